Source: an optimization exercise on an open RTL-to-GDS flow (aim: a short achievable clock period and few clock cycles per item). Production flows keep margins and buffers that such runs may drop. The RTL was checked by simulation tests, not by an equivalence proof against the original design. The runs stand in the order in which they began. Some may have run side by side, so a run need not build on the results above it, and the first need not be the original design. Some runs may be left out. An edit can pass the tests and still lose a function that they never use. Power is estimated from default activity; no workload was simulated.

==> flow/design.v <==
`default_nettype none
module hilo_md_unit #(
    parameter int DATA_W    = 32,
    parameter int DIV_CNT_W = 6
) (
    input  logic              cpu_clk_50M,
    input  logic              cpu_rst_n,
    input  logic              flush_i,
    input  logic              op_valid_i,
    output logic              op_ready_o,
    input  logic [2:0]        op_i,
    input  logic              sign_i,
    input  logic [DATA_W-1:0] src_a_i,
    input  logic [DATA_W-1:0] src_b_i,
    output logic [DATA_W-1:0] hi_o,
    output logic [DATA_W-1:0] lo_o,
    output logic              done_o
);
    localparam int c_w2 = 2 * DATA_W;
    localparam logic [2:0] c_op_mthi = 3'd1;
    localparam logic [2:0] c_op_mtlo = 3'd2;
    localparam logic [2:0] c_op_mult = 3'd3;
    localparam logic [2:0] c_op_madd = 3'd4;
    localparam logic [2:0] c_op_msub = 3'd5;
    localparam logic [2:0] c_op_div  = 3'd6;
    localparam logic [1:0] c_st_idle    = 2'd0;
    localparam logic [1:0] c_st_mul     = 2'd1;
    localparam logic [1:0] c_st_div_run = 2'd2;
    localparam logic [1:0] c_st_div_fix = 2'd3;
    logic [1:0]           state_q, state_d;
    logic [DATA_W-1:0]    hi_q, hi_d, lo_q, lo_d;
    logic                 done_q, done_d;
    logic [c_w2-1:0]      prod_q, prod_d;      
    logic [c_w2-1:0]      acc_q, acc_d;        
    logic [2:0]           mop_q, mop_d;
    logic [DATA_W-1:0]    quo_q, quo_d;        
    logic [DATA_W-1:0]    rem_q, rem_d;
    logic [DATA_W-1:0]    dvs_q, dvs_d;
    logic [DATA_W-1:0]    dvd_raw_q, dvd_raw_d;
    logic                 qneg_q, qneg_d, rneg_q, rneg_d, dz_q, dz_d;
    logic [DIV_CNT_W-1:0] cnt_q, cnt_d;
    logic                 w_accept;
    logic [c_w2-1:0]      w_a_ext, w_b_ext, w_prod, w_mul_res;
    logic                 w_a_neg, w_b_neg;
    logic [DATA_W-1:0]    w_a_mag, w_b_mag, w_q_fix, w_r_fix;
    logic [DATA_W:0]      w_rem_sh, w_diff;
    assign op_ready_o = (state_q == c_st_idle);
    assign hi_o       = hi_q;
    assign lo_o       = lo_q;
    assign done_o     = done_q;
    assign w_accept = op_valid_i & op_ready_o & ~flush_i;
    assign w_a_ext = sign_i ? {{DATA_W{src_a_i[DATA_W-1]}}, src_a_i} : {{DATA_W{1'b0}}, src_a_i};
    assign w_b_ext = sign_i ? {{DATA_W{src_b_i[DATA_W-1]}}, src_b_i} : {{DATA_W{1'b0}}, src_b_i};
    assign w_prod  = w_a_ext * w_b_ext;
    always_comb begin
        case (mop_q)
            c_op_madd: w_mul_res = acc_q + prod_q;
            c_op_msub: w_mul_res = acc_q - prod_q;
            default:   w_mul_res = prod_q;
        endcase
    end
    assign w_a_neg = sign_i & src_a_i[DATA_W-1];
    assign w_b_neg = sign_i & src_b_i[DATA_W-1];
    assign w_a_mag = w_a_neg ? -src_a_i : src_a_i;
    assign w_b_mag = w_b_neg ? -src_b_i : src_b_i;
    assign w_rem_sh = {rem_q, quo_q[DATA_W-1]};
    assign w_diff   = w_rem_sh - {1'b0, dvs_q};
    assign w_q_fix = qneg_q ? -quo_q : quo_q;
    assign w_r_fix = rneg_q ? -rem_q : rem_q;
    always_comb begin
        state_d   = state_q;
        hi_d      = hi_q;
        lo_d      = lo_q;
        done_d    = 1'b0;
        prod_d    = prod_q;
        acc_d     = acc_q;
        mop_d     = mop_q;
        quo_d     = quo_q;
        rem_d     = rem_q;
        dvs_d     = dvs_q;
        dvd_raw_d = dvd_raw_q;
        qneg_d    = qneg_q;
        rneg_d    = rneg_q;
        dz_d      = dz_q;
        cnt_d     = cnt_q;
        case (state_q)
            c_st_idle: begin
                if (w_accept) begin
                    case (op_i)
                        c_op_mthi: hi_d = src_a_i;
                        c_op_mtlo: lo_d = src_a_i;
                        c_op_mult, c_op_madd, c_op_msub: begin
                            prod_d  = w_prod;
                            acc_d   = {hi_q, lo_q};
                            mop_d   = op_i;
                            state_d = c_st_mul;
                        end
                        c_op_div: begin
                            quo_d     = w_a_mag;
                            rem_d     = '0;
                            dvs_d     = w_b_mag;
                            dvd_raw_d = src_a_i;
                            qneg_d    = w_a_neg ^ w_b_neg;
                            rneg_d    = w_a_neg;
                            dz_d      = (src_b_i == '0);
                            cnt_d     = DIV_CNT_W'(DATA_W);
                            state_d   = c_st_div_run;
                        end
                        default: ;
                    endcase
                end
            end
            c_st_mul: begin
                state_d = c_st_idle;
                if (!flush_i) begin
                    {hi_d, lo_d} = w_mul_res;
                    done_d       = 1'b1;
                end
            end
            c_st_div_run: begin
                if (flush_i) begin
                    state_d = c_st_idle;
                end else begin
                    quo_d = {quo_q[DATA_W-2:0], ~w_diff[DATA_W]};
                    rem_d = w_diff[DATA_W] ? w_rem_sh[DATA_W-1:0] : w_diff[DATA_W-1:0];
                    cnt_d = cnt_q - DIV_CNT_W'(1);
                    if (cnt_q == DIV_CNT_W'(1)) begin
                        state_d = c_st_div_fix;
                    end
                end
            end
            default: begin  
                state_d = c_st_idle;
                if (!flush_i) begin
                    done_d = 1'b1;
                    if (dz_q) begin
                        lo_d = '1;
                        hi_d = dvd_raw_q;
                    end else begin
                        lo_d = w_q_fix;
                        hi_d = w_r_fix;
                    end
                end
            end
        endcase
    end
    always_ff @(posedge cpu_clk_50M or posedge cpu_rst_n) begin
        if (cpu_rst_n) begin
            state_q   <= c_st_idle;
            hi_q      <= '0;
            lo_q      <= '0;
            done_q    <= 1'b0;
            prod_q    <= '0;
            acc_q     <= '0;
            mop_q     <= '0;
            quo_q     <= '0;
            rem_q     <= '0;
            dvs_q     <= '0;
            dvd_raw_q <= '0;
            qneg_q    <= 1'b0;
            rneg_q    <= 1'b0;
            dz_q      <= 1'b0;
            cnt_q     <= '0;
        end else begin
            state_q   <= state_d;
            hi_q      <= hi_d;
            lo_q      <= lo_d;
            done_q    <= done_d;
            prod_q    <= prod_d;
            acc_q     <= acc_d;
            mop_q     <= mop_d;
            quo_q     <= quo_d;
            rem_q     <= rem_d;
            dvs_q     <= dvs_d;
            dvd_raw_q <= dvd_raw_d;
            qneg_q    <= qneg_d;
            rneg_q    <= rneg_d;
            dz_q      <= dz_d;
            cnt_q     <= cnt_d;
        end
    end
endmodule
`default_nettype wire
==> flow/run.sh <==
#!/bin/bash
# synth_recipe.tcl (not shown) runs the flow's synth.tcl, then flattens the netlist and writes it again
# the make line also repeats each setting of config.mk as NAME=value (left out here)
make -C /OpenROAD-flow-scripts/flow DESIGN_CONFIG=/design/flow/config.mk WORK_HOME=/design/flow/orfs CLKGATE_MAP_FILE= SYNTH_SCRIPT=/design/flow/synth_recipe.tcl finish
==> flow/config.mk <==
export PLATFORM = sky130hd
export DESIGN_NAME = hilo_md_unit
export DESIGN_NICKNAME = hilo_md_unit
export VERILOG_FILES = /design/flow/design.v
export SDC_FILE = /design/flow/constraint.sdc
export NUM_CORES = 4
export LEC_CHECK = 0
export CAP_MARGIN = 20
export CORE_MARGIN = 2
export CORE_UTILIZATION = 40
export SLEW_MARGIN = 20
==> flow/constraint.sdc <==
create_clock -name core_clock -period 20.0 [get_ports {cpu_clk_50M}]
set_input_delay 4.0000 -clock core_clock [delete_from_list [all_inputs] [get_ports {cpu_clk_50M}]]
set_output_delay 4.0000 -clock core_clock [all_outputs]
set_load 0.01 [all_outputs]
==> results of run 1 <==
[worst max-delay path by stage]
stage / to / from / slack (ps) / depth (start not counted)
2_1_floorplan: acc_q[0] / cpu_rst_n / 6720 / 1
5_1_grt: prod_q[58] / src_a_i[31] / 5430 / 31
3_3_place_gp: prod_q[63] / src_a_i[31] / 5420 / 34
3_5_place_dp: prod_q[63] / src_a_i[31] / 5350 / 34
6_report: prod_q[63] / src_a_i[31] / 5820 / 34
4_1_cts: prod_q[63] / src_a_i[31] / 5940 / 34
[cells in the final DEF (no fill, tap or decap), types with 34 or more instances in the layout]
cell and instances:
buf_4 118, nor2_1 238, clkdlybuf4s50_1 103, ha_1 419
xor2_1 153, o31ai_1 52, nand3_1 53, clkbuf_16 41
nor3_1 43, nand2_1 1195, a21oi_1 256, xnor2_1 229
a31oi_1 58, inv_1 1579, fa_1 1414, and3_1 38
a21o_1 84, dfrtp_1 332, o21ai_0 364, nand2b_1 34
and2_1 578
[cell families (layout without fill, tap and decap cells)]
kind of cell	count (synthesis)	after routing	synth area share [%]
fa+ha+maj	1833	1833	47.2
other cells	0	6	0
flops	335	335	11.8
buf+inv	2011	1907	10.8
mux	37	37	0.528
xor+xnor	383	383	4.72
compound gates	1080	1080	9.35
simple gates	2353	2353	15.6
[critical path, delay by kind of cell]
family / cells / cell delay (ps)
AO/OA/AOI/OAI: 7 / 2000
adder cells (fa/ha/maj): 11 / 5360
multiplexers: 1 / 260
buffers and inverters: 10 / 1690
XOR/XNOR: 1 / 150
AND/OR/NAND/NOR: 4 / 1110
[flip-flops by register name, summed over array words and instances (netlist names)]
register / flops
acc_q: 64
prod_q: 64
dvd_raw_q: 32
dvs_q: 32
hi_q: 32
lo_q: 32
quo_q: 32
rem_q: 32
cnt_q: 6
mop_q: 3
state_q: 2
done_q: 1
dz_q: 1
qneg_q: 1
rneg_q: 1
[cell type report]
cell class | count | area share (%)
repair buffers | 255 | 2.76
well taps | 2340 | 3.86
diodes | 6 | 0.0198
flip-flops and latches | 335 | 11.1
inverters | 1580 | 7.83
clock buffers | 55 | 1.51
multi-input cells | 5686 | 72.7
clock inverters | 17 | 0.269
[stage by stage]
| stage | area [um2] | instances |
|---|---|---|
| after detailed placement | 74500 | 10196 |
| after global routing | 75800 | 10269 |
| final | 75800 | 10274 |
| after floorplan | 71100 | 8032 |
| after global placement | 74500 | 10196 |
| after CTS | 75800 | 10268 |
[metal layers]
metal | share of wire [%] | vias to the layer above | track usage, %
li1 | - | 24294 | -
met1 | 40 | 28292 | 33.5
met2 | 48 | 1876 | 45.2
met3 | 6.1 | 450 | 3.31
met4 | 5.4 | 2 | 12.0
met5 | 0.0056 | - | 0
==> run summary, run 1 <==
clock skew=28.3 ps; R2R Path End=hi_q[25]; critical-path maximum fanout=37; worst hold endpoint=dvd_raw_q[6]; I/O Buffers=137; antenna-violating nets left=0; wirelength, routed=234,000 um; DR WL/cell=22.7 um; Die ar.=181,000 um2; CTS buffer count=41; Top FF cell, synth=dfrtp_1; DRC=0; CTS tree=done; H-tree depth=2; Die Span Y=426 um; top cell type's share of synthesized area=39.8%; worst hold slack=477 ps; Area Overhead vs Synth=6.62%; First-pass DRT Iterations=6; IO Count=138; Reg-to-Reg Start=prod_q[8]; DPL Wire Length=183,000 um; grt total ovfl=0; final hold viol count=0; first-pass GRT wire length=364,000 um; EDFF count, synth=0; top post-synthesis cells by count=inv_1, fa_1, nand2_1, and2_1, ha_1; Worst-Skew Late Latency=590 ps; outcome=no timing/DRC/antenna violations; Slew Limit Fails=0; Clock Tree Root=clkbuf_16; GRT Resource Usage Total=26.5%; die width=426 um; cell depth of the worst flop-to-flop path=20; RSZ-0062 raised after global routing=no; setup TNS=0 ps; routed vias=54,914; Syn Inst Count=8,032; fin util=43.0%; cts hold-fix bufs=0; CP Data Required Time=20,470 ps; fraction of registers with async set/reset=100%; global placement routability congestion=0.966; core footprint=176,000 um2; critical path's slowest cell=fa_1; Setup crit start kind=input port; CP most frequent cell=fa_1; worst-margin pin slew=1060 ps; post-route minimum period=14,180 ps; Slew Limit Headroom=29.4%; CP Data Arrival Time=14,650 ps; vias in the first global route=59,412; Netlist cell types=79; r2r setup slk=13,050 ps; clock sinks=335; max frequency=70.5 MHz; slowest stage delay, CP=610 ps; part of the cycle the worst path needs=70.9%; row cnt=154; cts repair resizes=0; number of setup buffers added after CTS=0; WHS Path Cells=2; share of cells above drive strength 1=3.38%; largest net degree at the start of global routing=98; Setup Crit Path Kind=input port to flop; sequential fraction of the synthesis area=11.8%; hold crit path type=flop to flop; starting DRC count in detailed routing=4,110; Filler cells=17,514; cell type with the highest aggregate area in the netlist=fa_1; CP endpoint kind=flop; multi-input combinational cell area=55,100 um2; CTS clk-pin slew, worst paths=60 ps; Finish-stage setup viols=0; Vias/cell=5.34; final worst slack=5820 ps; Cell Area, Synth=71,100 um2; Place WS=5350 ps; Seq. cell area=8390 um2; count leader, synth=inv_1; CTS max path bufs=3; Layout Nets=9,804; YS warnings=1; initial antenna violation count=16; MaxCap Viol Count=0; syn_area_per_cell=8.86 um2; synth top area cells=fa_1, dfrtp_1, inv_1, ha_1, nand2_1; Worst Hold Launch=dvd_raw_q[6]; Starting Density=40.3%; Seq cells post-synth=335
Testbench counts, summed over its fixed seeds: cycles 78,351, ops 12,000.
Power of run 1 is left out: the tool's default activity adds up to more than one toggle a clock period on the data nets, which glitch-free logic cannot reach.
--- run 2: outline of the changes from run 1 ---
flow/design.v: 183 -> 2740 lines; modules unchanged: 0
  hilo_md_unit: edited, 181 -> 2738 lines, shown in part
==> module hilo_md_unit, changes in run 2, first 41 of 2858 lines <==
@@ -17,3 +17,2 @@
 );
-    localparam int c_w2 = 2 * DATA_W;
     localparam logic [2:0] c_op_mthi = 3'd1;
@@ -24,122 +23,2686 @@
     localparam logic [2:0] c_op_div  = 3'd6;
-    localparam logic [1:0] c_st_idle    = 2'd0;
-    localparam logic [1:0] c_st_mul     = 2'd1;
-    localparam logic [1:0] c_st_div_run = 2'd2;
-    localparam logic [1:0] c_st_div_fix = 2'd3;
-    logic [1:0]           state_q, state_d;
-    logic [DATA_W-1:0]    hi_q, hi_d, lo_q, lo_d;
-    logic                 done_q, done_d;
-    logic [c_w2-1:0]      prod_q, prod_d;      
-    logic [c_w2-1:0]      acc_q, acc_d;        
-    logic [2:0]           mop_q, mop_d;
-    logic [DATA_W-1:0]    quo_q, quo_d;        
-    logic [DATA_W-1:0]    rem_q, rem_d;
-    logic [DATA_W-1:0]    dvs_q, dvs_d;
-    logic [DATA_W-1:0]    dvd_raw_q, dvd_raw_d;
-    logic                 qneg_q, qneg_d, rneg_q, rneg_d, dz_q, dz_d;
-    logic [DIV_CNT_W-1:0] cnt_q, cnt_d;
-    logic                 w_accept;
-    logic [c_w2-1:0]      w_a_ext, w_b_ext, w_prod, w_mul_res;
-    logic                 w_a_neg, w_b_neg;
-    logic [DATA_W-1:0]    w_a_mag, w_b_mag, w_q_fix, w_r_fix;
-    logic [DATA_W:0]      w_rem_sh, w_diff;
-    assign op_ready_o = (state_q == c_st_idle);
-    assign hi_o       = hi_q;
-    assign lo_o       = lo_q;
+    logic [63:0]    s_q, s_d, c_q, c_d;    
+    logic           done_q, done_d;
+    logic           busy_q, busy_d;        
+    logic [2:0]     cnt_q, cnt_d;          
+    logic [31:0]    dp_q, dp_d;            
+    logic [31:0]    da_q, da_d;            
+    logic [31:0]    dq_q, dq_d;            
+    logic [15:1][36:0] dx_q;           
+    logic [15:1][36:0] dx_d;
+    logic           dcin_q, dcin_d;
+    logic           qneg_q, qneg_d, rneg_q, rneg_d;
removed: flow/run.sh
==> flow/flow/run.sh (new file) <==
#!/bin/bash
# Standard ORFS layout, with repair_timing asked to reach a setup margin well
# above the default, so that it sizes and buffers the real critical paths
# (the 20 ns clock otherwise leaves every path positive and unrepaired).
set -euo pipefail
MARGIN=${MARGIN:-13}
bash standard.sh synth > synth.log 2>&1
bash standard.sh SETUP_SLACK_MARGIN=$MARGIN finish > layout.log 2>&1
==> flow/standard.sh (new file) <==
#!/bin/bash
# synth_recipe.tcl (not shown) runs the flow's synth.tcl, then flattens the netlist and writes it again
# the make line also repeats each setting of config.mk as NAME=value (left out here)
make -C /OpenROAD-flow-scripts/flow DESIGN_CONFIG=/design/flow/config.mk WORK_HOME=/design/flow/orfs CLKGATE_MAP_FILE= SYNTH_SCRIPT=/design/flow/synth_recipe.tcl "${@:-finish}"
==> run summary, run 2 <==
outcome=no timing/DRC/antenna violations; clock sinks=493 (+47%); Slew Limit Headroom=8.09% (-21 points); Seq. cell area=12,400 um2 (+47%); fraction of registers with async set/reset=100% (unchanged); syn_area_per_cell=7.45 um2 (-16%); setup TNS=0 ps (unchanged); share of cells above drive strength 1=19.2% (+16 points); area post-placement=135,000 um2 (+81%); CTS tree=done; CP most frequent cell=buf_4; Syn Inst Count=16,935 (+110%); row cnt=206 (+34%); first-pass GRT wire length=1,150,000 um (+210%); Slew Limit Fails=0 (unchanged); routed vias=155,409 (+180%); slowest stage delay, CP=810 ps (+200 ps); commonest non-fill, non-tap cells in the layout=nand2_1, a21oi_1, xnor2_1, ha_1, nor2_1; Die ar.=320,000 um2 (+77%); Netlist cell types=103 (+30%); Vias/cell=7.01 (+31%); hold crit path type=flop to flop; CTS max path bufs=3 (unchanged); clock skew=81.0 ps (+52.7 ps); Seq cells post-synth=493 (+47%); EDFF count, synth=0 (unchanged); count leader, synth=nand2_1; initial antenna violation count=100 (+84); top post-synthesis cells by count=nand2_1, a21oi_1, xnor2_1, ha_1, nor2_1; YS warnings=1 (unchanged); CTS buffer count=61 (+49%); worst-margin pin slew=1370 ps (+315 ps); critical path's slowest cell=dfrtp_1; CP Data Arrival Time=11,350 ps (-3300 ps); Clock Tree Root=clkbuf_16; DRC=0 (unchanged); Finish-stage setup viols=0 (unchanged); vias in the first global route=142,409 (+140%); part of the cycle the worst path needs=53.6% (-17 points); post-route minimum period=10,720 ps (-3460 ps); H-tree depth=2 (unchanged); top cell type's share of synthesized area=14.5% (-25 points); Worst-Skew Late Latency=780 ps (+190 ps); sequential fraction of the synthesis area=9.78% (-2.0 points); starting DRC count in detailed routing=23,385 (+470%); max frequency=93.3 MHz (+32%); leading registers by flop count=dx_q x270, c_q x64, s_q x64; CP Data Required Time=20,620 ps (+150 ps); CTS clk-pin slew, worst paths=70 ps (about the same); CP endpoint kind=flop; Starting Density=40.1% (-0.17 points); grt total ovfl=0 (unchanged); Top FF cell, synth=dfrtp_1; wirelength, routed=861,000 um (+270%); First-pass DRT Iterations=10 (+4); commonest non-fill, non-tap cell in the layout=nand2_1; fin area=162,000 um2 (+110%); Area Overhead vs Synth=28.1%; IO Count=138 (unchanged); GRT Resource Usage Total=51.1% (+25 points); DPL Wire Length=605,000 um (+230%); Layout Nets=19,966 (+100%); antenna-violating nets left=0 (unchanged); core footprint=314,000 um2 (+78%); DR WL/cell=38.8 um (+71%); die width=566 um (+33%); Setup Crit Path Kind=flop to flop; MaxCap Viol Count=0 (unchanged); final hold viol count=0 (unchanged); worst hold slack=469 ps (-7.58 ps); number of flip-flops in the largest register=270; RSZ-0062 raised after global routing=yes; Largest Register=dx_q; fin util=51.4% (+8.4 points); cell type with the highest aggregate area in the netlist=ha_1; largest net degree at the start of global routing=145 (+48%); multi-input combinational cell area=118,000 um2 (+110%); global placement routability congestion=1.14 (+18%); Filler cells=30,206 (+72%); Die Span Y=566 um (+33%); critical-path maximum fanout=16 (-57%); synth top area cells=ha_1, xnor2_1, dfrtp_1, fa_1, a21oi_1; I/O Buffers=137 (unchanged); Cell Area, Synth=126,000 um2 (+77%); Setup crit start kind=flop
## run 2: cell types whose count changed in the layout (fill, tap and decap cells not counted), sizes merged, moves of 874 or more
| cell | change |
|---|---|
| buf | +1454 |
| a21oi | +1359 |
| xnor2 | +1288 |
| nor2 | +1054 |
| ha | +1048 |
| o21ai | +923 |
| fa | -874 |
## run 2: per-stage QoR
step                instances  worst slack (ps)
floorplan               16939              9310
global placement        20956              5310
detailed placement      20956              5730
CTS                     21826             10010
global route            22106              9620
finish                  22184              9280
## run 2: worst max-delay path, delay by kind of cell (launching register included)
family | cells | cell delay, ps
flops | 1 | 810
mux | 1 | 240
fa+ha+maj | 2 | 930
simple gates | 7 | 1370
buf+inv | 9 | 1800
compound gates | 19 | 5320
## run 2: repair_timing
action	in CTS	in global routing
setup endpoints to repair	604	651
cloned	88	43
hold buffers	0	0
setup buffers	670	218
pin swaps	440	406
hold endpoints to repair	0	0
resized for setup	2281	854
## run 2: final cells by class
class | count | share of cell area, %
multi-input cells | 14710 | 73.3
repair buffers | 1719 | 12.2
flip-flops and latches | 493 | 7.65
well taps | 4160 | 3.22
inverters | 901 | 2.22
clock buffers | 79 | 1.05
clock inverters | 33 | 0.249
diodes | 88 | 0.136
repair inverters | 1 | 0.00310
## run 2: cells by family after synthesis
logic type / Yosys count / share of synthesized area [%]
compound gates: 5801 / 29.7
flops: 493 / 9.78
mux: 122 / 1.00
buf+inv: 1746 / 5.27
other cells: 2 / 0.00595
xor+xnor: 2002 / 13.9
fa+ha+maj: 2007 / 23.1
simple gates: 4762 / 17.2
## run 2: layer usage
layer / vias to the layer above / routed length [um] / track usage, %
li1: 63268 / - / -
met1: 74274 / 288000 / 56.7
met2: 13046 / 337000 / 71.6
met3: 4773 / 127000 / 22.7
met4: 48 / 109000 / 50.3
met5: - / 476 / 0.119
## run 2: final timing paths
kind | from | to | slack (ps) | cells past startpoint
worst max register to register | dx_q[344] | s_q[40] | 9280 | 38
worst max-delay path | dx_q[344] | s_q[40] | 9280 | 38
worst min-delay path | dx_q[291] | dx_q[291] | 470 | 2
min in group asynchronous | cpu_rst_n | dx_q[404] | 3890 | 2
max in group asynchronous | cpu_rst_n | busy_q | 13300 | 5
worst min register to register | dx_q[291] | dx_q[291] | 470 | 2
Testbench counts for the RTL of run 2, summed over its fixed seeds: cycles 13,358, ops 12,000.
Power of run 2 is not shown: the default activity estimate is doubtful for this run.
==> run 3: changes to the inputs <==
--- a/flow/design.v
+++ b/flow/design.v
@@ -25,2 +25,3 @@
     logic [63:0]    s_q, s_d, c_q, c_d;    
+    logic           cin_q, cin_d, cin_o;
     logic           done_q, done_d;
@@ -29,10 +30,9 @@
     logic [31:0]    dp_q, dp_d;            
-    logic [31:0]    da_q, da_d;            
-    logic [31:0]    dq_q, dq_d;            
-    logic [15:1][36:0] dx_q;           
-    logic [15:1][36:0] dx_d;
+    logic [35:0]    da_q, da_d;            
+    logic [35:0]    dq_q, dq_d;            
+    logic [7:1][36:0] dx_q, dx_d;    
     logic           dcin_q, dcin_d;
     logic           qneg_q, qneg_d, rneg_q, rneg_d;
-    logic [63:0]    hl;                    
-    assign hl         = s_q + c_q;
+    logic [63:0] hl;                       
+    hmd_add64 u_add (.a(s_q), .b(c_q), .cin(cin_q), .s(hl));
     assign hi_o       = hl[63:32];
@@ -43,13 +43,200 @@
     assign w_accept = op_valid_i & ~busy_q & ~flush_i;
-    logic        sa, sb, is_msub, is_acc;
-    logic [33:0] am;                       
-    logic [33:0] bm;                       
-    assign sa = sign_i & src_a_i[31];
-    assign sb = sign_i & src_b_i[31];
-    assign am = {sa, sa, src_a_i};
-    assign bm = {sb, sb, src_b_i};
-    assign is_msub = (op_i == c_op_msub);
-    assign is_acc  = (op_i == c_op_madd) | (op_i == c_op_msub);
+    logic [63:0] s_v, c_v;
+    logic        div_last, mul_wr;
+    assign div_last = busy_q & ~flush_i & (cnt_q == 3'd1);
+    assign mul_wr   = w_accept & ((op_i == c_op_mult) | (op_i == c_op_madd) | (op_i == c_op_msub));
+    hmd_mul u_mul (
+        .a(src_a_i), .b(src_b_i), .sign(sign_i),
+        .msub(op_i == c_op_msub),
+        .acc_en((op_i == c_op_madd) | (op_i == c_op_msub)),
+        .acc_in(hl), .sel(mul_wr), .alt_s(s_v), .alt_c(c_v), .y_s(s_d), .y_c(c_d));
+    logic        f_bz, f_lt1, f_lt2, f_qneg;
+    logic [31:0] f_r1;
+    hmd_divfast u_fast (.a(src_a_i), .b(src_b_i), .sign(sign_i),
+        .bz(f_bz), .lt1(f_lt1), .lt2(f_lt2), .qneg(f_qneg), .r1(f_r1));
+    logic [2:0]     s_ncyc;
+    logic [31:0]    s_p0;
+    logic [35:0]    s_a0;
+    logic [7:1][36:0] s_dx;
+    logic           s_dcin;
+    hmd_divset u_set (.a(src_a_i), .b(src_b_i), .sign(sign_i),
+        .ncyc(s_ncyc), .p0(s_p0), .a0(s_a0), .dx(s_dx), .dcin(s_dcin));
+    logic [5:0]     it_q;
+    logic [35:0]    qfull;
+    logic [63:0]    s_o, c_o;              
+    logic [31:0]    st0_p;
+    hmd_divstep3 u_step0 (.p(dp_q), .abits(da_q[35:33]), .dx(dx_q), .dcin(dcin_q),
+        .p_out(st0_p), .q(it_q[5:3]));
+    logic [31:0]    st1_p;
+    hmd_divlast3 u_step1 (.p(st0_p), .abits(da_q[32:30]), .dx(dx_q), .dcin(dcin_q),
+        .sel(div_last), .rneg(rneg_q), .qneg(qneg_q), .qhead(qfull[31:3]),
+        .alt_s(s_o), .alt_c(c_o), .y_s(s_v), .y_c(c_v),
+        .p_out(st1_p), .q(it_q[2:0]));
+    logic [31:0]    it_p;
+    assign it_p = st1_p;
+    assign qfull = {dq_q[29:0], it_q};
+    always_comb begin
+        s_o    = s_q;
+        c_o    = c_q;
+        cin_o  = cin_q;
+        done_d = 1'b0;
+        busy_d = busy_q;
+        cnt_d  = cnt_q;
+        dp_d   = dp_q;
+        da_d   = da_q;
+        dq_d   = dq_q;
+        dx_d   = dx_q;
+        dcin_d = dcin_q;
+        qneg_d = qneg_q;
+        rneg_d = rneg_q;
+        if (busy_q) begin
+            if (flush_i) begin
+                busy_d = 1'b0;
+            end else begin
+                cnt_d = cnt_q - 3'd1;
+                dp_d  = it_p;
+                da_d  = da_q << 6;
+                dq_d  = qfull;
+                if (cnt_q == 3'd1) begin
+                    busy_d = 1'b0;
+                    done_d = 1'b1;
+                end
+            end
+        end else if (w_accept) begin
+            case (op_i)
+                c_op_mthi: begin
+                    s_o = {src_a_i, hl[31:0]};
+                    c_o = '0;
+                    cin_o = 1'b0;
+                end
+                c_op_mtlo: begin
+                    s_o = {hl[63:32], src_a_i};
+                    c_o = '0;
+                    cin_o = 1'b0;
+                end
+                c_op_mult, c_op_madd, c_op_msub: begin
+                    done_d = 1'b1;
+                end
+                c_op_div: begin
+                    if (f_bz) begin
+                        s_o    = {src_a_i, 32'hFFFF_FFFF};
+                        c_o    = '0;
+                        cin_o  = 1'b0;
+                        done_d = 1'b1;
+                    end else if (f_lt1) begin
+                        s_o    = {src_a_i, 32'd0};
+                        c_o    = '0;
+                        cin_o  = 1'b0;
+                        done_d = 1'b1;
+                    end else if (f_lt2) begin
+                        s_o    = {f_r1, f_qneg ? 32'hFFFF_FFFF : 32'd1};
+                        c_o    = '0;
+                        cin_o  = 1'b0;
+                        done_d = 1'b1;
+                    end else begin
+                        busy_d = 1'b1;
+                        cnt_d  = s_ncyc;
+                        dp_d   = s_p0;
+                        da_d   = s_a0;
+                        dq_d   = '0;
+                        dx_d   = s_dx;
+                        dcin_d = s_dcin;
+                        qneg_d = f_qneg;
+                        rneg_d = sign_i & src_a_i[31];
+                    end
+                end
+                default: ;
+            endcase
+        end
+    end
+    assign cin_d = mul_wr ? (op_i == c_op_msub) : (div_last ? 1'b0 : cin_o);
+    always_ff @(posedge cpu_clk_50M or posedge cpu_rst_n) begin
+        if (cpu_rst_n) begin
+            s_q    <= '0;
+            c_q    <= '0;
+            cin_q  <= 1'b0;
+            done_q <= 1'b0;
+            busy_q <= 1'b0;
+            cnt_q  <= '0;
+            dp_q   <= '0;
+            da_q   <= '0;
+            dq_q   <= '0;
+            dx_q   <= '0;
+            dcin_q <= 1'b0;
+            qneg_q <= 1'b0;
+            rneg_q <= 1'b0;
+        end else begin
+            s_q    <= s_d;
+            c_q    <= c_d;
+            cin_q  <= cin_d;
+            done_q <= done_d;
+            busy_q <= busy_d;
+            cnt_q  <= cnt_d;
+            dp_q   <= dp_d;
+            da_q   <= da_d;
+            dq_q   <= dq_d;
+            dx_q   <= dx_d;
+            dcin_q <= dcin_d;
+            qneg_q <= qneg_d;
+            rneg_q <= rneg_d;
+        end
+    end
+endmodule
+module hmd_add64 (
+    input  logic [63:0] a,
+    input  logic [63:0] b,
+    input  logic        cin,
+    output logic [63:0] s
+);
+    logic [63:0] ad_p, ad_g0;
+    assign ad_p  = (a) ^ (b);
+    logic [63:0] ad_gg;
+    assign ad_gg = (a) & (b);
+    assign ad_g0 = {ad_gg[63:1], ad_gg[0] | (ad_p[0] & (cin))};
+    logic [63:0] ad_g1, ad_q1;
+    assign ad_g1 = {ad_g0[63:1] | (ad_p[63:1] & ad_g0[62:0]), ad_g0[0:0]};
+    assign ad_q1 = {ad_p[63:1] & ad_p[62:0], ad_p[0:0]};
+    logic [63:0] ad_g2, ad_q2;
+    assign ad_g2 = {ad_g1[63:2] | (ad_q1[63:2] & ad_g1[61:0]), ad_g1[1:0]};
+    assign ad_q2 = {ad_q1[63:2] & ad_q1[61:0], ad_q1[1:0]};
+    logic [63:0] ad_g3, ad_q3;
+    assign ad_g3 = {ad_g2[63:4] | (ad_q2[63:4] & ad_g2[59:0]), ad_g2[3:0]};
+    assign ad_q3 = {ad_q2[63:4] & ad_q2[59:0], ad_q2[3:0]};
+    logic [63:0] ad_g4, ad_q4;
+    assign ad_g4 = {ad_g3[63:8] | (ad_q3[63:8] & ad_g3[55:0]), ad_g3[7:0]};
+    assign ad_q4 = {ad_q3[63:8] & ad_q3[55:0], ad_q3[7:0]};
+    logic [63:0] ad_g5, ad_q5;
+    assign ad_g5 = {ad_g4[63:16] | (ad_q4[63:16] & ad_g4[47:0]), ad_g4[15:0]};
+    assign ad_q5 = {ad_q4[63:16] & ad_q4[47:0], ad_q4[15:0]};
+    logic [63:0] ad_g6, ad_q6;
+    assign ad_g6 = {ad_g5[63:32] | (ad_q5[63:32] & ad_g5[31:0]), ad_g5[31:0]};
+    assign ad_q6 = {ad_q5[63:32] & ad_q5[31:0], ad_q5[31:0]};
+    logic ad_co;
+    assign ad_co = ad_g6[63];
+    logic [63:0] ad_s;
+    assign ad_s = ad_p ^ {ad_g6[62:0], (cin)};
+    assign s = ad_s;
+endmodule
+module hmd_mul (
+    input  logic [31:0] a,
+    input  logic [31:0] b,
+    input  logic        sign,
+    input  logic        msub,
+    input  logic        acc_en,
+    input  logic [63:0] acc_in,
+    input  logic        sel,
+    input  logic [63:0] alt_s,
+    input  logic [63:0] alt_c,
+    output logic [63:0] y_s,
+    output logic [63:0] y_c
+);
+    logic [63:0] m_s, m_c;
+    logic        sa, sb;
+    logic [33:0] am, bm;
+    assign sa = sign & a[31];
+    assign sb = sign & b[31];
+    assign am = {sa, sa, a};
+    assign bm = {sb, sb, b};
     logic [63:0] acc;
-    assign acc = is_acc ? hl : 64'd0;
+    assign acc = (acc_in ^ {64{msub}}) & {64{acc_en}};
     logic [16:0][33:0] pp_x;
@@ -64,3 +251,3 @@
             two = (b2 ^ b1) & ~(b1 ^ b0);
-            pp_neg[i] = b2 ^ is_msub;
+            pp_neg[i] = b2;
             for (int j = 0; j < 34; j++) begin
@@ -2430,310 +2617,762 @@
     assign t1179 = t1173 ^ t1178 ^ t1175;
-    logic [63:0] m_s, m_c;
     assign m_s = {t1177, t1171, t1165, t1157, t1149, t1139, t1129, t1117, t1105, t1091, t1077, t1061, t1045, t1027, t1009, t989, t969, t947, t925, t901, t877, t851, t825, t797, t769, t739, t709, t677, t645, t611, t577, t543, t511, t479, t449, t419, t416, t388, t337, t311, t287, t263, t241, t219, t199, t196, t176, t143, t127, t111, t97, t94, t80, t59, t49, t46, t36, t23, t20, t14, t8, t4, pp_x[0][1], pp_x[0][0]};
     assign m_c = {t1179, t1176, t1170, t1164, t1156, t1148, t1138, t1128, t1116, t1104, t1090, t1076, t1060, t1044, t1026, t1008, t988, t968, t946, t924, t900, t876, t850, t824, t796, t768, t738, t708, t676, t644, t610, t576, t542, t510, t478, t448, t418, t390, t362, t336, t310, t286, t262, t240, t218, t198, t178, t160, t142, t126, t110, t96, t82, t70, t58, t48, t38, t30, t22, t16, t10, t6, t2, t0};
-    logic [34:0] ax, bx;
-    assign ax = {{3{sa}}, src_a_i};
-    assign bx = {{3{sb}}, src_b_i};
-    logic [34:0] d1, d2;
-    assign d1 = (sa == sb) ? ax - bx : ax + bx;
-    assign d2 = (sa == sb) ? ax - {bx[33:0], 1'b0} : ax + {bx[33:0], 1'b0};
-    logic bz, lt1, lt2;
-    assign bz  = (src_b_i == 32'd0);
-    assign lt1 = sa ? (~d1[34] & (d1 != 35'd0)) : d1[34];    
-    assign lt2 = sa ? (~d2[34] & (d2 != 35'd0)) : d2[34];    
-    logic [31:0] ua;
-    assign ua = sa ? -src_a_i : src_a_i;
-    function automatic logic [5:0] bitlen(input logic [31:0] v);
-        bitlen = 6'd0;
-        for (int k = 0; k < 32; k++) if (v[k]) bitlen = 6'(k + 1);
-    endfunction
-    logic [6:0] na, nb;
-    assign na = {1'b0, bitlen(src_a_i ^ {32{sa}})} + {6'd0, sa};
-    assign nb = {1'b0, bitlen(src_b_i ^ {32{sb}})};
-    logic [2:0] ncyc;
-    always_comb begin
-        ncyc = 3'd4;
-        if (na + 7'd1 <= nb + 7'd24) ncyc = 3'd3;
-        if (na + 7'd1 <= nb + 7'd16) ncyc = 3'd2;
-        if (na + 7'd1 <= nb + 7'd8) ncyc = 3'd1;
-    end
-    logic [31:0]    p0;
-    logic [31:0]    a0;
+    assign y_s = sel ? m_s ^ {64{msub}} : alt_s;
+    assign y_c = sel ? m_c ^ {64{msub}} : alt_c;
+endmodule
+module hmd_divfast (
+    input  logic [31:0] a,
+    input  logic [31:0] b,
+    input  logic        sign,
+    output logic        bz,
+    output logic        lt1,
+    output logic        lt2,
+    output logic        qneg,
+    output logic [31:0] r1
+);
+    logic        sa, sb, eq;
+    logic [34:0] ax, bx, bx2;
+    assign sa  = sign & a[31];
+    assign sb  = sign & b[31];
+    assign eq  = (sa == sb);
+    assign ax  = {{3{sa}}, a};
+    assign bx  = {{3{sb}}, b} ^ {35{eq}};
+    assign bx2 = {{2{sb}}, b, 1'b0} ^ {35{eq}};
+    logic [34:0] d1_p, d1_g0;
+    assign d1_p  = (ax) ^ (bx);
+    logic [34:0] d1_gg;
+    assign d1_gg = (ax) & (bx);
+    assign d1_g0 = {d1_gg[34:1], d1_gg[0] | (d1_p[0] & (eq))};
+    logic [34:0] d1_g1, d1_q1;
+    assign d1_g1 = {d1_g0[34:1] | (d1_p[34:1] & d1_g0[33:0]), d1_g0[0:0]};
+    assign d1_q1 = {d1_p[34:1] & d1_p[33:0], d1_p[0:0]};
+    logic [34:0] d1_g2, d1_q2;
+    assign d1_g2 = {d1_g1[34:2] | (d1_q1[34:2] & d1_g1[32:0]), d1_g1[1:0]};
+    assign d1_q2 = {d1_q1[34:2] & d1_q1[32:0], d1_q1[1:0]};
+    logic [34:0] d1_g3, d1_q3;
+    assign d1_g3 = {d1_g2[34:4] | (d1_q2[34:4] & d1_g2[30:0]), d1_g2[3:0]};
+    assign d1_q3 = {d1_q2[34:4] & d1_q2[30:0], d1_q2[3:0]};
+    logic [34:0] d1_g4, d1_q4;
+    assign d1_g4 = {d1_g3[34:8] | (d1_q3[34:8] & d1_g3[26:0]), d1_g3[7:0]};
+    assign d1_q4 = {d1_q3[34:8] & d1_q3[26:0], d1_q3[7:0]};
+    logic [34:0] d1_g5, d1_q5;
+    assign d1_g5 = {d1_g4[34:16] | (d1_q4[34:16] & d1_g4[18:0]), d1_g4[15:0]};
+    assign d1_q5 = {d1_q4[34:16] & d1_q4[18:0], d1_q4[15:0]};
+    logic [34:0] d1_g6, d1_q6;
+    assign d1_g6 = {d1_g5[34:32] | (d1_q5[34:32] & d1_g5[2:0]), d1_g5[31:0]};
+    assign d1_q6 = {d1_q5[34:32] & d1_q5[2:0], d1_q5[31:0]};
+    logic d1_co;
+    assign d1_co = d1_g6[34];
+    logic [34:0] d1_s;
+    assign d1_s = d1_p ^ {d1_g6[33:0], (eq)};
+    logic [34:0] d2_p, d2_g0;
+    assign d2_p  = (ax) ^ (bx2);
+    logic [34:0] d2_gg;
+    assign d2_gg = (ax) & (bx2);
+    assign d2_g0 = {d2_gg[34:1], d2_gg[0] | (d2_p[0] & (eq))};
+    logic [34:0] d2_g1, d2_q1;
+    assign d2_g1 = {d2_g0[34:1] | (d2_p[34:1] & d2_g0[33:0]), d2_g0[0:0]};
+    assign d2_q1 = {d2_p[34:1] & d2_p[33:0], d2_p[0:0]};
+    logic [34:0] d2_g2, d2_q2;
+    assign d2_g2 = {d2_g1[34:2] | (d2_q1[34:2] & d2_g1[32:0]), d2_g1[1:0]};
+    assign d2_q2 = {d2_q1[34:2] & d2_q1[32:0], d2_q1[1:0]};
+    logic [34:0] d2_g3, d2_q3;
+    assign d2_g3 = {d2_g2[34:4] | (d2_q2[34:4] & d2_g2[30:0]), d2_g2[3:0]};
+    assign d2_q3 = {d2_q2[34:4] & d2_q2[30:0], d2_q2[3:0]};
+    logic [34:0] d2_g4, d2_q4;
+    assign d2_g4 = {d2_g3[34:8] | (d2_q3[34:8] & d2_g3[26:0]), d2_g3[7:0]};
+    assign d2_q4 = {d2_q3[34:8] & d2_q3[26:0], d2_q3[7:0]};
+    logic [34:0] d2_g5, d2_q5;
+    assign d2_g5 = {d2_g4[34:16] | (d2_q4[34:16] & d2_g4[18:0]), d2_g4[15:0]};
+    assign d2_q5 = {d2_q4[34:16] & d2_q4[18:0], d2_q4[15:0]};
+    logic [34:0] d2_g6, d2_q6;
+    assign d2_g6 = {d2_g5[34:32] | (d2_q5[34:32] & d2_g5[2:0]), d2_g5[31:0]};
+    assign d2_q6 = {d2_q5[34:32] & d2_q5[2:0], d2_q5[31:0]};
+    logic d2_co;
+    assign d2_co = d2_g6[34];
+    logic [34:0] z1v, z2v;
+    assign z1v = (ax ^ bx) ^ {ax[33:0] | bx[33:0], eq};
+    assign z2v = (ax ^ bx2) ^ {ax[33:0] | bx2[33:0], eq};
+    logic d2n;
+    assign d2n = ax[34] ^ bx2[34] ^ d2_g6[33];
+    assign bz   = ~|b;
+    assign lt1  = sa ? (~d1_s[34] & (|z1v)) : d1_s[34];
+    assign lt2  = sa ? (~d2n & (|z2v)) : d2n;
+    assign qneg = ~eq;
+    assign r1   = d1_s[31:0];
+endmodule
+module hmd_divset (
+    input  logic [31:0] a,
+    input  logic [31:0] b,
+    input  logic        sign,
+    output logic [2:0]  ncyc,
+    output logic [31:0] p0,
+    output logic [35:0] a0,
+    output logic [7:1][36:0] dx,
+    output logic        dcin
+);
+    logic sa, sb;
+    assign sa = sign & a[31];
+    assign sb = sign & b[31];
+    logic [31:0] uab_p, uab_g0;
+    assign uab_p  = (a ^ {32{sa}}) ^ (32'd0);
+    logic [31:0] uab_gg;
+    assign uab_gg = (a ^ {32{sa}}) & (32'd0);
+    assign uab_g0 = {uab_gg[31:1], uab_gg[0] | (uab_p[0] & (sa))};
+    logic [31:0] uab_g1, uab_q1;
+    assign uab_g1 = {uab_g0[31:1] | (uab_p[31:1] & uab_g0[30:0]), uab_g0[0:0]};
+    assign uab_q1 = {uab_p[31:1] & uab_p[30:0], uab_p[0:0]};
+    logic [31:0] uab_g2, uab_q2;
+    assign uab_g2 = {uab_g1[31:2] | (uab_q1[31:2] & uab_g1[29:0]), uab_g1[1:0]};
+    assign uab_q2 = {uab_q1[31:2] & uab_q1[29:0], uab_q1[1:0]};
+    logic [31:0] uab_g3, uab_q3;
+    assign uab_g3 = {uab_g2[31:4] | (uab_q2[31:4] & uab_g2[27:0]), uab_g2[3:0]};
+    assign uab_q3 = {uab_q2[31:4] & uab_q2[27:0], uab_q2[3:0]};
+    logic [31:0] uab_g4, uab_q4;
+    assign uab_g4 = {uab_g3[31:8] | (uab_q3[31:8] & uab_g3[23:0]), uab_g3[7:0]};
+    assign uab_q4 = {uab_q3[31:8] & uab_q3[23:0], uab_q3[7:0]};
+    logic [31:0] uab_g5, uab_q5;
+    assign uab_g5 = {uab_g4[31:16] | (uab_q4[31:16] & uab_g4[15:0]), uab_g4[15:0]};
+    assign uab_q5 = {uab_q4[31:16] & uab_q4[15:0], uab_q4[15:0]};
+    logic uab_co;
+    assign uab_co = uab_g5[31];
+    logic [31:0] uab_s;
+    assign uab_s = uab_p ^ {uab_g5[30:0], (sa)};
+    logic [31:0] ua;                      
+    assign ua = uab_s;
+    logic [31:0] ap, bp, ta, tb;
+    assign ap = a ^ {32{sa}};
+    assign bp = b ^ {32{sb}};
+    logic [31:0] ta1;
+    assign ta1 = ap | {1'd0, ap[31:1]};
+    logic [31:0] ta2;
+    assign ta2 = ta1 | {2'd0, ta1[31:2]};
+    logic [31:0] ta3;
+    assign ta3 = ta2 | {4'd0, ta2[31:4]};
+    logic [31:0] ta4;
+    assign ta4 = ta3 | {8'd0, ta3[31:8]};
+    logic [31:0] ta5;
+    assign ta5 = ta4 | {16'd0, ta4[31:16]};
+    assign ta = ta5;
+    logic [31:0] tb1;
+    assign tb1 = bp | {1'd0, bp[31:1]};
+    logic [31:0] tb2;
+    assign tb2 = tb1 | {2'd0, tb1[31:2]};
+    logic [31:0] tb3;
+    assign tb3 = tb2 | {4'd0, tb2[31:4]};
+    logic [31:0] tb4;
+    assign tb4 = tb3 | {8'd0, tb3[31:8]};
+    logic [31:0] tb5;
+    assign tb5 = tb4 | {16'd0, tb4[31:16]};
+    assign tb = tb5;
+    logic [6:1] fit0, fit1, fit;
+    assign fit0[1] = ~((ta[5] & ~tb[0]) | (ta[6] & ~tb[1]) | (ta[7] & ~tb[2]) | (ta[8] & ~tb[3]) | (ta[9] & ~tb[4]) | (ta[10] & ~tb[5]) | (ta[11] & ~tb[6]) | (ta[12] & ~tb[7]) | (ta[13] & ~tb[8]) | (ta[14] & ~tb[9]) | (ta[15] & ~tb[10]) | (ta[16] & ~tb[11]) | (ta[17] & ~tb[12]) | (ta[18] & ~tb[13]) | (ta[19] & ~tb[14]) | (ta[20] & ~tb[15]) | (ta[21] & ~tb[16]) | (ta[22] & ~tb[17]) | (ta[23] & ~tb[18]) | (ta[24] & ~tb[19]) | (ta[25] & ~tb[20]) | (ta[26] & ~tb[21]) | (ta[27] & ~tb[22]) | (ta[28] & ~tb[23]) | (ta[29] & ~tb[24]) | (ta[30] & ~tb[25]) | (ta[31] & ~tb[26]));
+    assign fit1[1] = ~((ta[4] & ~tb[0]) | (ta[5] & ~tb[1]) | (ta[6] & ~tb[2]) | (ta[7] & ~tb[3]) | (ta[8] & ~tb[4]) | (ta[9] & ~tb[5]) | (ta[10] & ~tb[6]) | (ta[11] & ~tb[7]) | (ta[12] & ~tb[8]) | (ta[13] & ~tb[9]) | (ta[14] & ~tb[10]) | (ta[15] & ~tb[11]) | (ta[16] & ~tb[12]) | (ta[17] & ~tb[13]) | (ta[18] & ~tb[14]) | (ta[19] & ~tb[15]) | (ta[20] & ~tb[16]) | (ta[21] & ~tb[17]) | (ta[22] & ~tb[18]) | (ta[23] & ~tb[19]) | (ta[24] & ~tb[20]) | (ta[25] & ~tb[21]) | (ta[26] & ~tb[22]) | (ta[27] & ~tb[23]) | (ta[28] & ~tb[24]) | (ta[29] & ~tb[25]) | (ta[30] & ~tb[26]) | (ta[31] & ~tb[27]));
+    assign fit0[2] = ~((ta[11] & ~tb[0]) | (ta[12] & ~tb[1]) | (ta[13] & ~tb[2]) | (ta[14] & ~tb[3]) | (ta[15] & ~tb[4]) | (ta[16] & ~tb[5]) | (ta[17] & ~tb[6]) | (ta[18] & ~tb[7]) | (ta[19] & ~tb[8]) | (ta[20] & ~tb[9]) | (ta[21] & ~tb[10]) | (ta[22] & ~tb[11]) | (ta[23] & ~tb[12]) | (ta[24] & ~tb[13]) | (ta[25] & ~tb[14]) | (ta[26] & ~tb[15]) | (ta[27] & ~tb[16]) | (ta[28] & ~tb[17]) | (ta[29] & ~tb[18]) | (ta[30] & ~tb[19]) | (ta[31] & ~tb[20]));
+    assign fit1[2] = ~((ta[10] & ~tb[0]) | (ta[11] & ~tb[1]) | (ta[12] & ~tb[2]) | (ta[13] & ~tb[3]) | (ta[14] & ~tb[4]) | (ta[15] & ~tb[5]) | (ta[16] & ~tb[6]) | (ta[17] & ~tb[7]) | (ta[18] & ~tb[8]) | (ta[19] & ~tb[9]) | (ta[20] & ~tb[10]) | (ta[21] & ~tb[11]) | (ta[22] & ~tb[12]) | (ta[23] & ~tb[13]) | (ta[24] & ~tb[14]) | (ta[25] & ~tb[15]) | (ta[26] & ~tb[16]) | (ta[27] & ~tb[17]) | (ta[28] & ~tb[18]) | (ta[29] & ~tb[19]) | (ta[30] & ~tb[20]) | (ta[31] & ~tb[21]));
+    assign fit0[3] = ~((ta[17] & ~tb[0]) | (ta[18] & ~tb[1]) | (ta[19] & ~tb[2]) | (ta[20] & ~tb[3]) | (ta[21] & ~tb[4]) | (ta[22] & ~tb[5]) | (ta[23] & ~tb[6]) | (ta[24] & ~tb[7]) | (ta[25] & ~tb[8]) | (ta[26] & ~tb[9]) | (ta[27] & ~tb[10]) | (ta[28] & ~tb[11]) | (ta[29] & ~tb[12]) | (ta[30] & ~tb[13]) | (ta[31] & ~tb[14]));
+    assign fit1[3] = ~((ta[16] & ~tb[0]) | (ta[17] & ~tb[1]) | (ta[18] & ~tb[2]) | (ta[19] & ~tb[3]) | (ta[20] & ~tb[4]) | (ta[21] & ~tb[5]) | (ta[22] & ~tb[6]) | (ta[23] & ~tb[7]) | (ta[24] & ~tb[8]) | (ta[25] & ~tb[9]) | (ta[26] & ~tb[10]) | (ta[27] & ~tb[11]) | (ta[28] & ~tb[12]) | (ta[29] & ~tb[13]) | (ta[30] & ~tb[14]) | (ta[31] & ~tb[15]));
+    assign fit0[4] = ~((ta[23] & ~tb[0]) | (ta[24] & ~tb[1]) | (ta[25] & ~tb[2]) | (ta[26] & ~tb[3]) | (ta[27] & ~tb[4]) | (ta[28] & ~tb[5]) | (ta[29] & ~tb[6]) | (ta[30] & ~tb[7]) | (ta[31] & ~tb[8]));
+    assign fit1[4] = ~((ta[22] & ~tb[0]) | (ta[23] & ~tb[1]) | (ta[24] & ~tb[2]) | (ta[25] & ~tb[3]) | (ta[26] & ~tb[4]) | (ta[27] & ~tb[5]) | (ta[28] & ~tb[6]) | (ta[29] & ~tb[7]) | (ta[30] & ~tb[8]) | (ta[31] & ~tb[9]));
+    assign fit0[5] = ~((ta[29] & ~tb[0]) | (ta[30] & ~tb[1]) | (ta[31] & ~tb[2]));
+    assign fit1[5] = ~((ta[28] & ~tb[0]) | (ta[29] & ~tb[1]) | (ta[30] & ~tb[2]) | (ta[31] & ~tb[3]));
+    assign fit0[6] = 1'b1;
+    assign fit1[6] = 1'b1;
+    assign fit = sa ? fit1 : fit0;
     always_comb begin
-        p0 = '0;
-        a0 = '0;
-        case (ncyc)
-            3'd1: begin p0 = ua >> 8; a0 = ua << 24; end
-            3'd2: begin p0 = ua >> 16; a0 = ua << 16; end
-            3'd3: begin p0 = ua >> 24; a0 = ua << 8; end
-            3'd4: begin p0 = 32'd0; a0 = ua << 0; end
-            default: ;
-        endcase
+        ncyc = 3'd6;
+        p0   = '0;
+        a0   = 36'(ua);
+        if (fit[5]) begin
+            ncyc = 3'd5;
+            p0   = ua >> 30;
+            a0   = 36'(ua) << 6;
+        end
+        if (fit[4]) begin
+            ncyc = 3'd4;
+            p0   = ua >> 24;
+            a0   = 36'(ua) << 12;
+        end
+        if (fit[3]) begin
+            ncyc = 3'd3;
+            p0   = ua >> 18;
+            a0   = 36'(ua) << 18;
+        end
+        if (fit[2]) begin
+            ncyc = 3'd2;
+            p0   = ua >> 12;
+            a0   = 36'(ua) << 24;
+        end
+        if (fit[1]) begin
+            ncyc = 3'd1;
+            p0   = ua >> 6;
+            a0   = 36'(ua) << 30;
+        end
     end
     logic [36:0] bb;
-    logic [15:1][36:0] mb;
-    assign bb = {{5{sb}}, src_b_i};
-    assign mb[1]  = bb;
-    assign mb[2]  = bb << 1;
-    assign mb[3]  = bb + (bb << 1);
-    assign mb[4]  = bb << 2;
-    assign mb[5]  = bb + (bb << 2);
-    assign mb[6]  = (bb << 1) + (bb << 2);
-    assign mb[7]  = (bb << 3) - bb;
-    assign mb[8]  = bb << 3;
-    assign mb[9]  = (bb << 3) + bb;
-    assign mb[10] = (bb << 3) + (bb << 1);
-    assign mb[11] = (bb << 3) + (bb << 1) + bb;
-    assign mb[12] = (bb << 3) + (bb << 2);
-    assign mb[13] = (bb << 3) + (bb << 2) + bb;
-    assign mb[14] = (bb << 4) - (bb << 1);
-    assign mb[15] = (bb << 4) - bb;
-    logic [7:0]     it_q;
-    logic [31:0]    it_p;
-    logic [35:0] s0_pn;
-    assign s0_pn = {dp_q, da_q[31:28]};
-    logic [36:0] s0_d1;
-    assign s0_d1 = {1'b0, s0_pn} + dx_q[1] + {36'd0, dcin_q};
-    logic [36:0] s0_d2;
-    assign s0_d2 = {1'b0, s0_pn} + dx_q[2] + {36'd0, dcin_q};
-    logic [36:0] s0_d3;
-    assign s0_d3 = {1'b0, s0_pn} + dx_q[3] + {36'd0, dcin_q};
-    logic [36:0] s0_d4;
-    assign s0_d4 = {1'b0, s0_pn} + dx_q[4] + {36'd0, dcin_q};
-    logic [36:0] s0_d5;
-    assign s0_d5 = {1'b0, s0_pn} + dx_q[5] + {36'd0, dcin_q};
-    logic [36:0] s0_d6;
-    assign s0_d6 = {1'b0, s0_pn} + dx_q[6] + {36'd0, dcin_q};
-    logic [36:0] s0_d7;
-    assign s0_d7 = {1'b0, s0_pn} + dx_q[7] + {36'd0, dcin_q};
-    logic [36:0] s0_d8;
-    assign s0_d8 = {1'b0, s0_pn} + dx_q[8] + {36'd0, dcin_q};
-    logic [36:0] s0_d9;
-    assign s0_d9 = {1'b0, s0_pn} + dx_q[9] + {36'd0, dcin_q};
-    logic [36:0] s0_d10;
-    assign s0_d10 = {1'b0, s0_pn} + dx_q[10] + {36'd0, dcin_q};
-    logic [36:0] s0_d11;
-    assign s0_d11 = {1'b0, s0_pn} + dx_q[11] + {36'd0, dcin_q};
-    logic [36:0] s0_d12;
-    assign s0_d12 = {1'b0, s0_pn} + dx_q[12] + {36'd0, dcin_q};
-    logic [36:0] s0_d13;
-    assign s0_d13 = {1'b0, s0_pn} + dx_q[13] + {36'd0, dcin_q};
-    logic [36:0] s0_d14;
-    assign s0_d14 = {1'b0, s0_pn} + dx_q[14] + {36'd0, dcin_q};
-    logic [36:0] s0_d15;
-    assign s0_d15 = {1'b0, s0_pn} + dx_q[15] + {36'd0, dcin_q};
-    logic [16:1] s0_ge;
-    assign s0_ge[16] = 1'b0;
-    assign s0_ge[1] = ~s0_d1[36];
-    assign s0_ge[2] = ~s0_d2[36];
-    assign s0_ge[3] = ~s0_d3[36];
-    assign s0_ge[4] = ~s0_d4[36];
-    assign s0_ge[5] = ~s0_d5[36];
-    assign s0_ge[6] = ~s0_d6[36];
-    assign s0_ge[7] = ~s0_d7[36];
-    assign s0_ge[8] = ~s0_d8[36];
-    assign s0_ge[9] = ~s0_d9[36];
-    assign s0_ge[10] = ~s0_d10[36];
-    assign s0_ge[11] = ~s0_d11[36];
-    assign s0_ge[12] = ~s0_d12[36];
-    assign s0_ge[13] = ~s0_d13[36];
-    assign s0_ge[14] = ~s0_d14[36];
-    assign s0_ge[15] = ~s0_d15[36];
-    logic [31:0] s0_p;
-    logic [3:0]  s0_dg;
+    assign bb = {{5{sb}}, b};
+    logic [7:1][36:0] mb;
+    assign mb[1] = bb;
+    assign mb[2] = bb << 1;
+    logic [36:0] mb3_p, mb3_g0;
+    assign mb3_p  = (bb) ^ ((bb << 1));
+    assign mb3_g0 = (bb) & ((bb << 1));
+    logic [36:0] mb3_g1, mb3_q1;
+    assign mb3_g1 = {mb3_g0[36:1] | (mb3_p[36:1] & mb3_g0[35:0]), mb3_g0[0:0]};
+    assign mb3_q1 = {mb3_p[36:1] & mb3_p[35:0], mb3_p[0:0]};
+    logic [36:0] mb3_g2, mb3_q2;
+    assign mb3_g2 = {mb3_g1[36:2] | (mb3_q1[36:2] & mb3_g1[34:0]), mb3_g1[1:0]};
+    assign mb3_q2 = {mb3_q1[36:2] & mb3_q1[34:0], mb3_q1[1:0]};
+    logic [36:0] mb3_g3, mb3_q3;
+    assign mb3_g3 = {mb3_g2[36:4] | (mb3_q2[36:4] & mb3_g2[32:0]), mb3_g2[3:0]};
+    assign mb3_q3 = {mb3_q2[36:4] & mb3_q2[32:0], mb3_q2[3:0]};
+    logic [36:0] mb3_g4, mb3_q4;
+    assign mb3_g4 = {mb3_g3[36:8] | (mb3_q3[36:8] & mb3_g3[28:0]), mb3_g3[7:0]};
+    assign mb3_q4 = {mb3_q3[36:8] & mb3_q3[28:0], mb3_q3[7:0]};
+    logic [36:0] mb3_g5, mb3_q5;
+    assign mb3_g5 = {mb3_g4[36:16] | (mb3_q4[36:16] & mb3_g4[20:0]), mb3_g4[15:0]};
+    assign mb3_q5 = {mb3_q4[36:16] & mb3_q4[20:0], mb3_q4[15:0]};
+    logic [36:0] mb3_g6, mb3_q6;
+    assign mb3_g6 = {mb3_g5[36:32] | (mb3_q5[36:32] & mb3_g5[4:0]), mb3_g5[31:0]};
+    assign mb3_q6 = {mb3_q5[36:32] & mb3_q5[4:0], mb3_q5[31:0]};
+    logic mb3_co;
+    assign mb3_co = mb3_g6[36];
+    logic [36:0] mb3_s;
+    assign mb3_s = mb3_p ^ {mb3_g6[35:0], 1'b0};
+    assign mb[3] = mb3_s;
+    assign mb[4] = bb << 2;
+    logic [36:0] mb5_p, mb5_g0;
+    assign mb5_p  = (bb) ^ ((bb << 2));
+    assign mb5_g0 = (bb) & ((bb << 2));
+    logic [36:0] mb5_g1, mb5_q1;
+    assign mb5_g1 = {mb5_g0[36:1] | (mb5_p[36:1] & mb5_g0[35:0]), mb5_g0[0:0]};
+    assign mb5_q1 = {mb5_p[36:1] & mb5_p[35:0], mb5_p[0:0]};
+    logic [36:0] mb5_g2, mb5_q2;
+    assign mb5_g2 = {mb5_g1[36:2] | (mb5_q1[36:2] & mb5_g1[34:0]), mb5_g1[1:0]};
+    assign mb5_q2 = {mb5_q1[36:2] & mb5_q1[34:0], mb5_q1[1:0]};
+    logic [36:0] mb5_g3, mb5_q3;
+    assign mb5_g3 = {mb5_g2[36:4] | (mb5_q2[36:4] & mb5_g2[32:0]), mb5_g2[3:0]};
+    assign mb5_q3 = {mb5_q2[36:4] & mb5_q2[32:0], mb5_q2[3:0]};
+    logic [36:0] mb5_g4, mb5_q4;
+    assign mb5_g4 = {mb5_g3[36:8] | (mb5_q3[36:8] & mb5_g3[28:0]), mb5_g3[7:0]};
+    assign mb5_q4 = {mb5_q3[36:8] & mb5_q3[28:0], mb5_q3[7:0]};
+    logic [36:0] mb5_g5, mb5_q5;
+    assign mb5_g5 = {mb5_g4[36:16] | (mb5_q4[36:16] & mb5_g4[20:0]), mb5_g4[15:0]};
+    assign mb5_q5 = {mb5_q4[36:16] & mb5_q4[20:0], mb5_q4[15:0]};
+    logic [36:0] mb5_g6, mb5_q6;
+    assign mb5_g6 = {mb5_g5[36:32] | (mb5_q5[36:32] & mb5_g5[4:0]), mb5_g5[31:0]};
+    assign mb5_q6 = {mb5_q5[36:32] & mb5_q5[4:0], mb5_q5[31:0]};
+    logic mb5_co;
+    assign mb5_co = mb5_g6[36];
+    logic [36:0] mb5_s;
+    assign mb5_s = mb5_p ^ {mb5_g6[35:0], 1'b0};
+    assign mb[5] = mb5_s;
+    logic [36:0] mb6_p, mb6_g0;
+    assign mb6_p  = ((bb << 1)) ^ ((bb << 2));
+    assign mb6_g0 = ((bb << 1)) & ((bb << 2));
+    logic [36:0] mb6_g1, mb6_q1;
+    assign mb6_g1 = {mb6_g0[36:1] | (mb6_p[36:1] & mb6_g0[35:0]), mb6_g0[0:0]};
+    assign mb6_q1 = {mb6_p[36:1] & mb6_p[35:0], mb6_p[0:0]};
+    logic [36:0] mb6_g2, mb6_q2;
+    assign mb6_g2 = {mb6_g1[36:2] | (mb6_q1[36:2] & mb6_g1[34:0]), mb6_g1[1:0]};
+    assign mb6_q2 = {mb6_q1[36:2] & mb6_q1[34:0], mb6_q1[1:0]};
+    logic [36:0] mb6_g3, mb6_q3;
+    assign mb6_g3 = {mb6_g2[36:4] | (mb6_q2[36:4] & mb6_g2[32:0]), mb6_g2[3:0]};
+    assign mb6_q3 = {mb6_q2[36:4] & mb6_q2[32:0], mb6_q2[3:0]};
+    logic [36:0] mb6_g4, mb6_q4;
+    assign mb6_g4 = {mb6_g3[36:8] | (mb6_q3[36:8] & mb6_g3[28:0]), mb6_g3[7:0]};
+    assign mb6_q4 = {mb6_q3[36:8] & mb6_q3[28:0], mb6_q3[7:0]};
+    logic [36:0] mb6_g5, mb6_q5;
+    assign mb6_g5 = {mb6_g4[36:16] | (mb6_q4[36:16] & mb6_g4[20:0]), mb6_g4[15:0]};
+    assign mb6_q5 = {mb6_q4[36:16] & mb6_q4[20:0], mb6_q4[15:0]};
+    logic [36:0] mb6_g6, mb6_q6;
+    assign mb6_g6 = {mb6_g5[36:32] | (mb6_q5[36:32] & mb6_g5[4:0]), mb6_g5[31:0]};
+    assign mb6_q6 = {mb6_q5[36:32] & mb6_q5[4:0], mb6_q5[31:0]};
+    logic mb6_co;
+    assign mb6_co = mb6_g6[36];
+    logic [36:0] mb6_s;
+    assign mb6_s = mb6_p ^ {mb6_g6[35:0], 1'b0};
+    assign mb[6] = mb6_s;
+    logic [36:0] mb7_p, mb7_g0;
+    assign mb7_p  = ((bb << 3)) ^ (~bb);
+    logic [36:0] mb7_gg;
+    assign mb7_gg = ((bb << 3)) & (~bb);
+    assign mb7_g0 = {mb7_gg[36:1], mb7_gg[0] | (mb7_p[0] & (1'b1))};
+    logic [36:0] mb7_g1, mb7_q1;
+    assign mb7_g1 = {mb7_g0[36:1] | (mb7_p[36:1] & mb7_g0[35:0]), mb7_g0[0:0]};
+    assign mb7_q1 = {mb7_p[36:1] & mb7_p[35:0], mb7_p[0:0]};
+    logic [36:0] mb7_g2, mb7_q2;
+    assign mb7_g2 = {mb7_g1[36:2] | (mb7_q1[36:2] & mb7_g1[34:0]), mb7_g1[1:0]};
+    assign mb7_q2 = {mb7_q1[36:2] & mb7_q1[34:0], mb7_q1[1:0]};
+    logic [36:0] mb7_g3, mb7_q3;
+    assign mb7_g3 = {mb7_g2[36:4] | (mb7_q2[36:4] & mb7_g2[32:0]), mb7_g2[3:0]};
+    assign mb7_q3 = {mb7_q2[36:4] & mb7_q2[32:0], mb7_q2[3:0]};
+    logic [36:0] mb7_g4, mb7_q4;
+    assign mb7_g4 = {mb7_g3[36:8] | (mb7_q3[36:8] & mb7_g3[28:0]), mb7_g3[7:0]};
+    assign mb7_q4 = {mb7_q3[36:8] & mb7_q3[28:0], mb7_q3[7:0]};
+    logic [36:0] mb7_g5, mb7_q5;
+    assign mb7_g5 = {mb7_g4[36:16] | (mb7_q4[36:16] & mb7_g4[20:0]), mb7_g4[15:0]};
+    assign mb7_q5 = {mb7_q4[36:16] & mb7_q4[20:0], mb7_q4[15:0]};
+    logic [36:0] mb7_g6, mb7_q6;
+    assign mb7_g6 = {mb7_g5[36:32] | (mb7_q5[36:32] & mb7_g5[4:0]), mb7_g5[31:0]};
+    assign mb7_q6 = {mb7_q5[36:32] & mb7_q5[4:0], mb7_q5[31:0]};
+    logic mb7_co;
+    assign mb7_co = mb7_g6[36];
+    logic [36:0] mb7_s;
+    assign mb7_s = mb7_p ^ {mb7_g6[35:0], (1'b1)};
+    assign mb[7] = mb7_s;
     always_comb begin
-        s0_dg = 4'd0;
-        s0_p  = s0_pn[31:0];
-        if (s0_ge[1] & ~s0_ge[2]) begin s0_dg = 4'd1; s0_p = s0_d1[31:0]; end
-        if (s0_ge[2] & ~s0_ge[3]) begin s0_dg = 4'd2; s0_p = s0_d2[31:0]; end
-        if (s0_ge[3] & ~s0_ge[4]) begin s0_dg = 4'd3; s0_p = s0_d3[31:0]; end
-        if (s0_ge[4] & ~s0_ge[5]) begin s0_dg = 4'd4; s0_p = s0_d4[31:0]; end
-        if (s0_ge[5] & ~s0_ge[6]) begin s0_dg = 4'd5; s0_p = s0_d5[31:0]; end
-        if (s0_ge[6] & ~s0_ge[7]) begin s0_dg = 4'd6; s0_p = s0_d6[31:0]; end
-        if (s0_ge[7] & ~s0_ge[8]) begin s0_dg = 4'd7; s0_p = s0_d7[31:0]; end
-        if (s0_ge[8] & ~s0_ge[9]) begin s0_dg = 4'd8; s0_p = s0_d8[31:0]; end
-        if (s0_ge[9] & ~s0_ge[10]) begin s0_dg = 4'd9; s0_p = s0_d9[31:0]; end
-        if (s0_ge[10] & ~s0_ge[11]) begin s0_dg = 4'd10; s0_p = s0_d10[31:0]; end
-        if (s0_ge[11] & ~s0_ge[12]) begin s0_dg = 4'd11; s0_p = s0_d11[31:0]; end
-        if (s0_ge[12] & ~s0_ge[13]) begin s0_dg = 4'd12; s0_p = s0_d12[31:0]; end
-        if (s0_ge[13] & ~s0_ge[14]) begin s0_dg = 4'd13; s0_p = s0_d13[31:0]; end
-        if (s0_ge[14] & ~s0_ge[15]) begin s0_dg = 4'd14; s0_p = s0_d14[31:0]; end
-        if (s0_ge[15] & ~s0_ge[16]) begin s0_dg = 4'd15; s0_p = s0_d15[31:0]; end
+        for (int m = 1; m <= 7; m++) dx[m] = mb[m] ^ {37{~sb}};
     end
-    assign it_q[7:4] = s0_dg;
-    logic [35:0] s1_pn;
-    assign s1_pn = {s0_p, da_q[27:24]};
-    logic [36:0] s1_d1;
-    assign s1_d1 = {1'b0, s1_pn} + dx_q[1] + {36'd0, dcin_q};
-    logic [36:0] s1_d2;
-    assign s1_d2 = {1'b0, s1_pn} + dx_q[2] + {36'd0, dcin_q};
-    logic [36:0] s1_d3;
-    assign s1_d3 = {1'b0, s1_pn} + dx_q[3] + {36'd0, dcin_q};
-    logic [36:0] s1_d4;
-    assign s1_d4 = {1'b0, s1_pn} + dx_q[4] + {36'd0, dcin_q};
-    logic [36:0] s1_d5;
-    assign s1_d5 = {1'b0, s1_pn} + dx_q[5] + {36'd0, dcin_q};
-    logic [36:0] s1_d6;
-    assign s1_d6 = {1'b0, s1_pn} + dx_q[6] + {36'd0, dcin_q};
-    logic [36:0] s1_d7;
-    assign s1_d7 = {1'b0, s1_pn} + dx_q[7] + {36'd0, dcin_q};
-    logic [36:0] s1_d8;
-    assign s1_d8 = {1'b0, s1_pn} + dx_q[8] + {36'd0, dcin_q};
-    logic [36:0] s1_d9;
-    assign s1_d9 = {1'b0, s1_pn} + dx_q[9] + {36'd0, dcin_q};
-    logic [36:0] s1_d10;
-    assign s1_d10 = {1'b0, s1_pn} + dx_q[10] + {36'd0, dcin_q};
-    logic [36:0] s1_d11;
-    assign s1_d11 = {1'b0, s1_pn} + dx_q[11] + {36'd0, dcin_q};
-    logic [36:0] s1_d12;
-    assign s1_d12 = {1'b0, s1_pn} + dx_q[12] + {36'd0, dcin_q};
-    logic [36:0] s1_d13;
-    assign s1_d13 = {1'b0, s1_pn} + dx_q[13] + {36'd0, dcin_q};
-    logic [36:0] s1_d14;
-    assign s1_d14 = {1'b0, s1_pn} + dx_q[14] + {36'd0, dcin_q};
-    logic [36:0] s1_d15;
-    assign s1_d15 = {1'b0, s1_pn} + dx_q[15] + {36'd0, dcin_q};
-    logic [16:1] s1_ge;
-    assign s1_ge[16] = 1'b0;
-    assign s1_ge[1] = ~s1_d1[36];
-    assign s1_ge[2] = ~s1_d2[36];
-    assign s1_ge[3] = ~s1_d3[36];
-    assign s1_ge[4] = ~s1_d4[36];
-    assign s1_ge[5] = ~s1_d5[36];
-    assign s1_ge[6] = ~s1_d6[36];
-    assign s1_ge[7] = ~s1_d7[36];
-    assign s1_ge[8] = ~s1_d8[36];
-    assign s1_ge[9] = ~s1_d9[36];
-    assign s1_ge[10] = ~s1_d10[36];
-    assign s1_ge[11] = ~s1_d11[36];
-    assign s1_ge[12] = ~s1_d12[36];
-    assign s1_ge[13] = ~s1_d13[36];
-    assign s1_ge[14] = ~s1_d14[36];
-    assign s1_ge[15] = ~s1_d15[36];
-    logic [31:0] s1_p;
-    logic [3:0]  s1_dg;
+    assign dcin = ~sb;
+endmodule
+module hmd_divstep3 (
+    input  logic [31:0] p,
+    input  logic [2:0]  abits,
+    input  logic [7:1][36:0] dx,
+    input  logic        dcin,
+    output logic [31:0] p_out,
+    output logic [2:0]  q
+);
+    logic [34:0] pn;
+    assign pn = {p, abits};
+    logic [8:1] ge;
+    assign ge[8] = 1'b0;
+    logic [36:0] d1_p, d1_g0;
+    assign d1_p  = ({2'd0, pn}) ^ (dx[1]);
+    logic [36:0] d1_gg;
+    assign d1_gg = ({2'd0, pn}) & (dx[1]);
+    assign d1_g0 = {d1_gg[36:1], d1_gg[0] | (d1_p[0] & (dcin))};
+    logic [36:0] d1_g1, d1_q1;
+    assign d1_g1 = {d1_g0[36:1] | (d1_p[36:1] & d1_g0[35:0]), d1_g0[0:0]};
+    assign d1_q1 = {d1_p[36:1] & d1_p[35:0], d1_p[0:0]};
+    logic [36:0] d1_g2, d1_q2;
+    assign d1_g2 = {d1_g1[36:2] | (d1_q1[36:2] & d1_g1[34:0]), d1_g1[1:0]};
+    assign d1_q2 = {d1_q1[36:2] & d1_q1[34:0], d1_q1[1:0]};
+    logic [36:0] d1_g3, d1_q3;
+    assign d1_g3 = {d1_g2[36:4] | (d1_q2[36:4] & d1_g2[32:0]), d1_g2[3:0]};
+    assign d1_q3 = {d1_q2[36:4] & d1_q2[32:0], d1_q2[3:0]};
+    logic [36:0] d1_g4, d1_q4;
+    assign d1_g4 = {d1_g3[36:8] | (d1_q3[36:8] & d1_g3[28:0]), d1_g3[7:0]};
+    assign d1_q4 = {d1_q3[36:8] & d1_q3[28:0], d1_q3[7:0]};
+    logic [36:0] d1_g5, d1_q5;
+    assign d1_g5 = {d1_g4[36:16] | (d1_q4[36:16] & d1_g4[20:0]), d1_g4[15:0]};
+    assign d1_q5 = {d1_q4[36:16] & d1_q4[20:0], d1_q4[15:0]};
+    logic [36:0] d1_g6, d1_q6;
+    assign d1_g6 = {d1_g5[36:32] | (d1_q5[36:32] & d1_g5[4:0]), d1_g5[31:0]};
+    assign d1_q6 = {d1_q5[36:32] & d1_q5[4:0], d1_q5[31:0]};
+    logic d1_co;
+    assign d1_co = d1_g6[36];
+    logic [36:0] d1_s;
+    assign d1_s = d1_p ^ {d1_g6[35:0], (dcin)};
+    assign ge[1] = d1_g6[35];    
+    logic [36:0] d2_p, d2_g0;
+    assign d2_p  = ({2'd0, pn}) ^ (dx[2]);
+    logic [36:0] d2_gg;
+    assign d2_gg = ({2'd0, pn}) & (dx[2]);
+    assign d2_g0 = {d2_gg[36:1], d2_gg[0] | (d2_p[0] & (dcin))};
+    logic [36:0] d2_g1, d2_q1;
+    assign d2_g1 = {d2_g0[36:1] | (d2_p[36:1] & d2_g0[35:0]), d2_g0[0:0]};
+    assign d2_q1 = {d2_p[36:1] & d2_p[35:0], d2_p[0:0]};
+    logic [36:0] d2_g2, d2_q2;
+    assign d2_g2 = {d2_g1[36:2] | (d2_q1[36:2] & d2_g1[34:0]), d2_g1[1:0]};
+    assign d2_q2 = {d2_q1[36:2] & d2_q1[34:0], d2_q1[1:0]};
+    logic [36:0] d2_g3, d2_q3;
+    assign d2_g3 = {d2_g2[36:4] | (d2_q2[36:4] & d2_g2[32:0]), d2_g2[3:0]};
+    assign d2_q3 = {d2_q2[36:4] & d2_q2[32:0], d2_q2[3:0]};
+    logic [36:0] d2_g4, d2_q4;
+    assign d2_g4 = {d2_g3[36:8] | (d2_q3[36:8] & d2_g3[28:0]), d2_g3[7:0]};
+    assign d2_q4 = {d2_q3[36:8] & d2_q3[28:0], d2_q3[7:0]};
+    logic [36:0] d2_g5, d2_q5;
+    assign d2_g5 = {d2_g4[36:16] | (d2_q4[36:16] & d2_g4[20:0]), d2_g4[15:0]};
+    assign d2_q5 = {d2_q4[36:16] & d2_q4[20:0], d2_q4[15:0]};
+    logic [36:0] d2_g6, d2_q6;
+    assign d2_g6 = {d2_g5[36:32] | (d2_q5[36:32] & d2_g5[4:0]), d2_g5[31:0]};
+    assign d2_q6 = {d2_q5[36:32] & d2_q5[4:0], d2_q5[31:0]};
+    logic d2_co;
+    assign d2_co = d2_g6[36];
+    logic [36:0] d2_s;
+    assign d2_s = d2_p ^ {d2_g6[35:0], (dcin)};
+    assign ge[2] = d2_g6[35];    
+    logic [36:0] d3_p, d3_g0;
+    assign d3_p  = ({2'd0, pn}) ^ (dx[3]);
+    logic [36:0] d3_gg;
+    assign d3_gg = ({2'd0, pn}) & (dx[3]);
+    assign d3_g0 = {d3_gg[36:1], d3_gg[0] | (d3_p[0] & (dcin))};
+    logic [36:0] d3_g1, d3_q1;
+    assign d3_g1 = {d3_g0[36:1] | (d3_p[36:1] & d3_g0[35:0]), d3_g0[0:0]};
+    assign d3_q1 = {d3_p[36:1] & d3_p[35:0], d3_p[0:0]};
+    logic [36:0] d3_g2, d3_q2;
+    assign d3_g2 = {d3_g1[36:2] | (d3_q1[36:2] & d3_g1[34:0]), d3_g1[1:0]};
+    assign d3_q2 = {d3_q1[36:2] & d3_q1[34:0], d3_q1[1:0]};
+    logic [36:0] d3_g3, d3_q3;
+    assign d3_g3 = {d3_g2[36:4] | (d3_q2[36:4] & d3_g2[32:0]), d3_g2[3:0]};
+    assign d3_q3 = {d3_q2[36:4] & d3_q2[32:0], d3_q2[3:0]};
+    logic [36:0] d3_g4, d3_q4;
+    assign d3_g4 = {d3_g3[36:8] | (d3_q3[36:8] & d3_g3[28:0]), d3_g3[7:0]};
+    assign d3_q4 = {d3_q3[36:8] & d3_q3[28:0], d3_q3[7:0]};
+    logic [36:0] d3_g5, d3_q5;
+    assign d3_g5 = {d3_g4[36:16] | (d3_q4[36:16] & d3_g4[20:0]), d3_g4[15:0]};
+    assign d3_q5 = {d3_q4[36:16] & d3_q4[20:0], d3_q4[15:0]};
+    logic [36:0] d3_g6, d3_q6;
+    assign d3_g6 = {d3_g5[36:32] | (d3_q5[36:32] & d3_g5[4:0]), d3_g5[31:0]};
+    assign d3_q6 = {d3_q5[36:32] & d3_q5[4:0], d3_q5[31:0]};
+    logic d3_co;
+    assign d3_co = d3_g6[36];
+    logic [36:0] d3_s;
+    assign d3_s = d3_p ^ {d3_g6[35:0], (dcin)};
+    assign ge[3] = d3_g6[35];    
+    logic [36:0] d4_p, d4_g0;
+    assign d4_p  = ({2'd0, pn}) ^ (dx[4]);
+    logic [36:0] d4_gg;
+    assign d4_gg = ({2'd0, pn}) & (dx[4]);
+    assign d4_g0 = {d4_gg[36:1], d4_gg[0] | (d4_p[0] & (dcin))};
+    logic [36:0] d4_g1, d4_q1;
+    assign d4_g1 = {d4_g0[36:1] | (d4_p[36:1] & d4_g0[35:0]), d4_g0[0:0]};
+    assign d4_q1 = {d4_p[36:1] & d4_p[35:0], d4_p[0:0]};
+    logic [36:0] d4_g2, d4_q2;
+    assign d4_g2 = {d4_g1[36:2] | (d4_q1[36:2] & d4_g1[34:0]), d4_g1[1:0]};
+    assign d4_q2 = {d4_q1[36:2] & d4_q1[34:0], d4_q1[1:0]};
+    logic [36:0] d4_g3, d4_q3;
+    assign d4_g3 = {d4_g2[36:4] | (d4_q2[36:4] & d4_g2[32:0]), d4_g2[3:0]};
+    assign d4_q3 = {d4_q2[36:4] & d4_q2[32:0], d4_q2[3:0]};
+    logic [36:0] d4_g4, d4_q4;
+    assign d4_g4 = {d4_g3[36:8] | (d4_q3[36:8] & d4_g3[28:0]), d4_g3[7:0]};
+    assign d4_q4 = {d4_q3[36:8] & d4_q3[28:0], d4_q3[7:0]};
+    logic [36:0] d4_g5, d4_q5;
+    assign d4_g5 = {d4_g4[36:16] | (d4_q4[36:16] & d4_g4[20:0]), d4_g4[15:0]};
+    assign d4_q5 = {d4_q4[36:16] & d4_q4[20:0], d4_q4[15:0]};
+    logic [36:0] d4_g6, d4_q6;
+    assign d4_g6 = {d4_g5[36:32] | (d4_q5[36:32] & d4_g5[4:0]), d4_g5[31:0]};
+    assign d4_q6 = {d4_q5[36:32] & d4_q5[4:0], d4_q5[31:0]};
+    logic d4_co;
+    assign d4_co = d4_g6[36];
+    logic [36:0] d4_s;
+    assign d4_s = d4_p ^ {d4_g6[35:0], (dcin)};
+    assign ge[4] = d4_g6[35];    
+    logic [36:0] d5_p, d5_g0;
+    assign d5_p  = ({2'd0, pn}) ^ (dx[5]);
+    logic [36:0] d5_gg;
+    assign d5_gg = ({2'd0, pn}) & (dx[5]);
+    assign d5_g0 = {d5_gg[36:1], d5_gg[0] | (d5_p[0] & (dcin))};
+    logic [36:0] d5_g1, d5_q1;
+    assign d5_g1 = {d5_g0[36:1] | (d5_p[36:1] & d5_g0[35:0]), d5_g0[0:0]};
+    assign d5_q1 = {d5_p[36:1] & d5_p[35:0], d5_p[0:0]};
+    logic [36:0] d5_g2, d5_q2;
+    assign d5_g2 = {d5_g1[36:2] | (d5_q1[36:2] & d5_g1[34:0]), d5_g1[1:0]};
+    assign d5_q2 = {d5_q1[36:2] & d5_q1[34:0], d5_q1[1:0]};
+    logic [36:0] d5_g3, d5_q3;
+    assign d5_g3 = {d5_g2[36:4] | (d5_q2[36:4] & d5_g2[32:0]), d5_g2[3:0]};
+    assign d5_q3 = {d5_q2[36:4] & d5_q2[32:0], d5_q2[3:0]};
+    logic [36:0] d5_g4, d5_q4;
+    assign d5_g4 = {d5_g3[36:8] | (d5_q3[36:8] & d5_g3[28:0]), d5_g3[7:0]};
+    assign d5_q4 = {d5_q3[36:8] & d5_q3[28:0], d5_q3[7:0]};
+    logic [36:0] d5_g5, d5_q5;
+    assign d5_g5 = {d5_g4[36:16] | (d5_q4[36:16] & d5_g4[20:0]), d5_g4[15:0]};
+    assign d5_q5 = {d5_q4[36:16] & d5_q4[20:0], d5_q4[15:0]};
+    logic [36:0] d5_g6, d5_q6;
+    assign d5_g6 = {d5_g5[36:32] | (d5_q5[36:32] & d5_g5[4:0]), d5_g5[31:0]};
+    assign d5_q6 = {d5_q5[36:32] & d5_q5[4:0], d5_q5[31:0]};
+    logic d5_co;
+    assign d5_co = d5_g6[36];
+    logic [36:0] d5_s;
+    assign d5_s = d5_p ^ {d5_g6[35:0], (dcin)};
+    assign ge[5] = d5_g6[35];    
+    logic [36:0] d6_p, d6_g0;
+    assign d6_p  = ({2'd0, pn}) ^ (dx[6]);
+    logic [36:0] d6_gg;
+    assign d6_gg = ({2'd0, pn}) & (dx[6]);
+    assign d6_g0 = {d6_gg[36:1], d6_gg[0] | (d6_p[0] & (dcin))};
+    logic [36:0] d6_g1, d6_q1;
+    assign d6_g1 = {d6_g0[36:1] | (d6_p[36:1] & d6_g0[35:0]), d6_g0[0:0]};
+    assign d6_q1 = {d6_p[36:1] & d6_p[35:0], d6_p[0:0]};
+    logic [36:0] d6_g2, d6_q2;
+    assign d6_g2 = {d6_g1[36:2] | (d6_q1[36:2] & d6_g1[34:0]), d6_g1[1:0]};
+    assign d6_q2 = {d6_q1[36:2] & d6_q1[34:0], d6_q1[1:0]};
+    logic [36:0] d6_g3, d6_q3;
+    assign d6_g3 = {d6_g2[36:4] | (d6_q2[36:4] & d6_g2[32:0]), d6_g2[3:0]};
+    assign d6_q3 = {d6_q2[36:4] & d6_q2[32:0], d6_q2[3:0]};
+    logic [36:0] d6_g4, d6_q4;
+    assign d6_g4 = {d6_g3[36:8] | (d6_q3[36:8] & d6_g3[28:0]), d6_g3[7:0]};
+    assign d6_q4 = {d6_q3[36:8] & d6_q3[28:0], d6_q3[7:0]};
+    logic [36:0] d6_g5, d6_q5;
+    assign d6_g5 = {d6_g4[36:16] | (d6_q4[36:16] & d6_g4[20:0]), d6_g4[15:0]};
+    assign d6_q5 = {d6_q4[36:16] & d6_q4[20:0], d6_q4[15:0]};
+    logic [36:0] d6_g6, d6_q6;
+    assign d6_g6 = {d6_g5[36:32] | (d6_q5[36:32] & d6_g5[4:0]), d6_g5[31:0]};
+    assign d6_q6 = {d6_q5[36:32] & d6_q5[4:0], d6_q5[31:0]};
+    logic d6_co;
+    assign d6_co = d6_g6[36];
+    logic [36:0] d6_s;
+    assign d6_s = d6_p ^ {d6_g6[35:0], (dcin)};
+    assign ge[6] = d6_g6[35];    
+    logic [36:0] d7_p, d7_g0;
+    assign d7_p  = ({2'd0, pn}) ^ (dx[7]);
+    logic [36:0] d7_gg;
+    assign d7_gg = ({2'd0, pn}) & (dx[7]);
+    assign d7_g0 = {d7_gg[36:1], d7_gg[0] | (d7_p[0] & (dcin))};
+    logic [36:0] d7_g1, d7_q1;
+    assign d7_g1 = {d7_g0[36:1] | (d7_p[36:1] & d7_g0[35:0]), d7_g0[0:0]};
+    assign d7_q1 = {d7_p[36:1] & d7_p[35:0], d7_p[0:0]};
+    logic [36:0] d7_g2, d7_q2;
+    assign d7_g2 = {d7_g1[36:2] | (d7_q1[36:2] & d7_g1[34:0]), d7_g1[1:0]};
+    assign d7_q2 = {d7_q1[36:2] & d7_q1[34:0], d7_q1[1:0]};
+    logic [36:0] d7_g3, d7_q3;
+    assign d7_g3 = {d7_g2[36:4] | (d7_q2[36:4] & d7_g2[32:0]), d7_g2[3:0]};
+    assign d7_q3 = {d7_q2[36:4] & d7_q2[32:0], d7_q2[3:0]};
+    logic [36:0] d7_g4, d7_q4;
+    assign d7_g4 = {d7_g3[36:8] | (d7_q3[36:8] & d7_g3[28:0]), d7_g3[7:0]};
+    assign d7_q4 = {d7_q3[36:8] & d7_q3[28:0], d7_q3[7:0]};
+    logic [36:0] d7_g5, d7_q5;
+    assign d7_g5 = {d7_g4[36:16] | (d7_q4[36:16] & d7_g4[20:0]), d7_g4[15:0]};
+    assign d7_q5 = {d7_q4[36:16] & d7_q4[20:0], d7_q4[15:0]};
+    logic [36:0] d7_g6, d7_q6;
+    assign d7_g6 = {d7_g5[36:32] | (d7_q5[36:32] & d7_g5[4:0]), d7_g5[31:0]};
+    assign d7_q6 = {d7_q5[36:32] & d7_q5[4:0], d7_q5[31:0]};
+    logic d7_co;
+    assign d7_co = d7_g6[36];
+    logic [36:0] d7_s;
+    assign d7_s = d7_p ^ {d7_g6[35:0], (dcin)};
+    assign ge[7] = d7_g6[35];    
     always_comb begin
-        s1_dg = 4'd0;
-        s1_p  = s1_pn[31:0];
-        if (s1_ge[1] & ~s1_ge[2]) begin s1_dg = 4'd1; s1_p = s1_d1[31:0]; end
-        if (s1_ge[2] & ~s1_ge[3]) begin s1_dg = 4'd2; s1_p = s1_d2[31:0]; end
-        if (s1_ge[3] & ~s1_ge[4]) begin s1_dg = 4'd3; s1_p = s1_d3[31:0]; end
-        if (s1_ge[4] & ~s1_ge[5]) begin s1_dg = 4'd4; s1_p = s1_d4[31:0]; end
-        if (s1_ge[5] & ~s1_ge[6]) begin s1_dg = 4'd5; s1_p = s1_d5[31:0]; end
-        if (s1_ge[6] & ~s1_ge[7]) begin s1_dg = 4'd6; s1_p = s1_d6[31:0]; end
-        if (s1_ge[7] & ~s1_ge[8]) begin s1_dg = 4'd7; s1_p = s1_d7[31:0]; end
-        if (s1_ge[8] & ~s1_ge[9]) begin s1_dg = 4'd8; s1_p = s1_d8[31:0]; end
-        if (s1_ge[9] & ~s1_ge[10]) begin s1_dg = 4'd9; s1_p = s1_d9[31:0]; end
-        if (s1_ge[10] & ~s1_ge[11]) begin s1_dg = 4'd10; s1_p = s1_d10[31:0]; end
-        if (s1_ge[11] & ~s1_ge[12]) begin s1_dg = 4'd11; s1_p = s1_d11[31:0]; end
-        if (s1_ge[12] & ~s1_ge[13]) begin s1_dg = 4'd12; s1_p = s1_d12[31:0]; end
-        if (s1_ge[13] & ~s1_ge[14]) begin s1_dg = 4'd13; s1_p = s1_d13[31:0]; end
-        if (s1_ge[14] & ~s1_ge[15]) begin s1_dg = 4'd14; s1_p = s1_d14[31:0]; end
-        if (s1_ge[15] & ~s1_ge[16]) begin s1_dg = 4'd15; s1_p = s1_d15[31:0]; end
+        q     = '0;
+        p_out = pn[31:0];
+        if (ge[1] & ~ge[2]) begin q = 3'd1; p_out = d1_s[31:0]; end
+        if (ge[2] & ~ge[3]) begin q = 3'd2; p_out = d2_s[31:0]; end
+        if (ge[3] & ~ge[4]) begin q = 3'd3; p_out = d3_s[31:0]; end
+        if (ge[4] & ~ge[5]) begin q = 3'd4; p_out = d4_s[31:0]; end
+        if (ge[5] & ~ge[6]) begin q = 3'd5; p_out = d5_s[31:0]; end
+        if (ge[6] & ~ge[7]) begin q = 3'd6; p_out = d6_s[31:0]; end
+        if (ge[7] & ~ge[8]) begin q = 3'd7; p_out = d7_s[31:0]; end
     end
-    assign it_q[3:0] = s1_dg;
-    assign it_p = s1_p;
-    logic [31:0] qfull;
-    assign qfull = {dq_q[23:0], it_q};
+endmodule
+module hmd_divlast3 (
+    input  logic [31:0] p,
+    input  logic [2:0]  abits,
+    input  logic [7:1][36:0] dx,
+    input  logic        dcin,
+    input  logic        sel,
+    input  logic        rneg,
+    input  logic        qneg,
+    input  logic [28:0] qhead,
+    input  logic [63:0] alt_s,
+    input  logic [63:0] alt_c,
+    output logic [63:0] y_s,
+    output logic [63:0] y_c,
+    output logic [31:0] p_out,
+    output logic [2:0]  q
+);
+    logic [34:0] pn;
+    assign pn = {p, abits};
+    logic [8:1] ge;
+    assign ge[8] = 1'b0;
+    logic [36:0] d1_p, d1_g0;
+    assign d1_p  = ({2'd0, pn}) ^ (dx[1]);
+    logic [36:0] d1_gg;
+    assign d1_gg = ({2'd0, pn}) & (dx[1]);
+    assign d1_g0 = {d1_gg[36:1], d1_gg[0] | (d1_p[0] & (dcin))};
+    logic [36:0] d1_g1, d1_q1;
+    assign d1_g1 = {d1_g0[36:1] | (d1_p[36:1] & d1_g0[35:0]), d1_g0[0:0]};
+    assign d1_q1 = {d1_p[36:1] & d1_p[35:0], d1_p[0:0]};
+    logic [36:0] d1_g2, d1_q2;
+    assign d1_g2 = {d1_g1[36:2] | (d1_q1[36:2] & d1_g1[34:0]), d1_g1[1:0]};
+    assign d1_q2 = {d1_q1[36:2] & d1_q1[34:0], d1_q1[1:0]};
+    logic [36:0] d1_g3, d1_q3;
+    assign d1_g3 = {d1_g2[36:4] | (d1_q2[36:4] & d1_g2[32:0]), d1_g2[3:0]};
+    assign d1_q3 = {d1_q2[36:4] & d1_q2[32:0], d1_q2[3:0]};
+    logic [36:0] d1_g4, d1_q4;
+    assign d1_g4 = {d1_g3[36:8] | (d1_q3[36:8] & d1_g3[28:0]), d1_g3[7:0]};
+    assign d1_q4 = {d1_q3[36:8] & d1_q3[28:0], d1_q3[7:0]};
+    logic [36:0] d1_g5, d1_q5;
+    assign d1_g5 = {d1_g4[36:16] | (d1_q4[36:16] & d1_g4[20:0]), d1_g4[15:0]};
+    assign d1_q5 = {d1_q4[36:16] & d1_q4[20:0], d1_q4[15:0]};
+    logic [36:0] d1_g6, d1_q6;
+    assign d1_g6 = {d1_g5[36:32] | (d1_q5[36:32] & d1_g5[4:0]), d1_g5[31:0]};
+    assign d1_q6 = {d1_q5[36:32] & d1_q5[4:0], d1_q5[31:0]};
+    logic d1_co;
+    assign d1_co = d1_g6[36];
+    logic [36:0] d1_s;
+    assign d1_s = d1_p ^ {d1_g6[35:0], (dcin)};
+    assign ge[1] = d1_g6[35];    
+    logic [36:0] d2_p, d2_g0;
+    assign d2_p  = ({2'd0, pn}) ^ (dx[2]);
+    logic [36:0] d2_gg;
+    assign d2_gg = ({2'd0, pn}) & (dx[2]);
+    assign d2_g0 = {d2_gg[36:1], d2_gg[0] | (d2_p[0] & (dcin))};
+    logic [36:0] d2_g1, d2_q1;
+    assign d2_g1 = {d2_g0[36:1] | (d2_p[36:1] & d2_g0[35:0]), d2_g0[0:0]};
+    assign d2_q1 = {d2_p[36:1] & d2_p[35:0], d2_p[0:0]};
+    logic [36:0] d2_g2, d2_q2;
+    assign d2_g2 = {d2_g1[36:2] | (d2_q1[36:2] & d2_g1[34:0]), d2_g1[1:0]};
+    assign d2_q2 = {d2_q1[36:2] & d2_q1[34:0], d2_q1[1:0]};
+    logic [36:0] d2_g3, d2_q3;
+    assign d2_g3 = {d2_g2[36:4] | (d2_q2[36:4] & d2_g2[32:0]), d2_g2[3:0]};
+    assign d2_q3 = {d2_q2[36:4] & d2_q2[32:0], d2_q2[3:0]};
+    logic [36:0] d2_g4, d2_q4;
+    assign d2_g4 = {d2_g3[36:8] | (d2_q3[36:8] & d2_g3[28:0]), d2_g3[7:0]};
+    assign d2_q4 = {d2_q3[36:8] & d2_q3[28:0], d2_q3[7:0]};
+    logic [36:0] d2_g5, d2_q5;
+    assign d2_g5 = {d2_g4[36:16] | (d2_q4[36:16] & d2_g4[20:0]), d2_g4[15:0]};
+    assign d2_q5 = {d2_q4[36:16] & d2_q4[20:0], d2_q4[15:0]};
+    logic [36:0] d2_g6, d2_q6;
+    assign d2_g6 = {d2_g5[36:32] | (d2_q5[36:32] & d2_g5[4:0]), d2_g5[31:0]};
+    assign d2_q6 = {d2_q5[36:32] & d2_q5[4:0], d2_q5[31:0]};
+    logic d2_co;
+    assign d2_co = d2_g6[36];
+    logic [36:0] d2_s;
+    assign d2_s = d2_p ^ {d2_g6[35:0], (dcin)};
+    assign ge[2] = d2_g6[35];    
+    logic [36:0] d3_p, d3_g0;
+    assign d3_p  = ({2'd0, pn}) ^ (dx[3]);
+    logic [36:0] d3_gg;
+    assign d3_gg = ({2'd0, pn}) & (dx[3]);
+    assign d3_g0 = {d3_gg[36:1], d3_gg[0] | (d3_p[0] & (dcin))};
+    logic [36:0] d3_g1, d3_q1;
+    assign d3_g1 = {d3_g0[36:1] | (d3_p[36:1] & d3_g0[35:0]), d3_g0[0:0]};
+    assign d3_q1 = {d3_p[36:1] & d3_p[35:0], d3_p[0:0]};
+    logic [36:0] d3_g2, d3_q2;
+    assign d3_g2 = {d3_g1[36:2] | (d3_q1[36:2] & d3_g1[34:0]), d3_g1[1:0]};
+    assign d3_q2 = {d3_q1[36:2] & d3_q1[34:0], d3_q1[1:0]};
+    logic [36:0] d3_g3, d3_q3;
+    assign d3_g3 = {d3_g2[36:4] | (d3_q2[36:4] & d3_g2[32:0]), d3_g2[3:0]};
+    assign d3_q3 = {d3_q2[36:4] & d3_q2[32:0], d3_q2[3:0]};
+    logic [36:0] d3_g4, d3_q4;
+    assign d3_g4 = {d3_g3[36:8] | (d3_q3[36:8] & d3_g3[28:0]), d3_g3[7:0]};
+    assign d3_q4 = {d3_q3[36:8] & d3_q3[28:0], d3_q3[7:0]};
+    logic [36:0] d3_g5, d3_q5;
+    assign d3_g5 = {d3_g4[36:16] | (d3_q4[36:16] & d3_g4[20:0]), d3_g4[15:0]};
+    assign d3_q5 = {d3_q4[36:16] & d3_q4[20:0], d3_q4[15:0]};
+    logic [36:0] d3_g6, d3_q6;
+    assign d3_g6 = {d3_g5[36:32] | (d3_q5[36:32] & d3_g5[4:0]), d3_g5[31:0]};
+    assign d3_q6 = {d3_q5[36:32] & d3_q5[4:0], d3_q5[31:0]};
+    logic d3_co;
+    assign d3_co = d3_g6[36];
+    logic [36:0] d3_s;
+    assign d3_s = d3_p ^ {d3_g6[35:0], (dcin)};
+    assign ge[3] = d3_g6[35];    
+    logic [36:0] d4_p, d4_g0;
+    assign d4_p  = ({2'd0, pn}) ^ (dx[4]);
+    logic [36:0] d4_gg;
+    assign d4_gg = ({2'd0, pn}) & (dx[4]);
+    assign d4_g0 = {d4_gg[36:1], d4_gg[0] | (d4_p[0] & (dcin))};
+    logic [36:0] d4_g1, d4_q1;
+    assign d4_g1 = {d4_g0[36:1] | (d4_p[36:1] & d4_g0[35:0]), d4_g0[0:0]};
+    assign d4_q1 = {d4_p[36:1] & d4_p[35:0], d4_p[0:0]};
+    logic [36:0] d4_g2, d4_q2;
+    assign d4_g2 = {d4_g1[36:2] | (d4_q1[36:2] & d4_g1[34:0]), d4_g1[1:0]};
+    assign d4_q2 = {d4_q1[36:2] & d4_q1[34:0], d4_q1[1:0]};
+    logic [36:0] d4_g3, d4_q3;
+    assign d4_g3 = {d4_g2[36:4] | (d4_q2[36:4] & d4_g2[32:0]), d4_g2[3:0]};
+    assign d4_q3 = {d4_q2[36:4] & d4_q2[32:0], d4_q2[3:0]};
+    logic [36:0] d4_g4, d4_q4;
+    assign d4_g4 = {d4_g3[36:8] | (d4_q3[36:8] & d4_g3[28:0]), d4_g3[7:0]};
+    assign d4_q4 = {d4_q3[36:8] & d4_q3[28:0], d4_q3[7:0]};
+    logic [36:0] d4_g5, d4_q5;
+    assign d4_g5 = {d4_g4[36:16] | (d4_q4[36:16] & d4_g4[20:0]), d4_g4[15:0]};
+    assign d4_q5 = {d4_q4[36:16] & d4_q4[20:0], d4_q4[15:0]};
+    logic [36:0] d4_g6, d4_q6;
+    assign d4_g6 = {d4_g5[36:32] | (d4_q5[36:32] & d4_g5[4:0]), d4_g5[31:0]};
+    assign d4_q6 = {d4_q5[36:32] & d4_q5[4:0], d4_q5[31:0]};
+    logic d4_co;
+    assign d4_co = d4_g6[36];
+    logic [36:0] d4_s;
+    assign d4_s = d4_p ^ {d4_g6[35:0], (dcin)};
+    assign ge[4] = d4_g6[35];    
+    logic [36:0] d5_p, d5_g0;
+    assign d5_p  = ({2'd0, pn}) ^ (dx[5]);
+    logic [36:0] d5_gg;
+    assign d5_gg = ({2'd0, pn}) & (dx[5]);
+    assign d5_g0 = {d5_gg[36:1], d5_gg[0] | (d5_p[0] & (dcin))};
+    logic [36:0] d5_g1, d5_q1;
+    assign d5_g1 = {d5_g0[36:1] | (d5_p[36:1] & d5_g0[35:0]), d5_g0[0:0]};
+    assign d5_q1 = {d5_p[36:1] & d5_p[35:0], d5_p[0:0]};
+    logic [36:0] d5_g2, d5_q2;
+    assign d5_g2 = {d5_g1[36:2] | (d5_q1[36:2] & d5_g1[34:0]), d5_g1[1:0]};
+    assign d5_q2 = {d5_q1[36:2] & d5_q1[34:0], d5_q1[1:0]};
+    logic [36:0] d5_g3, d5_q3;
+    assign d5_g3 = {d5_g2[36:4] | (d5_q2[36:4] & d5_g2[32:0]), d5_g2[3:0]};
+    assign d5_q3 = {d5_q2[36:4] & d5_q2[32:0], d5_q2[3:0]};
+    logic [36:0] d5_g4, d5_q4;
+    assign d5_g4 = {d5_g3[36:8] | (d5_q3[36:8] & d5_g3[28:0]), d5_g3[7:0]};
+    assign d5_q4 = {d5_q3[36:8] & d5_q3[28:0], d5_q3[7:0]};
+    logic [36:0] d5_g5, d5_q5;
+    assign d5_g5 = {d5_g4[36:16] | (d5_q4[36:16] & d5_g4[20:0]), d5_g4[15:0]};
+    assign d5_q5 = {d5_q4[36:16] & d5_q4[20:0], d5_q4[15:0]};
+    logic [36:0] d5_g6, d5_q6;
+    assign d5_g6 = {d5_g5[36:32] | (d5_q5[36:32] & d5_g5[4:0]), d5_g5[31:0]};
+    assign d5_q6 = {d5_q5[36:32] & d5_q5[4:0], d5_q5[31:0]};
+    logic d5_co;
+    assign d5_co = d5_g6[36];
+    logic [36:0] d5_s;
+    assign d5_s = d5_p ^ {d5_g6[35:0], (dcin)};
+    assign ge[5] = d5_g6[35];    
+    logic [36:0] d6_p, d6_g0;
+    assign d6_p  = ({2'd0, pn}) ^ (dx[6]);
+    logic [36:0] d6_gg;
+    assign d6_gg = ({2'd0, pn}) & (dx[6]);
+    assign d6_g0 = {d6_gg[36:1], d6_gg[0] | (d6_p[0] & (dcin))};
+    logic [36:0] d6_g1, d6_q1;
+    assign d6_g1 = {d6_g0[36:1] | (d6_p[36:1] & d6_g0[35:0]), d6_g0[0:0]};
+    assign d6_q1 = {d6_p[36:1] & d6_p[35:0], d6_p[0:0]};
+    logic [36:0] d6_g2, d6_q2;
+    assign d6_g2 = {d6_g1[36:2] | (d6_q1[36:2] & d6_g1[34:0]), d6_g1[1:0]};
+    assign d6_q2 = {d6_q1[36:2] & d6_q1[34:0], d6_q1[1:0]};
+    logic [36:0] d6_g3, d6_q3;
+    assign d6_g3 = {d6_g2[36:4] | (d6_q2[36:4] & d6_g2[32:0]), d6_g2[3:0]};
+    assign d6_q3 = {d6_q2[36:4] & d6_q2[32:0], d6_q2[3:0]};
+    logic [36:0] d6_g4, d6_q4;
+    assign d6_g4 = {d6_g3[36:8] | (d6_q3[36:8] & d6_g3[28:0]), d6_g3[7:0]};
+    assign d6_q4 = {d6_q3[36:8] & d6_q3[28:0], d6_q3[7:0]};
+    logic [36:0] d6_g5, d6_q5;
+    assign d6_g5 = {d6_g4[36:16] | (d6_q4[36:16] & d6_g4[20:0]), d6_g4[15:0]};
+    assign d6_q5 = {d6_q4[36:16] & d6_q4[20:0], d6_q4[15:0]};
+    logic [36:0] d6_g6, d6_q6;
+    assign d6_g6 = {d6_g5[36:32] | (d6_q5[36:32] & d6_g5[4:0]), d6_g5[31:0]};
+    assign d6_q6 = {d6_q5[36:32] & d6_q5[4:0], d6_q5[31:0]};
+    logic d6_co;
+    assign d6_co = d6_g6[36];
+    logic [36:0] d6_s;
+    assign d6_s = d6_p ^ {d6_g6[35:0], (dcin)};
+    assign ge[6] = d6_g6[35];    
+    logic [36:0] d7_p, d7_g0;
+    assign d7_p  = ({2'd0, pn}) ^ (dx[7]);
+    logic [36:0] d7_gg;
+    assign d7_gg = ({2'd0, pn}) & (dx[7]);
+    assign d7_g0 = {d7_gg[36:1], d7_gg[0] | (d7_p[0] & (dcin))};
+    logic [36:0] d7_g1, d7_q1;
+    assign d7_g1 = {d7_g0[36:1] | (d7_p[36:1] & d7_g0[35:0]), d7_g0[0:0]};
+    assign d7_q1 = {d7_p[36:1] & d7_p[35:0], d7_p[0:0]};
+    logic [36:0] d7_g2, d7_q2;
+    assign d7_g2 = {d7_g1[36:2] | (d7_q1[36:2] & d7_g1[34:0]), d7_g1[1:0]};
+    assign d7_q2 = {d7_q1[36:2] & d7_q1[34:0], d7_q1[1:0]};
+    logic [36:0] d7_g3, d7_q3;
+    assign d7_g3 = {d7_g2[36:4] | (d7_q2[36:4] & d7_g2[32:0]), d7_g2[3:0]};
+    assign d7_q3 = {d7_q2[36:4] & d7_q2[32:0], d7_q2[3:0]};
+    logic [36:0] d7_g4, d7_q4;
+    assign d7_g4 = {d7_g3[36:8] | (d7_q3[36:8] & d7_g3[28:0]), d7_g3[7:0]};
+    assign d7_q4 = {d7_q3[36:8] & d7_q3[28:0], d7_q3[7:0]};
+    logic [36:0] d7_g5, d7_q5;
+    assign d7_g5 = {d7_g4[36:16] | (d7_q4[36:16] & d7_g4[20:0]), d7_g4[15:0]};
+    assign d7_q5 = {d7_q4[36:16] & d7_q4[20:0], d7_q4[15:0]};
+    logic [36:0] d7_g6, d7_q6;
+    assign d7_g6 = {d7_g5[36:32] | (d7_q5[36:32] & d7_g5[4:0]), d7_g5[31:0]};
+    assign d7_q6 = {d7_q5[36:32] & d7_q5[4:0], d7_q5[31:0]};
+    logic d7_co;
+    assign d7_co = d7_g6[36];
+    logic [36:0] d7_s;
+    assign d7_s = d7_p ^ {d7_g6[35:0], (dcin)};
+    assign ge[7] = d7_g6[35];    
     always_comb begin
-        s_d    = s_q;
-        c_d    = c_q;
-        done_d = 1'b0;
-        busy_d = busy_q;
-        cnt_d  = cnt_q;
-        dp_d   = dp_q;
-        da_d   = da_q;
-        dq_d   = dq_q;
-        dx_d   = dx_q;
-        dcin_d = dcin_q;
-        qneg_d = qneg_q;
-        rneg_d = rneg_q;
-        if (busy_q) begin
-            if (flush_i) begin
-                busy_d = 1'b0;
-            end else begin
-                cnt_d = cnt_q - 3'd1;
-                dp_d  = it_p;
-                da_d  = da_q << 8;
-                dq_d  = qfull;
-                if (cnt_q == 3'd1) begin
-                    busy_d = 1'b0;
-                    done_d = 1'b1;
-                    s_d = {it_p ^ {32{rneg_q}}, qfull[31:0] ^ {32{qneg_q}}};
-                    c_d = {31'd0, rneg_q, 31'd0, qneg_q};
-                end
-            end
-        end else if (w_accept) begin
-            case (op_i)
-                c_op_mthi: begin
-                    s_d = {src_a_i, hl[31:0]};
-                    c_d = '0;
-                end
-                c_op_mtlo: begin
-                    s_d = {hl[63:32], src_a_i};
-                    c_d = '0;
-                end
-                c_op_mult, c_op_madd, c_op_msub: begin
-                    s_d    = m_s;
-                    c_d    = m_c;
-                    done_d = 1'b1;
-                end
-                c_op_div: begin
-                    if (bz) begin
-                        s_d    = {src_a_i, 32'hFFFF_FFFF};
-                        c_d    = '0;
-                        done_d = 1'b1;
-                    end else if (lt1) begin
-                        s_d    = {src_a_i, 32'd0};
-                        c_d    = '0;
-                        done_d = 1'b1;
-                    end else if (lt2) begin
-                        s_d    = {d1[31:0], (sa ^ sb) ? 32'hFFFF_FFFF : 32'd1};
-                        c_d    = '0;
-                        done_d = 1'b1;
-                    end else begin
-                        busy_d = 1'b1;
-                        cnt_d  = ncyc;
-                        dp_d   = p0;
-                        da_d   = a0;
-                        dq_d   = '0;
-                        for (int m = 1; m < 16; m++) dx_d[m] = mb[m] ^ {37{~sb}};
-                        dcin_d = ~sb;
-                        qneg_d = sa ^ sb;
-                        rneg_d = sa;
-                    end
-                end
-                default: ;
-            endcase
-        end
-    end
-    always_ff @(posedge cpu_clk_50M or posedge cpu_rst_n) begin
-        if (cpu_rst_n) begin
-            s_q    <= '0;
-            c_q    <= '0;
-            done_q <= 1'b0;
-            busy_q <= 1'b0;
-            cnt_q  <= '0;
-            dp_q   <= '0;
-            da_q   <= '0;
-            dq_q   <= '0;
-            dx_q   <= '0;
-            dcin_q <= 1'b0;
-            qneg_q <= 1'b0;
-            rneg_q <= 1'b0;
-        end else begin
-            s_q    <= s_d;
-            c_q    <= c_d;
-            done_q <= done_d;
-            busy_q <= busy_d;
-            cnt_q  <= cnt_d;
-            dp_q   <= dp_d;
-            da_q   <= da_d;
-            dq_q   <= dq_d;
-            dx_q   <= dx_d;
-            dcin_q <= dcin_d;
-            qneg_q <= qneg_d;
-            rneg_q <= rneg_d;
-        end
+        q     = '0;
+        p_out = pn[31:0];
+        if (ge[1] & ~ge[2]) begin q = 3'd1; p_out = d1_s[31:0]; end
+        if (ge[2] & ~ge[3]) begin q = 3'd2; p_out = d2_s[31:0]; end
+        if (ge[3] & ~ge[4]) begin q = 3'd3; p_out = d3_s[31:0]; end
+        if (ge[4] & ~ge[5]) begin q = 3'd4; p_out = d4_s[31:0]; end
+        if (ge[5] & ~ge[6]) begin q = 3'd5; p_out = d5_s[31:0]; end
+        if (ge[6] & ~ge[7]) begin q = 3'd6; p_out = d6_s[31:0]; end
+        if (ge[7] & ~ge[8]) begin q = 3'd7; p_out = d7_s[31:0]; end
     end
+    assign y_s = sel ? {p_out ^ {32{rneg}}, {qhead, q} ^ {32{qneg}}} : alt_s;
+    assign y_c = sel ? {31'd0, rneg, 31'd0, qneg} : alt_c;
 endmodule
--- a/flow/config.mk
+++ b/flow/config.mk
@@ -11 +11,2 @@
 export SLEW_MARGIN = 20
+export SYNTH_HIERARCHICAL = 1
==> run summary, run 3 <==
Starting Density=40.1% (about the same); Largest Register=dx_q; initial antenna violation count=34 (-66%); core footprint=265,000 um2 (-16%); Peak supply drop=0.309 mV; RSZ-0062 raised after global routing=yes; CTS buffer count=60 (-1.6%); total power=25,300 uW; antenna-violating nets left=0 (unchanged); max frequency=116 MHz (+25%); IO Count=138 (unchanged); largest net degree at the start of global routing=140 (-3.4%); DPL Wire Length=417,000 um (-31%); First-pass DRT Iterations=13 (+3); grt total ovfl=0 (unchanged); worst setup path end=s_q[57]; Clock Tree Root=clkbuf_16; Cell Area, Synth=106,000 um2 (-16%); Finish-stage setup viols=0 (unchanged); final hold viol count=0 (unchanged); Layout Nets=15,639 (-22%); routed vias=121,285 (-22%); global placement routability congestion=1.09 (-4.5%); die width=519 um (-8.2%); Area Overhead vs Synth=30.9%; clock sinks=483 (-2.0%); first-pass GRT wire length=856,000 um (-25%); commonest non-fill, non-tap cells in the layout=a21oi_1, nor2_1, nand2_1, o21ai_0, inv_1; Slew Limit Fails=0 (unchanged); LEAKAGE=0.0598 uW; MaxCap Viol Count=0 (unchanged); setup TNS=0 ps (unchanged); H-tree depth=2 (unchanged); leading registers by flop count=dx_q x252, c_q x64, s_q x64; row cnt=189 (-8.3%); CP most frequent cell=buf_12; WHS Path Cells=2 (unchanged); starting DRC count in detailed routing=18,834 (-19%); CP bufs+invs=6 (-3); final worst slack=11,420 ps (+2140 ps); YS warnings=11 (+10); worst-margin pin slew=1360 ps (-10.4 ps); CP Data Arrival Time=9160 ps (-2190 ps); Syn Inst Count=13,817 (-18%); I/O Buffers=137 (unchanged); DRC=0 (unchanged); clock skew=60.5 ps (-20.5 ps); Vias/cell=6.82 (-2.6%); hold crit path type=flop to flop; Die Span Y=519 um (-8.2%); r2r setup slk=11,420 ps (+2140 ps); Setup Crit Path Kind=flop to flop; Worst Hold Launch=da_q[13]; CTS clk-pin slew, worst paths=80 ps (about the same); wirelength, routed=626,000 um (-27%); CTS tree=done; part of the cycle the worst path needs=42.9% (-11 points); outcome=no timing/DRC/antenna violations; slowest stage delay, CP=530 ps (-280 ps); critical-path maximum fanout=7 (-9); DR WL/cell=35.2 um (-9.4%); share of cells above drive strength 1=25.8% (+6.6 points); number of flip-flops in the largest register=252 (-6.7%); Worst-Skew Late Latency=780 ps (about the same); R2R Path End=s_q[57]; power per cell area=182 nW/um2; cell depth of the worst flop-to-flop path=32 (-16%); Slew Limit Headroom=9.10% (+1.0 points); CP Data Required Time=20,580 ps (-40 ps); GRT Resource Usage Total=43.7% (-7.4 points); commonest non-fill, non-tap cell in the layout=a21oi_1; post-route minimum period=8580 ps (-2140 ps); Die ar.=269,000 um2 (-16%); Setup crit start kind=flop; vias in the first global route=112,927 (-21%); Place WS=8440 ps (+2710 ps); CP endpoint kind=flop; critical path's slowest cell=o211ai_1; Reg-to-Reg Start=da_q[33]; crit path from=da_q[33]; syn_area_per_cell=7.68 um2 (+3.1%); fin util=52.5% (+1.1 points); CTS max path bufs=3 (unchanged); delay-heaviest family, CP=compound AO/OA/AOI/OAI gates; cts hold-fix bufs=0 (unchanged); Stages on worst setup path=32 (-16%)
## run 3: metrics by stage
step                      cell area, um2  cells  hold WS (ps)
after detailed placement          111000  16616           478
after global routing              139000  17768           514
after CTS                         133000  17502           482
after global placement            111000  16616           471
after floorplan                   109000  13834           457
final                             139000  17784           489
## run 3: worst min path at each step
stage / end / slack [ps]
floorplan: rneg_q / 460
global route: da_q[9] / 510
detailed placement: da_q[26] / 480
CTS: da_q[8] / 480
finish: da_q[13] / 490
global placement: da_q[26] / 470
## run 3: what timing repair did
item,CTS,global route
pin swaps,499,424
setup buffers,585,246
endpoints found under the setup margin,544,544
cloned,188,15
resized for setup,2352,780
## run 3: routing by layer
| layer | global-route usage (%) | up-vias | wire length (um) |
|---|---|---|---|
| li1 | - | 50498 | - |
| met1 | 49.4 | 58092 | 209000 |
| met2 | 64.4 | 9558 | 257000 |
| met3 | 12.7 | 3119 | 78600 |
| met4 | 44.3 | 18 | 80900 |
| met5 | 0.0178 | - | 150 |
## run 3: layout make-up
cell class | instances | area (um2)
antenna | 21 | 52.6
tap | 3533 | 4420
fill | 24226 | 126000
multi-input combinational | 11330 | 96600
inverter | 829 | 3200
clock inverter | 31 | 429
timing repair inverter | 3 | 22.5
timing repair buffer | 1472 | 20400
sequential | 483 | 12100
clock buffer | 82 | 1720
## run 3: power by group
part	internal, uW	switching [uW]	total (uW)
combinational	9720	12400	22100
clock	700	570	1270
sequential	1290	630	1920
total	11700	13600	25300
## run 3: worst reg2reg max path: cells and delay by family (launching register included)
kind                       cells  cell delay (ps)
AOI/OAI and AO/OA             17             4950
DFF                            1              470
buffers and inverters          6              870
and+or+nand+nor                5              820
muxes                          1              310
adders and majority gates      3              960
Testbench counts for the RTL of run 3, summed over its fixed seeds: cycles 13,707, ops 12,000.
==> run 4: changes to the inputs <==
--- a/flow/design.v
+++ b/flow/design.v
@@ -25,3 +25,3 @@
     logic [63:0]    s_q, s_d, c_q, c_d;    
-    logic           cin_q, cin_d, cin_o;
+    logic           inv_q, inv_d;
     logic           done_q, done_d;
@@ -36,3 +36,3 @@
     logic [63:0] hl;                       
-    hmd_add64 u_add (.a(s_q), .b(c_q), .cin(cin_q), .s(hl));
+    hmd_add64 u_add (.a(s_q), .b(c_q), .inv(inv_q), .s(hl));
     assign hi_o       = hl[63:32];
@@ -41,17 +41,19 @@
     assign op_ready_o = ~busy_q;
-    logic w_accept;
+    logic w_accept, is_mul, is_msub, mul_wr, div_acc, div_last, mt_wr;
     assign w_accept = op_valid_i & ~busy_q & ~flush_i;
-    logic [63:0] s_v, c_v;
-    logic        div_last, mul_wr;
+    assign is_msub  = (op_i == c_op_msub);
+    assign is_mul   = (op_i == c_op_mult) | (op_i == c_op_madd) | is_msub;
+    assign mul_wr   = w_accept & is_mul;
+    assign div_acc  = w_accept & (op_i == c_op_div);
+    assign mt_wr    = w_accept & ((op_i == c_op_mthi) | (op_i == c_op_mtlo));
     assign div_last = busy_q & ~flush_i & (cnt_q == 3'd1);
-    assign mul_wr   = w_accept & ((op_i == c_op_mult) | (op_i == c_op_madd) | (op_i == c_op_msub));
+    logic [63:0] m_s, m_c;
     hmd_mul u_mul (
-        .a(src_a_i), .b(src_b_i), .sign(sign_i),
-        .msub(op_i == c_op_msub),
-        .acc_en((op_i == c_op_madd) | (op_i == c_op_msub)),
-        .acc_in(hl), .sel(mul_wr), .alt_s(s_v), .alt_c(c_v), .y_s(s_d), .y_c(c_d));
-    logic        f_bz, f_lt1, f_lt2, f_qneg;
-    logic [31:0] f_r1;
-    hmd_divfast u_fast (.a(src_a_i), .b(src_b_i), .sign(sign_i),
-        .bz(f_bz), .lt1(f_lt1), .lt2(f_lt2), .qneg(f_qneg), .r1(f_r1));
+        .a(src_a_i), .b(src_b_i), .sign(sign_i), .msub(is_msub),
+        .acc_en((op_i == c_op_madd) | is_msub),
+        .acc_in(hl), .y_s(m_s), .y_c(m_c));
+    logic        f_fast, f_qneg;
+    logic [63:0] f_s;
+    hmd_divfast u_fast (.a(src_a_i), .b(src_b_i), .sign(sign_i), .hold(s_q),
+        .fast(f_fast), .qneg(f_qneg), .y_s(f_s));
     logic [2:0]     s_ncyc;
@@ -65,3 +67,3 @@
     logic [35:0]    qfull;
-    logic [63:0]    s_o, c_o;              
+    logic [63:0]    l_s;
     logic [31:0]    st0_p;
@@ -71,4 +73,3 @@
     hmd_divlast3 u_step1 (.p(st0_p), .abits(da_q[32:30]), .dx(dx_q), .dcin(dcin_q),
-        .sel(div_last), .rneg(rneg_q), .qneg(qneg_q), .qhead(qfull[31:3]),
-        .alt_s(s_o), .alt_c(c_o), .y_s(s_v), .y_c(c_v),
+        .rneg(rneg_q), .qneg(qneg_q), .qhead(qfull[31:3]), .y_s(l_s),
         .p_out(st1_p), .q(it_q[2:0]));
@@ -77,77 +78,34 @@
     assign qfull = {dq_q[29:0], it_q};
+    logic [63:0] o_s, o_c, l_c, f_c;
+    assign o_s = ~mt_wr ? s_q : (op_i == c_op_mthi) ? {src_a_i, hl[31:0]} : {hl[63:32], src_a_i};
+    assign o_c = mt_wr ? 64'd0 : c_q;
+    assign l_c = {31'd0, rneg_q, 31'd0, qneg_q};
+    assign f_c = f_fast ? 64'd0 : c_q;
+    hmd_sel u_sel_s (.sel_m(mul_wr), .sel_l(div_last), .sel_f(div_acc), .m(m_s), .l(l_s), .f(f_s), .o(o_s), .y(s_d));
+    hmd_sel u_sel_c (.sel_m(mul_wr), .sel_l(div_last), .sel_f(div_acc), .m(m_c), .l(l_c), .f(f_c), .o(o_c), .y(c_d));
+    assign inv_d = mul_wr ? is_msub : (div_last | mt_wr) ? 1'b0 : div_acc ? (inv_q & ~f_fast) : inv_q;
     always_comb begin
-        s_o    = s_q;
-        c_o    = c_q;
-        cin_o  = cin_q;
-        done_d = 1'b0;
-        busy_d = busy_q;
-        cnt_d  = cnt_q;
-        dp_d   = dp_q;
-        da_d   = da_q;
-        dq_d   = dq_q;
-        dx_d   = dx_q;
-        dcin_d = dcin_q;
-        qneg_d = qneg_q;
-        rneg_d = rneg_q;
+        done_d = mul_wr | div_last | (div_acc & f_fast);
         if (busy_q) begin
-            if (flush_i) begin
-                busy_d = 1'b0;
-            end else begin
-                cnt_d = cnt_q - 3'd1;
-                dp_d  = it_p;
-                da_d  = da_q << 6;
-                dq_d  = qfull;
-                if (cnt_q == 3'd1) begin
-                    busy_d = 1'b0;
-                    done_d = 1'b1;
-                end
-            end
-        end else if (w_accept) begin
-            case (op_i)
-                c_op_mthi: begin
-                    s_o = {src_a_i, hl[31:0]};
-                    c_o = '0;
-                    cin_o = 1'b0;
-                end
-                c_op_mtlo: begin
-                    s_o = {hl[63:32], src_a_i};
-                    c_o = '0;
-                    cin_o = 1'b0;
-                end
-                c_op_mult, c_op_madd, c_op_msub: begin
-                    done_d = 1'b1;
-                end
-                c_op_div: begin
-                    if (f_bz) begin
-                        s_o    = {src_a_i, 32'hFFFF_FFFF};
-                        c_o    = '0;
-                        cin_o  = 1'b0;
-                        done_d = 1'b1;
-                    end else if (f_lt1) begin
-                        s_o    = {src_a_i, 32'd0};
-                        c_o    = '0;
-                        cin_o  = 1'b0;
-                        done_d = 1'b1;
-                    end else if (f_lt2) begin
-                        s_o    = {f_r1, f_qneg ? 32'hFFFF_FFFF : 32'd1};
-                        c_o    = '0;
-                        cin_o  = 1'b0;
-                        done_d = 1'b1;
-                    end else begin
-                        busy_d = 1'b1;
-                        cnt_d  = s_ncyc;
-                        dp_d   = s_p0;
-                        da_d   = s_a0;
-                        dq_d   = '0;
-                        dx_d   = s_dx;
-                        dcin_d = s_dcin;
-                        qneg_d = f_qneg;
-                        rneg_d = sign_i & src_a_i[31];
-                    end
-                end
-                default: ;
-            endcase
+            busy_d = ~flush_i & ~div_last;
+            cnt_d  = cnt_q - 3'd1;
+            dp_d   = it_p;
+            da_d   = da_q << 6;
+            dq_d   = qfull;
+            dx_d   = dx_q;
+            dcin_d = dcin_q;
+            qneg_d = qneg_q;
+            rneg_d = rneg_q;
+        end else begin
+            busy_d = div_acc & ~f_fast;
+            cnt_d  = s_ncyc;
+            dp_d   = s_p0;
+            da_d   = s_a0;
+            dq_d   = '0;
+            dx_d   = s_dx;
+            dcin_d = s_dcin;
+            qneg_d = f_qneg;
+            rneg_d = sign_i & src_a_i[31];
         end
     end
-    assign cin_d = mul_wr ? (op_i == c_op_msub) : (div_last ? 1'b0 : cin_o);
     always_ff @(posedge cpu_clk_50M or posedge cpu_rst_n) begin
@@ -156,3 +114,3 @@
             c_q    <= '0;
-            cin_q  <= 1'b0;
+            inv_q  <= 1'b0;
             done_q <= 1'b0;
@@ -170,3 +128,3 @@
             c_q    <= c_d;
-            cin_q  <= cin_d;
+            inv_q  <= inv_d;
             done_q <= done_d;
@@ -184,2 +142,10 @@
 endmodule
+module hmd_sel (
+    input  logic        sel_m, sel_l, sel_f,
+    input  logic [63:0] m, l, f, o,
+    output logic [63:0] y
+);
+    assign y = ({64{sel_m}} & m) | ({64{sel_l}} & l) | ({64{sel_f}} & f) |
+               ({64{~(sel_m | sel_l | sel_f)}} & o);
+endmodule
 module hmd_add64 (
@@ -187,3 +153,3 @@
     input  logic [63:0] b,
-    input  logic        cin,
+    input  logic        inv,
     output logic [63:0] s
@@ -192,5 +158,3 @@
     assign ad_p  = (a) ^ (b);
-    logic [63:0] ad_gg;
-    assign ad_gg = (a) & (b);
-    assign ad_g0 = {ad_gg[63:1], ad_gg[0] | (ad_p[0] & (cin))};
+    assign ad_g0 = (a) & (b);
     logic [63:0] ad_g1, ad_q1;
@@ -215,5 +179,3 @@
     assign ad_co = ad_g6[63];
-    logic [63:0] ad_s;
-    assign ad_s = ad_p ^ {ad_g6[62:0], (cin)};
-    assign s = ad_s;
+    assign s = (ad_p ^ {64{inv}}) ^ {ad_g6[62:0], 1'b0};
 endmodule
@@ -226,5 +188,2 @@
     input  logic [63:0] acc_in,
-    input  logic        sel,
-    input  logic [63:0] alt_s,
-    input  logic [63:0] alt_c,
     output logic [63:0] y_s,
@@ -2619,4 +2578,4 @@
     assign m_c = {t1179, t1176, t1170, t1164, t1156, t1148, t1138, t1128, t1116, t1104, t1090, t1076, t1060, t1044, t1026, t1008, t988, t968, t946, t924, t900, t876, t850, t824, t796, t768, t738, t708, t676, t644, t610, t576, t542, t510, t478, t448, t418, t390, t362, t336, t310, t286, t262, t240, t218, t198, t178, t160, t142, t126, t110, t96, t82, t70, t58, t48, t38, t30, t22, t16, t10, t6, t2, t0};
-    assign y_s = sel ? m_s ^ {64{msub}} : alt_s;
-    assign y_c = sel ? m_c ^ {64{msub}} : alt_c;
+    assign y_s = m_s;
+    assign y_c = m_c;
 endmodule
@@ -2626,8 +2585,8 @@
     input  logic        sign,
-    output logic        bz,
-    output logic        lt1,
-    output logic        lt2,
+    input  logic [63:0] hold,
+    output logic        fast,
     output logic        qneg,
-    output logic [31:0] r1
+    output logic [63:0] y_s
 );
+    logic bz, lt1, lt2;
     logic        sa, sb, eq;
@@ -2701,3 +2660,6 @@
     assign qneg = ~eq;
-    assign r1   = d1_s[31:0];
+    assign fast = bz | lt1 | lt2;
+    assign y_s  = bz  ? {a, 32'hFFFF_FFFF} :
+                  lt1 ? {a, 32'd0} :
+                  lt2 ? {d1_s[31:0], qneg ? 32'hFFFF_FFFF : 32'd1} : hold;
 endmodule
@@ -2813,8 +2775,11 @@
     assign bb = {{5{sb}}, b};
-    logic [7:1][36:0] mb;
-    assign mb[1] = bb;
-    assign mb[2] = bb << 1;
+    logic inv;                            
+    assign inv = ~sb;
+    assign dx[1] = bb ^ {37{inv}};
+    assign dx[2] = (bb << 1) ^ {37{inv}};
     logic [36:0] mb3_p, mb3_g0;
-    assign mb3_p  = (bb) ^ ((bb << 1));
-    assign mb3_g0 = (bb) & ((bb << 1));
+    assign mb3_p  = (bb ^ {37{inv}}) ^ ((bb << 1) ^ {37{inv}});
+    logic [36:0] mb3_gg;
+    assign mb3_gg = (bb ^ {37{inv}}) & ((bb << 1) ^ {37{inv}});
+    assign mb3_g0 = {mb3_gg[36:1], mb3_gg[0] | (mb3_p[0] & (1'b0 ^ inv))};
     logic [36:0] mb3_g1, mb3_q1;
@@ -2840,8 +2805,10 @@
     logic [36:0] mb3_s;
-    assign mb3_s = mb3_p ^ {mb3_g6[35:0], 1'b0};
-    assign mb[3] = mb3_s;
-    assign mb[4] = bb << 2;
+    assign mb3_s = mb3_p ^ {mb3_g6[35:0], (1'b0 ^ inv)};
+    assign dx[3] = mb3_s;
+    assign dx[4] = (bb << 2) ^ {37{inv}};
     logic [36:0] mb5_p, mb5_g0;
-    assign mb5_p  = (bb) ^ ((bb << 2));
-    assign mb5_g0 = (bb) & ((bb << 2));
+    assign mb5_p  = (bb ^ {37{inv}}) ^ ((bb << 2) ^ {37{inv}});
+    logic [36:0] mb5_gg;
+    assign mb5_gg = (bb ^ {37{inv}}) & ((bb << 2) ^ {37{inv}});
+    assign mb5_g0 = {mb5_gg[36:1], mb5_gg[0] | (mb5_p[0] & (1'b0 ^ inv))};
     logic [36:0] mb5_g1, mb5_q1;
@@ -2867,7 +2834,9 @@
     logic [36:0] mb5_s;
-    assign mb5_s = mb5_p ^ {mb5_g6[35:0], 1'b0};
-    assign mb[5] = mb5_s;
+    assign mb5_s = mb5_p ^ {mb5_g6[35:0], (1'b0 ^ inv)};
+    assign dx[5] = mb5_s;
     logic [36:0] mb6_p, mb6_g0;
-    assign mb6_p  = ((bb << 1)) ^ ((bb << 2));
-    assign mb6_g0 = ((bb << 1)) & ((bb << 2));
+    assign mb6_p  = ((bb << 1) ^ {37{inv}}) ^ ((bb << 2) ^ {37{inv}});
+    logic [36:0] mb6_gg;
+    assign mb6_gg = ((bb << 1) ^ {37{inv}}) & ((bb << 2) ^ {37{inv}});
+    assign mb6_g0 = {mb6_gg[36:1], mb6_gg[0] | (mb6_p[0] & (1'b0 ^ inv))};
     logic [36:0] mb6_g1, mb6_q1;
@@ -2893,9 +2862,9 @@
     logic [36:0] mb6_s;
-    assign mb6_s = mb6_p ^ {mb6_g6[35:0], 1'b0};
-    assign mb[6] = mb6_s;
+    assign mb6_s = mb6_p ^ {mb6_g6[35:0], (1'b0 ^ inv)};
+    assign dx[6] = mb6_s;
     logic [36:0] mb7_p, mb7_g0;
-    assign mb7_p  = ((bb << 3)) ^ (~bb);
+    assign mb7_p  = ((bb << 3) ^ {37{inv}}) ^ (~bb ^ {37{inv}});
     logic [36:0] mb7_gg;
-    assign mb7_gg = ((bb << 3)) & (~bb);
-    assign mb7_g0 = {mb7_gg[36:1], mb7_gg[0] | (mb7_p[0] & (1'b1))};
+    assign mb7_gg = ((bb << 3) ^ {37{inv}}) & (~bb ^ {37{inv}});
+    assign mb7_g0 = {mb7_gg[36:1], mb7_gg[0] | (mb7_p[0] & (1'b1 ^ inv))};
     logic [36:0] mb7_g1, mb7_q1;
@@ -2921,7 +2890,4 @@
     logic [36:0] mb7_s;
-    assign mb7_s = mb7_p ^ {mb7_g6[35:0], (1'b1)};
-    assign mb[7] = mb7_s;
-    always_comb begin
-        for (int m = 1; m <= 7; m++) dx[m] = mb[m] ^ {37{~sb}};
-    end
+    assign mb7_s = mb7_p ^ {mb7_g6[35:0], (1'b1 ^ inv)};
+    assign dx[7] = mb7_s;
     assign dcin = ~sb;
@@ -3136,12 +3102,28 @@
     assign ge[7] = d7_g6[35];    
+    logic [7:0] sel;
+    assign sel[0] = ~ge[1];
+    assign sel[1] = ge[1] & ~ge[2];
+    assign sel[2] = ge[2] & ~ge[3];
+    assign sel[3] = ge[3] & ~ge[4];
+    assign sel[4] = ge[4] & ~ge[5];
+    assign sel[5] = ge[5] & ~ge[6];
+    assign sel[6] = ge[6] & ~ge[7];
+    assign sel[7] = ge[7] & ~ge[8];
+    assign p_out = ({32{sel[0]}} & pn[31:0])
+                 | ({32{sel[1]}} & d1_s[31:0])
+                 | ({32{sel[2]}} & d2_s[31:0])
+                 | ({32{sel[3]}} & d3_s[31:0])
+                 | ({32{sel[4]}} & d4_s[31:0])
+                 | ({32{sel[5]}} & d5_s[31:0])
+                 | ({32{sel[6]}} & d6_s[31:0])
+                 | ({32{sel[7]}} & d7_s[31:0]);
     always_comb begin
-        q     = '0;
-        p_out = pn[31:0];
-        if (ge[1] & ~ge[2]) begin q = 3'd1; p_out = d1_s[31:0]; end
-        if (ge[2] & ~ge[3]) begin q = 3'd2; p_out = d2_s[31:0]; end
-        if (ge[3] & ~ge[4]) begin q = 3'd3; p_out = d3_s[31:0]; end
-        if (ge[4] & ~ge[5]) begin q = 3'd4; p_out = d4_s[31:0]; end
-        if (ge[5] & ~ge[6]) begin q = 3'd5; p_out = d5_s[31:0]; end
-        if (ge[6] & ~ge[7]) begin q = 3'd6; p_out = d6_s[31:0]; end
-        if (ge[7] & ~ge[8]) begin q = 3'd7; p_out = d7_s[31:0]; end
+        q = '0;
+        if (sel[1]) q = 3'd1;
+        if (sel[2]) q = 3'd2;
+        if (sel[3]) q = 3'd3;
+        if (sel[4]) q = 3'd4;
+        if (sel[5]) q = 3'd5;
+        if (sel[6]) q = 3'd6;
+        if (sel[7]) q = 3'd7;
     end
@@ -3153,3 +3135,2 @@
     input  logic        dcin,
-    input  logic        sel,
     input  logic        rneg,
@@ -3157,6 +3138,3 @@
     input  logic [28:0] qhead,
-    input  logic [63:0] alt_s,
-    input  logic [63:0] alt_c,
     output logic [63:0] y_s,
-    output logic [63:0] y_c,
     output logic [31:0] p_out,
@@ -3364,15 +3342,53 @@
     assign ge[7] = d7_g6[35];    
+    logic [7:0] sel;
+    assign sel[0] = ~ge[1];
+    assign sel[1] = ge[1] & ~ge[2];
+    assign sel[2] = ge[2] & ~ge[3];
+    assign sel[3] = ge[3] & ~ge[4];
+    assign sel[4] = ge[4] & ~ge[5];
+    assign sel[5] = ge[5] & ~ge[6];
+    assign sel[6] = ge[6] & ~ge[7];
+    assign sel[7] = ge[7] & ~ge[8];
+    assign p_out = ({32{sel[0]}} & pn[31:0])
+                 | ({32{sel[1]}} & d1_s[31:0])
+                 | ({32{sel[2]}} & d2_s[31:0])
+                 | ({32{sel[3]}} & d3_s[31:0])
+                 | ({32{sel[4]}} & d4_s[31:0])
+                 | ({32{sel[5]}} & d5_s[31:0])
+                 | ({32{sel[6]}} & d6_s[31:0])
+                 | ({32{sel[7]}} & d7_s[31:0]);
     always_comb begin
-        q     = '0;
-        p_out = pn[31:0];
-        if (ge[1] & ~ge[2]) begin q = 3'd1; p_out = d1_s[31:0]; end
-        if (ge[2] & ~ge[3]) begin q = 3'd2; p_out = d2_s[31:0]; end
-        if (ge[3] & ~ge[4]) begin q = 3'd3; p_out = d3_s[31:0]; end
-        if (ge[4] & ~ge[5]) begin q = 3'd4; p_out = d4_s[31:0]; end
-        if (ge[5] & ~ge[6]) begin q = 3'd5; p_out = d5_s[31:0]; end
-        if (ge[6] & ~ge[7]) begin q = 3'd6; p_out = d6_s[31:0]; end
-        if (ge[7] & ~ge[8]) begin q = 3'd7; p_out = d7_s[31:0]; end
+        q = '0;
+        if (sel[1]) q = 3'd1;
+        if (sel[2]) q = 3'd2;
+        if (sel[3]) q = 3'd3;
+        if (sel[4]) q = 3'd4;
+        if (sel[5]) q = 3'd5;
+        if (sel[6]) q = 3'd6;
+        if (sel[7]) q = 3'd7;
     end
-    assign y_s = sel ? {p_out ^ {32{rneg}}, {qhead, q} ^ {32{qneg}}} : alt_s;
-    assign y_c = sel ? {31'd0, rneg, 31'd0, qneg} : alt_c;
+    logic [31:0] rn;
+    logic [31:0] dn1;
+    assign dn1 = (d1_p[31:0] ^ {32{rneg}}) ^ {d1_g6[30:0], dcin};
+    logic [31:0] dn2;
+    assign dn2 = (d2_p[31:0] ^ {32{rneg}}) ^ {d2_g6[30:0], dcin};
+    logic [31:0] dn3;
+    assign dn3 = (d3_p[31:0] ^ {32{rneg}}) ^ {d3_g6[30:0], dcin};
+    logic [31:0] dn4;
+    assign dn4 = (d4_p[31:0] ^ {32{rneg}}) ^ {d4_g6[30:0], dcin};
+    logic [31:0] dn5;
+    assign dn5 = (d5_p[31:0] ^ {32{rneg}}) ^ {d5_g6[30:0], dcin};
+    logic [31:0] dn6;
+    assign dn6 = (d6_p[31:0] ^ {32{rneg}}) ^ {d6_g6[30:0], dcin};
+    logic [31:0] dn7;
+    assign dn7 = (d7_p[31:0] ^ {32{rneg}}) ^ {d7_g6[30:0], dcin};
+    assign rn = ({32{sel[0]}} & (pn[31:0] ^ {32{rneg}}))
+              | ({32{sel[1]}} & dn1)
+              | ({32{sel[2]}} & dn2)
+              | ({32{sel[3]}} & dn3)
+              | ({32{sel[4]}} & dn4)
+              | ({32{sel[5]}} & dn5)
+              | ({32{sel[6]}} & dn6)
+              | ({32{sel[7]}} & dn7);
+    assign y_s = {rn, {qhead, q} ^ {32{qneg}}};
 endmodule
==> run summary, run 4 <==
internal power=11,600 uW (-1.0%); CTS clk-pin slew, worst paths=90 ps (about the same); Place WS=9230 ps (+795 ps); number of flip-flops in the largest register=252 (unchanged); CP Data Arrival Time=9330 ps (+170 ps); GR Layer Usage met1=53.1% (+3.7 points); Worst-Skew Late Latency=880 ps (+100 ps); YS warnings=11 (unchanged); DPL Wire Length=414,000 um (-0.65%); first-pass GRT wire length=898,000 um (+4.9%); commonest non-fill, non-tap cell in the layout=buf_4; hold crit path type=flop to flop; global placement routability congestion=1.07 (-1.9%); GRT Resource Usage Total=42.7% (-0.97 points); Setup Crit Path Kind=input port to flop; clock sinks=483 (unchanged); Comb power frac=88.7% (+1.3 points); starting DRC count in detailed routing=25,950 (+38%); CP endpoint kind=flop; syn_area_per_cell=7.79 um2 (+1.4%); Die ar.=287,000 um2 (+6.7%); Finish-stage setup viols=0 (unchanged); IO Count=138 (unchanged); DRC=0 (unchanged); power per cell area=175 nW/um2 (-3.8%); LEAKAGE=0.0624 uW (+4.3%); H-tree depth=3 (+1); post-route minimum period=8630 ps (+42.3 ps); WHS Path Cells=1 (-1); share of cells above drive strength 1=30.3% (+4.4 points); CTS max path bufs=4 (+1); worst hold endpoint=da_q[21]; I/O Buffers=137 (unchanged); leading registers by flop count=dx_q x252, c_q x64, s_q x64; Slew Limit Fails=0 (unchanged); Switching Fraction=56.1% (+2.4 points); global route hottest layer=met2; worst-margin pin slew=1300 ps (-59.4 ps); Worst Hold Launch=da_q[15]; Syn Inst Count=14,544 (+5.3%); Finished Layout Cells=18,845 (+6.0%); vias in the first global route=118,716 (+5.1%); placed instance count=17,198 (+3.5%); final hold viol count=0 (unchanged); core footprint=282,000 um2 (+6.6%); First-pass DRT Iterations=20 (+7); CTS buffer count=76 (+27%); critical-path maximum fanout=7 (unchanged); Clock Tree Root=clkbuf_16; CTS tree=done; Cell Area, Synth=113,000 um2 (+6.7%); Slew Limit Headroom=13.1% (+4.0 points); largest net degree at the start of global routing=194 (+39%); Area Overhead vs Synth=33.2%; commonest non-fill, non-tap cells in the layout=buf_4, a21oi_1, nand2_1, nor2_1, inv_1; Layout Nets=16,387 (+4.8%); Clock Power Share=5.3% (+0.3 points); outcome=no timing/DRC/antenna violations; wirelength, routed=662,000 um (+5.8%); Setup crit start kind=input port; routed vias=133,700 (+10%); max frequency=116 MHz (-0.49%); Die Span Y=536 um (+3.3%); initial antenna violation count=47 (+38%); final worst slack=11,370 ps (-42.3 ps); Vias/cell=7.09 (+4.0%); R2R Path End=s_q[53]; Starting Density=40.2% (+0.062 points); antenna-violating nets left=0 (unchanged); r2r setup slk=11,610 ps (+190 ps); RSZ-0062 raised after global routing=yes; CP Data Required Time=20,700 ps (+120 ps); cts hold-fix bufs=0 (unchanged); part of the cycle the worst path needs=43.1% (+0.21 points); Psw=14,800 uW (+9.2%); row cnt=195 (+3.2%); MaxCap Viol Count=0 (unchanged); Sequential Power Share=6.1% (-1.5 points); Peak supply drop=0.184 mV (-40%); met3 usage=23.6% (+11 points); Largest Register=dx_q; die width=536 um (+3.3%); met2 Usage GRT=54.5% (-9.9 points); clock skew=127 ps (+66.9 ps); grt total ovfl=0 (unchanged); setup TNS=0 ps (unchanged); cell depth of the worst flop-to-flop path=36 (+13%); DR WL/cell=35.1 um (-0.19%); Reg-to-Reg Start=da_q[33]
[run 4: area by class of cell]
| class | instances | area, um2 |
|---|---|---|
| clock inverter | 28 | 241 |
| clock buffer | 102 | 2100 |
| antenna | 39 | 97.6 |
| fill | 25135 | 131000 |
| timing repair inverter | 6 | 60.1 |
| multi-input combinational | 11609 | 103000 |
| sequential | 483 | 12100 |
| timing repair buffer | 1863 | 24500 |
| tap | 3743 | 4680 |
| inverter | 972 | 3880 |
[run 4: per-stage QoR]
step	power, uW	utilization [%]	hold slack [ps]	instance area (um2)
after floorplan	13800	-	454	118000
after global placement	18100	41.3	458	116000
after detailed placement	18100	41.3	464	117000
after CTS	23500	51.2	460	144000
after global routing	26900	53.5	485	151000
final	26400	53.5	452	151000
[run 4: layer usage]
| layer | part of all wire, % | wire length (um) | vias up |
|---|---|---|---|
| li1 | - | - | 54253 |
| met1 | 36 | 236000 | 63771 |
| met2 | 36 | 239000 | 12065 |
| met3 | 18 | 121000 | 3540 |
| met4 | 9.6 | 63500 | 71 |
| met5 | 0.37 | 2430 | - |
[run 4: power groups by stage]
stage | clock network, uW | logic (uW) | registers (uW)
floorplan | 0 | 12500 | 1350
global placement | 0 | 16600 | 1550
detailed placement | 0 | 16500 | 1550
CTS | 1380 | 20600 | 1570
global route | 1420 | 23900 | 1590
finish | 1390 | 23400 | 1600
[run 4: what timing repair did]
item | CTS | global route
pin swaps | 765 | 581
setup buffers | 947 | 299
cloned | 213 | 19
gates resized for setup | 2766 | 751
endpoints found under the setup margin | 457 | 403
[run 4: worst max path at each step]
stage	to	cells after the start	slack [ps]	from
4_1_cts	c_q[33]	19	11850	src_b_i[12]
3_5_place_dp	c_q[27]	20	9230	src_b_i[19]
5_1_grt	dp_q[3]	24	11440	sign_i
3_3_place_gp	dx_q[180]	22	9230	sign_i
2_1_floorplan	busy_q	1	9450	cpu_rst_n
6_report	cnt_q[0]	21	11370	sign_i
[run 4: critical path: stages]
cell and delay (ps):
buf_16 130, buf_16 140, buf_6 110, buf_6 100
buf_8 120, buf_16 120, a21o_1 160, or4_4 440
a221oi_4 360, buf_6 150, o21ai_4 90, or2_4 290
a222oi_1 1090, nand4_1 350, nor4_4 290, a41o_4 190
buf_12 130, inv_16 40, and2_4 210, a21oi_4 510
mux2_4 260
Testbench counts for the RTL of run 4, summed over its fixed seeds: cycles 13,707, ops 12,000.
==> run 5: changes to the inputs <==
--- a/flow/design.v
+++ b/flow/design.v
@@ -3102,29 +3102,20 @@
     assign ge[7] = d7_g6[35];    
-    logic [7:0] sel;
-    assign sel[0] = ~ge[1];
-    assign sel[1] = ge[1] & ~ge[2];
-    assign sel[2] = ge[2] & ~ge[3];
-    assign sel[3] = ge[3] & ~ge[4];
-    assign sel[4] = ge[4] & ~ge[5];
-    assign sel[5] = ge[5] & ~ge[6];
-    assign sel[6] = ge[6] & ~ge[7];
-    assign sel[7] = ge[7] & ~ge[8];
-    assign p_out = ({32{sel[0]}} & pn[31:0])
-                 | ({32{sel[1]}} & d1_s[31:0])
-                 | ({32{sel[2]}} & d2_s[31:0])
-                 | ({32{sel[3]}} & d3_s[31:0])
-                 | ({32{sel[4]}} & d4_s[31:0])
-                 | ({32{sel[5]}} & d5_s[31:0])
-                 | ({32{sel[6]}} & d6_s[31:0])
-                 | ({32{sel[7]}} & d7_s[31:0]);
-    always_comb begin
-        q = '0;
-        if (sel[1]) q = 3'd1;
-        if (sel[2]) q = 3'd2;
-        if (sel[3]) q = 3'd3;
-        if (sel[4]) q = 3'd4;
-        if (sel[5]) q = 3'd5;
-        if (sel[6]) q = 3'd6;
-        if (sel[7]) q = 3'd7;
-    end
+    logic [31:0] mp_0_1;
+    assign mp_0_1 = ge[1] ? d1_s[31:0] : pn[31:0];
+    logic [31:0] mp_2_3;
+    assign mp_2_3 = ge[3] ? d3_s[31:0] : d2_s[31:0];
+    logic [31:0] mp_0_3;
+    assign mp_0_3 = ge[2] ? mp_2_3 : mp_0_1;
+    logic [31:0] mp_4_5;
+    assign mp_4_5 = ge[5] ? d5_s[31:0] : d4_s[31:0];
+    logic [31:0] mp_6_7;
+    assign mp_6_7 = ge[7] ? d7_s[31:0] : d6_s[31:0];
+    logic [31:0] mp_4_7;
+    assign mp_4_7 = ge[6] ? mp_6_7 : mp_4_5;
+    logic [31:0] mp_0_7;
+    assign mp_0_7 = ge[4] ? mp_4_7 : mp_0_3;
+    assign p_out = mp_0_7;
+    assign q[0] = (ge[4] ? (ge[6] ? (ge[7] ? 1'b1 : 1'b0) : (ge[5] ? 1'b1 : 1'b0)) : (ge[2] ? (ge[3] ? 1'b1 : 1'b0) : (ge[1] ? 1'b1 : 1'b0)));
+    assign q[1] = (ge[4] ? (ge[6] ? 1'b1 : 1'b0) : (ge[2] ? 1'b1 : 1'b0));
+    assign q[2] = (ge[4] ? 1'b1 : 1'b0);
 endmodule
@@ -3342,30 +3333,20 @@
     assign ge[7] = d7_g6[35];    
-    logic [7:0] sel;
-    assign sel[0] = ~ge[1];
-    assign sel[1] = ge[1] & ~ge[2];
-    assign sel[2] = ge[2] & ~ge[3];
-    assign sel[3] = ge[3] & ~ge[4];
-    assign sel[4] = ge[4] & ~ge[5];
-    assign sel[5] = ge[5] & ~ge[6];
-    assign sel[6] = ge[6] & ~ge[7];
-    assign sel[7] = ge[7] & ~ge[8];
-    assign p_out = ({32{sel[0]}} & pn[31:0])
-                 | ({32{sel[1]}} & d1_s[31:0])
-                 | ({32{sel[2]}} & d2_s[31:0])
-                 | ({32{sel[3]}} & d3_s[31:0])
-                 | ({32{sel[4]}} & d4_s[31:0])
-                 | ({32{sel[5]}} & d5_s[31:0])
-                 | ({32{sel[6]}} & d6_s[31:0])
-                 | ({32{sel[7]}} & d7_s[31:0]);
-    always_comb begin
-        q = '0;
-        if (sel[1]) q = 3'd1;
-        if (sel[2]) q = 3'd2;
-        if (sel[3]) q = 3'd3;
-        if (sel[4]) q = 3'd4;
-        if (sel[5]) q = 3'd5;
-        if (sel[6]) q = 3'd6;
-        if (sel[7]) q = 3'd7;
-    end
-    logic [31:0] rn;
+    logic [31:0] mp_0_1;
+    assign mp_0_1 = ge[1] ? d1_s[31:0] : pn[31:0];
+    logic [31:0] mp_2_3;
+    assign mp_2_3 = ge[3] ? d3_s[31:0] : d2_s[31:0];
+    logic [31:0] mp_0_3;
+    assign mp_0_3 = ge[2] ? mp_2_3 : mp_0_1;
+    logic [31:0] mp_4_5;
+    assign mp_4_5 = ge[5] ? d5_s[31:0] : d4_s[31:0];
+    logic [31:0] mp_6_7;
+    assign mp_6_7 = ge[7] ? d7_s[31:0] : d6_s[31:0];
+    logic [31:0] mp_4_7;
+    assign mp_4_7 = ge[6] ? mp_6_7 : mp_4_5;
+    logic [31:0] mp_0_7;
+    assign mp_0_7 = ge[4] ? mp_4_7 : mp_0_3;
+    assign p_out = mp_0_7;
+    assign q[0] = (ge[4] ? (ge[6] ? (ge[7] ? 1'b1 : 1'b0) : (ge[5] ? 1'b1 : 1'b0)) : (ge[2] ? (ge[3] ? 1'b1 : 1'b0) : (ge[1] ? 1'b1 : 1'b0)));
+    assign q[1] = (ge[4] ? (ge[6] ? 1'b1 : 1'b0) : (ge[2] ? 1'b1 : 1'b0));
+    assign q[2] = (ge[4] ? 1'b1 : 1'b0);
     logic [31:0] dn1;
@@ -3384,10 +3365,18 @@
     assign dn7 = (d7_p[31:0] ^ {32{rneg}}) ^ {d7_g6[30:0], dcin};
-    assign rn = ({32{sel[0]}} & (pn[31:0] ^ {32{rneg}}))
-              | ({32{sel[1]}} & dn1)
-              | ({32{sel[2]}} & dn2)
-              | ({32{sel[3]}} & dn3)
-              | ({32{sel[4]}} & dn4)
-              | ({32{sel[5]}} & dn5)
-              | ({32{sel[6]}} & dn6)
-              | ({32{sel[7]}} & dn7);
+    logic [31:0] rn;
+    logic [31:0] mr_0_1;
+    assign mr_0_1 = ge[1] ? dn1 : (pn[31:0] ^ {32{rneg}});
+    logic [31:0] mr_2_3;
+    assign mr_2_3 = ge[3] ? dn3 : dn2;
+    logic [31:0] mr_0_3;
+    assign mr_0_3 = ge[2] ? mr_2_3 : mr_0_1;
+    logic [31:0] mr_4_5;
+    assign mr_4_5 = ge[5] ? dn5 : dn4;
+    logic [31:0] mr_6_7;
+    assign mr_6_7 = ge[7] ? dn7 : dn6;
+    logic [31:0] mr_4_7;
+    assign mr_4_7 = ge[6] ? mr_6_7 : mr_4_5;
+    logic [31:0] mr_0_7;
+    assign mr_0_7 = ge[4] ? mr_4_7 : mr_0_3;
+    assign rn = mr_0_7;
     assign y_s = {rn, {qhead, q} ^ {32{qneg}}};
==> run summary, run 5 <==
outcome=no timing/DRC/antenna violations; Starting Density=40.3% (+0.092 points); Die ar.=289,000 um2 (+0.49%); core footprint=283,000 um2 (+0.26%); First-pass DRT Iterations=17 (-15%); Slew Limit Fails=0 (unchanged); Sequential Power Share=6.8% (+0.7 points); DRC=0 (unchanged); clock sinks=483 (unchanged); Area Overhead vs Synth=32.9%; Die Span Y=537 um (+0.24%); leading registers by flop count=dx_q x252, c_q x64, s_q x64; Worst-Skew Late Latency=740 ps (-140 ps); Setup Crit Path Kind=input port to flop; placed instance count=17,333 (+0.78%); Cell Area, Synth=114,000 um2 (+0.49%); Finish-stage setup viols=0 (unchanged); slowest stage delay, CP=350 ps (-740 ps); Place WS=9160 ps (-67.4 ps); Reg-to-Reg Start=dcin_q; first-pass GRT wire length=894,000 um (-0.40%); die width=537 um (+0.24%); wirelength, routed=660,000 um (-0.33%); CTS max path bufs=3 (-1); grt total ovfl=0 (unchanged); Syn Inst Count=14,676 (+0.91%); LEAKAGE=0.0629 uW (+0.81%); Peak supply drop=0.288 mV (+57%); post-route minimum period=8230 ps (-396 ps); part of the cycle the worst path needs=41.2% (-2.0 points); Finished Layout Cells=18,859 (+0.074%); cell depth of the worst flop-to-flop path=35 (-2.8%); CP Data Required Time=20,540 ps (-160 ps); Switching Fraction=55.5% (-0.63 points); worst hold slack=472 ps (+20.3 ps); final hold viol count=0 (unchanged); starting DRC count in detailed routing=25,864 (-0.33%); I/O Buffers=137 (unchanged); cts hold-fix bufs=0 (unchanged); global placement routability congestion=1.07 (+0.54%); Stages on worst setup path=27 (+29%); YS warnings=9 (-2); hold crit path type=flop to flop; Vias/cell=7.12 (+0.34%); routed vias=134,254 (+0.41%); delay-heaviest family, CP=compound AO/OA/AOI/OAI gates; commonest non-fill, non-tap cell in the layout=a21oi_1; Setup crit start kind=input port; GRT Resource Usage Total=42.4% (-0.28 points); largest net degree at the start of global routing=194 (unchanged); setup TNS=0 ps (unchanged); CP bufs+invs=11 (+2); r2r setup slk=11,850 ps (+240 ps); CTS tree=done; crit path from=src_b_i[31]; CP endpoint kind=flop; initial antenna violation count=44 (-6.4%); critical path's slowest cell=ha_2; DPL Wire Length=403,000 um (-2.8%); internal power=10,300 uW (-11%); row cnt=195 (unchanged); Layout Nets=16,416 (+0.18%); worst-margin pin slew=1280 ps (-22.3 ps); number of flip-flops in the largest register=252 (unchanged); commonest non-fill, non-tap cells in the layout=a21oi_1, buf_4, nor2_1, inv_1, nand2_1; syn_area_per_cell=7.76 um2 (-0.41%); CP most frequent cell=buf_6; antenna-violating nets left=0 (unchanged); CTS clk-pin slew, worst paths=70 ps (-20 ps); Slew Limit Headroom=14.5% (+1.5 points); Largest Register=dx_q; CTS buffer count=66 (-13%); max frequency=122 MHz (+4.8%); power per cell area=153 nW/um2 (-13%); Comb power frac=87.6% (-1.1 points); RSZ-0062 raised after global routing=yes; Clock Tree Root=clkbuf_16; R2R Path End=s_q[36]; worst setup path end=s_q[57]; H-tree depth=3 (unchanged); share of cells above drive strength 1=28.8% (-1.4 points); CP Data Arrival Time=8780 ps (-550 ps); MaxCap Viol Count=0 (unchanged); Clock Power Share=5.6% (+0.3 points); vias in the first global route=119,137 (+0.35%); IO Count=138 (unchanged); DR WL/cell=35.0 um (-0.40%); critical-path maximum fanout=8 (+1); final worst slack=11,770 ps (+396 ps); Psw=12,800 uW (-13%); clock skew=44.9 ps (-82.5 ps)
[run 5: how the worst min path moves through the flow]
stage             start       end  slack (ps)  depth (start not counted)
2_1_floorplan   da_q[4]  da_q[10]         450                          1
3_3_place_gp    da_q[8]  da_q[14]         460                          1
3_5_place_dp    da_q[8]  da_q[14]         460                          1
4_1_cts         da_q[7]  da_q[13]         470                          1
5_1_grt         da_q[7]  da_q[13]         480                          1
6_report       da_q[19]  da_q[25]         470                          1
[run 5: layout make-up]
class                      count  area (um2)
antenna                       32        80.1
multi-input combinational  11715      103000
tap                         3743        4680
clock inverter                26         298
sequential                   483       12100
clock buffer                  86        1890
timing repair inverter         6        68.8
timing repair buffer        1802       25800
fill                       24951      131000
inverter                     966        3870
[run 5: power groups by stage]
| stage | logic, uW | registers [uW] | clock network, uW |
|---|---|---|---|
| floorplan | 11400 | 1350 | 0 |
| global placement | 15000 | 1510 | 0 |
| detailed placement | 15000 | 1510 | 0 |
| CTS | 18200 | 1530 | 1290 |
| global route | 20600 | 1550 | 1330 |
| finish | 20300 | 1560 | 1300 |
[run 5: what timing repair did]
item	4_1_cts	5_1_grt
cloned	234	31
endpoints found under the setup margin	376	399
resized for setup	2859	667
setup buffers	843	274
pin swaps	632	444
[run 5: through the flow]
stage	utilization [%]	total power, uW	area [um2]
CTS	51.3	21100	145000
global placement	41.2	16600	116000
finish	53.5	23100	151000
global route	53.5	23500	151000
detailed placement	41.2	16500	116000
floorplan	-	12700	118000
[run 5: per-layer routing]
layer  up-vias  share of wire, %  global-route usage [%]
li1      54312                 -                       -
met1     63966                36                    53.9
met2     12496                36                    54.2
met3      3423                18                    22.4
met4        57               9.3                    28.5
met5         -              0.33                    2.62
Testbench counts for the RTL of run 5, summed over its fixed seeds: cycles 13,707, ops 12,000.
==> run 6: changes to the inputs <==
--- a/flow/config.mk
+++ b/flow/config.mk
@@ -9,3 +9,3 @@
 export CORE_MARGIN = 2
-export CORE_UTILIZATION = 40
+export CORE_UTILIZATION = 35
 export SLEW_MARGIN = 20
==> run summary, run 6 <==
Filler cells=30,446 (+22%); Setup crit start kind=input port; Seq. cell area=12,100 um2 (about the same); multi-input combinational cell area=103,000 um2 (about the same); final worst slack=11,740 ps (-29.9 ps); post-route minimum period=8260 ps (+29.9 ps); DRC=0 (unchanged); share of cells above drive strength 1=29.4% (+0.54 points); power per cell area=146 nW/um2 (-4.7%); clock sinks=483 (unchanged); I/O Buffers=137 (unchanged); RSZ-0062 raised after global routing=yes; IO Count=138 (unchanged); hold crit path type=flop to flop; Area Overhead vs Synth=33.4%; commonest non-fill, non-tap cells in the layout=a21oi_1, buf_4, nor2_1, nand2_1, inv_1; initial antenna violation count=27 (-39%); global placement routability congestion=1.03 (-4.2%); antenna-violating nets left=0 (unchanged); CP endpoint kind=flop; Die Span Y=574 um (+6.9%); largest net degree at the start of global routing=129 (-34%); first-pass GRT wire length=887,000 um (-0.84%); Place WS=9230 ps (+60.8 ps); syn_area_per_cell=7.76 um2 (unchanged); Comb power frac=86.8% (-0.8 points); R2R Path End=s_q[47]; routed vias=131,427 (-2.1%); Clock Power Share=6.3% (+0.7 points); CP Data Required Time=20,610 ps (+70 ps); grt total ovfl=0 (unchanged); CP Data Arrival Time=8870 ps (+90 ps); DPL Wire Length=402,000 um (-0.23%); Psw=12,000 uW (-6.4%); First-pass DRT Iterations=27 (+10); Vias/cell=6.74 (-5.3%); CTS tree=done; critical-path maximum fanout=20 (+12); number of flip-flops in the largest register=252 (unchanged); H-tree depth=3 (unchanged); max frequency=121 MHz (-0.36%); starting DRC count in detailed routing=22,306 (-14%); Finish-stage setup viols=0 (unchanged); MaxCap Viol Count=0 (unchanged); GRT Resource Usage Total=36.4% (-6.1 points); commonest non-fill, non-tap cell in the layout=a21oi_1; LEAKAGE=0.0627 uW (-0.24%); Die ar.=330,000 um2 (+14%); Starting Density=35.1% (-5.1 points); clock skew=70.4 ps (+25.5 ps); Layout Nets=16,466 (+0.30%); internal power=10,100 uW (-1.8%); Setup Crit Path Kind=input port to flop; worst hold slack=423 ps (-49.1 ps); CP most frequent cell=fa_2; Worst-Skew Late Latency=760 ps (+20 ps); Sequential Power Share=6.9% (about the same); Switching Fraction=54.3% (-1.2 points); r2r setup slk=11,990 ps (+140 ps); crit-path cells=buf_6 -> buf_16 -> a21o_1 -> a31oi_1 -> a221o_1 -> fa_1 -> inv_1 -> fa_1 -> fa_1 -> fa_2 -> inv_2 -> fa_2 -> fa_2 -> inv_2 -> fa_2 -> a222oi_1 -> o21ai_1; setup TNS=0 ps (unchanged); vias in the first global route=119,660 (+0.44%); Slew Limit Fails=0 (unchanged); cell depth of the worst flop-to-flop path=32 (-8.6%); critical path's slowest cell=fa_1; worst setup path end=c_q[33]; crit path from=src_a_i[12]; outcome=no timing/DRC/antenna violations; Clock Tree Root=clkbuf_16; Syn Inst Count=14,676 (unchanged); YS warnings=9 (unchanged); Cell Area, Synth=114,000 um2 (unchanged); wirelength, routed=643,000 um (-2.5%); row cnt=209 (+7.2%); core footprint=324,000 um2 (+15%); slowest stage delay, CP=500 ps (+150 ps); CTS clk-pin slew, worst paths=70 ps (about the same); CTS max path bufs=3 (unchanged); DR WL/cell=33.0 um (-5.7%); CTS buffer count=67 (+1.5%); part of the cycle the worst path needs=41.3% (+0.15 points); final hold viol count=0 (unchanged); Peak supply drop=0.209 mV (-27%); worst-margin pin slew=1180 ps (-104 ps); Reg-to-Reg Start=dcin_q; die width=574 um (+6.9%); Largest Register=dx_q; leading registers by flop count=dx_q x252, c_q x64, s_q x64; Slew Limit Headroom=20.9% (+6.4 points)
run 6: how the worst min path moves through the flow:
stage                   from  endpoint  depth (start not counted)
finish              da_q[18]  da_q[24]                          1
global route        da_q[18]  da_q[24]                          1
CTS                 da_q[18]  da_q[24]                          1
detailed placement  da_q[19]  da_q[25]                          1
global placement    da_q[19]  da_q[25]                          1
floorplan            da_q[4]  da_q[10]                          1
run 6: power groups by stage:
stage	sequential, uW	combinational, uW	clock [uW]
floorplan	1350	11400	0
global placement	1500	14600	0
detailed placement	1500	14500	0
CTS	1510	17500	1390
global route	1540	20000	1430
finish	1530	19200	1390
run 6: worst max-delay path, delay by kind of cell:
| family | cells | cell delay (ps) |
|---|---|---|
| adder cells (fa/ha/maj) | 7 | 2990 |
| AO/OA/AOI/OAI | 5 | 920 |
| buffers and inverters | 5 | 890 |
run 6: through the flow:
step	area, um2	utilization, %	total power (uW)	cells
after floorplan	118000	-	12700	14754
after global placement	117000	36.2	16100	17925
after detailed placement	117000	36.2	16000	17926
after CTS	146000	45.0	20400	19162
after global routing	152000	46.9	22900	19473
final	152000	46.9	22100	19486
run 6: layout make-up:
class / count / share of cell area [%]
antenna: 16 / 0.0264
clock buffer: 90 / 1.26
clock inverter: 34 / 0.333
inverter: 966 / 2.54
multi-input combinational: 11716 / 67.5
sequential: 483 / 7.98
tap: 4325 / 3.56
timing repair buffer: 1849 / 16.7
timing repair inverter: 7 / 0.0453
run 6: metal layers:
metal	track usage, %	part of all wire, %	vias up
met2	49.0	38	10774
met4	25.9	9.4	30
met5	0.115	0.074	-
met3	13.7	15	2865
met1	47.2	37	63394
li1	-	-	54364
run 6: timing repair:
item,4_1_cts,5_1_grt
endpoints found under the hold margin,0,0
resized for setup,2840,668
pin swaps,586,499
cloned,224,27
hold buffers,0,0
setup buffers,888,281
setup endpoints to repair,374,329
==> run 7: changes to the inputs <==
--- a/flow/config.mk
+++ b/flow/config.mk
@@ -9,3 +9,3 @@
 export CORE_MARGIN = 2
-export CORE_UTILIZATION = 35
+export CORE_UTILIZATION = 30
 export SLEW_MARGIN = 20
==> run summary, run 7 <==
I/O Buffers=137 (unchanged); post-route minimum period=8370 ps (+105 ps); worst hold endpoint=da_q[26]; Peak supply drop=0.208 mV (-0.35%); routed vias=132,286 (+0.65%); Area Overhead vs Synth=32.5%; leading registers by flop count=dx_q x252, c_q x64, s_q x64; antenna-violating nets left=0 (unchanged); hold crit path type=flop to flop; LEAKAGE=0.0618 uW (-1.5%); DR WL/cell=33.7 um (+2.2%); Slew Limit Headroom=14.3% (-6.6 points); global route hottest layer=met2; commonest non-fill, non-tap cells in the layout=a21oi_1, buf_4, nor2_1, nand2_1, inv_1; H-tree depth=3 (unchanged); CP endpoint kind=flop; Worst-Skew Late Latency=800 ps (+40 ps); IO Count=138 (unchanged); Finish-stage setup viols=0 (unchanged); worst-margin pin slew=1280 ps (+97.9 ps); Starting Density=30.1% (-5.0 points); GRT Resource Usage Total=32.7% (-3.7 points); First-pass DRT Iterations=14 (-48%); DRC=0 (unchanged); critical path's slowest cell=fa_1; Vias/cell=6.59 (-2.3%); CTS tree=done; met2 Usage GRT=47.3% (-1.7 points); outcome=no timing/DRC/antenna violations; MaxCap Viol Count=0 (unchanged); initial antenna violation count=46 (+70%); grt total ovfl=0 (unchanged); Setup crit start kind=input port; core footprint=378,000 um2 (+17%); number of flip-flops in the largest register=252 (unchanged); die width=620 um (+8.0%); Cell Area, Synth=114,000 um2 (unchanged); WHS Path Cells=1 (unchanged); power per cell area=157 nW/um2 (+7.7%); met3 usage=12.5% (-1.2 points); fin util=39.9% (-7.0 points); cts hold-fix bufs=0 (unchanged); CP Data Required Time=20,580 ps (-30 ps); Clock Tree Root=clkbuf_16; setup TNS=0 ps (unchanged); Syn Inst Count=14,676 (unchanged); Setup Crit Path Kind=input port to flop; share of cells above drive strength 1=28.8% (-0.53 points); YS warnings=9 (unchanged); Die ar.=384,000 um2 (+17%); clock sinks=483 (unchanged); Filler cells=37,137 (+22%); R2R Path End=s_q[35]; GR Layer Usage met1=39.3% (-7.9 points); syn_area_per_cell=7.76 um2 (unchanged); total power=23,600 uW (+6.9%); final hold viol count=0 (unchanged); RSZ-0062 raised after global routing=yes; first-pass GRT wire length=912,000 um (+2.8%); slowest stage delay, CP=510 ps (about the same); starting DRC count in detailed routing=22,950 (+2.9%); CTS max path bufs=3 (unchanged); CP Data Arrival Time=8940 ps (+70 ps); worst hold slack=474 ps (+51.0 ps); Reg-to-Reg Start=dcin_q; wirelength, routed=677,000 um (+5.4%); row cnt=226 (+8.1%); part of the cycle the worst path needs=41.8% (+0.52 points); Largest Register=dx_q; largest net degree at the start of global routing=145 (+12%); CTS buffer count=74 (+10%); Layout Nets=16,348 (-0.72%); CTS clk-pin slew, worst paths=60 ps (about the same); cell depth of the worst flop-to-flop path=28 (-13%); max frequency=120 MHz (-1.3%); commonest non-fill, non-tap cell in the layout=a21oi_1; r2r setup slk=11,980 ps (about the same); DPL Wire Length=429,000 um (+6.9%); Worst Hold Launch=da_q[20]; vias in the first global route=119,836 (+0.15%); critical-path maximum fanout=6 (-70%); global placement routability congestion=1.03 (+0.50%); Slew Limit Fails=0 (unchanged); Die Span Y=620 um (+8.0%); clock skew=72.6 ps (+2.19 ps); crit-path cells=buf_16 -> buf_16 -> buf_16 -> xor2_4 -> and2_4 -> buf_4 -> buf_6 -> buf_6 -> a221o_1 -> fa_2 -> inv_2 -> fa_1 -> inv_2 -> fa_2 -> inv_2 -> fa_2 -> inv_2 -> fa_2 -> fa_1 -> inv_1 -> ha_2 -> a222oi_1 -> o21ai_1
run 7: cell types whose count changed in the layout (fill, tap and decap cells not counted), sizes merged, moves of 3 or more:
cell,before,now
buf,1672,1576
bufbuf,134,105
diode,16,32
clkbuf,121,130
clkinvlp,18,23
bufinv,7,10
run 7: worst max-delay path: cells and delay by family:
kind,cells,cell delay [ps]
buffers and inverters,11,1220
xor gates and xnor gates,1,150
adders and majority gates,7,2630
AOI/OAI and AO/OA,3,740
and+or+nand+nor,1,190
run 7: through the flow:
step,instances,cell area (um2),worst slack [ps]
detailed placement,18611,118000,9060
floorplan,14754,118000,9450
CTS,19706,144000,11720
finish,20080,151000,11630
global route,20052,151000,11550
global placement,18610,118000,9090
run 7: worst max path at each step:
stage	from	end	slack [ps]
detailed placement	op_i[1]	c_q[33]	9060
finish	src_b_i[18]	c_q[31]	11630
floorplan	cpu_rst_n	busy_q	9450
global route	src_a_i[26]	c_q[33]	11550
CTS	src_b_i[24]	c_q[33]	11720
global placement	op_i[1]	c_q[33]	9090
run 7: timing repair:
item | CTS | global route
gates resized for setup | 2610 | 871
setup buffers | 777 | 308
cloned | 182 | 33
setup endpoints to repair | 390 | 339
pin swaps | 596 | 582
run 7: layer usage:
metal  up-vias  wire [um]
li1      54093          -
met1     63865     235000
met3      3193     102000
met5         -        815
met2     11094     270000
met4        41      68700
run 7: where the power goes:
group / leakage, uW / switching (uW) / internal [uW]
clock network: 0.00128 / 633 / 872
logic: 0.0547 / 12000 / 8520
registers: 0.00583 / 388 / 1190
total: 0.0618 / 13100 / 10600
run 7: final cells by class:
class,instances,area (um2),area share (%)
Clock buffer,94,2080,1.38
Inverter,966,3840,2.54
Multi-Input combinational cell,11715,102000,67.9
Timing Repair inverter,5,53.8,0.0357
Clock inverter,42,556,0.368
Tap cell,5016,6280,4.16
Sequential cell,483,12100,8.03
Antenna cell,32,80.1,0.0531
Timing Repair Buffer,1727,23400,15.5

-- separate check: timing with driven ports --
Ports are ideal in the flow. The routed layouts listed here were re-timed in OpenROAD.
Step 1: set_driving_cell puts a clkbuf_16 on cpu_clk_50M and a buf_2 on each other input, an assumption about the parent block.
Step 2 also shifts input and output timing later by t, the mid clock arrival at the registers, as if the neighbouring blocks saw the same clock.
Slacks: ideal ports / drivers / drivers and shift; pairs: ideal ports / drivers.
run | t, ns | setup slack, ns | clock arrival spread, ns | pins driven straight from the clock port
run 1 | 0.647 | 5.820 / 5.865 / 5.217 | 0.029 / 0.029 | 1
run 2 | 0.835 | 9.277 / 9.277 / 8.836 | 0.083 / 0.082 | 1
run 3 | 0.846 | 11.416 / 11.391 / 10.585 | 0.060 / 0.060 | 1
run 4 | 0.909 | 11.373 / 11.269 / 10.360 | 0.127 / 0.128 | 1
run 5 | 0.826 | 11.770 / 11.501 / 10.676 | 0.047 / 0.047 | 1
run 6 | 0.816 | 11.740 / 11.479 / 10.663 | 0.072 / 0.072 | 1
run 7 | 0.871 | 11.635 / 11.255 / 10.384 | 0.073 / 0.073 | 1
After both steps setup and hold are still met in every run listed. For run 7, which loses most, drivers alone change the setup slack by -0.380 ns; drivers and shift together by -1.251 ns.
